This is an optimization exercise on Yosys and OpenROAD, whose aim is small area, a short achievable clock period and few clock cycles per item, not a production implementation. At most, simulation tests tie the RTL to the original design; equivalence was not proved. Runs are listed by start time; runs that overlapped did not see each other's results, and the first one shown may already differ from the original design. The series may have gaps, and a smaller design here may also do less where the tests do not look. Only the layout flow was run in runs 2 to 8 and 10 to 12; the RTL was not checked for function there. Power and IR drop assume default switching activity.

[run.sh]
#!/bin/bash
# synth_recipe.tcl (not shown) runs the flow's synth.tcl, then flattens the netlist and writes it again
# the make line also repeats each setting of config.mk as NAME=value (left out here)
make -C /OpenROAD-flow-scripts/flow DESIGN_CONFIG=/design/flow/config.mk WORK_HOME=/design/flow/orfs CLKGATE_MAP_FILE= SYNTH_SCRIPT=/design/flow/synth_recipe.tcl finish
[config.mk]
export PLATFORM = sky130hd
export DESIGN_NAME = evt_router_top
export DESIGN_NICKNAME = evt_router_top
export VERILOG_FILES = /design/flow/design.v
export SDC_FILE = /design/flow/constraint.sdc
export NUM_CORES = 4
export LEC_CHECK = 0
export CAP_MARGIN = 20
export CORE_MARGIN = 2
export CORE_UTILIZATION = 40
export SLEW_MARGIN = 20
[constraint.sdc]
create_clock -name core_clock -period 5.5 [get_ports {pl_clk0_buf_int}]
set_input_delay 1.1000 -clock core_clock [delete_from_list [all_inputs] [get_ports {pl_clk0_buf_int}]]
set_output_delay 1.1000 -clock core_clock [all_outputs]
set_load 0.01 [all_outputs]
[design.v]
package evt_router_pkg;
  typedef logic [31:0] evt_t;
  typedef logic [31:0] key_t;
  typedef logic [4:0] shift_t;
  typedef logic [2:0] route_t;
  typedef logic [7:0] cfg_addr_t;
  typedef logic [15:0] wait_t;
  typedef logic [31:0] count_t;
  localparam cfg_addr_t ADDR_MP_KEY        = 8'h00;
  localparam cfg_addr_t ADDR_MP_FMSK_BASE  = 8'h10;
  localparam cfg_addr_t ADDR_MP_FSFT_BASE  = 8'h18;
  localparam cfg_addr_t ADDR_RT_KEY_BASE   = 8'h20;
  localparam cfg_addr_t ADDR_RT_MASK_BASE  = 8'h40;
  localparam cfg_addr_t ADDR_RT_ROUTE_BASE = 8'h60;
  localparam cfg_addr_t ADDR_DROP_WAIT     = 8'h80;
endpackage
`timescale 1ns/1ps
module cfg_regs
#(
  parameter int NUM_MREGS = 4,
  parameter int NUM_RREGS = 16
)
(
  input  logic                        pl_clk0_buf_int,
  input  logic                        rst_n,
  input  logic                        cfg_wr,
  input  evt_router_pkg::cfg_addr_t   cfg_addr,
  input  evt_router_pkg::key_t        cfg_wdata,
  output evt_router_pkg::key_t        mp_key,
  output evt_router_pkg::key_t [NUM_MREGS-1:0] mp_fmsk,
  output evt_router_pkg::shift_t [NUM_MREGS-1:0] mp_fsft,
  output evt_router_pkg::key_t [NUM_RREGS-1:0] rt_key,
  output evt_router_pkg::key_t [NUM_RREGS-1:0] rt_mask,
  output evt_router_pkg::route_t [NUM_RREGS-1:0] rt_route,
  output evt_router_pkg::wait_t       drop_wait
);
  always_ff @(posedge pl_clk0_buf_int or negedge rst_n)
  begin
    if (!rst_n)
    begin
      mp_key    <= '0;
      drop_wait <= '0;
    end
    else if (cfg_wr)
    begin
      if (cfg_addr == evt_router_pkg::ADDR_MP_KEY)
        mp_key <= cfg_wdata;
      if (cfg_addr == evt_router_pkg::ADDR_DROP_WAIT)
        drop_wait <= evt_router_pkg::wait_t'(cfg_wdata);
    end
  end
  always_ff @(posedge pl_clk0_buf_int or negedge rst_n)
  begin
    if (!rst_n)
    begin
      for (int i = 0; i < NUM_MREGS; i++)
      begin
        mp_fmsk[i] <= '0;
        mp_fsft[i] <= '0;
      end
    end
    else if (cfg_wr)
    begin
      for (int i = 0; i < NUM_MREGS; i++)
      begin
        if (cfg_addr == evt_router_pkg::cfg_addr_t'(evt_router_pkg::ADDR_MP_FMSK_BASE + i))
          mp_fmsk[i] <= cfg_wdata;
        if (cfg_addr == evt_router_pkg::cfg_addr_t'(evt_router_pkg::ADDR_MP_FSFT_BASE + i))
          mp_fsft[i] <= evt_router_pkg::shift_t'(cfg_wdata);
      end
    end
  end
  always_ff @(posedge pl_clk0_buf_int or negedge rst_n)
  begin
    if (!rst_n)
    begin
      for (int i = 0; i < NUM_RREGS; i++)
      begin
        rt_key[i]   <= '0;
        rt_mask[i]  <= '0;
        rt_route[i] <= '0;
      end
    end
    else if (cfg_wr)
    begin
      for (int i = 0; i < NUM_RREGS; i++)
      begin
        if (cfg_addr == evt_router_pkg::cfg_addr_t'(evt_router_pkg::ADDR_RT_KEY_BASE + i))
          rt_key[i] <= cfg_wdata;
        if (cfg_addr == evt_router_pkg::cfg_addr_t'(evt_router_pkg::ADDR_RT_MASK_BASE + i))
          rt_mask[i] <= cfg_wdata;
        if (cfg_addr == evt_router_pkg::cfg_addr_t'(evt_router_pkg::ADDR_RT_ROUTE_BASE + i))
          rt_route[i] <= evt_router_pkg::route_t'(cfg_wdata);
      end
    end
  end
endmodule
`timescale 1ns/1ps
module evt_mapper
#(
  parameter int NUM_MREGS = 4
)
(
  input  logic                      pl_clk0_buf_int,
  input  logic                      rst_n,
  input  evt_router_pkg::key_t      mp_key,
  input  evt_router_pkg::key_t [NUM_MREGS-1:0] mp_fmsk,
  input  evt_router_pkg::shift_t [NUM_MREGS-1:0] mp_fsft,
  input  logic                      evt_vld,
  input  evt_router_pkg::evt_t      evt_data,
  output logic                      evt_rdy,
  output logic                      map_vld,
  output evt_router_pkg::key_t      map_key,
  input  logic                      map_rdy
);
  evt_router_pkg::key_t key_nxt;
  always_comb
  begin
    key_nxt = mp_key;
    for (int i = 0; i < NUM_MREGS; i++)
      key_nxt = key_nxt | ((evt_data & mp_fmsk[i]) >> mp_fsft[i]);
  end
  assign evt_rdy = !map_vld || map_rdy;
  always_ff @(posedge pl_clk0_buf_int or negedge rst_n)
  begin
    if (!rst_n)
      map_vld <= 1'b0;
    else if (evt_vld && evt_rdy)
      map_vld <= 1'b1;
    else if (map_rdy)
      map_vld <= 1'b0;
  end
  always_ff @(posedge pl_clk0_buf_int)
  begin
    if (evt_vld && evt_rdy)
      map_key <= key_nxt;
  end
endmodule
`timescale 1ns/1ps
module route_lookup
#(
  parameter int NUM_RREGS    = 16,
  parameter int NUM_CHANNELS = 8
)
(
  input  logic                      pl_clk0_buf_int,
  input  logic                      rst_n,
  input  evt_router_pkg::key_t [NUM_RREGS-1:0] rt_key,
  input  evt_router_pkg::key_t [NUM_RREGS-1:0] rt_mask,
  input  evt_router_pkg::route_t [NUM_RREGS-1:0] rt_route,
  input  logic                      map_vld,
  input  evt_router_pkg::key_t      map_key,
  output logic                      map_rdy,
  output logic                      lkp_vld,
  output evt_router_pkg::key_t      lkp_key,
  output evt_router_pkg::route_t    lkp_route,
  input  logic                      lkp_rdy,
  output evt_router_pkg::count_t    unmatched_cnt
);
  logic                      hit;
  evt_router_pkg::route_t    hit_route;
  logic                      routable;
  logic                      map_acc;
  always_comb
  begin
    hit       = 1'b0;
    hit_route = '0;
    for (int i = NUM_RREGS - 1; i >= 0; i--)
    begin
      if ((map_key & rt_mask[i]) == rt_key[i])
      begin
        hit       = 1'b1;
        hit_route = rt_route[i];
      end
    end
  end
  assign routable = hit && (int'(hit_route) < NUM_CHANNELS);
  assign map_rdy = !lkp_vld || lkp_rdy;
  assign map_acc = map_vld && map_rdy;
  always_ff @(posedge pl_clk0_buf_int or negedge rst_n)
  begin
    if (!rst_n)
      lkp_vld <= 1'b0;
    else if (map_acc && routable)
      lkp_vld <= 1'b1;
    else if (lkp_rdy)
      lkp_vld <= 1'b0;
  end
  always_ff @(posedge pl_clk0_buf_int)
  begin
    if (map_acc && routable)
    begin
      lkp_key   <= map_key;
      lkp_route <= hit_route;
    end
  end
  always_ff @(posedge pl_clk0_buf_int or negedge rst_n)
  begin
    if (!rst_n)
      unmatched_cnt <= '0;
    else if (map_acc && !routable)
      unmatched_cnt <= unmatched_cnt + 1'b1;
  end
endmodule
`timescale 1ns/1ps
module chan_dispatch
#(
  parameter int NUM_CHANNELS = 8
)
(
  input  logic                      pl_clk0_buf_int,
  input  logic                      rst_n,
  input  evt_router_pkg::wait_t     drop_wait,
  input  logic                      lkp_vld,
  input  evt_router_pkg::key_t      lkp_key,
  input  evt_router_pkg::route_t    lkp_route,
  output logic                      lkp_rdy,
  output logic [NUM_CHANNELS-1:0]   ch_vld,
  output evt_router_pkg::key_t [NUM_CHANNELS-1:0] ch_key,
  input  logic [NUM_CHANNELS-1:0]   ch_rdy,
  output evt_router_pkg::count_t    dropped_cnt
);
  logic                      pkt_vld;
  evt_router_pkg::key_t      pkt_key;
  evt_router_pkg::route_t    pkt_route;
  evt_router_pkg::wait_t     wait_cnt;
  logic                      sent;
  logic                      drop;
  logic                      free;
  for (genvar c = 0; c < NUM_CHANNELS; c++)
  begin : g_chan
    assign ch_vld[c] = pkt_vld && (pkt_route == evt_router_pkg::route_t'(c));
    assign ch_key[c] = pkt_key;
  end
  assign sent = |(ch_vld & ch_rdy);
  assign drop = pkt_vld && !sent && (drop_wait != '0) &&
                (wait_cnt == drop_wait - 1'b1);
  assign free    = sent || drop;
  assign lkp_rdy = !pkt_vld || free;
  always_ff @(posedge pl_clk0_buf_int or negedge rst_n)
  begin
    if (!rst_n)
    begin
      pkt_vld  <= 1'b0;
      wait_cnt <= '0;
    end
    else if (lkp_vld && lkp_rdy)
    begin
      pkt_vld  <= 1'b1;
      wait_cnt <= '0;
    end
    else if (free)
      pkt_vld <= 1'b0;
    else if (pkt_vld)
      wait_cnt <= wait_cnt + 1'b1;
  end
  always_ff @(posedge pl_clk0_buf_int)
  begin
    if (lkp_vld && lkp_rdy)
    begin
      pkt_key   <= lkp_key;
      pkt_route <= lkp_route;
    end
  end
  always_ff @(posedge pl_clk0_buf_int or negedge rst_n)
  begin
    if (!rst_n)
      dropped_cnt <= '0;
    else if (drop)
      dropped_cnt <= dropped_cnt + 1'b1;
  end
endmodule
`timescale 1ns/1ps
module evt_router_top
#(
  parameter int NUM_MREGS    = 4,
  parameter int NUM_RREGS    = 16,
  parameter int NUM_CHANNELS = 8
)
(
  input  logic                        pl_clk0_buf_int,
  input  logic                        rst_n,
  input  logic                        cfg_wr,
  input  evt_router_pkg::cfg_addr_t   cfg_addr,
  input  evt_router_pkg::key_t        cfg_wdata,
  input  logic                        evt_vld,
  input  evt_router_pkg::evt_t        evt_data,
  output logic                        evt_rdy,
  output logic [NUM_CHANNELS-1:0]     ch_vld,
  output logic [NUM_CHANNELS*32-1:0] ch_key,    
  input  logic [NUM_CHANNELS-1:0]     ch_rdy,
  output evt_router_pkg::count_t      unmatched_cnt,
  output evt_router_pkg::count_t      dropped_cnt
);
  evt_router_pkg::key_t      mp_key;
  evt_router_pkg::key_t [NUM_MREGS-1:0] mp_fmsk;
  evt_router_pkg::shift_t [NUM_MREGS-1:0] mp_fsft;
  evt_router_pkg::key_t [NUM_RREGS-1:0] rt_key;
  evt_router_pkg::key_t [NUM_RREGS-1:0] rt_mask;
  evt_router_pkg::route_t [NUM_RREGS-1:0] rt_route;
  evt_router_pkg::wait_t     drop_wait;
  evt_router_pkg::key_t [NUM_CHANNELS-1:0] ch_key_a;
  assign ch_key = ch_key_a;
  logic                      map_vld;
  evt_router_pkg::key_t      map_key;
  logic                      map_rdy;
  logic                      lkp_vld;
  evt_router_pkg::key_t      lkp_key;
  evt_router_pkg::route_t    lkp_route;
  logic                      lkp_rdy;
  cfg_regs #(.NUM_MREGS (NUM_MREGS), .NUM_RREGS (NUM_RREGS)) cr (
      .pl_clk0_buf_int (pl_clk0_buf_int)
    , .rst_n           (rst_n)
    , .cfg_wr          (cfg_wr)
    , .cfg_addr        (cfg_addr)
    , .cfg_wdata       (cfg_wdata)
    , .mp_key          (mp_key)
    , .mp_fmsk         (mp_fmsk)
    , .mp_fsft         (mp_fsft)
    , .rt_key          (rt_key)
    , .rt_mask         (rt_mask)
    , .rt_route        (rt_route)
    , .drop_wait       (drop_wait)
    );
  evt_mapper #(.NUM_MREGS (NUM_MREGS)) em (
      .pl_clk0_buf_int (pl_clk0_buf_int)
    , .rst_n           (rst_n)
    , .mp_key          (mp_key)
    , .mp_fmsk         (mp_fmsk)
    , .mp_fsft         (mp_fsft)
    , .evt_vld         (evt_vld)
    , .evt_data        (evt_data)
    , .evt_rdy         (evt_rdy)
    , .map_vld         (map_vld)
    , .map_key         (map_key)
    , .map_rdy         (map_rdy)
    );
  route_lookup #(.NUM_RREGS (NUM_RREGS), .NUM_CHANNELS (NUM_CHANNELS)) rl (
      .pl_clk0_buf_int (pl_clk0_buf_int)
    , .rst_n           (rst_n)
    , .rt_key          (rt_key)
    , .rt_mask         (rt_mask)
    , .rt_route        (rt_route)
    , .map_vld         (map_vld)
    , .map_key         (map_key)
    , .map_rdy         (map_rdy)
    , .lkp_vld         (lkp_vld)
    , .lkp_key         (lkp_key)
    , .lkp_route       (lkp_route)
    , .lkp_rdy         (lkp_rdy)
    , .unmatched_cnt   (unmatched_cnt)
    );
  chan_dispatch #(.NUM_CHANNELS (NUM_CHANNELS)) cd (
      .pl_clk0_buf_int (pl_clk0_buf_int)
    , .rst_n           (rst_n)
    , .drop_wait       (drop_wait)
    , .lkp_vld         (lkp_vld)
    , .lkp_key         (lkp_key)
    , .lkp_route       (lkp_route)
    , .lkp_rdy         (lkp_rdy)
    , .ch_vld          (ch_vld)
    , .ch_key          (ch_key_a)
    , .ch_rdy          (ch_rdy)
    , .dropped_cnt     (dropped_cnt)
    );
endmodule
==> results of run 1 <==
what timing repair did:
action,4_1_cts,5_1_grt
hold buffers,0,0
endpoints found under the setup margin,1,1
gates resized for setup,0,2
pin swaps,1,1
setup buffers,0,2
sequential cells by signal, indices dropped and copies added, names as in the netlist, 16 cells and up:
register / count
cr.mp_key: 32
cd.wait_cnt: 16
cd.dropped_cnt: 32
rl.lkp_key: 32
cr.rt_mask: 512
cr.drop_wait: 16
cr.rt_key: 512
cr.rt_route: 48
rl.unmatched_cnt: 32
em.map_key: 32
cd.pkt_key: 32
cr.mp_fsft: 20
cr.mp_fmsk: 128
cell families (layout without fill, tap and decap cells):
family / count (synthesis) / in the layout
AO/OA/AOI/OAI: 1176 / 1176
XOR/XNOR: 83 / 83
adder cells (fa/ha/maj): 4 / 4
buffers and inverters: 766 / 960
flip-flops: 1453 / 1453
multiplexers: 1483 / 1483
other: 0 / 8
AND/OR/NAND/NOR: 1404 / 1404
stage by stage:
stage	util	worst slack, ps
after global placement	0.431	847
after detailed placement	0.431	886
final	0.461	467
after global routing	0.461	282
after floorplan	-	943
after CTS	0.460	114
worst max-delay path, delay by kind of cell, from the launching register on:
family          cells  cell delay [ps]
simple gates        7             1950
buf+inv             3              480
flops               1              440
fa+ha+maj           1              180
compound gates      1               70
final cells by class:
cell class	instances	area, um2
multi-input combinational	4150	32900
sequential	1453	36900
timing repair buffer	625	5870
tap	2385	2980
clock buffer	235	4640
fill	16600	98500
inverter	48	180
antenna	8	20.0
clock inverter	52	658
layout by cell type, fill, tap and decap left out, drive strengths merged, types with 18 or more instances in the layout:
cell and n:
dfrtp 1351, mux2 1303, clkdlybuf4s50 378, a21oi 312
nand3 285, nand2 268, and3 263, buf 246
clkbuf 235, o21ai 190, nor2 174, mux2i 170
a211oi 150, a21o 131, o22a 129, a21boi 128
and3b 128, edfxtp 102, nand4 85, nor3 59
nor4 54, inv 51, xor2 50, clkinv 42
o211ai 39, xnor2 33, o22ai 25, nand2b 23
nor2b 18
worst paths after layout:
path,from,to,slack (ps),cells after the start
worst max-delay path,cr.drop_wait[0],evt_rdy,470,12
worst min-delay path,rst_n,cr.rt_key[237],280,1
worst max register to register,cr.drop_wait[0],cd.dropped_cnt[16],1000,13
worst min register to register,rl.lkp_key[24],cd.pkt_key[24],420,0
max in group asynchronous,rst_n,cr.rt_key[387],3840,2
min in group core_clock,rl.lkp_key[24],cd.pkt_key[24],420,0
metal layers:
layer  vias up  share of wire  track usage
met4         0          0.033       0.0830
met2      1857           0.46        0.409
met3       360          0.064       0.0345
met1     27400           0.44        0.360
met5         -              0            0
li1      23300              -            -
power breakdown:
part / switching, mW / internal [mW] / total [mW]
registers: 1.03 / 11.9 / 12.9
clock network: 4.68 / 6.15 / 10.8
logic: 4.18 / 3.18 / 7.36
==> results.yml, run 1 <==
power:
  vdd.ir_drop.worst_mv: 0.323
  powerDensity_nw_per_um2: 369
  leakagePower_nw: 40.2
  p_total_mw: 31.1
synth:
  post_synth_num_cell_types: 74
  netlist.top_cell.by_area: "sky130_fd_sc_hd__dfrtp_1"
  post_synth.cell_area_avg_um2: 11.5
  yosysMostFrequentCell: "sky130_fd_sc_hd__dfrtp_1"
  asyncSetResetFlopFracSynth: 0.930
  post-synth-top-area-fraction: 0.460
  synth_comb_area_leader: "multiplexers"
  synth_fa_ha_area_frac: 0.000682
  yosys_register_bits: 1453
  post_synthesis_mux_area_share: 0.226
  sequential_area_share_after_synthesis: 0.502
  synth-compound-area-share: 0.106
  syn-cell-area_um2: 73400
  postSynthNetCount: 6457
  synth_area_leaders: "sky130_fd_sc_hd__dfrtp_1 46%, sky130_fd_sc_hd__mux2_2 20%, sky130_fd_sc_hd__edfxtp_1 4.2%"
  number_of_synthesis_warnings: 4
  synth_ff_type: "sky130_fd_sc_hd__dfrtp_1"
  synthesis.instances: 6369
  post_synth_xor_area_fraction: 0.0100
  synth_common_cells: "1,351 x sky130_fd_sc_hd__dfrtp_1, 1,303 x sky130_fd_sc_hd__mux2_2, 358 x sky130_fd_sc_hd__clkbuf_1"
  synth_edf_count: 102
  share_of_synthesized_cell_area_in_and_or_nand_and_nor_gates: 0.104
critical_path:
  max_stage_delay_ps: 540
  cp_data_arrival_time_ps: 3930
  worst-setup-path-type: "flop to primary output"
  timing.critical_path.fanout_max: 7
  worst_setup_path_start_kind: "flop"
  crit_chain: "inv_1 -> ha_1 -> nor3b_2 -> buf_4 -> a32oi_1 -> or4_1 -> or4_4 -> nor4_4 -> nor2_2 -> and2_1 -> nand2_1 -> dlymetal6s2s_1"
  critical_path.endpoint_type: "primary output"
  critical-path-slowest-cell: "sky130_fd_sc_hd__or4_4"
  worst-endpoint-required_ps: 4400
clock_tree:
  max-clock-path-buffers: 3
  clock_transition_at_the_register_clock_pins_on_the_worst_setup_and_hold_paths_after_cts_ps: 60
  cts_sinks: 1453
  clk-insertion-delay-late_ps: 830
  cts_buffers: 159
  cts-root-buf: "sky130_fd_sc_hd__clkbuf_16"
  clock_tree_from_tritoncts: "done"
  h-tree-depth: 4
global_route:
  grt_first_pass_wirelength_um: 354000
  first_global_vias: 51300
  antenna_found_initial: 24
  grt_start_max_net_pins: 150
  grt-ovfl-total: 0
  groute.usage.overall: 0.256
drt:
  route.detailed.wl_per_inst_um: 27.1
  drtPass1Iterations: 6
  viasPerCell: 5.91
  dr_total_vias: 52900
  ant_nets: 0
  detail_route.iter0.violations: 5249
  wirelength_um: 242000
  drt_drc_violations_left: 0
timing:
  relSlewSlack: 0.201
  tns_ps: 0
  timing.fmax_mhz: 199
  post-route-min-period_ps: 5030
  unrepaired_setup_endpoints_after_global_routing: "false"
  timing_worst_slew_pin_value_ps: 1200
  hold_violations: 0
  final-setup-viol-count: 0
  fin_worst_hold_slack_ps: 283
  clock_skew_ps: 52.7
  finalCritPeriodShare: 0.915
  drv_slew: 0
min_path:
  timing.hold.worst.class: "input port to async pin"
final_layout:
  final_cell_area_um2: 84200
  drive_above_1_share: 0.281
  nets: 6525
  area_growth_from_synthesis_to_layout_pct: 14.6
  finalNonFillerCells: 8956
placement:
  dpl_cell_area_um2: 78800
  instance_count_after_placement_with_tap_cells_included: 8659
  portBuffers: 412
  hpwlAfterDp_um: 153000
  routabilityCongestion: 1.00
floorplan:
  die_area_um2: 187000
  fp.dieW_um: 432
  initial_cell_density_of_the_core: 0.402
  die_h_um: 432
  placement_rows: 157
  core_um2: 183000
  number_of_primary_i_o_pins: 413
run:
  drv.max_cap_violation_count: 0
outcome:
  outcome: "complete, no violations"
Testbench counts, summed over its fixed seeds: cycles 19,860, items 16,000.
==> run 2, diff against run 1 <==
==> design.v (replaced) <==
package evt_router_pkg;
  typedef logic [31:0] evt_t;
  typedef logic [31:0] key_t;
  typedef logic [4:0] shift_t;
  typedef logic [2:0] route_t;
  typedef logic [7:0] cfg_addr_t;
  typedef logic [15:0] wait_t;
  typedef logic [31:0] count_t;
  localparam cfg_addr_t ADDR_MP_KEY        = 8'h00;
  localparam cfg_addr_t ADDR_MP_FMSK_BASE  = 8'h10;
  localparam cfg_addr_t ADDR_MP_FSFT_BASE  = 8'h18;
  localparam cfg_addr_t ADDR_RT_KEY_BASE   = 8'h20;
  localparam cfg_addr_t ADDR_RT_MASK_BASE  = 8'h40;
  localparam cfg_addr_t ADDR_RT_ROUTE_BASE = 8'h60;
  localparam cfg_addr_t ADDR_DROP_WAIT     = 8'h80;
endpackage
`timescale 1ns/1ps
module cfg_regs
#(
  parameter int NUM_MREGS = 4,
  parameter int NUM_RREGS = 16
)
(
  input  logic                        pl_clk0_buf_int,
  input  logic                        rst_n,
  input  logic                        cfg_wr,
  input  evt_router_pkg::cfg_addr_t   cfg_addr,
  input  evt_router_pkg::key_t        cfg_wdata,
  output evt_router_pkg::key_t        mp_key,
  output evt_router_pkg::key_t [NUM_MREGS-1:0] mp_fmsk,
  output evt_router_pkg::shift_t [NUM_MREGS-1:0] mp_fsft,
  output evt_router_pkg::key_t [NUM_RREGS-1:0] rt_key,
  output evt_router_pkg::key_t [NUM_RREGS-1:0] rt_mask,
  output evt_router_pkg::route_t [NUM_RREGS-1:0] rt_route,
  output evt_router_pkg::wait_t       dw_m1,
  output logic                        dw_zero
);
  logic                 clr;
  evt_router_pkg::key_t wd;
  always_ff @(posedge pl_clk0_buf_int or negedge rst_n)
  begin
    if (!rst_n)
      clr <= 1'b1;
    else
      clr <= 1'b0;
  end
  assign wd = clr ? '0 : cfg_wdata;
  logic                 we_key;
  logic                 we_dw;
  logic [NUM_MREGS-1:0] we_fmsk;
  logic [NUM_MREGS-1:0] we_fsft;
  logic [NUM_RREGS-1:0] we_rkey;
  logic [NUM_RREGS-1:0] we_rmsk;
  logic [NUM_RREGS-1:0] we_rrt;
  assign we_key = clr || (cfg_wr && cfg_addr == evt_router_pkg::ADDR_MP_KEY);
  assign we_dw  = clr || (cfg_wr && cfg_addr == evt_router_pkg::ADDR_DROP_WAIT);
  for (genvar i = 0; i < NUM_MREGS; i++)
  begin : g_mw
    assign we_fmsk[i] = clr || (cfg_wr &&
      cfg_addr == evt_router_pkg::cfg_addr_t'(evt_router_pkg::ADDR_MP_FMSK_BASE + i));
    assign we_fsft[i] = clr || (cfg_wr &&
      cfg_addr == evt_router_pkg::cfg_addr_t'(evt_router_pkg::ADDR_MP_FSFT_BASE + i));
  end
  for (genvar i = 0; i < NUM_RREGS; i++)
  begin : g_rw
    assign we_rkey[i] = clr || (cfg_wr &&
      cfg_addr == evt_router_pkg::cfg_addr_t'(evt_router_pkg::ADDR_RT_KEY_BASE + i));
    assign we_rmsk[i] = clr || (cfg_wr &&
      cfg_addr == evt_router_pkg::cfg_addr_t'(evt_router_pkg::ADDR_RT_MASK_BASE + i));
    assign we_rrt[i]  = clr || (cfg_wr &&
      cfg_addr == evt_router_pkg::cfg_addr_t'(evt_router_pkg::ADDR_RT_ROUTE_BASE + i));
  end
  always_ff @(posedge pl_clk0_buf_int)
  begin
    if (we_key)
      mp_key <= wd;
    if (we_dw)
    begin
      dw_m1   <= evt_router_pkg::wait_t'(wd) - 1'b1;
      dw_zero <= (evt_router_pkg::wait_t'(wd) == '0);
    end
    for (int i = 0; i < NUM_MREGS; i++)
    begin
      if (we_fmsk[i])
        mp_fmsk[i] <= wd;
      if (we_fsft[i])
        mp_fsft[i] <= evt_router_pkg::shift_t'(wd);
    end
    for (int i = 0; i < NUM_RREGS; i++)
    begin
      if (we_rkey[i])
        rt_key[i] <= wd;
      if (we_rmsk[i])
        rt_mask[i] <= wd;
      if (we_rrt[i])
        rt_route[i] <= evt_router_pkg::route_t'(wd);
    end
  end
endmodule
`timescale 1ns/1ps
module evt_mapper
#(
  parameter int NUM_MREGS = 4
)
(
  input  logic                      pl_clk0_buf_int,
  input  logic                      rst_n,
  input  logic                      go,
  input  logic                      go_nxt,
  input  evt_router_pkg::key_t      mp_key,
  input  evt_router_pkg::key_t [NUM_MREGS-1:0] mp_fmsk,
  input  evt_router_pkg::shift_t [NUM_MREGS-1:0] mp_fsft,
  input  logic                      evt_vld,
  input  evt_router_pkg::evt_t      evt_data,
  output logic                      evt_rdy,
  output logic                      map_vld,
  output evt_router_pkg::key_t      map_key
);
  logic                 in_vld;
  evt_router_pkg::evt_t in_data;
  evt_router_pkg::key_t key_nxt;
  logic                 in_vld_nxt;
  assign in_vld_nxt = evt_rdy ? evt_vld : in_vld;
  always_ff @(posedge pl_clk0_buf_int or negedge rst_n)
  begin
    if (!rst_n)
    begin
      in_vld  <= 1'b0;
      map_vld <= 1'b0;
      evt_rdy <= 1'b0;
    end
    else
    begin
      in_vld  <= in_vld_nxt;
      evt_rdy <= go_nxt || !in_vld_nxt;
      if (go)
        map_vld <= in_vld;
    end
  end
  always_comb
  begin
    key_nxt = mp_key;
    for (int i = 0; i < NUM_MREGS; i++)
      key_nxt = key_nxt | ((in_data & mp_fmsk[i]) >> mp_fsft[i]);
  end
  always_ff @(posedge pl_clk0_buf_int)
  begin
    if (evt_rdy)
      in_data <= evt_data;
    if (go)
      map_key <= key_nxt;
  end
endmodule
`timescale 1ns/1ps
module route_lookup
#(
  parameter int NUM_RREGS    = 16,
  parameter int NUM_CHANNELS = 8
)
(
  input  logic                      pl_clk0_buf_int,
  input  logic                      rst_n,
  input  logic                      go,
  input  evt_router_pkg::key_t [NUM_RREGS-1:0] rt_key,
  input  evt_router_pkg::key_t [NUM_RREGS-1:0] rt_mask,
  input  evt_router_pkg::route_t [NUM_RREGS-1:0] rt_route,
  input  logic                      map_vld,
  input  evt_router_pkg::key_t      map_key,
  output logic                      lkp_push,
  output evt_router_pkg::key_t      lkp_key,
  output logic [NUM_CHANNELS-1:0]   lkp_ch,
  output evt_router_pkg::count_t    unmatched_cnt
);
  logic                   mt_vld;
  logic [NUM_RREGS-1:0]   mt_hit;
  logic                   hit;
  evt_router_pkg::route_t hit_route;
  always_ff @(posedge pl_clk0_buf_int or negedge rst_n)
  begin
    if (!rst_n)
      mt_vld <= 1'b0;
    else if (go)
      mt_vld <= map_vld;
  end
  always_ff @(posedge pl_clk0_buf_int)
  begin
    if (go)
    begin
      lkp_key <= map_key;
      for (int i = 0; i < NUM_RREGS; i++)
        mt_hit[i] <= ((map_key & rt_mask[i]) == rt_key[i]);
    end
  end
  always_comb
  begin
    hit_route = '0;
    for (int i = NUM_RREGS - 1; i >= 0; i--)
      if (mt_hit[i])
        hit_route = rt_route[i];
  end
  assign hit = |mt_hit;
  for (genvar c = 0; c < NUM_CHANNELS; c++)
  begin : g_ch
    assign lkp_ch[c] = (hit_route == evt_router_pkg::route_t'(c));
  end
  assign lkp_push = go && mt_vld && hit;
  always_ff @(posedge pl_clk0_buf_int or negedge rst_n)
  begin
    if (!rst_n)
      unmatched_cnt <= '0;
    else if (go && mt_vld && !hit)
      unmatched_cnt <= unmatched_cnt + 1'b1;
  end
endmodule
`timescale 1ns/1ps
module chan_dispatch
#(
  parameter int NUM_CHANNELS = 8,
  parameter int NUM_TRK      = 2,     
  parameter int NUM_Q        = 3      
)
(
  input  logic                      pl_clk0_buf_int,
  input  logic                      rst_n,
  input  evt_router_pkg::wait_t     dw_m1,
  input  logic                      dw_zero,
  output logic                      go,
  output logic                      go_nxt,
  input  logic                      lkp_push,
  input  evt_router_pkg::key_t      lkp_key,
  input  logic [NUM_CHANNELS-1:0]   lkp_ch,
  output logic [NUM_CHANNELS-1:0]   ch_vld,
  output evt_router_pkg::key_t [NUM_CHANNELS-1:0] ch_key,
  input  logic [NUM_CHANNELS-1:0]   ch_rdy,
  output evt_router_pkg::count_t    dropped_cnt
);
  localparam int TW = (NUM_TRK > 1) ? $clog2(NUM_TRK) : 1;
  logic [NUM_Q-1:0]          q_vld;
  evt_router_pkg::key_t      q_key [NUM_Q];
  logic [NUM_CHANNELS-1:0]   q_ch  [NUM_Q];
  logic [NUM_TRK-1:0]        t_bsy;
  evt_router_pkg::route_t    t_ch [NUM_TRK];
  evt_router_pkg::wait_t     t_rem [NUM_TRK];   
  logic [NUM_TRK-1:0]        t_exp;      
  logic [NUM_TRK-1:0]        t_drop;
  logic [NUM_TRK-1:0]        t_keep;     
  logic [NUM_CHANNELS-1:0]   c_exp;
  logic [NUM_CHANNELS-1:0]   c_stay;
  logic [NUM_CHANNELS-1:0]   c_load;
  logic                      few;        
  logic                      pop;
  logic [TW-1:0]             t_sel;
  evt_router_pkg::route_t    q0_rt;
  logic [1:0]                n_drop;
  logic [1:0]                drop_pend;
  always_comb
  begin
    for (int c = 0; c < NUM_CHANNELS; c++)
    begin
      c_exp[c] = 1'b0;
      for (int i = 0; i < NUM_TRK; i++)
        if (t_bsy[i] && t_exp[i] && t_ch[i] == evt_router_pkg::route_t'(c))
          c_exp[c] = 1'b1;
    end
  end
  assign c_stay = ch_vld & ~ch_rdy & ~c_exp;
  always_comb
  begin
    int n;
    n = 0;
    for (int i = 0; i < NUM_TRK; i++)
    begin
      t_drop[i] = t_bsy[i] && t_exp[i] && !ch_rdy[t_ch[i]];
      t_keep[i] = t_bsy[i] && !t_exp[i] && !ch_rdy[t_ch[i]];
      n = n + int'(t_keep[i]);
    end
    few = (n < NUM_TRK);
  end
  logic [NUM_Q-1:0]          q_ld;
  logic [NUM_Q-1:0]          q_sel;
  logic [NUM_Q-1:0]          q_sh;       
  logic [NUM_Q-1:0]          q_tv;       
  logic [NUM_Q-1:0]          q_put;      
  logic [NUM_Q-1:0]          q_nxt;
  evt_router_pkg::key_t      s_key;
  logic [NUM_CHANNELS-1:0]   s_ch;
  always_comb
  begin
    logic found;
    found = 1'b0;
    s_key = '0;
    s_ch  = '0;
    for (int i = 0; i < NUM_Q; i++)
    begin
      q_ld[i]  = q_vld[i] && few && |(q_ch[i] & ~c_stay);
      q_sel[i] = q_ld[i] && !found;
      found    = found || q_ld[i];
      q_sh[i]  = found;
      if (q_sel[i])
      begin
        s_key = s_key | q_key[i];
        s_ch  = s_ch  | q_ch[i];
      end
    end
    for (int i = 0; i < NUM_Q; i++)
      q_tv[i] = q_sh[i] ? ((i + 1 < NUM_Q) ? q_vld[(i + 1) % NUM_Q] : 1'b0) : q_vld[i];
    for (int i = 0; i < NUM_Q; i++)
      q_put[i] = lkp_push && !q_tv[i] && ((i == 0) ? 1'b1 : q_tv[(i + NUM_Q - 1) % NUM_Q]);
    q_nxt = q_tv | q_put;
  end
  assign pop    = |q_sel;
  assign c_load = s_ch & {NUM_CHANNELS{pop}};
  assign go_nxt = !(&q_nxt);
  always_comb
  begin
    q0_rt = '0;
    for (int c = 0; c < NUM_CHANNELS; c++)
      if (s_ch[c])
        q0_rt = evt_router_pkg::route_t'(c);
    n_drop = '0;
    t_sel  = '0;
    for (int i = 0; i < NUM_TRK; i++)
      n_drop = n_drop + 2'(t_drop[i]);
    for (int i = NUM_TRK - 1; i >= 0; i--)
      if (!t_keep[i])
        t_sel = TW'(i);
  end
  always_ff @(posedge pl_clk0_buf_int or negedge rst_n)
  begin
    if (!rst_n)
    begin
      q_vld <= '0;
      go    <= 1'b0;
    end
    else
    begin
      q_vld <= q_nxt;
      go    <= go_nxt;
    end
  end
  always_ff @(posedge pl_clk0_buf_int)
  begin
    for (int i = 0; i < NUM_Q; i++)
    begin
      if (q_put[i])
      begin
        q_key[i] <= lkp_key;
        q_ch[i]  <= lkp_ch;
      end
      else if (q_sh[i] && i + 1 < NUM_Q)
      begin
        q_key[i] <= q_key[(i + 1) % NUM_Q];
        q_ch[i]  <= q_ch[(i + 1) % NUM_Q];
      end
    end
  end
  always_ff @(posedge pl_clk0_buf_int or negedge rst_n)
  begin
    if (!rst_n)
    begin
      ch_vld <= '0;
      t_bsy  <= '0;
    end
    else
    begin
      ch_vld <= c_stay | c_load;
      for (int i = 0; i < NUM_TRK; i++)
        t_bsy[i] <= t_keep[i] || (pop && t_sel == TW'(i));
    end
  end
  always_ff @(posedge pl_clk0_buf_int)
  begin
    for (int c = 0; c < NUM_CHANNELS; c++)
      if (c_load[c])
        ch_key[c] <= s_key;
    for (int i = 0; i < NUM_TRK; i++)
    begin
      if (pop && t_sel == TW'(i))
      begin
        t_ch[i]  <= q0_rt;
        t_rem[i] <= dw_m1;
        t_exp[i] <= !dw_zero && (dw_m1 == '0);
      end
      else
      begin
        t_rem[i] <= t_rem[i] - 1'b1;
        t_exp[i] <= !dw_zero && (t_rem[i] == evt_router_pkg::wait_t'(1));
      end
    end
  end
  always_ff @(posedge pl_clk0_buf_int or negedge rst_n)
  begin
    if (!rst_n)
    begin
      drop_pend   <= '0;
      dropped_cnt <= '0;
    end
    else
    begin
      drop_pend   <= n_drop;
      dropped_cnt <= dropped_cnt + evt_router_pkg::count_t'(drop_pend);
    end
  end
endmodule
`timescale 1ns/1ps
module evt_router_top
#(
  parameter int NUM_MREGS    = 4,
  parameter int NUM_RREGS    = 16,
  parameter int NUM_CHANNELS = 8
)
(
  input  logic                        pl_clk0_buf_int,
  input  logic                        rst_n,
  input  logic                        cfg_wr,
  input  evt_router_pkg::cfg_addr_t   cfg_addr,
  input  evt_router_pkg::key_t        cfg_wdata,
  input  logic                        evt_vld,
  input  evt_router_pkg::evt_t        evt_data,
  output logic                        evt_rdy,
  output logic [NUM_CHANNELS-1:0]     ch_vld,
  output logic [NUM_CHANNELS*32-1:0] ch_key,    
  input  logic [NUM_CHANNELS-1:0]     ch_rdy,
  output evt_router_pkg::count_t      unmatched_cnt,
  output evt_router_pkg::count_t      dropped_cnt
);
  evt_router_pkg::key_t      mp_key;
  evt_router_pkg::key_t [NUM_MREGS-1:0] mp_fmsk;
  evt_router_pkg::shift_t [NUM_MREGS-1:0] mp_fsft;
  evt_router_pkg::key_t [NUM_RREGS-1:0] rt_key;
  evt_router_pkg::key_t [NUM_RREGS-1:0] rt_mask;
  evt_router_pkg::route_t [NUM_RREGS-1:0] rt_route;
  evt_router_pkg::wait_t     dw_m1;
  logic                      dw_zero;
  evt_router_pkg::key_t [NUM_CHANNELS-1:0] ch_key_a;
  assign ch_key = ch_key_a;
  logic                      go;
  logic                      go_nxt;
  logic                      map_vld;
  evt_router_pkg::key_t      map_key;
  logic                      lkp_push;
  evt_router_pkg::key_t      lkp_key;
  logic [NUM_CHANNELS-1:0]   lkp_ch;
  cfg_regs #(.NUM_MREGS (NUM_MREGS), .NUM_RREGS (NUM_RREGS)) cr (
      .pl_clk0_buf_int (pl_clk0_buf_int)
    , .rst_n           (rst_n)
    , .cfg_wr          (cfg_wr)
    , .cfg_addr        (cfg_addr)
    , .cfg_wdata       (cfg_wdata)
    , .mp_key          (mp_key)
    , .mp_fmsk         (mp_fmsk)
    , .mp_fsft         (mp_fsft)
    , .rt_key          (rt_key)
    , .rt_mask         (rt_mask)
    , .rt_route        (rt_route)
    , .dw_m1           (dw_m1)
    , .dw_zero         (dw_zero)
    );
  evt_mapper #(.NUM_MREGS (NUM_MREGS)) em (
      .pl_clk0_buf_int (pl_clk0_buf_int)
    , .rst_n           (rst_n)
    , .go              (go)
    , .go_nxt          (go_nxt)
    , .mp_key          (mp_key)
    , .mp_fmsk         (mp_fmsk)
    , .mp_fsft         (mp_fsft)
    , .evt_vld         (evt_vld)
    , .evt_data        (evt_data)
    , .evt_rdy         (evt_rdy)
    , .map_vld         (map_vld)
    , .map_key         (map_key)
    );
  route_lookup #(.NUM_RREGS (NUM_RREGS), .NUM_CHANNELS (NUM_CHANNELS)) rl (
      .pl_clk0_buf_int (pl_clk0_buf_int)
    , .rst_n           (rst_n)
    , .go              (go)
    , .rt_key          (rt_key)
    , .rt_mask         (rt_mask)
    , .rt_route        (rt_route)
    , .map_vld         (map_vld)
    , .map_key         (map_key)
    , .lkp_push        (lkp_push)
    , .lkp_key         (lkp_key)
    , .lkp_ch          (lkp_ch)
    , .unmatched_cnt   (unmatched_cnt)
    );
  chan_dispatch #(.NUM_CHANNELS (NUM_CHANNELS)) cd (
      .pl_clk0_buf_int (pl_clk0_buf_int)
    , .rst_n           (rst_n)
    , .dw_m1           (dw_m1)
    , .dw_zero         (dw_zero)
    , .go              (go)
    , .go_nxt          (go_nxt)
    , .lkp_push        (lkp_push)
    , .lkp_key         (lkp_key)
    , .lkp_ch          (lkp_ch)
    , .ch_vld          (ch_vld)
    , .ch_key          (ch_key_a)
    , .ch_rdy          (ch_rdy)
    , .dropped_cnt     (dropped_cnt)
    );
endmodule
--- a/config.mk
+++ b/config.mk
@@ -9,3 +9,4 @@
 export CORE_MARGIN = 2
 export CORE_UTILIZATION = 40
+export SETUP_SLACK_MARGIN = 3.0
 export SLEW_MARGIN = 20
==> run 2 against run 1 <==
Routed wire length grew 8.9%. Flip-flop and latch count grew 429. Critical path type is now input port to flop. Largest cell class unchanged. Total power grew 7.1%. Synthesized cell count shrank 16%.
==> results.yml, run 2 <==
outcome:
  outcome: "complete, no violations"
floorplan:
  number_of_primary_i_o_pins: 413
  initial_cell_density_of_the_core: 0.403
  placement_rows: 160
  fp.dieW_um: 442
  die_area_um2: 195000
  core_um2: 190000
  die_h_um: 442
synth:
  syn-cell-area_um2: 76700
  synth_common_cells: "1,763 x sky130_fd_sc_hd__edfxtp_1, 824 x sky130_fd_sc_hd__nand2_1, 574 x sky130_fd_sc_hd__xnor2_1"
  synth-compound-area-share: 0.0462
  synth_ff_type: "sky130_fd_sc_hd__edfxtp_1"
  netlist.top_cell.by_area: "sky130_fd_sc_hd__edfxtp_1"
  sequential_area_share_after_synthesis: 0.727
  post_synthesis_mux_area_share: 0.0413
  asyncSetResetFlopFracSynth: 0.0452
  share_of_synthesized_cell_area_in_and_or_nand_and_nor_gates: 0.0997
  synthesis.instances: 5322
  number_of_synthesis_warnings: 8
  post_synth_xor_area_fraction: 0.0697
  synth_comb_area_leader: "simple AND/OR/NAND/NOR gates"
  post_synth.cell_area_avg_um2: 14.4
  yosys_register_bits: 1882
  synth_area_leaders: "sky130_fd_sc_hd__edfxtp_1 69%, sky130_fd_sc_hd__xnor2_1 6.6%, sky130_fd_sc_hd__nand2_1 4.0%"
  yosysMostFrequentCell: "sky130_fd_sc_hd__edfxtp_1"
  synth_edf_count: 1763
  postSynthNetCount: 5416
  post-synth-top-area-fraction: 0.690
  synth_fa_ha_area_frac: 0.00173
  post_synth_num_cell_types: 78
global_route:
  grt_first_pass_wirelength_um: 358000
  antenna_found_initial: 18
  groute.usage.overall: 0.254
  grt_start_max_net_pins: 70
  first_global_vias: 48700
  grt-ovfl-total: 0
drt:
  dr_total_vias: 51200
  drt_drc_violations_left: 0
  drtPass1Iterations: 8
  detail_route.iter0.violations: 5395
  viasPerCell: 5.60
  route.detailed.wl_per_inst_um: 28.9
  ant_nets: 0
  wirelength_um: 264000
timing:
  drv_slew: 0
  unrepaired_setup_endpoints_after_global_routing: "true"
  timing.fmax_mhz: 292
  final-setup-viol-count: 0
  finalCritPeriodShare: 0.623
  relSlewSlack: 0.0696
  hold_violations: 0
  timing_worst_slew_pin_value_ps: 1390
  tns_ps: 0
  post-route-min-period_ps: 3430
  fin_worst_hold_slack_ps: 330
  clock_skew_ps: 34.5
critical_path:
  crit_chain: "clkdlybuf4s15_1 -> nand2b_4 -> a22o_1 -> or4_4 -> a2111oi_4 -> a31oi_4 -> nor3b_4 -> buf_12 -> a221o_1 -> nand2_2 -> clkinvlp_4 -> buf_12 -> buf_12"
  worst-r2r-cell-count: 14
  worst_r2r_startpoint: "cd.t_ch[0][0]"
  worst-endpoint-required_ps: 6080
  max_stage_delay_ps: 530
  worst_setup_path_start_kind: "input port"
  critical_path.endpoint_type: "flop"
  crit_path_start: "ch_rdy[3]"
  cp_data_arrival_time_ps: 4010
  critical-path-slowest-cell: "sky130_fd_sc_hd__or4_4"
  worst-setup-path-type: "input port to flop"
  timing.critical_path.fanout_max: 8
  crit_path_frequent_cell: "sky130_fd_sc_hd__buf_12"
final_layout:
  multi_input_area_um2: 25100
  drive_above_1_share: 0.323
  largest_registers: "cr.rt_key x512, cr.rt_mask x512, cd.ch_key x256"
  final_common_cell: "sky130_fd_sc_hd__edfxtp_1"
  nets: 6571
  final_cell_mix: "1,763 x sky130_fd_sc_hd__edfxtp_1, 771 x sky130_fd_sc_hd__nand2_1, 572 x sky130_fd_sc_hd__xnor2_1"
  fillerInstances: 15300
  sequential_cell_area_um2: 55800
  area_growth_from_synthesis_to_layout_pct: 33.0
clock_tree:
  cts_sinks: 1882
  cts_buffers: 185
  cts-root-buf: "sky130_fd_sc_hd__clkbuf_16"
  h-tree-depth: 4
  max-clock-path-buffers: 3
  clock_tree_from_tritoncts: "done"
  clock_transition_at_the_register_clock_pins_on_the_worst_setup_and_hold_paths_after_cts_ps: 60
  clk-insertion-delay-late_ps: 840
power:
  powerDensity_nw_per_um2: 326
  vdd.ir_drop.worst_mv: 0.265
  p_total_mw: 33.3
  leakagePower_nw: 36.2
placement:
  routabilityCongestion: 0.963
  hpwlAfterDp_um: 150000
  portBuffers: 412
min_path:
  timing.hold.worst.class: "input port to async pin"
run:
  drv.max_cap_violation_count: 0
run 2: changes by cell type after synthesis, moves of 249 or more:
| cell | change |
|---|---|
| sky130_fd_sc_hd__edfxtp_1 | +1661 |
| sky130_fd_sc_hd__nand2_1 | +556 |
| sky130_fd_sc_hd__dfrtp_1 | -1267 |
| sky130_fd_sc_hd__and3_1 | -249 |
| sky130_fd_sc_hd__xnor2_1 | +542 |
| sky130_fd_sc_hd__mux2_2 | -1227 |
run 2: cell type report:
class,instances,area share
flip-flops and latches,1882,0.547
multi-input cells,3199,0.246
repair buffers,1168,0.115
clock buffers,231,0.0489
well taps,2511,0.0308
clock inverters,105,0.0105
inverters,39,0.00244
repair inverters,2,0.000196
diodes,4,0.0000981
run 2: worst max-delay path: cells and delay by family:
family          cells  cell delay [ps]
compound gates      4             1050
buf+inv             5              800
simple gates        4             1040
run 2: worst paths after layout:
| path | end | slack (ps) |
|---|---|---|
| setup / recovery | cd.ch_key[226] | 2070 |
| hold / removal | cd.dropped_cnt[30] | 330 |
| setup reg to reg | cd.q_key[1][2] | 2090 |
| hold reg to reg | rl.lkp_key[20] | 470 |
| max in group asynchronous | cd.go | 3990 |
| min in group core_clock | rl.lkp_key[20] | 470 |
run 2: routing by layer:
metal,vias to the layer above,GRT usage,share of wire
met2,2583,0.439,0.49
met5,-,0,0.000087
met3,573,0.0437,0.080
met1,26000,0.323,0.38
met4,4,0.0857,0.047
li1,22100,-,-
run 2: per-stage QoR:
step / instances / area [um2] / worst slack, ps / util
CTS: 8950 / 97900 / 2130 / 0.514
global route: 9137 / 102000 / 2030 / 0.536
detailed placement: 8136 / 85200 / 336 / 0.447
floorplan: 5322 / 77800 / 1550 / -
finish: 9141 / 102000 / 2070 / 0.536
global placement: 8135 / 85100 / 421 / 0.447
run 2: what timing repair did:
item,in CTS,in global routing
cloned,77,33
hold buffers,0,0
setup buffers,401,154
pin swaps,183,162
resized for setup,2137,510
setup endpoints to repair,2589,2257
run 2: cells by family (layout without fill, tap and decap cells):
family                     after synthesis  in the layout
buffers and inverters                  280           1545
other                                    1              5
xor gates and xnor gates               611            611
adders and majority gates               10             10
AOI/OAI and AO/OA                      565            583
and+or+nand+nor                       1693           1714
DFF                                   1882           1882
muxes                                  280            280
run 2: report_power, final:
part	leakage, nW	internal (mW)	switching [mW]
Combinational	14.7	1.41	2.37
Sequential	18.6	16.4	0.371
Clock	2.95	7.20	5.51
==> run 3, diff against run 2 <==
--- a/config.mk
+++ b/config.mk
@@ -8,5 +8,5 @@
 export CAP_MARGIN = 20
 export CORE_MARGIN = 2
-export CORE_UTILIZATION = 40
+export CORE_UTILIZATION = 60
 export SETUP_SLACK_MARGIN = 3.0
 export SLEW_MARGIN = 20
==> run 3 against run 2 <==
Still clean on timing, DRC and antenna. First-iteration DRC count increased by 47%. Total power up 0.58%. Flip-flop and latch count did not move. Hold slack improved by 56 ps. Clock power about the same. Via count grew 5.4%. Area after synthesis did not move. Synthesized cell count did not move. Clock skew increased by 13 ps. Die area fell by 33%. Critical endpoint is now cd.t_ch[0][1].
==> results.yml, run 3 <==
outcome:
  outcome: "complete, no violations"
floorplan:
  core_um2: 127000
  placement_rows: 131
  initial_cell_density_of_the_core: 0.603
  number_of_primary_i_o_pins: 413
  die_area_um2: 131000
  die_h_um: 362
  fp.dieW_um: 362
timing:
  relSlewSlack: 0.169
  timing.fmax_mhz: 277
  clock_skew_ps: 47.8
  fin_worst_hold_slack_ps: 386
  hold_violations: 0
  post-route-min-period_ps: 3600
  drv_slew: 0
  final-setup-viol-count: 0
  finalCritPeriodShare: 0.655
  worst_slack_ps: 1900
  timing_worst_slew_pin_value_ps: 1250
  unrepaired_setup_endpoints_after_global_routing: "true"
  tns_ps: 0
power:
  powerDensity_nw_per_um2: 332
  p_sw_frac: 0.253
  power_frac_comb: 0.113
  p_total_mw: 33.5
  cell_internal_power_dissipation_mw: 25.0
  vdd.ir_drop.worst_mv: 0.355
  total_switching_power_mw: 8.47
  leakagePower_nw: 36.4
  pwr-share-clk: 0.384
  seq_power_share: 0.502
clock_tree:
  cts_hold_buf: 0
  cts_sinks: 1882
  cts-root-buf: "sky130_fd_sc_hd__clkbuf_16"
  clk-insertion-delay-late_ps: 850
  cts_buffers: 185
  clock_tree_from_tritoncts: "done"
  h-tree-depth: 4
  clock_transition_at_the_register_clock_pins_on_the_worst_setup_and_hold_paths_after_cts_ps: 70
  max-clock-path-buffers: 3
synth:
  synthesis.instances: 5322
  synth_edf_count: 1763
  asyncSetResetFlopFracSynth: 0.0452
  yosysMostFrequentCell: "sky130_fd_sc_hd__edfxtp_1"
  post_synth_num_cell_types: 78
  synth_ff_type: "sky130_fd_sc_hd__edfxtp_1"
  yosys_register_bits: 1882
  synth_common_cells: "1,763 x sky130_fd_sc_hd__edfxtp_1, 824 x sky130_fd_sc_hd__nand2_1, 574 x sky130_fd_sc_hd__xnor2_1"
  netlist.top_cell.by_area: "sky130_fd_sc_hd__edfxtp_1"
  postSynthNetCount: 5416
  synth_area_leaders: "sky130_fd_sc_hd__edfxtp_1 69%, sky130_fd_sc_hd__xnor2_1 6.6%, sky130_fd_sc_hd__nand2_1 4.0%"
  number_of_synthesis_warnings: 8
  post-synth-top-area-fraction: 0.690
  post_synth.cell_area_avg_um2: 14.4
  sequential_area_share_after_synthesis: 0.727
  syn-cell-area_um2: 76700
final_layout:
  final_cell_area_um2: 101000
  final_cell_mix: "1,763 x sky130_fd_sc_hd__edfxtp_1, 762 x sky130_fd_sc_hd__nand2_1, 564 x sky130_fd_sc_hd__xnor2_1"
  multi_input_area_um2: 25000
  area_growth_from_synthesis_to_layout_pct: 31.5
  fillerInstances: 6825
  final_common_cell: "sky130_fd_sc_hd__edfxtp_1"
  largest_registers: "cr.rt_key x512, cr.rt_mask x512, cd.ch_key x256"
  nets: 6568
  drive_above_1_share: 0.323
  sequential_cell_area_um2: 55800
critical_path:
  worst-setup-path-type: "flop to flop"
  worst-endpoint-required_ps: 6040
  critical_path.endpoint_type: "flop"
  worst_setup_path_start_kind: "flop"
  timing.critical_path.fanout_max: 5
  cp_data_arrival_time_ps: 4140
global_route:
  grt-ovfl-total: 0
  grt_first_pass_wirelength_um: 365000
  first_global_vias: 50100
  antenna_found_initial: 12
  groute.usage.overall: 0.397
  grt_start_max_net_pins: 59
placement:
  hpwlAfterDp_um: 148000
  post-place-ws_ps: 420
  dpl_cell_area_um2: 84100
  portBuffers: 412
  routabilityCongestion: 0.977
drt:
  ant_nets: 0
  drtPass1Iterations: 10
  wirelength_um: 277000
  detail_route.iter0.violations: 7946
  viasPerCell: 6.50
  route.detailed.wl_per_inst_um: 33.4
  drt_drc_violations_left: 0
  dr_total_vias: 54000
min_path:
  timing.hold.worst.class: "input port to async pin"
run:
  drv.max_cap_violation_count: 0
run 3: cell families (layout without fill, tap and decap cells):
family	count (synthesis)	count (layout)	synth area share
flip-flops	1882	1882	0.727
AND/OR/NAND/NOR	1693	1713	0.0997
XOR/XNOR	611	611	0.0697
AO/OA/AOI/OAI	565	581	0.0462
multiplexers	280	280	0.0413
buffers and inverters	280	1553	0.0148
adder cells (fa/ha/maj)	10	10	0.00173
other	1	15	0.0000489
run 3: timing repair:
action,CTS,global route
setup endpoints to repair,2606,2124
resized for setup,2225,431
cloned,77,17
setup buffers,404,157
pin swaps,161,176
run 3: path summary, 6_finish.rpt:
kind	start	endpoint	slack (ps)	depth (start not counted)
max	cd.q_ch[2][1]	cd.t_ch[0][1]	1900	12
min in group core_clock	rl.lkp_key[15]	cd.q_key[2][15]	500	0
min	rst_n	rl.unmatched_cnt[23]	390	1
max in group asynchronous	rst_n	cd.dropped_cnt[31]	4040	2
max reg2reg	cd.q_ch[2][1]	cd.t_ch[0][1]	1900	12
min reg2reg	rl.lkp_key[15]	cd.q_key[2][15]	500	0
run 3: stage by stage:
step | util | instances
after CTS | 0.765 | 8119
after global placement | 0.662 | 7294
after floorplan | - | 5322
after global routing | 0.793 | 8301
final | 0.793 | 8307
after detailed placement | 0.662 | 7294
run 3: power by group through the flow:
stage / sequential (mW) / clock, mW / combinational [mW]
2_1_floorplan: 17.0 / 0 / 1.71
3_3_place_gp: 17.2 / 0 / 2.82
3_5_place_dp: 17.2 / 0 / 2.84
4_1_cts: 16.8 / 12.7 / 3.44
5_1_grt: 16.9 / 13.4 / 3.91
6_report: 16.8 / 12.9 / 3.80
run 3: cell type report:
class                      instances  share of cell area
tap                             1662              0.0206
timing repair buffer            1170               0.115
antenna                           14            0.000347
clock buffer                     234              0.0483
clock inverter                   110              0.0124
inverter                          39             0.00216
sequential                      1882               0.553
multi-input combinational       3196               0.248
run 3: per-layer routing:
layer	vias up	routed length [um]	global-route usage
met5	-	53	0
met4	8	21400	0.225
met3	984	30900	0.0813
met2	4070	128000	0.626
met1	26800	97200	0.520
li1	22100	-	-
run 3: critical path: stages (launching register included):
cell                         delay (ps)
sky130_fd_sc_hd__edfxtp_1           580
sky130_fd_sc_hd__mux2i_1            270
sky130_fd_sc_hd__nor4_2              70
sky130_fd_sc_hd__or4_4              520
sky130_fd_sc_hd__a2111oi_4          260
sky130_fd_sc_hd__a31oi_4            190
sky130_fd_sc_hd__buf_6              160
sky130_fd_sc_hd__buf_6              110
sky130_fd_sc_hd__nand3b_1            80
sky130_fd_sc_hd__a311o_1            390
sky130_fd_sc_hd__clkinvlp_4         270
sky130_fd_sc_hd__o211ai_1           260
sky130_fd_sc_hd__nand2_1            140
==> run 4, diff against run 3 <==
--- a/design.v
+++ b/design.v
@@ -29,5 +29,7 @@
   output evt_router_pkg::key_t        mp_key,
   output evt_router_pkg::key_t [NUM_MREGS-1:0] mp_fmsk,
-  output evt_router_pkg::shift_t [NUM_MREGS-1:0] mp_fsft,
+  output logic [NUM_MREGS-1:0][3:0] mp_sft_lo,
+  output logic [NUM_MREGS-1:0][3:0] mp_sft_md,
+  output logic [NUM_MREGS-1:0]      mp_sft_hi,
   output evt_router_pkg::key_t [NUM_RREGS-1:0] rt_key,
   output evt_router_pkg::key_t [NUM_RREGS-1:0] rt_mask,
@@ -85,5 +87,9 @@
         mp_fmsk[i] <= wd;
       if (we_fsft[i])
-        mp_fsft[i] <= evt_router_pkg::shift_t'(wd);
+      begin
+        mp_sft_lo[i] <= 4'b0001 << wd[1:0];
+        mp_sft_md[i] <= 4'b0001 << wd[3:2];
+        mp_sft_hi[i] <= wd[4];
+      end
     end
     for (int i = 0; i < NUM_RREGS; i++)
@@ -110,5 +116,7 @@
   input  evt_router_pkg::key_t      mp_key,
   input  evt_router_pkg::key_t [NUM_MREGS-1:0] mp_fmsk,
-  input  evt_router_pkg::shift_t [NUM_MREGS-1:0] mp_fsft,
+  input  logic [NUM_MREGS-1:0][3:0] mp_sft_lo,
+  input  logic [NUM_MREGS-1:0][3:0] mp_sft_md,
+  input  logic [NUM_MREGS-1:0]      mp_sft_hi,
   input  logic                      evt_vld,
   input  evt_router_pkg::evt_t      evt_data,
@@ -117,14 +125,36 @@
   output evt_router_pkg::key_t      map_key
 );
-  logic                 in_vld;
-  evt_router_pkg::evt_t in_data;
   evt_router_pkg::key_t key_nxt;
-  logic                 in_vld_nxt;
-  assign in_vld_nxt = evt_rdy ? evt_vld : in_vld;
+  logic                 map_vld_nxt;
+  always_comb
+  begin
+    logic [31:0] x, y, z;
+    key_nxt = mp_key;
+    for (int i = 0; i < NUM_MREGS; i++)
+    begin
+      x = evt_data & mp_fmsk[i];
+      for (int j = 0; j < 32; j++)
+      begin
+        y[j] = 1'b0;
+        for (int t = 0; t < 4; t++)
+          if (j + t < 32)
+            y[j] = y[j] | (mp_sft_lo[i][t] & x[(j + t) % 32]);
+      end
+      for (int j = 0; j < 32; j++)
+      begin
+        z[j] = 1'b0;
+        for (int t = 0; t < 4; t++)
+          if (j + 4 * t < 32)
+            z[j] = z[j] | (mp_sft_md[i][t] & y[(j + 4 * t) % 32]);
+      end
+      for (int j = 0; j < 32; j++)
+        key_nxt[j] = key_nxt[j] | (mp_sft_hi[i] ? ((j + 16 < 32) ? z[(j + 16) % 32] : 1'b0) : z[j]);
+    end
+  end
+  assign map_vld_nxt = evt_rdy ? evt_vld : map_vld;
   always_ff @(posedge pl_clk0_buf_int or negedge rst_n)
   begin
     if (!rst_n)
     begin
-      in_vld  <= 1'b0;
       map_vld <= 1'b0;
       evt_rdy <= 1'b0;
@@ -132,21 +162,11 @@
     else
     begin
-      in_vld  <= in_vld_nxt;
-      evt_rdy <= go_nxt || !in_vld_nxt;
-      if (go)
-        map_vld <= in_vld;
+      map_vld <= map_vld_nxt;
+      evt_rdy <= go_nxt || !map_vld_nxt;
     end
   end
-  always_comb
-  begin
-    key_nxt = mp_key;
-    for (int i = 0; i < NUM_MREGS; i++)
-      key_nxt = key_nxt | ((in_data & mp_fmsk[i]) >> mp_fsft[i]);
-  end
   always_ff @(posedge pl_clk0_buf_int)
   begin
     if (evt_rdy)
-      in_data <= evt_data;
-    if (go)
       map_key <= key_nxt;
   end
@@ -217,5 +237,5 @@
 #(
   parameter int NUM_CHANNELS = 8,
-  parameter int NUM_TRK      = 2,     
+  parameter int NUM_TRK      = 3,     
   parameter int NUM_Q        = 3      
 )
@@ -236,93 +256,85 @@
 );
   localparam int TW = (NUM_TRK > 1) ? $clog2(NUM_TRK) : 1;
+  localparam int QW = (NUM_Q > 1) ? $clog2(NUM_Q) : 1;
   logic [NUM_Q-1:0]          q_vld;
   evt_router_pkg::key_t      q_key [NUM_Q];
   logic [NUM_CHANNELS-1:0]   q_ch  [NUM_Q];
+  logic [NUM_Q-1:0]          q_old [NUM_Q];
   logic [NUM_TRK-1:0]        t_bsy;
-  evt_router_pkg::route_t    t_ch [NUM_TRK];
+  logic [NUM_CHANNELS-1:0]   t_ch  [NUM_TRK];   
   evt_router_pkg::wait_t     t_rem [NUM_TRK];   
-  logic [NUM_TRK-1:0]        t_exp;      
+  logic [NUM_TRK-1:0]        t_exp;             
+  logic                      t_free;            
+  logic [NUM_TRK-1:0]        t_rdy;
   logic [NUM_TRK-1:0]        t_drop;
-  logic [NUM_TRK-1:0]        t_keep;     
+  logic [NUM_TRK-1:0]        t_keep;            
+  logic [NUM_TRK-1:0]        t_bsy_nxt;
+  logic [NUM_TRK-1:0]        t_take;
   logic [NUM_CHANNELS-1:0]   c_exp;
-  logic [NUM_CHANNELS-1:0]   c_stay;
+  logic [NUM_CHANNELS-1:0]   c_free;            
   logic [NUM_CHANNELS-1:0]   c_load;
-  logic                      few;        
+  logic [NUM_CHANNELS-1:0]   c_stay;
   logic                      pop;
-  logic [TW-1:0]             t_sel;
-  evt_router_pkg::route_t    q0_rt;
+  evt_router_pkg::key_t      s_key;
   logic [1:0]                n_drop;
   logic [1:0]                drop_pend;
+  logic [NUM_Q-1:0]          q_ld;
+  logic [NUM_Q-1:0]          q_sel;
+  logic [NUM_Q-1:0]          q_put;             
+  logic [NUM_Q-1:0]          q_nxt;
   always_comb
   begin
-    for (int c = 0; c < NUM_CHANNELS; c++)
-    begin
-      c_exp[c] = 1'b0;
-      for (int i = 0; i < NUM_TRK; i++)
-        if (t_bsy[i] && t_exp[i] && t_ch[i] == evt_router_pkg::route_t'(c))
-          c_exp[c] = 1'b1;
-    end
-  end
-  assign c_stay = ch_vld & ~ch_rdy & ~c_exp;
-  always_comb
-  begin
-    int n;
-    n = 0;
+    c_exp = '0;
     for (int i = 0; i < NUM_TRK; i++)
-    begin
-      t_drop[i] = t_bsy[i] && t_exp[i] && !ch_rdy[t_ch[i]];
-      t_keep[i] = t_bsy[i] && !t_exp[i] && !ch_rdy[t_ch[i]];
-      n = n + int'(t_keep[i]);
-    end
-    few = (n < NUM_TRK);
+      c_exp = c_exp | (t_ch[i] & {NUM_CHANNELS{t_exp[i]}});
   end
-  logic [NUM_Q-1:0]          q_ld;
-  logic [NUM_Q-1:0]          q_sel;
-  logic [NUM_Q-1:0]          q_sh;       
-  logic [NUM_Q-1:0]          q_tv;       
-  logic [NUM_Q-1:0]          q_put;      
-  logic [NUM_Q-1:0]          q_nxt;
-  evt_router_pkg::key_t      s_key;
-  logic [NUM_CHANNELS-1:0]   s_ch;
+  assign c_free = ~ch_vld | ch_rdy | c_exp;
+  assign c_stay = ch_vld & ~c_free;
   always_comb
   begin
-    logic found;
-    found = 1'b0;
-    s_key = '0;
-    s_ch  = '0;
+    for (int i = 0; i < NUM_Q; i++)
+      q_ld[i] = t_free && q_vld[i] && |(q_ch[i] & c_free);
     for (int i = 0; i < NUM_Q; i++)
     begin
-      q_ld[i]  = q_vld[i] && few && |(q_ch[i] & ~c_stay);
-      q_sel[i] = q_ld[i] && !found;
-      found    = found || q_ld[i];
-      q_sh[i]  = found;
-      if (q_sel[i])
-      begin
-        s_key = s_key | q_key[i];
-        s_ch  = s_ch  | q_ch[i];
-      end
+      q_sel[i] = q_ld[i];
+      for (int j = 0; j < NUM_Q; j++)
+        if (j != i && q_ld[j] && q_old[j][i])
+          q_sel[i] = 1'b0;
     end
+    s_key  = '0;
+    c_load = '0;
     for (int i = 0; i < NUM_Q; i++)
-      q_tv[i] = q_sh[i] ? ((i + 1 < NUM_Q) ? q_vld[(i + 1) % NUM_Q] : 1'b0) : q_vld[i];
-    for (int i = 0; i < NUM_Q; i++)
-      q_put[i] = lkp_push && !q_tv[i] && ((i == 0) ? 1'b1 : q_tv[(i + NUM_Q - 1) % NUM_Q]);
-    q_nxt = q_tv | q_put;
+    begin
+      s_key  = s_key  | (q_key[i] & {32{q_sel[i]}});
+      c_load = c_load | (q_ch[i]  & {NUM_CHANNELS{q_sel[i]}});
+    end
+    q_put = '0;
+    for (int i = NUM_Q - 1; i >= 0; i--)
+      if (!q_vld[i])
+        q_put = NUM_Q'(1) << i;
+    q_put = q_put & {NUM_Q{lkp_push}};
+    q_nxt = (q_vld & ~q_sel) | q_put;
   end
   assign pop    = |q_sel;
-  assign c_load = s_ch & {NUM_CHANNELS{pop}};
   assign go_nxt = !(&q_nxt);
   always_comb
   begin
-    q0_rt = '0;
-    for (int c = 0; c < NUM_CHANNELS; c++)
-      if (s_ch[c])
-        q0_rt = evt_router_pkg::route_t'(c);
+    logic found;
+    found  = 1'b0;
+    t_take = '0;
+    for (int i = 0; i < NUM_TRK; i++)
+    begin
+      t_take[i] = pop && !t_bsy[i] && !found;
+      found     = found || !t_bsy[i];
+    end
     n_drop = '0;
-    t_sel  = '0;
     for (int i = 0; i < NUM_TRK; i++)
-      n_drop = n_drop + 2'(t_drop[i]);
-    for (int i = NUM_TRK - 1; i >= 0; i--)
-      if (!t_keep[i])
-        t_sel = TW'(i);
+    begin
+      t_rdy[i]     = |(t_ch[i] & ch_rdy);
+      t_drop[i]    = t_exp[i] && !t_rdy[i];
+      t_keep[i]    = t_bsy[i] && !t_exp[i] && !t_rdy[i];
+      t_bsy_nxt[i] = t_keep[i] || t_take[i];
+      n_drop       = n_drop + 2'(t_drop[i]);
+    end
   end
   always_ff @(posedge pl_clk0_buf_int or negedge rst_n)
@@ -330,11 +342,23 @@
     if (!rst_n)
     begin
-      q_vld <= '0;
-      go    <= 1'b0;
+      q_vld  <= '0;
+      go     <= 1'b0;
+      ch_vld <= '0;
+      t_bsy  <= '0;
+      t_exp  <= '0;
+      t_free <= 1'b0;
     end
     else
     begin
-      q_vld <= q_nxt;
-      go    <= go_nxt;
+      q_vld  <= q_nxt;
+      go     <= go_nxt;
+      ch_vld <= c_stay | c_load;
+      t_bsy  <= t_bsy_nxt;
+      t_free <= !(&t_bsy_nxt);
+      for (int i = 0; i < NUM_TRK; i++)
+        if (t_take[i])
+          t_exp[i] <= !dw_zero && (dw_m1 == '0);
+        else
+          t_exp[i] <= t_keep[i] && !dw_zero && (t_rem[i] == evt_router_pkg::wait_t'(1));
     end
   end
@@ -347,44 +371,22 @@
         q_key[i] <= lkp_key;
         q_ch[i]  <= lkp_ch;
+        for (int j = 0; j < NUM_Q; j++)
+          q_old[i][j] <= 1'b0;
       end
-      else if (q_sh[i] && i + 1 < NUM_Q)
-      begin
-        q_key[i] <= q_key[(i + 1) % NUM_Q];
-        q_ch[i]  <= q_ch[(i + 1) % NUM_Q];
-      end
-    end
-  end
-  always_ff @(posedge pl_clk0_buf_int or negedge rst_n)
-  begin
-    if (!rst_n)
-    begin
-      ch_vld <= '0;
-      t_bsy  <= '0;
+      for (int j = 0; j < NUM_Q; j++)
+        if (q_put[j] && j != i)
+          q_old[i][j] <= 1'b1;
     end
-    else
-    begin
-      ch_vld <= c_stay | c_load;
-      for (int i = 0; i < NUM_TRK; i++)
-        t_bsy[i] <= t_keep[i] || (pop && t_sel == TW'(i));
-    end
-  end
-  always_ff @(posedge pl_clk0_buf_int)
-  begin
     for (int c = 0; c < NUM_CHANNELS; c++)
-      if (c_load[c])
-        ch_key[c] <= s_key;
+      ch_key[c] <= (s_key & {32{c_load[c]}}) | (ch_key[c] & {32{c_stay[c]}});
     for (int i = 0; i < NUM_TRK; i++)
     begin
-      if (pop && t_sel == TW'(i))
+      if (t_take[i])
       begin
-        t_ch[i]  <= q0_rt;
+        t_ch[i]  <= c_load;
         t_rem[i] <= dw_m1;
-        t_exp[i] <= !dw_zero && (dw_m1 == '0);
       end
       else
-      begin
         t_rem[i] <= t_rem[i] - 1'b1;
-        t_exp[i] <= !dw_zero && (t_rem[i] == evt_router_pkg::wait_t'(1));
-      end
     end
   end
@@ -427,5 +429,7 @@
   evt_router_pkg::key_t      mp_key;
   evt_router_pkg::key_t [NUM_MREGS-1:0] mp_fmsk;
-  evt_router_pkg::shift_t [NUM_MREGS-1:0] mp_fsft;
+  logic [NUM_MREGS-1:0][3:0] mp_sft_lo;
+  logic [NUM_MREGS-1:0][3:0] mp_sft_md;
+  logic [NUM_MREGS-1:0]      mp_sft_hi;
   evt_router_pkg::key_t [NUM_RREGS-1:0] rt_key;
   evt_router_pkg::key_t [NUM_RREGS-1:0] rt_mask;
@@ -450,5 +454,7 @@
     , .mp_key          (mp_key)
     , .mp_fmsk         (mp_fmsk)
-    , .mp_fsft         (mp_fsft)
+    , .mp_sft_lo       (mp_sft_lo)
+    , .mp_sft_md       (mp_sft_md)
+    , .mp_sft_hi       (mp_sft_hi)
     , .rt_key          (rt_key)
     , .rt_mask         (rt_mask)
@@ -464,5 +470,7 @@
     , .mp_key          (mp_key)
     , .mp_fmsk         (mp_fmsk)
-    , .mp_fsft         (mp_fsft)
+    , .mp_sft_lo       (mp_sft_lo)
+    , .mp_sft_md       (mp_sft_md)
+    , .mp_sft_hi       (mp_sft_hi)
     , .evt_vld         (evt_vld)
     , .evt_data        (evt_data)
--- a/config.mk
+++ b/config.mk
@@ -6,7 +6,9 @@
 export NUM_CORES = 4
 export LEC_CHECK = 0
+export ABC_CLOCK_PERIOD_IN_PS = 2500
 export CAP_MARGIN = 20
 export CORE_MARGIN = 2
-export CORE_UTILIZATION = 60
-export SETUP_SLACK_MARGIN = 3.0
+export CORE_UTILIZATION = 40
+export SETUP_SLACK_MARGIN = 2.85
 export SLEW_MARGIN = 20
+export TNS_END_PERCENT = 0
==> run 4 against run 3 <==
Final area is 8.3% lower. Clock skew about the same. Synthesized cell count up 9.5%. Clock power hardly changed. Global-route usage is 13 points lower. Die area rose by 49%. Largest power group unchanged. Register-to-register slack better by 490 ps. Total power down 1.4%.
==> results.yml, run 4 <==
power:
  cell_internal_power_dissipation_mw: 24.8
  pwr-share-clk: 0.393
  seq_power_share: 0.513
  p_sw_frac: 0.249
  total_switching_power_mw: 8.23
  power_frac_comb: 0.094
  p_total_mw: 33.0
  vdd.ir_drop.worst_mv: 0.335
  leakagePower_nw: 32.8
  powerDensity_nw_per_um2: 357
clock_tree:
  h-tree-depth: 4
  clock_tree_from_tritoncts: "done"
  cts-root-buf: "sky130_fd_sc_hd__clkbuf_16"
  cts_sinks: 1908
  cts_hold_buf: 0
  cts_buffers: 191
  clock_transition_at_the_register_clock_pins_on_the_worst_setup_and_hold_paths_after_cts_ps: 60
  clk-insertion-delay-late_ps: 860
  max-clock-path-buffers: 3
timing:
  clock_skew_ps: 47.6
  timing_worst_slew_pin_value_ps: 1230
  drv_slew: 0
  post-route-min-period_ps: 3120
  final-setup-viol-count: 0
  worst_slack_ps: 2380
  tns_ps: 0
  finalCritPeriodShare: 0.567
  relSlewSlack: 0.182
  timing.fmax_mhz: 321
  unrepaired_setup_endpoints_after_global_routing: "true"
  hold_violations: 0
synth:
  post_synth.cell_area_avg_um2: 13.1
  yosysMostFrequentCell: "sky130_fd_sc_hd__edfxtp_1"
  number_of_synthesis_warnings: 9
  postSynthNetCount: 5927
  asyncSetResetFlopFracSynth: 0.0466
  netlist.top_cell.by_area: "sky130_fd_sc_hd__edfxtp_1"
  synth_common_cells: "1,509 x sky130_fd_sc_hd__edfxtp_1, 918 x sky130_fd_sc_hd__nand2_1, 574 x sky130_fd_sc_hd__xnor2_1"
  synth_ff_type: "sky130_fd_sc_hd__edfxtp_1"
  post_synth_num_cell_types: 72
  post-synth-top-area-fraction: 0.593
  synth_edf_count: 1509
  synthesis.instances: 5828
  syn-cell-area_um2: 76500
  yosys_register_bits: 1908
  synth_area_leaders: "sky130_fd_sc_hd__edfxtp_1 59%, sky130_fd_sc_hd__dfxtp_1 8.1%, sky130_fd_sc_hd__xnor2_1 6.6%"
  sequential_area_share_after_synthesis: 0.703
critical_path:
  timing.critical_path.fanout_max: 9
  ff2ff_setup_slack_ps: 2380
  path_delay_family: "compound AO/OA/AOI/OAI gates"
  critical-path-slowest-cell: "sky130_fd_sc_hd__dfrtp_2"
  worst-setup-path-type: "flop to flop"
  worst-r2r-cell-count: 11
  cp_data_arrival_time_ps: 3710
  max_stage_delay_ps: 420
  critical_path.endpoint_type: "flop"
  cp_num_buf_inv: 5
  worst_setup_path_start_kind: "flop"
  crit_chain: "buf_12 -> a22oi_2 -> nand3_2 -> a22oi_2 -> a41oi_4 -> o221a_4 -> buf_4 -> a222oi_1 -> buf_4 -> bufbuf_16 -> inv_1"
  worst-endpoint-required_ps: 6100
  number_of_stages_on_the_worst_setup_path: 11
global_route:
  first_global_vias: 49200
  grt_start_max_net_pins: 78
  grt_first_pass_wirelength_um: 364000
  antenna_found_initial: 29
  groute.usage.overall: 0.262
  grt-ovfl-total: 0
final_layout:
  drive_above_1_share: 0.118
  area_growth_from_synthesis_to_layout_pct: 21.0
  final_cell_mix: "1,509 x sky130_fd_sc_hd__edfxtp_1, 916 x sky130_fd_sc_hd__nand2_1, 574 x sky130_fd_sc_hd__xnor2_1"
  final_common_cell: "sky130_fd_sc_hd__edfxtp_1"
  largest_registers: "cr.rt_key x512, cr.rt_mask x512, cd.ch_key x256"
  nets: 6518
  layout.core_utilization: 0.487
floorplan:
  die_h_um: 441
  core_um2: 190000
  placement_rows: 160
  number_of_primary_i_o_pins: 413
  die_area_um2: 195000
  fp.dieW_um: 441
  initial_cell_density_of_the_core: 0.402
drt:
  ant_nets: 0
  viasPerCell: 5.83
  wirelength_um: 262000
  drt_drc_violations_left: 0
  dr_total_vias: 53000
  drtPass1Iterations: 9
  route.detailed.wl_per_inst_um: 28.8
  detail_route.iter0.violations: 6328
placement:
  routabilityCongestion: 0.947
  portBuffers: 412
  hpwlAfterDp_um: 159000
  post-place-ws_ps: 835
outcome:
  outcome: "complete, no violations"
run:
  drv.max_cap_violation_count: 0
min_path:
  timing.hold.worst.class: "input port to async pin"
-- run 4: timing repair --
item	in CTS	in global routing
pin swaps	65	13
cloned	22	7
endpoints found under the setup margin	2324	1972
setup buffers	94	14
gates resized for setup	205	17
-- run 4: routing by layer --
layer,GRT usage,vias up,routed length [um]
li1,-,22800,-
met1,0.343,26600,101000
met2,0.429,3068,124000
met3,0.0521,560,25500
met4,0.105,10,11300
met5,0.00220,-,76
-- run 4: worst reg2reg max path, cell delays in order, from the launching register on --
cell and delay [ps]:
sky130_fd_sc_hd__dfrtp_2 420, sky130_fd_sc_hd__buf_12 140, sky130_fd_sc_hd__a22oi_2 250, sky130_fd_sc_hd__nand3_2 200
sky130_fd_sc_hd__a22oi_2 270, sky130_fd_sc_hd__a41oi_4 210, sky130_fd_sc_hd__o221a_4 220, sky130_fd_sc_hd__buf_4 200
sky130_fd_sc_hd__a222oi_1 370, sky130_fd_sc_hd__buf_4 200, sky130_fd_sc_hd__bufbuf_16 300, sky130_fd_sc_hd__inv_1 80
-- run 4: stage by stage --
stage                     hold slack, ps  cell area, um2  instances
after global routing                 345           92500       9091
final                                325           92500       9098
after detailed placement             442           84400       8599
after floorplan                      424           76800       5828
after global placement               432           84300       8593
after CTS                            323           92200       9066
-- run 4: cells by family after synthesis --
group,Yosys count,share of synthesized area
buffers and inverters,381,0.0193
other,1,0.0000490
adders and majority gates,15,0.00265
AOI/OAI and AO/OA,754,0.0667
xor gates and xnor gates,623,0.0714
and+or+nand+nor,2093,0.129
muxes,53,0.00768
DFF,1908,0.703
-- run 4: final timing paths --
kind,end,from
worst min-delay path,cd.t_exp[1],rst_n
worst max register to register,cd.t_ch[2][5],cd.t_exp[1]
worst max-delay path,cd.t_ch[2][5],cd.t_exp[1]
max in group asynchronous,rl.unmatched_cnt[3],rst_n
min in group core_clock,cd.ch_key[90],cd.ch_key[90]
worst min register to register,cd.ch_key[90],cd.ch_key[90]
-- run 4: area by class of cell --
| class | instances | area, um2 |
|---|---|---|
| tap | 2511 | 3140 |
| timing repair inverter | 1 | 7.51 |
| clock buffer | 242 | 5050 |
| antenna | 10 | 25.0 |
| timing repair buffer | 698 | 6640 |
| clock inverter | 109 | 1170 |
| inverter | 59 | 229 |
| fill | 16400 | 97500 |
| multi-input combinational | 3560 | 22400 |
| sequential | 1908 | 53800 |
-- run 4: power groups by stage --
stage / registers, mW / clock network [mW] / logic (mW)
6_report: 16.9 / 13.0 / 3.11
5_1_grt: 17.0 / 13.7 / 3.29
4_1_cts: 16.9 / 13.1 / 3.06
3_5_place_dp: 17.3 / 0 / 2.95
3_3_place_gp: 17.2 / 0 / 2.93
2_1_floorplan: 17.1 / 0 / 1.75
==> run 5, diff against run 4 <==
--- a/config.mk
+++ b/config.mk
@@ -10,4 +10,6 @@
 export CORE_MARGIN = 2
 export CORE_UTILIZATION = 40
+export CTS_CLUSTER_DIAMETER = 60
+export CTS_CLUSTER_SIZE = 30
 export SETUP_SLACK_MARGIN = 2.85
 export SLEW_MARGIN = 20
==> run 5 against run 4 <==
Utilization shrank 0.73 points. Non-clock buffer count increased by 9. Synthesized cell count is the same. Routed wire length shrank 0.34%. Highest routed layer unchanged. Hold slack better by 53 ps. First-iteration DRC count rose by 8.6%. Die area unchanged. Global-route usage is 0.11 points lower. Sequential share of layout area up 0.90 points. Worst setup slack got worse by 31 ps. Via count down 0.64%. Flip-flop and latch count did not move.
==> results.yml, run 5 <==
synth:
  synth_ff_type: "sky130_fd_sc_hd__edfxtp_1"
  syn-cell-area_um2: 76500
  post_synth_num_cell_types: 72
  yosysMostFrequentCell: "sky130_fd_sc_hd__edfxtp_1"
  sequential_area_share_after_synthesis: 0.703
  synth_edf_count: 1509
  yosys_register_bits: 1908
  synth_common_cells: "1,509 x sky130_fd_sc_hd__edfxtp_1, 918 x sky130_fd_sc_hd__nand2_1, 574 x sky130_fd_sc_hd__xnor2_1"
  number_of_synthesis_warnings: 9
  netlist.top_cell.by_area: "sky130_fd_sc_hd__edfxtp_1"
  post_synth.cell_area_avg_um2: 13.1
  asyncSetResetFlopFracSynth: 0.0466
  post-synth-top-area-fraction: 0.593
  postSynthNetCount: 5927
  synth_area_leaders: "sky130_fd_sc_hd__edfxtp_1 59%, sky130_fd_sc_hd__dfxtp_1 8.1%, sky130_fd_sc_hd__xnor2_1 6.6%"
  synthesis.instances: 5828
critical_path:
  timing.critical_path.to: "em.map_key[20]"
  number_of_stages_on_the_worst_setup_path: 7
  worst-r2r-cell-count: 12
  worst-endpoint-required_ps: 6020
  timing.critical_path.fanout_max: 12
  path_delay_family: "buffers and inverters"
  worst_r2r_startpoint: "cd.t_exp[1]"
  ff2ff_setup_slack_ps: 2390
  critical-path-slowest-cell: "sky130_fd_sc_hd__clkdlybuf4s50_1"
  crit_path_start: "evt_data[25]"
  worst_setup_path_start_kind: "input port"
  critical_path.endpoint_type: "flop"
  crit_chain: "clkdlybuf4s50_1 -> buf_4 -> nand3_1 -> nand4_1 -> a222oi_1 -> o22ai_1 -> or3_1"
  critical_path.reg2reg.endpoint: "cd.t_ch[0][5]"
  worst-setup-path-type: "input port to flop"
  cp_num_buf_inv: 2
  max_stage_delay_ps: 640
  cp_data_arrival_time_ps: 3670
final_layout:
  area_growth_from_synthesis_to_layout_pct: 19.2
  fillerInstances: 16500
  multi_input_area_um2: 22500
  largest_registers: "cr.rt_key x512, cr.rt_mask x512, cd.ch_key x256"
  final_common_cell: "sky130_fd_sc_hd__edfxtp_1"
  nets: 6467
  sequential_cell_area_um2: 53800
  drive_above_1_share: 0.116
  finalNonFillerCells: 8988
  final_cell_mix: "1,509 x sky130_fd_sc_hd__edfxtp_1, 916 x sky130_fd_sc_hd__nand2_1, 574 x sky130_fd_sc_hd__xnor2_1"
timing:
  timing_worst_slew_pin_value_ps: 1250
  relSlewSlack: 0.165
  timing.fmax_mhz: 318
  hold_violations: 0
  finalCritPeriodShare: 0.572
  clock_skew_ps: 36.4
  tns_ps: 0
  fin_worst_hold_slack_ps: 378
  unrepaired_setup_endpoints_after_global_routing: "true"
  final-setup-viol-count: 0
  drv_slew: 0
  post-route-min-period_ps: 3150
global_route:
  antenna_found_initial: 25
  first_global_vias: 48600
  groute.usage.overall: 0.261
  grt_start_max_net_pins: 83
  grt-ovfl-total: 0
  grt_first_pass_wirelength_um: 363000
floorplan:
  placement_rows: 160
  initial_cell_density_of_the_core: 0.402
  die_area_um2: 195000
  core_um2: 190000
  fp.dieW_um: 441
  die_h_um: 441
  number_of_primary_i_o_pins: 413
clock_tree:
  h-tree-depth: 4
  clock_transition_at_the_register_clock_pins_on_the_worst_setup_and_hold_paths_after_cts_ps: 90
  clk-insertion-delay-late_ps: 790
  cts_sinks: 1908
  max-clock-path-buffers: 3
  clock_tree_from_tritoncts: "done"
  cts_hold_buf: 0
  cts-root-buf: "sky130_fd_sc_hd__clkbuf_16"
  cts_buffers: 131
drt:
  detail_route.iter0.violations: 6870
  route.detailed.wl_per_inst_um: 29.0
  dr_total_vias: 52700
  ant_nets: 0
  drt_drc_violations_left: 0
  wirelength_um: 261000
  drtPass1Iterations: 10
  viasPerCell: 5.86
power:
  vdd.ir_drop.worst_mv: 0.277
  leakagePower_nw: 32.0
  powerDensity_nw_per_um2: 338
placement:
  portBuffers: 412
  routabilityCongestion: 0.947
  instance_count_after_placement_with_tap_cells_included: 8599
  hpwlAfterDp_um: 159000
outcome:
  outcome: "complete, no violations"
min_path:
  timing.hold.worst.class: "input port to async pin"
run:
  drv.max_cap_violation_count: 0
==> run 5: how the worst min path moves through the flow <==
stage | startpoint | to | cells past startpoint
final | rst_n | cd.t_exp[1] | 1
after global routing | rst_n | cd.t_exp[1] | 1
after CTS | rst_n | cd.t_exp[1] | 1
after detailed placement | cd.ch_key[43] | cd.ch_key[43] | 2
after global placement | cd.ch_key[14] | cd.ch_key[14] | 2
after floorplan | em.map_key[0] | rl.lkp_key[0] | 0
==> run 5: layout make-up <==
| class | instances | share of cell area |
|---|---|---|
| inverters | 59 | 0.00251 |
| repair buffers | 707 | 0.0744 |
| clock inverters | 94 | 0.0125 |
| well taps | 2511 | 0.0345 |
| diodes | 4 | 0.000110 |
| flip-flops and latches | 1908 | 0.591 |
| repair inverters | 1 | 0.0000824 |
| multi-input cells | 3560 | 0.247 |
| clock buffers | 144 | 0.0385 |
==> run 5: cell families after synthesis <==
kind of cell	synth area share
mux	0.00768
compound gates	0.0667
other cells	0.0000490
xor+xnor	0.0714
simple gates	0.129
flops	0.703
buf+inv	0.0193
fa+ha+maj	0.00265
==> run 5: what timing repair did <==
action | in CTS | in global routing
pin swaps | 77 | 15
gates cloned | 26 | 6
setup buffers | 100 | 14
resized for setup | 209 | 13
endpoints found under the setup margin | 2315 | 1991
==> run 5: layer usage <==
layer  routed length, um  global-route usage
met1              101000               0.344
met2              123000               0.427
met3               25000              0.0496
met4               11700               0.103
met5                  40                   0
==> run 5: worst register-to-register path, cell delays in order, from the launching register on <==
cell	delay, ps
sky130_fd_sc_hd__dfrtp_2	440
sky130_fd_sc_hd__buf_12	150
sky130_fd_sc_hd__a22oi_2	330
sky130_fd_sc_hd__nand3_4	170
sky130_fd_sc_hd__a22oi_2	220
sky130_fd_sc_hd__a41o_4	290
sky130_fd_sc_hd__a221oi_4	50
sky130_fd_sc_hd__buf_4	160
sky130_fd_sc_hd__buf_12	140
sky130_fd_sc_hd__a222oi_1	360
sky130_fd_sc_hd__buf_4	200
sky130_fd_sc_hd__bufbuf_16	290
sky130_fd_sc_hd__inv_1	80
==> run 5: stage by stage <==
stage               power, mW   util  cell area (um2)  setup slack (ps)
floorplan                18.8      -            76800              2280
global placement         20.2  0.444            84300               868
global route             31.6  0.480            91100              2340
detailed placement       20.2  0.444            84400               835
finish                   30.8  0.480            91100              2350
CTS                      30.9  0.478            90800              2560
==> run 5: where the power goes <==
| group | switching [mW] | internal (mW) | leakage [nW] | total (mW) |
|---|---|---|---|---|
| Combinational | 2.03 | 1.10 | 10.8 | 3.12 |
| Sequential | 0.506 | 16.4 | 19.0 | 16.9 |
| Clock | 5.46 | 5.26 | 2.24 | 10.7 |
==> run 6, diff against run 5 <==
--- a/design.v
+++ b/design.v
@@ -40,12 +40,26 @@
   logic                 clr;
   evt_router_pkg::key_t wd;
+  logic                      wr_q;
+  evt_router_pkg::cfg_addr_t addr_q;
+  evt_router_pkg::key_t      wdata_q;
   always_ff @(posedge pl_clk0_buf_int or negedge rst_n)
   begin
     if (!rst_n)
-      clr <= 1'b1;
+    begin
+      clr  <= 1'b1;
+      wr_q <= 1'b0;
+    end
     else
-      clr <= 1'b0;
+    begin
+      clr  <= 1'b0;
+      wr_q <= cfg_wr;
+    end
   end
-  assign wd = clr ? '0 : cfg_wdata;
+  always_ff @(posedge pl_clk0_buf_int)
+  begin
+    addr_q  <= cfg_addr;
+    wdata_q <= cfg_wdata;
+  end
+  assign wd = clr ? '0 : wdata_q;
   logic                 we_key;
   logic                 we_dw;
@@ -55,21 +69,21 @@
   logic [NUM_RREGS-1:0] we_rmsk;
   logic [NUM_RREGS-1:0] we_rrt;
-  assign we_key = clr || (cfg_wr && cfg_addr == evt_router_pkg::ADDR_MP_KEY);
-  assign we_dw  = clr || (cfg_wr && cfg_addr == evt_router_pkg::ADDR_DROP_WAIT);
+  assign we_key = clr || (wr_q && addr_q == evt_router_pkg::ADDR_MP_KEY);
+  assign we_dw  = clr || (wr_q && addr_q == evt_router_pkg::ADDR_DROP_WAIT);
   for (genvar i = 0; i < NUM_MREGS; i++)
   begin : g_mw
-    assign we_fmsk[i] = clr || (cfg_wr &&
-      cfg_addr == evt_router_pkg::cfg_addr_t'(evt_router_pkg::ADDR_MP_FMSK_BASE + i));
-    assign we_fsft[i] = clr || (cfg_wr &&
-      cfg_addr == evt_router_pkg::cfg_addr_t'(evt_router_pkg::ADDR_MP_FSFT_BASE + i));
+    assign we_fmsk[i] = clr || (wr_q &&
+      addr_q == evt_router_pkg::cfg_addr_t'(evt_router_pkg::ADDR_MP_FMSK_BASE + i));
+    assign we_fsft[i] = clr || (wr_q &&
+      addr_q == evt_router_pkg::cfg_addr_t'(evt_router_pkg::ADDR_MP_FSFT_BASE + i));
   end
   for (genvar i = 0; i < NUM_RREGS; i++)
   begin : g_rw
-    assign we_rkey[i] = clr || (cfg_wr &&
-      cfg_addr == evt_router_pkg::cfg_addr_t'(evt_router_pkg::ADDR_RT_KEY_BASE + i));
-    assign we_rmsk[i] = clr || (cfg_wr &&
-      cfg_addr == evt_router_pkg::cfg_addr_t'(evt_router_pkg::ADDR_RT_MASK_BASE + i));
-    assign we_rrt[i]  = clr || (cfg_wr &&
-      cfg_addr == evt_router_pkg::cfg_addr_t'(evt_router_pkg::ADDR_RT_ROUTE_BASE + i));
+    assign we_rkey[i] = clr || (wr_q &&
+      addr_q == evt_router_pkg::cfg_addr_t'(evt_router_pkg::ADDR_RT_KEY_BASE + i));
+    assign we_rmsk[i] = clr || (wr_q &&
+      addr_q == evt_router_pkg::cfg_addr_t'(evt_router_pkg::ADDR_RT_MASK_BASE + i));
+    assign we_rrt[i]  = clr || (wr_q &&
+      addr_q == evt_router_pkg::cfg_addr_t'(evt_router_pkg::ADDR_RT_ROUTE_BASE + i));
   end
   always_ff @(posedge pl_clk0_buf_int)
==> flow/run.sh (new file) <==
#!/bin/bash
# The standard layout, with plain buffers on the ports: ORFS's buffer_ports
# otherwise picks a delay cell (clkdlybuf4s50_1) for every port buffer.
set -euo pipefail
cd "$(dirname "$0")/.."
export BUFFER_PORTS_ARGS="-buffer_cell sky130_fd_sc_hd__buf_2"
bash standard.sh > make_finish.log 2>&1
==> standard.sh (new file) <==
#!/bin/bash
# synth_recipe.tcl (not shown) runs the flow's synth.tcl, then flattens the netlist and writes it again
# the make line also repeats each setting of config.mk as NAME=value (left out here)
make -C /OpenROAD-flow-scripts/flow DESIGN_CONFIG=/design/flow/config.mk WORK_HOME=/design/flow/orfs CLKGATE_MAP_FILE= SYNTH_SCRIPT=/design/flow/synth_recipe.tcl "${@:-finish}"
--- a/config.mk
+++ b/config.mk
@@ -10,7 +10,5 @@
 export CORE_MARGIN = 2
 export CORE_UTILIZATION = 40
-export CTS_CLUSTER_DIAMETER = 60
-export CTS_CLUSTER_SIZE = 30
-export SETUP_SLACK_MARGIN = 2.85
+export SETUP_SLACK_MARGIN = 2.9
 export SLEW_MARGIN = 20
 export TNS_END_PERCENT = 0
removed: run.sh
==> run 6 against run 5 <==
Final area grew 0.15%. Hold slack lost 24 ps. Final cell count rose by 1.8%. Area after synthesis rose by 1.1%. Count of clock-buffer cells in the layout up 122. Routed wire length rose by 0.17%. Combinational power grew 33%. Sequential power is 5% higher. Clock skew is 4.2 ps higher.
==> results.yml, run 6 <==
timing:
  relSlewSlack: 0.229
  hold_violations: 0
  worst_slack_ps: 2520
  drv_slew: 0
  tns_ps: 0
  timing.fmax_mhz: 336
  unrepaired_setup_endpoints_after_global_routing: "true"
  timing_worst_slew_pin_value_ps: 1160
  final-setup-viol-count: 0
  finalCritPeriodShare: 0.541
  fin_worst_hold_slack_ps: 353
  clock_skew_ps: 40.6
  post-route-min-period_ps: 2980
floorplan:
  fp.dieW_um: 444
  placement_rows: 161
  number_of_primary_i_o_pins: 413
  core_um2: 192000
  die_area_um2: 197000
  die_h_um: 444
  initial_cell_density_of_the_core: 0.402
drt:
  ant_nets: 0
  dr_total_vias: 52900
  route.detailed.wl_per_inst_um: 28.5
  drtPass1Iterations: 10
  detail_route.iter0.violations: 6957
  wirelength_um: 261000
  drt_drc_violations_left: 0
  viasPerCell: 5.78
synth:
  sequential_area_share_after_synthesis: 0.706
  synth_edf_count: 1509
  synth_area_leaders: "sky130_fd_sc_hd__edfxtp_1 59%, sky130_fd_sc_hd__dfxtp_1 9.1%, sky130_fd_sc_hd__xnor2_1 6.5%"
  syn-cell-area_um2: 77300
  post-synth-top-area-fraction: 0.586
  post_synth_num_cell_types: 72
  yosysMostFrequentCell: "sky130_fd_sc_hd__edfxtp_1"
  yosys_register_bits: 1949
  asyncSetResetFlopFracSynth: 0.0462
  postSynthNetCount: 5968
  synth_common_cells: "1,509 x sky130_fd_sc_hd__edfxtp_1, 918 x sky130_fd_sc_hd__nand2_1, 574 x sky130_fd_sc_hd__xnor2_1"
  synthesis.instances: 5869
  number_of_synthesis_warnings: 9
  post_synth.cell_area_avg_um2: 13.2
  netlist.top_cell.by_area: "sky130_fd_sc_hd__edfxtp_1"
  synth_ff_type: "sky130_fd_sc_hd__edfxtp_1"
clock_tree:
  clock_transition_at_the_register_clock_pins_on_the_worst_setup_and_hold_paths_after_cts_ps: 60
  clk-insertion-delay-late_ps: 850
  clock_tree_from_tritoncts: "done"
  max-clock-path-buffers: 3
  cts_buffers: 198
  cts_sinks: 1949
  cts-root-buf: "sky130_fd_sc_hd__clkbuf_16"
  h-tree-depth: 4
critical_path:
  timing.critical_path.fanout_max: 10
  critical-path-slowest-cell: "sky130_fd_sc_hd__dfrtp_2"
  worst-setup-path-type: "flop to flop"
  worst-r2r-cell-count: 12
  path_delay_family: "compound AO/OA/AOI/OAI gates"
  critical_path.endpoint_type: "flop"
  worst-endpoint-required_ps: 6080
  ff2ff_setup_slack_ps: 2520
  max_stage_delay_ps: 500
  cp_data_arrival_time_ps: 3550
  number_of_stages_on_the_worst_setup_path: 12
  timing.critical_path.to: "cd.t_ch[2][6]"
  cp_num_buf_inv: 6
  crit_chain: "buf_12 -> a22oi_2 -> nand3_2 -> a22oi_2 -> a41o_1 -> a221oi_4 -> buf_6 -> buf_12 -> a222oi_1 -> buf_4 -> bufbuf_16 -> inv_1"
  critical_path.reg2reg.endpoint: "cd.t_ch[2][6]"
  worst_r2r_startpoint: "cd.t_exp[1]"
  worst_setup_path_start_kind: "flop"
  crit_path_start: "cd.t_exp[1]"
global_route:
  groute.usage.overall: 0.258
  first_global_vias: 49500
  grt-ovfl-total: 0
  grt_start_max_net_pins: 65
  antenna_found_initial: 16
  grt_first_pass_wirelength_um: 367000
placement:
  hpwlAfterDp_um: 158000
  routabilityCongestion: 0.953
  post-place-ws_ps: 1260
  portBuffers: 412
final_layout:
  largest_registers: "cr.rt_key x512, cr.rt_mask x512, cd.ch_key x256"
  nets: 6552
  final_common_cell: "sky130_fd_sc_hd__edfxtp_1"
  fillerInstances: 16800
  final_cell_mix: "1,509 x sky130_fd_sc_hd__edfxtp_1, 916 x sky130_fd_sc_hd__nand2_1, 574 x sky130_fd_sc_hd__xnor2_1"
  area_growth_from_synthesis_to_layout_pct: 18.1
  drive_above_1_share: 0.176
  layout.core_utilization: 0.475
power:
  leakagePower_nw: 33.3
  vdd.ir_drop.worst_mv: 0.242
  powerDensity_nw_per_um2: 382
run:
  drv.max_cap_violation_count: 0
min_path:
  timing.hold.worst.class: "input port to async pin"
outcome:
  outcome: "complete, no violations"
==> run 6: power breakdown <==
part | leakage, nW | internal (mW) | switching, mW | total [mW]
clock network | 3.06 | 7.31 | 5.71 | 13.0
logic | 11.7 | 1.54 | 2.61 | 4.14
registers | 18.5 | 17.0 | 0.688 | 17.7
==> run 6: worst min-delay path by stage <==
stage	depth (start not counted)	from	endpoint	slack (ps)
3_5_place_dp	2	cd.ch_key[226]	cd.ch_key[226]	440
3_3_place_gp	2	cd.ch_key[114]	cd.ch_key[114]	430
6_report	1	rst_n	cd.dropped_cnt[19]	350
5_1_grt	1	cfg_wdata[4]	cr.wdata_q[4]	320
2_1_floorplan	0	em.map_key[0]	rl.lkp_key[0]	420
4_1_cts	1	cfg_wdata[12]	cr.wdata_q[12]	290
==> run 6: final cells by class <==
class | instances | area, um2 | share of cell area
diodes | 4 | 10.0 | 0.000110
clock buffers | 266 | 5470 | 0.0599
clock inverters | 99 | 772 | 0.00846
inverters | 59 | 221 | 0.00243
multi-input cells | 3548 | 22100 | 0.242
flip-flops and latches | 1949 | 54600 | 0.598
well taps | 2526 | 3160 | 0.0346
repair buffers | 697 | 4910 | 0.0538
==> run 6: stage by stage <==
| step | power, mW | instance area [um2] | instances |
|---|---|---|---|
| floorplan | 20.3 | 77400 | 5869 |
| global placement | 21.8 | 83000 | 8644 |
| detailed placement | 21.9 | 83000 | 8645 |
| CTS | 35.0 | 91000 | 9134 |
| global route | 36.0 | 91200 | 9144 |
| finish | 34.9 | 91200 | 9148 |
==> run 6: cells by family after synthesis <==
group,Yosys count,synth area share
DFF,1949,0.706
AOI/OAI and AO/OA,754,0.0659
buffers and inverters,381,0.0191
muxes,53,0.00759
xor gates and xnor gates,623,0.0706
and+or+nand+nor,2093,0.128
adders and majority gates,15,0.00262
other,1,0.0000485
==> run 6: what timing repair did <==
| action | in CTS | in global routing |
|---|---|---|
| hold buffers | 0 | 0 |
| setup endpoints to repair | 2198 | 1429 |
| resized for setup | 119 | 36 |
| setup buffers | 97 | 5 |
| pin swaps | 58 | 18 |
| gates cloned | 27 | 4 |
==> run 6: worst register-to-register path: cells and delay by family, from the launching register on <==
family,cells,cell delay [ps]
buffers and inverters,6,1010
AOI/OAI and AO/OA,5,1090
and+or+nand+nor,1,160
DFF,1,500
==> run 6: metal layers <==
layer,track usage,up-vias,routed length [um]
met5,0,-,7
met4,0.113,2,12100
met3,0.0477,514,24100
met2,0.422,2933,124000
met1,0.337,26500,101000
li1,-,23000,-
==> run 7, diff against run 6 <==
--- a/design.v
+++ b/design.v
@@ -139,6 +139,25 @@
   output evt_router_pkg::key_t      map_key
 );
+  logic                 in_vld;
+  evt_router_pkg::evt_t in_data;
   evt_router_pkg::key_t key_nxt;
-  logic                 map_vld_nxt;
+  logic                 in_vld_nxt;
+  assign in_vld_nxt = evt_rdy ? evt_vld : in_vld;
+  always_ff @(posedge pl_clk0_buf_int or negedge rst_n)
+  begin
+    if (!rst_n)
+    begin
+      in_vld  <= 1'b0;
+      map_vld <= 1'b0;
+      evt_rdy <= 1'b0;
+    end
+    else
+    begin
+      in_vld  <= in_vld_nxt;
+      evt_rdy <= go_nxt || !in_vld_nxt;
+      if (go)
+        map_vld <= in_vld;
+    end
+  end
   always_comb
   begin
@@ -147,5 +166,5 @@
     for (int i = 0; i < NUM_MREGS; i++)
     begin
-      x = evt_data & mp_fmsk[i];
+      x = in_data & mp_fmsk[i];
       for (int j = 0; j < 32; j++)
       begin
@@ -166,21 +185,9 @@
     end
   end
-  assign map_vld_nxt = evt_rdy ? evt_vld : map_vld;
-  always_ff @(posedge pl_clk0_buf_int or negedge rst_n)
-  begin
-    if (!rst_n)
-    begin
-      map_vld <= 1'b0;
-      evt_rdy <= 1'b0;
-    end
-    else
-    begin
-      map_vld <= map_vld_nxt;
-      evt_rdy <= go_nxt || !map_vld_nxt;
-    end
-  end
   always_ff @(posedge pl_clk0_buf_int)
   begin
     if (evt_rdy)
+      in_data <= evt_data;
+    if (go)
       map_key <= key_nxt;
   end
==> run 7 against run 6 <==
Count of clock-buffer cells in the layout increased by 7. Synthesized cell count increased by 0.41%. Via count increased by 1.9%. Non-clock buffer count increased by 49. Sequential share of layout area about the same. Worst setup slack got worse by 96 ps. Critical path depth decreased by 6. Clock skew increased by 10 ps. Utilization increased by 0.20 points. Global-route usage increased by 0.62 points. First-iteration DRC count increased by 15%. Flip-flop and latch count increased by 33. Critical endpoint is now em.map_key[4]. Largest power group unchanged.
==> results.yml, run 7 <==
outcome:
  outcome: "complete, no violations"
timing:
  relSlewSlack: 0.223
  unrepaired_setup_endpoints_after_global_routing: "true"
  tns_ps: 0
  clock_skew_ps: 50.6
  timing_worst_slew_pin_value_ps: 1160
  timing.fmax_mhz: 326
  hold_violations: 0
  finalCritPeriodShare: 0.559
  drv_slew: 0
  post-route-min-period_ps: 3070
  worst_slack_ps: 2430
  final-setup-viol-count: 0
clock_tree:
  h-tree-depth: 4
  clock_transition_at_the_register_clock_pins_on_the_worst_setup_and_hold_paths_after_cts_ps: 60
  cts_hold_buf: 0
  cts-root-buf: "sky130_fd_sc_hd__clkbuf_16"
  cts_sinks: 1982
  cts_buffers: 196
  clk-insertion-delay-late_ps: 860
  clock_tree_from_tritoncts: "done"
  max-clock-path-buffers: 3
synth:
  synth_ff_type: "sky130_fd_sc_hd__edfxtp_1"
  synth_edf_count: 1541
  synthesis.instances: 5893
  postSynthNetCount: 5992
  post_synth.cell_area_avg_um2: 13.3
  synth_common_cells: "1,541 x sky130_fd_sc_hd__edfxtp_1, 934 x sky130_fd_sc_hd__nand2_1, 579 x sky130_fd_sc_hd__xnor2_1"
  sequential_area_share_after_synthesis: 0.709
  yosys_register_bits: 1982
  netlist.top_cell.by_area: "sky130_fd_sc_hd__edfxtp_1"
  syn-cell-area_um2: 78300
  synth_area_leaders: "sky130_fd_sc_hd__edfxtp_1 59%, sky130_fd_sc_hd__dfxtp_1 8.9%, sky130_fd_sc_hd__xnor2_1 6.5%"
  post_synth_num_cell_types: 74
  post-synth-top-area-fraction: 0.591
  asyncSetResetFlopFracSynth: 0.0459
  yosysMostFrequentCell: "sky130_fd_sc_hd__edfxtp_1"
  number_of_synthesis_warnings: 9
global_route:
  first_global_vias: 50100
  groute.usage.overall: 0.265
  grt-ovfl-total: 0
  grt_start_max_net_pins: 57
  antenna_found_initial: 26
  grt_first_pass_wirelength_um: 374000
floorplan:
  number_of_primary_i_o_pins: 413
  initial_cell_density_of_the_core: 0.402
  die_area_um2: 199000
  die_h_um: 446
  placement_rows: 162
  fp.dieW_um: 446
  core_um2: 195000
final_layout:
  fillerInstances: 16900
  largest_registers: "cr.rt_key x512, cr.rt_mask x512, cd.ch_key x256"
  multi_input_area_um2: 22100
  final_common_cell: "sky130_fd_sc_hd__edfxtp_1"
  area_growth_from_synthesis_to_layout_pct: 18.6
  drive_above_1_share: 0.180
  sequential_cell_area_um2: 55600
  final_cell_mix: "1,541 x sky130_fd_sc_hd__edfxtp_1, 933 x sky130_fd_sc_hd__nand2_1, 579 x sky130_fd_sc_hd__xnor2_1"
  nets: 6621
  final_cell_area_um2: 92900
run:
  drv.max_cap_violation_count: 0
power:
  powerDensity_nw_per_um2: 379
  p_total_mw: 35.2
  vdd.ir_drop.worst_mv: 0.328
  leakagePower_nw: 33.8
placement:
  dpl_cell_area_um2: 84000
  post-place-ws_ps: 1260
  hpwlAfterDp_um: 159000
  routabilityCongestion: 0.968
  portBuffers: 412
drt:
  dr_wl_met3_um: 29900
  route.top_layer_used: "met5"
  ant_nets: 0
  dr_total_vias: 53900
  drt_drc_violations_left: 0
  viasPerCell: 5.77
  met2_length_um: 124000
  detail_route.iter0.violations: 8021
  wirelength_um: 270000
  drtPass1Iterations: 10
  drt-met1-wl_um: 102000
  route.detailed.wl_per_inst_um: 29.0
critical_path:
  path_delay_family: "compound AO/OA/AOI/OAI gates"
  worst_setup_path_start_kind: "flop"
  max_stage_delay_ps: 820
  critical_path.endpoint_type: "flop"
  cp_data_arrival_time_ps: 3580
  crit_path_frequent_cell: "sky130_fd_sc_hd__nand4_1"
  cp_num_buf_inv: 0
  worst-endpoint-required_ps: 6010
  timing.critical_path.fanout_max: 16
  critical-path-slowest-cell: "sky130_fd_sc_hd__a222oi_1"
  crit_chain: "nand3_1 -> nand4_1 -> a222oi_1 -> nand2_1 -> o21ai_0 -> nand4_1"
  worst-setup-path-type: "flop to flop"
min_path:
  timing.hold.worst.class: "input port to async pin"
-- run 7: cell types whose count changed in the layout (fill, tap and decap cells not counted), sizes merged, moves of 7 or more --
cell	change
o21ai	-7
nor3	-20
clkinv	-7
a22o	-14
bufbuf	+7
diode	+23
nand3	+9
edfxtp	+32
nand2	+16
and3	+10
buf	+43
nand4	-10
inv	-8
-- run 7: stage by stage --
stage,instances,hold WS [ps],util
floorplan,5893,424,-
global placement,8746,432,0.431
detailed placement,8750,437,0.431
CTS,9288,260,0.475
global route,9313,311,0.476
finish,9339,301,0.477
-- run 7: worst register-to-register path, stage by stage, from the launching register on --
cell                       delay (ps)
sky130_fd_sc_hd__edfxtp_1         780
sky130_fd_sc_hd__nand3_1          220
sky130_fd_sc_hd__nand4_1          340
sky130_fd_sc_hd__a222oi_1         820
sky130_fd_sc_hd__nand2_1          110
sky130_fd_sc_hd__o21ai_0          210
sky130_fd_sc_hd__nand4_1          240
-- run 7: layout make-up --
type | instances | area share
Clock inverter | 91 | 0.0102
Clock buffer | 273 | 0.0590
Inverter | 55 | 0.00226
Sequential cell | 1982 | 0.598
Tap cell | 2624 | 0.0354
Multi-Input combinational cell | 3541 | 0.238
Timing Repair Buffer | 746 | 0.0563
Antenna cell | 27 | 0.000728
-- run 7: repair_timing --
action                     in CTS  in global routing
setup buffers                 153                 18
pin swaps                      71                 17
gates cloned                   21                  6
setup endpoints to repair    1618               1389
resized for setup              61                 36
-- run 7: final timing paths --
kind                                start  slack (ps)  cells after the start                 end
min                                 rst_n         300                      1  cd.dropped_cnt[29]
max reg2reg                em.in_data[28]        2430                      6       em.map_key[4]
max in group asynchronous           rst_n        3980                      2               cd.go
max                        em.in_data[28]        2430                      6       em.map_key[4]
min in group core_clock      cfg_wdata[3]         350                      1       cr.wdata_q[3]
min reg2reg                rl.lkp_key[16]         450                      0     cd.q_key[2][16]
-- run 7: power by group --
part,switching [mW],internal (mW),leakage (nW),total [mW]
sequential,0.729,17.3,18.6,18.0
combinational,2.43,1.41,12.0,3.84
clock,5.81,7.51,3.12,13.3
-- run 7: layer usage --
metal	GRT usage	up-vias
li1	-	23200
met1	0.342	26700
met2	0.419	3405
met3	0.0678	624
met4	0.118	8
met5	0	-
-- run 7: logic make-up after synthesis --
kind of cell               after synthesis  share of synthesized area
buffers and inverters                  380                     0.0188
DFF                                   1982                      0.709
muxes                                   58                    0.00818
and+or+nand+nor                       2091                      0.126
other                                    1                  0.0000479
xor gates and xnor gates               623                     0.0697
adders and majority gates               15                    0.00259
AOI/OAI and AO/OA                      743                     0.0648
==> run 8, diff against run 7 <==
--- a/design.v
+++ b/design.v
@@ -143,4 +143,5 @@
   evt_router_pkg::key_t key_nxt;
   logic                 in_vld_nxt;
+  logic                 in_en;
   assign in_vld_nxt = evt_rdy ? evt_vld : in_vld;
   always_ff @(posedge pl_clk0_buf_int or negedge rst_n)
@@ -151,4 +152,5 @@
       map_vld <= 1'b0;
       evt_rdy <= 1'b0;
+      in_en   <= 1'b1;
     end
     else
@@ -156,4 +158,5 @@
       in_vld  <= in_vld_nxt;
       evt_rdy <= go_nxt || !in_vld_nxt;
+      in_en   <= go_nxt || !in_vld_nxt;
       if (go)
         map_vld <= in_vld;
@@ -187,5 +190,5 @@
   always_ff @(posedge pl_clk0_buf_int)
   begin
-    if (evt_rdy)
+    if (in_en)
       in_data <= evt_data;
     if (go)
@@ -292,5 +295,7 @@
   logic [NUM_TRK-1:0]        t_bsy_nxt;
   logic [NUM_TRK-1:0]        t_take;
-  logic [NUM_CHANNELS-1:0]   c_exp;
+  logic [NUM_CHANNELS-1:0]   c_exp;             
+  logic [NUM_CHANNELS-1:0]   c_rem1;            
+  logic                      w_one;             
   logic [NUM_CHANNELS-1:0]   c_free;            
   logic [NUM_CHANNELS-1:0]   c_load;
@@ -306,8 +311,9 @@
   always_comb
   begin
-    c_exp = '0;
+    c_rem1 = '0;
     for (int i = 0; i < NUM_TRK; i++)
-      c_exp = c_exp | (t_ch[i] & {NUM_CHANNELS{t_exp[i]}});
+      c_rem1 = c_rem1 | (t_ch[i] & {NUM_CHANNELS{t_bsy[i] && t_rem[i] == evt_router_pkg::wait_t'(1)}});
   end
+  assign w_one = !dw_zero && (dw_m1 == '0);
   assign c_free = ~ch_vld | ch_rdy | c_exp;
   assign c_stay = ch_vld & ~c_free;
@@ -368,4 +374,5 @@
       t_bsy  <= '0;
       t_exp  <= '0;
+      c_exp  <= '0;
       t_free <= 1'b0;
     end
@@ -377,7 +384,8 @@
       t_bsy  <= t_bsy_nxt;
       t_free <= !(&t_bsy_nxt);
+      c_exp  <= (c_load & {NUM_CHANNELS{w_one}}) | (c_stay & c_rem1 & {NUM_CHANNELS{!dw_zero}});
       for (int i = 0; i < NUM_TRK; i++)
         if (t_take[i])
-          t_exp[i] <= !dw_zero && (dw_m1 == '0);
+          t_exp[i] <= w_one;
         else
           t_exp[i] <= t_keep[i] && !dw_zero && (t_rem[i] == evt_router_pkg::wait_t'(1));
--- a/config.mk
+++ b/config.mk
@@ -10,4 +10,6 @@
 export CORE_MARGIN = 2
 export CORE_UTILIZATION = 40
+export CTS_CLUSTER_DIAMETER = 60
+export CTS_CLUSTER_SIZE = 30
 export SETUP_SLACK_MARGIN = 2.9
 export SLEW_MARGIN = 20
==> run 8 against run 7 <==
Clock skew is 10 ps higher. Sequential share of layout area increased by 1.2 points. Utilization down 0.76 points. Highest routed layer unchanged. Count of clock-buffer cells in the layout is 122 lower. Final cell count shrank 1.5%. Hold slack better by 43 ps. Largest power group unchanged. Register-to-register slack worse by 20 ps.
==> results.yml, run 8 <==
critical_path:
  ff2ff_setup_slack_ps: 2410
  critical_path.endpoint_type: "flop"
  crit_path_start: "ch_rdy[1]"
  cp_data_arrival_time_ps: 3850
  worst_setup_path_start_kind: "input port"
  worst-setup-path-type: "input port to flop"
  worst-r2r-cell-count: 11
  worst_r2r_startpoint: "cd.c_exp[0]"
  timing.critical_path.fanout_max: 8
  critical_path.reg2reg.endpoint: "cd.ch_key[56]"
  worst-endpoint-required_ps: 6230
synth:
  post_synthesis_mux_area_share: 0.00752
  post_synth_xor_area_fraction: 0.0697
  post_synth.cell_area_avg_um2: 13.2
  synth-compound-area-share: 0.0625
  sequential_area_share_after_synthesis: 0.712
  synth_fa_ha_area_frac: 0.00259
  yosys_register_bits: 1991
  synth_area_leaders: "sky130_fd_sc_hd__edfxtp_1 59%, sky130_fd_sc_hd__dfxtp_1 8.9%, sky130_fd_sc_hd__xnor2_1 6.4%"
  post_synth_num_cell_types: 70
  share_of_synthesized_cell_area_in_and_or_nand_and_nor_gates: 0.128
  netlist.top_cell.by_area: "sky130_fd_sc_hd__edfxtp_1"
  post-synth-top-area-fraction: 0.590
  synth_ff_type: "sky130_fd_sc_hd__edfxtp_1"
  number_of_synthesis_warnings: 9
  yosysMostFrequentCell: "sky130_fd_sc_hd__edfxtp_1"
  synth_comb_area_leader: "simple AND/OR/NAND/NOR gates"
  asyncSetResetFlopFracSynth: 0.0502
  synth_common_cells: "1,541 x sky130_fd_sc_hd__edfxtp_1, 955 x sky130_fd_sc_hd__nand2_1, 572 x sky130_fd_sc_hd__xnor2_1"
  postSynthNetCount: 6021
  synth_edf_count: 1541
  syn-cell-area_um2: 78400
  synthesis.instances: 5922
floorplan:
  number_of_primary_i_o_pins: 413
  initial_cell_density_of_the_core: 0.402
  placement_rows: 162
  die_h_um: 447
  fp.dieW_um: 447
  die_area_um2: 200000
  core_um2: 195000
global_route:
  grt_start_max_net_pins: 65
  grt_util_met1: 0.351
  grt_util_met3: 0.0528
  busiest_layer: "met2"
  use_met2: 0.415
  grt-ovfl-total: 0
  grt_first_pass_wirelength_um: 373000
  antenna_found_initial: 27
  groute.usage.overall: 0.262
  first_global_vias: 49400
drt:
  drtPass1Iterations: 10
  viasPerCell: 5.82
  ant_nets: 0
  route.detailed.wl_per_inst_um: 29.1
  drt_drc_violations_left: 0
  wirelength_um: 268000
  dr_total_vias: 53500
  detail_route.iter0.violations: 7603
final_layout:
  layout.core_utilization: 0.469
  multi_input_area_um2: 21800
  nets: 6542
  final_common_cell: "sky130_fd_sc_hd__edfxtp_1"
  drive_above_1_share: 0.169
  largest_registers: "cr.rt_key x512, cr.rt_mask x512, cd.ch_key x256"
  finalNonFillerCells: 9195
  sequential_cell_area_um2: 55800
  final_cell_mix: "1,541 x sky130_fd_sc_hd__edfxtp_1, 955 x sky130_fd_sc_hd__nand2_1, 572 x sky130_fd_sc_hd__xnor2_1"
  fillerInstances: 17000
  area_growth_from_synthesis_to_layout_pct: 16.6
clock_tree:
  clock_tree_from_tritoncts: "done"
  cts_buffers: 140
  max-clock-path-buffers: 3
  h-tree-depth: 4
  cts_hold_buf: 0
  cts_sinks: 1991
  clock_transition_at_the_register_clock_pins_on_the_worst_setup_and_hold_paths_after_cts_ps: 90
  cts-root-buf: "sky130_fd_sc_hd__clkbuf_16"
  clk-insertion-delay-late_ps: 860
min_path:
  worstHoldEndpoint: "cr.wdata_q[9]"
  min_path_cells: 1
  holdCritStartpoint: "cfg_wdata[9]"
  timing.hold.worst.class: "input port to flop"
power:
  vdd.ir_drop.worst_mv: 0.303
  leakagePower_nw: 33.4
  powerDensity_nw_per_um2: 367
  p_total_mw: 33.5
placement:
  post-place-ws_ps: 1050
  portBuffers: 412
  routabilityCongestion: 0.949
  hpwlAfterDp_um: 161000
  instance_count_after_placement_with_tap_cells_included: 8813
timing:
  drv_slew: 0
  hold_violations: 0
  relSlewSlack: 0.186
  unrepaired_setup_endpoints_after_global_routing: "true"
  clock_skew_ps: 60.9
  timing_worst_slew_pin_value_ps: 1220
  post-route-min-period_ps: 3110
  finalCritPeriodShare: 0.566
  timing.fmax_mhz: 321
  final-setup-viol-count: 0
  worst_slack_ps: 2390
  tns_ps: 0
outcome:
  outcome: "complete, no violations"
run:
  drv.max_cap_violation_count: 0
-- run 8: changes by cell type after synthesis, moves of 11 or more --
cell,change
sky130_fd_sc_hd__o21ai_0,+83
sky130_fd_sc_hd__a21o_1,-23
sky130_fd_sc_hd__o21bai_1,-34
sky130_fd_sc_hd__o32ai_1,+11
sky130_fd_sc_hd__nor2_1,+16
sky130_fd_sc_hd__nor3b_1,+11
sky130_fd_sc_hd__inv_1,+11
sky130_fd_sc_hd__o21ai_1,-62
sky130_fd_sc_hd__a21oi_1,+12
sky130_fd_sc_hd__nand2_1,+21
sky130_fd_sc_hd__a22oi_1,+11
-- run 8: how the worst max path moves through the flow --
stage,to,slack [ps],depth (start not counted)
global placement,cd.ch_key[242],1190,9
CTS,cd.c_exp[0],2560,11
floorplan,cd.t_ch[0][7],1790,10
finish,cd.ch_key[56],2390,12
global route,cd.ch_key[44],2350,11
detailed placement,cd.ch_key[233],1050,9
-- run 8: kinds of logic after synthesis --
group,count (synthesis)
and+or+nand+nor,2120
DFF,1991
AOI/OAI and AO/OA,737
xor gates and xnor gates,624
buffers and inverters,381
muxes,53
adders and majority gates,15
other,1
-- run 8: worst max-delay path: stages --
cell                        delay, ps
sky130_fd_sc_hd__buf_2            150
sky130_fd_sc_hd__or3b_4           450
sky130_fd_sc_hd__a22o_1           220
sky130_fd_sc_hd__a221oi_2         280
sky130_fd_sc_hd__a31oi_4          190
sky130_fd_sc_hd__and3_4           270
sky130_fd_sc_hd__buf_12           150
sky130_fd_sc_hd__a222oi_1         380
sky130_fd_sc_hd__buf_4            250
sky130_fd_sc_hd__buf_6            160
sky130_fd_sc_hd__clkbuf_16        180
sky130_fd_sc_hd__o21ai_1           80
-- run 8: final cells by class --
type                    instances  area share
clock inverters               111      0.0167
well taps                    2624      0.0359
repair buffers                696      0.0556
multi-input cells            3550       0.238
clock buffers                 151      0.0402
flip-flops and latches       1991       0.611
inverters                      64     0.00271
diodes                          8    0.000219
-- run 8: power by group --
part	total, mW	switching, mW	leakage, nW	internal (mW)
combinational	3.84	2.46	11.7	1.37
clock	11.7	6.15	2.51	5.53
sequential	18.0	0.684	19.2	17.3
total	33.5	9.30	33.4	24.2
-- run 8: timing repair --
action | in CTS | in global routing
setup buffers | 78 | 2
setup endpoints to repair | 1767 | 776
hold endpoints to repair | 0 | 0
cloned | 23 | 2
pin swaps | 43 | 5
gates resized for setup | 93 | 39
-- run 8: stage by stage --
step	instance area [um2]	hold WS (ps)
final	91400	345
after global routing	91400	321
after CTS	91100	289
after detailed placement	84400	438
after global placement	84300	434
after floorplan	78500	424
-- run 8: metal layers --
layer,vias to the layer above,wire (um)
met2,3352,122000
met1,26600,103000
met3,534,29300
met4,6,13000
li1,23000,-
met5,-,29
==> run 9, diff against run 8 <==
--- a/design.v
+++ b/design.v
@@ -139,28 +139,6 @@
   output evt_router_pkg::key_t      map_key
 );
-  logic                 in_vld;
-  evt_router_pkg::evt_t in_data;
   evt_router_pkg::key_t key_nxt;
-  logic                 in_vld_nxt;
-  logic                 in_en;
-  assign in_vld_nxt = evt_rdy ? evt_vld : in_vld;
-  always_ff @(posedge pl_clk0_buf_int or negedge rst_n)
-  begin
-    if (!rst_n)
-    begin
-      in_vld  <= 1'b0;
-      map_vld <= 1'b0;
-      evt_rdy <= 1'b0;
-      in_en   <= 1'b1;
-    end
-    else
-    begin
-      in_vld  <= in_vld_nxt;
-      evt_rdy <= go_nxt || !in_vld_nxt;
-      in_en   <= go_nxt || !in_vld_nxt;
-      if (go)
-        map_vld <= in_vld;
-    end
-  end
+  logic                 map_vld_nxt;
   always_comb
   begin
@@ -169,5 +147,5 @@
     for (int i = 0; i < NUM_MREGS; i++)
     begin
-      x = in_data & mp_fmsk[i];
+      x = evt_data & mp_fmsk[i];
       for (int j = 0; j < 32; j++)
       begin
@@ -188,9 +166,21 @@
     end
   end
+  assign map_vld_nxt = evt_rdy ? evt_vld : map_vld;
+  always_ff @(posedge pl_clk0_buf_int or negedge rst_n)
+  begin
+    if (!rst_n)
+    begin
+      map_vld <= 1'b0;
+      evt_rdy <= 1'b0;
+    end
+    else
+    begin
+      map_vld <= map_vld_nxt;
+      evt_rdy <= go_nxt || !map_vld_nxt;
+    end
+  end
   always_ff @(posedge pl_clk0_buf_int)
   begin
-    if (in_en)
-      in_data <= evt_data;
-    if (go)
+    if (evt_rdy)
       map_key <= key_nxt;
   end
@@ -279,6 +269,4 @@
   output evt_router_pkg::count_t    dropped_cnt
 );
-  localparam int TW = (NUM_TRK > 1) ? $clog2(NUM_TRK) : 1;
-  localparam int QW = (NUM_Q > 1) ? $clog2(NUM_Q) : 1;
   logic [NUM_Q-1:0]          q_vld;
   evt_router_pkg::key_t      q_key [NUM_Q];
@@ -295,7 +283,5 @@
   logic [NUM_TRK-1:0]        t_bsy_nxt;
   logic [NUM_TRK-1:0]        t_take;
-  logic [NUM_CHANNELS-1:0]   c_exp;             
-  logic [NUM_CHANNELS-1:0]   c_rem1;            
-  logic                      w_one;             
+  logic [NUM_CHANNELS-1:0]   c_exp;
   logic [NUM_CHANNELS-1:0]   c_free;            
   logic [NUM_CHANNELS-1:0]   c_load;
@@ -311,9 +297,8 @@
   always_comb
   begin
-    c_rem1 = '0;
+    c_exp = '0;
     for (int i = 0; i < NUM_TRK; i++)
-      c_rem1 = c_rem1 | (t_ch[i] & {NUM_CHANNELS{t_bsy[i] && t_rem[i] == evt_router_pkg::wait_t'(1)}});
+      c_exp = c_exp | (t_ch[i] & {NUM_CHANNELS{t_exp[i]}});
   end
-  assign w_one = !dw_zero && (dw_m1 == '0);
   assign c_free = ~ch_vld | ch_rdy | c_exp;
   assign c_stay = ch_vld & ~c_free;
@@ -374,5 +359,4 @@
       t_bsy  <= '0;
       t_exp  <= '0;
-      c_exp  <= '0;
       t_free <= 1'b0;
     end
@@ -384,8 +368,7 @@
       t_bsy  <= t_bsy_nxt;
       t_free <= !(&t_bsy_nxt);
-      c_exp  <= (c_load & {NUM_CHANNELS{w_one}}) | (c_stay & c_rem1 & {NUM_CHANNELS{!dw_zero}});
       for (int i = 0; i < NUM_TRK; i++)
         if (t_take[i])
-          t_exp[i] <= w_one;
+          t_exp[i] <= !dw_zero && (dw_m1 == '0);
         else
           t_exp[i] <= t_keep[i] && !dw_zero && (t_rem[i] == evt_router_pkg::wait_t'(1));
--- a/config.mk
+++ b/config.mk
@@ -10,6 +10,4 @@
 export CORE_MARGIN = 2
 export CORE_UTILIZATION = 40
-export CTS_CLUSTER_DIAMETER = 60
-export CTS_CLUSTER_SIZE = 30
 export SETUP_SLACK_MARGIN = 2.9
 export SLEW_MARGIN = 20
==> run 9 against run 8 <==
Fmax up 4.6%. Hold slack better by 8.9 ps. Critical endpoint is now cd.t_ch[2][6]. Still clean. Highest routed layer unchanged. Routed wire length is 2.4% lower.
==> results.yml, run 9 <==
drt:
  drtPass1Iterations: 10
  drt-met1-wl_um: 101000
  met2_length_um: 124000
  route.detailed.wl_per_inst_um: 28.5
  wirelength_um: 261000
  viasPerCell: 5.78
  route.top_layer_used: "met5"
  dr_total_vias: 52900
  detail_route.iter0.violations: 6957
  drt_drc_violations_left: 0
  dr_wl_met3_um: 24100
  ant_nets: 0
synth:
  synth_common_cells: "1,509 x sky130_fd_sc_hd__edfxtp_1, 918 x sky130_fd_sc_hd__nand2_1, 574 x sky130_fd_sc_hd__xnor2_1"
  netlist.top_cell.by_area: "sky130_fd_sc_hd__edfxtp_1"
  synth_area_leaders: "sky130_fd_sc_hd__edfxtp_1 59%, sky130_fd_sc_hd__dfxtp_1 9.1%, sky130_fd_sc_hd__xnor2_1 6.5%"
  sequential_area_share_after_synthesis: 0.706
  synth_comb_area_leader: "simple AND/OR/NAND/NOR gates"
  synth-compound-area-share: 0.0659
  share_of_synthesized_cell_area_in_and_or_nand_and_nor_gates: 0.128
  post_synthesis_mux_area_share: 0.00759
  post_synth.cell_area_avg_um2: 13.2
  synth_ff_type: "sky130_fd_sc_hd__edfxtp_1"
  synthesis.instances: 5869
  post_synth_xor_area_fraction: 0.0706
  post-synth-top-area-fraction: 0.586
  post_synth_num_cell_types: 72
  yosys_register_bits: 1949
  synth_edf_count: 1509
  yosysMostFrequentCell: "sky130_fd_sc_hd__edfxtp_1"
  synth_fa_ha_area_frac: 0.00262
  syn-cell-area_um2: 77300
  number_of_synthesis_warnings: 9
  asyncSetResetFlopFracSynth: 0.0462
  postSynthNetCount: 5968
timing:
  timing_worst_slew_pin_value_ps: 1160
  fin_worst_hold_slack_ps: 353
  drv_slew: 0
  hold_violations: 0
  tns_ps: 0
  unrepaired_setup_endpoints_after_global_routing: "true"
  clock_skew_ps: 40.6
  post-route-min-period_ps: 2980
  final-setup-viol-count: 0
  timing.fmax_mhz: 336
  relSlewSlack: 0.229
  worst_slack_ps: 2520
  finalCritPeriodShare: 0.541
power:
  power_frac_comb: 0.119
  pwr-share-clk: 0.373
  leakagePower_nw: 33.3
  p_total_mw: 34.9
  cell_internal_power_dissipation_mw: 25.9
  powerDensity_nw_per_um2: 382
  total_switching_power_mw: 9.00
  seq_power_share: 0.508
  vdd.ir_drop.worst_mv: 0.242
  p_sw_frac: 0.258
clock_tree:
  clock_transition_at_the_register_clock_pins_on_the_worst_setup_and_hold_paths_after_cts_ps: 60
  cts_sinks: 1949
  max-clock-path-buffers: 3
  cts_hold_buf: 0
  h-tree-depth: 4
  cts_buffers: 198
  cts-root-buf: "sky130_fd_sc_hd__clkbuf_16"
  clk-insertion-delay-late_ps: 850
  clock_tree_from_tritoncts: "done"
floorplan:
  die_h_um: 444
  core_um2: 192000
  placement_rows: 161
  number_of_primary_i_o_pins: 413
  fp.dieW_um: 444
  die_area_um2: 197000
  initial_cell_density_of_the_core: 0.402
final_layout:
  area_growth_from_synthesis_to_layout_pct: 18.1
  drive_above_1_share: 0.176
  nets: 6552
  finalNonFillerCells: 9148
  final_cell_area_um2: 91200
  final_cell_mix: "1,509 x sky130_fd_sc_hd__edfxtp_1, 916 x sky130_fd_sc_hd__nand2_1, 574 x sky130_fd_sc_hd__xnor2_1"
  layout.core_utilization: 0.475
  final_common_cell: "sky130_fd_sc_hd__edfxtp_1"
  largest_registers: "cr.rt_key x512, cr.rt_mask x512, cd.ch_key x256"
  fillerInstances: 16800
critical_path:
  worst_r2r_startpoint: "cd.t_exp[1]"
  max_stage_delay_ps: 500
  worst-r2r-cell-count: 12
  critical-path-slowest-cell: "sky130_fd_sc_hd__dfrtp_2"
  worst_setup_path_start_kind: "flop"
  worst-setup-path-type: "flop to flop"
  ff2ff_setup_slack_ps: 2520
  cp_data_arrival_time_ps: 3550
  worst-endpoint-required_ps: 6080
  timing.critical_path.fanout_max: 10
  critical_path.endpoint_type: "flop"
  crit_chain: "buf_12 -> a22oi_2 -> nand3_2 -> a22oi_2 -> a41o_1 -> a221oi_4 -> buf_6 -> buf_12 -> a222oi_1 -> buf_4 -> bufbuf_16 -> inv_1"
  critical_path.reg2reg.endpoint: "cd.t_ch[2][6]"
global_route:
  grt_start_max_net_pins: 65
  grt_first_pass_wirelength_um: 367000
  first_global_vias: 49500
  antenna_found_initial: 16
  groute.usage.overall: 0.258
  grt-ovfl-total: 0
placement:
  routabilityCongestion: 0.953
  dpl_cell_area_um2: 83000
  instance_count_after_placement_with_tap_cells_included: 8645
  post-place-ws_ps: 1260
  hpwlAfterDp_um: 158000
  portBuffers: 412
min_path:
  timing.hold.worst.class: "input port to async pin"
outcome:
  outcome: "complete, no violations"
run:
  drv.max_cap_violation_count: 0
[run 9: cell count changes in the layout (fill, tap and decap cells not counted), moves of 19 or more]
cell and change:
sky130_fd_sc_hd__inv_8 -22, sky130_fd_sc_hd__nor3_1 +19, sky130_fd_sc_hd__a21o_1 +22, sky130_fd_sc_hd__nand2_1 -39, sky130_fd_sc_hd__clkbuf_16 +58, sky130_fd_sc_hd__clkbuf_1 +45, sky130_fd_sc_hd__clkinv_2 +34, sky130_fd_sc_hd__clkinv_1 +27
sky130_fd_sc_hd__edfxtp_1 -32, sky130_fd_sc_hd__a22oi_1 -19, sky130_fd_sc_hd__a22o_1 +19
[run 9: worst max path at each step]
stage | startpoint | endpoint
floorplan | cr.addr_q[7] | cr.rt_mask[160]
global placement | ch_rdy[7] | cd.ch_key[228]
detailed placement | ch_rdy[2] | cd.ch_key[245]
CTS | cd.t_exp[1] | cd.ch_key[169]
global route | cd.t_exp[2] | cd.ch_key[126]
finish | cd.t_exp[1] | cd.t_ch[2][6]
[run 9: kinds of logic (layout without fill, tap and decap cells)]
| kind of cell | count (synthesis) | in the layout |
|---|---|---|
| flip-flops | 1949 | 1949 |
| XOR/XNOR | 623 | 623 |
| buffers and inverters | 381 | 1121 |
| AO/OA/AOI/OAI | 754 | 762 |
| AND/OR/NAND/NOR | 2093 | 2094 |
| multiplexers | 53 | 53 |
| adder cells (fa/ha/maj) | 15 | 15 |
| other | 1 | 5 |
[run 9: what timing repair did]
item	in CTS	in global routing
pin swaps	58	18
setup endpoints to repair	2198	1429
hold endpoints to repair	0	0
setup buffers	97	5
resized for setup	119	36
gates cloned	27	4
[run 9: final cells by class]
| type | count | area [um2] | share of cell area |
|---|---|---|---|
| Inverter | 59 | 221 | 0.00243 |
| Clock buffer | 266 | 5470 | 0.0599 |
| Tap cell | 2526 | 3160 | 0.0346 |
| Multi-Input combinational cell | 3548 | 22100 | 0.242 |
| Timing Repair Buffer | 697 | 4910 | 0.0538 |
| Antenna cell | 4 | 10.0 | 0.000110 |
| Clock inverter | 99 | 772 | 0.00846 |
| Sequential cell | 1949 | 54600 | 0.598 |
[run 9: critical path, delay by kind of cell (launching register included)]
kind	cells	cell delay, ps
AND/OR/NAND/NOR	1	160
AO/OA/AOI/OAI	5	1070
flip-flops	1	500
buffers and inverters	6	1010
[run 9: layer usage]
metal  global-route usage  vias to the layer above
met5                    0                        -
met4                0.113                        2
met3               0.0477                      514
met2                0.422                     2933
met1                0.337                    26500
li1                     -                    23000
[run 9: power groups by stage]
stage	logic, mW	clock network, mW	registers (mW)
floorplan	2.50	0	17.8
global placement	3.76	0	18.0
detailed placement	3.81	0	18.1
CTS	4.09	13.2	17.7
global route	4.41	13.8	17.8
finish	4.14	13.0	17.7
Testbench counts for the RTL of run 9, summed over its fixed seeds: cycles 17,130, items 16,000.
==> run 10, diff against run 9 <==
--- a/design.v
+++ b/design.v
@@ -166,4 +166,5 @@
     end
   end
+  logic                 map_en;
   assign map_vld_nxt = evt_rdy ? evt_vld : map_vld;
   always_ff @(posedge pl_clk0_buf_int or negedge rst_n)
@@ -173,4 +174,5 @@
       map_vld <= 1'b0;
       evt_rdy <= 1'b0;
+      map_en  <= 1'b1;
     end
     else
@@ -178,9 +180,10 @@
       map_vld <= map_vld_nxt;
       evt_rdy <= go_nxt || !map_vld_nxt;
+      map_en  <= go_nxt || !map_vld_nxt;
     end
   end
   always_ff @(posedge pl_clk0_buf_int)
   begin
-    if (evt_rdy)
+    if (map_en)
       map_key <= key_nxt;
   end
@@ -283,5 +286,7 @@
   logic [NUM_TRK-1:0]        t_bsy_nxt;
   logic [NUM_TRK-1:0]        t_take;
-  logic [NUM_CHANNELS-1:0]   c_exp;
+  logic [NUM_CHANNELS-1:0]   c_exp;             
+  logic [NUM_CHANNELS-1:0]   c_rem1;            
+  logic                      w_one;             
   logic [NUM_CHANNELS-1:0]   c_free;            
   logic [NUM_CHANNELS-1:0]   c_load;
@@ -297,8 +302,9 @@
   always_comb
   begin
-    c_exp = '0;
+    c_rem1 = '0;
     for (int i = 0; i < NUM_TRK; i++)
-      c_exp = c_exp | (t_ch[i] & {NUM_CHANNELS{t_exp[i]}});
+      c_rem1 = c_rem1 | (t_ch[i] & {NUM_CHANNELS{t_bsy[i] && t_rem[i] == evt_router_pkg::wait_t'(1)}});
   end
+  assign w_one = !dw_zero && (dw_m1 == '0);
   assign c_free = ~ch_vld | ch_rdy | c_exp;
   assign c_stay = ch_vld & ~c_free;
@@ -359,4 +365,5 @@
       t_bsy  <= '0;
       t_exp  <= '0;
+      c_exp  <= '0;
       t_free <= 1'b0;
     end
@@ -368,7 +375,8 @@
       t_bsy  <= t_bsy_nxt;
       t_free <= !(&t_bsy_nxt);
+      c_exp  <= (c_load & {NUM_CHANNELS{w_one}}) | (c_stay & c_rem1 & {NUM_CHANNELS{!dw_zero}});
       for (int i = 0; i < NUM_TRK; i++)
         if (t_take[i])
-          t_exp[i] <= !dw_zero && (dw_m1 == '0);
+          t_exp[i] <= w_one;
         else
           t_exp[i] <= t_keep[i] && !dw_zero && (t_rem[i] == evt_router_pkg::wait_t'(1));
==> run 10 against run 9 <==
Die area is essentially flat. Sequential power is essentially flat. Critical path depth shrank 2. Largest power group unchanged. Largest cell class unchanged. Via count shrank 0.12%. Final cell count grew 0.32%.
==> results.yml, run 10 <==
drt:
  drtPass1Iterations: 9
  dr_total_vias: 52800
  viasPerCell: 5.75
  detail_route.iter0.violations: 6990
  route.detailed.wl_per_inst_um: 28.3
  drt_drc_violations_left: 0
  ant_nets: 0
  wirelength_um: 260000
global_route:
  grt_start_max_net_pins: 63
  grt-ovfl-total: 0
  grt_first_pass_wirelength_um: 365000
  antenna_found_initial: 18
  first_global_vias: 49600
  groute.usage.overall: 0.257
critical_path:
  worst-endpoint-required_ps: 6070
  cp_data_arrival_time_ps: 3680
  timing.critical_path.fanout_max: 35
  critical_path.endpoint_type: "flop"
  worst-setup-path-type: "input port to flop"
  worst_setup_path_start_kind: "input port"
outcome:
  outcome: "complete, no violations"
clock_tree:
  clock_transition_at_the_register_clock_pins_on_the_worst_setup_and_hold_paths_after_cts_ps: 60
  cts_hold_buf: 0
  clk-insertion-delay-late_ps: 850
  cts_sinks: 1958
  cts-root-buf: "sky130_fd_sc_hd__clkbuf_16"
  cts_buffers: 200
  max-clock-path-buffers: 3
  clock_tree_from_tritoncts: "done"
  h-tree-depth: 4
final_layout:
  final_common_cell: "sky130_fd_sc_hd__edfxtp_1"
  area_growth_from_synthesis_to_layout_pct: 18.2
  largest_registers: "cr.rt_key x512, cr.rt_mask x512, cd.ch_key x256"
  layout.core_utilization: 0.475
  drive_above_1_share: 0.175
  nets: 6569
  final_cell_mix: "1,509 x sky130_fd_sc_hd__edfxtp_1, 962 x sky130_fd_sc_hd__nand2_1, 559 x sky130_fd_sc_hd__xnor2_1"
timing:
  worst_slack_ps: 2390
  clock_skew_ps: 56.5
  unrepaired_setup_endpoints_after_global_routing: "true"
  drv_slew: 0
  finalCritPeriodShare: 0.565
  timing.fmax_mhz: 322
  hold_violations: 0
  tns_ps: 0
  final-setup-viol-count: 0
  post-route-min-period_ps: 3110
  relSlewSlack: 0.187
  fin_worst_hold_slack_ps: 351
  timing_worst_slew_pin_value_ps: 1220
placement:
  routabilityCongestion: 0.951
  hpwlAfterDp_um: 158000
  post-place-ws_ps: 1100
  portBuffers: 412
power:
  p_total_mw: 35.5
  powerDensity_nw_per_um2: 388
  vdd.ir_drop.worst_mv: 0.236
  leakagePower_nw: 33.5
synth:
  synth_edf_count: 1509
  synthesis.instances: 5883
  asyncSetResetFlopFracSynth: 0.0506
  synth_area_leaders: "sky130_fd_sc_hd__edfxtp_1 59%, sky130_fd_sc_hd__dfxtp_1 9.1%, sky130_fd_sc_hd__xnor2_1 6.3%"
  yosys_register_bits: 1958
  yosysMostFrequentCell: "sky130_fd_sc_hd__edfxtp_1"
  post-synth-top-area-fraction: 0.586
  post_synth_num_cell_types: 70
  post_synth.cell_area_avg_um2: 13.1
  netlist.top_cell.by_area: "sky130_fd_sc_hd__edfxtp_1"
  postSynthNetCount: 5982
  synth_common_cells: "1,509 x sky130_fd_sc_hd__edfxtp_1, 967 x sky130_fd_sc_hd__nand2_1, 559 x sky130_fd_sc_hd__xnor2_1"
  sequential_area_share_after_synthesis: 0.709
  synth_ff_type: "sky130_fd_sc_hd__edfxtp_1"
  syn-cell-area_um2: 77300
  number_of_synthesis_warnings: 9
run:
  drv.max_cap_violation_count: 0
floorplan:
  number_of_primary_i_o_pins: 413
  placement_rows: 161
  core_um2: 192000
  die_h_um: 444
  fp.dieW_um: 444
  die_area_um2: 197000
  initial_cell_density_of_the_core: 0.402
min_path:
  timing.hold.worst.class: "input port to async pin"
[run 10: cell types whose count changed after synthesis, sizes merged, moves of 9 or more]
cell    change
a21o       -26
nand4      -11
o21bai     -34
o32ai      +11
a22oi       -9
nor3b      +14
nand2      +49
xor2       +14
o21ai      +28
xnor2      -15
nor2b       -9
[run 10: power by group]
group          internal, mW  switching, mW  total [mW]
clock network          7.90           5.93        13.8
logic                  1.44           2.50        3.94
registers              17.1          0.651        17.7
[run 10: what timing repair did]
item	in CTS	in global routing
resized for setup	92	35
pin swaps	42	14
endpoints found under the hold margin	0	0
setup buffers	69	13
endpoints found under the setup margin	1386	1505
gates cloned	19	3
[run 10: cell type report]
class,count,area [um2]
diodes,9,22.5
clock buffers,265,5530
clock inverters,109,1210
fillers,16700,101000
inverters,62,240
multi-input cells,3556,21800
flip-flops and latches,1958,54800
well taps,2526,3160
repair buffers,692,4680
[run 10: cells by family after synthesis]
| logic type | synth area share |
|---|---|
| multiplexers | 0.00798 |
| XOR/XNOR | 0.0704 |
| AND/OR/NAND/NOR | 0.129 |
| adder cells (fa/ha/maj) | 0.00262 |
| other | 0.0000485 |
| flip-flops | 0.709 |
| AO/OA/AOI/OAI | 0.0631 |
| buffers and inverters | 0.0186 |
[run 10: worst max-delay path: stages]
cell,delay [ps]
sky130_fd_sc_hd__buf_2,140
sky130_fd_sc_hd__or3b_4,440
sky130_fd_sc_hd__a22o_1,230
sky130_fd_sc_hd__a221oi_2,250
sky130_fd_sc_hd__a31oi_4,190
sky130_fd_sc_hd__o221a_4,190
sky130_fd_sc_hd__buf_12,160
sky130_fd_sc_hd__a222oi_1,430
sky130_fd_sc_hd__bufbuf_16,430
sky130_fd_sc_hd__inv_1,110
[run 10: final timing paths]
check / start / to / slack [ps] / cells after the start
worst max-delay path: ch_rdy[2] / cd.t_ch[0][5] / 2390 / 10
worst min register to register: rl.lkp_key[24] / cd.q_key[1][24] / 440 / 0
worst max register to register: cd.c_exp[2] / cd.t_ch[0][5] / 2430 / 9
min in group core_clock: cfg_wdata[4] / cr.wdata_q[4] / 370 / 1
max in group asynchronous: rst_n / rl.unmatched_cnt[1] / 3970 / 2
worst min-delay path: rst_n / cd.dropped_cnt[26] / 350 / 1
[run 10: through the flow]
stage               cells  instance area [um2]
global placement     8682                83100
global route         9171                91400
detailed placement   8690                83200
CTS                  9152                91200
floorplan            5883                77400
finish               9177                91400
[run 10: routing by layer]
layer | global-route usage | vias up | wire length (um)
met1 | 0.338 | 26300 | 101000
li1 | - | 23000 | -
met4 | 0.107 | 0 | 11700
met5 | 0 | - | 0
met3 | 0.0507 | 489 | 25000
met2 | 0.416 | 2996 | 122000
==> run 11, diff against run 10 <==
--- a/config.mk
+++ b/config.mk
@@ -10,4 +10,5 @@
 export CORE_MARGIN = 2
 export CORE_UTILIZATION = 40
+export CTS_BUF_LIST = sky130_fd_sc_hd__clkbuf_8
 export SETUP_SLACK_MARGIN = 2.9
 export SLEW_MARGIN = 20
==> run 11 against run 10 <==
Fmax rose by 3.0%. Sequential share of layout area rose by 0.26 points. Area after synthesis did not move. Critical path type is now flop to flop. Largest power group unchanged.
==> results.yml, run 11 <==
clock_tree:
  clk-insertion-delay-late_ps: 1050
  cts_hold_buf: 0
  cts-root-buf: "sky130_fd_sc_hd__clkbuf_8"
  clock_transition_at_the_register_clock_pins_on_the_worst_setup_and_hold_paths_after_cts_ps: 70
  h-tree-depth: 5
  cts_sinks: 1958
  cts_buffers: 343
  max-clock-path-buffers: 4
  clock_tree_from_tritoncts: "done"
final_layout:
  sequential_cell_area_um2: 54800
  fillerInstances: 16900
  final_common_cell: "sky130_fd_sc_hd__edfxtp_1"
  finalNonFillerCells: 9409
  area_growth_from_synthesis_to_layout_pct: 17.8
  multi_input_area_um2: 21800
  largest_registers: "cr.rt_key x512, cr.rt_mask x512, cd.ch_key x256"
  final_cell_mix: "1,509 x sky130_fd_sc_hd__edfxtp_1, 963 x sky130_fd_sc_hd__nand2_1, 559 x sky130_fd_sc_hd__xnor2_1"
  nets: 6724
  drive_above_1_share: 0.188
floorplan:
  fp.dieW_um: 444
  die_area_um2: 197000
  initial_cell_density_of_the_core: 0.402
  core_um2: 192000
  number_of_primary_i_o_pins: 413
  placement_rows: 161
  die_h_um: 444
drt:
  wirelength_um: 263000
  route.detailed.wl_per_inst_um: 28.0
  ant_nets: 0
  detail_route.iter0.violations: 6714
  drtPass1Iterations: 9
  drt_drc_violations_left: 0
  viasPerCell: 5.73
  dr_total_vias: 53900
global_route:
  grt_first_pass_wirelength_um: 370000
  grt_start_max_net_pins: 63
  grt-ovfl-total: 0
  antenna_found_initial: 16
  first_global_vias: 50700
  groute.usage.overall: 0.261
power:
  power_frac_comb: 0.117
  cell_internal_power_dissipation_mw: 25.1
  pwr-share-clk: 0.364
  total_switching_power_mw: 9.03
  vdd.ir_drop.worst_mv: 0.219
  leakagePower_nw: 33.8
  powerDensity_nw_per_um2: 375
  p_sw_frac: 0.265
  seq_power_share: 0.520
timing:
  relSlewSlack: 0.172
  clock_skew_ps: 76.7
  drv_slew: 0
  worst_slack_ps: 2480
  fin_worst_hold_slack_ps: 149
  timing.fmax_mhz: 332
  final-setup-viol-count: 0
  finalCritPeriodShare: 0.548
  timing_worst_slew_pin_value_ps: 1240
  hold_violations: 0
  post-route-min-period_ps: 3020
  unrepaired_setup_endpoints_after_global_routing: "true"
  tns_ps: 0
min_path:
  worstHoldEndpoint: "cr.wdata_q[0]"
  min_path_cells: 1
  timing.hold.worst.class: "input port to flop"
  holdCritStartpoint: "cfg_wdata[0]"
critical_path:
  worst-endpoint-required_ps: 6430
  worst-r2r-cell-count: 10
  ff2ff_setup_slack_ps: 2480
  worst_r2r_startpoint: "cd.c_exp[2]"
  critical_path.reg2reg.endpoint: "cd.t_rem[1][9]"
  critical_path.endpoint_type: "flop"
  timing.critical_path.fanout_max: 9
  worst_setup_path_start_kind: "flop"
  worst-setup-path-type: "flop to flop"
  cp_data_arrival_time_ps: 3950
synth:
  syn-cell-area_um2: 77300
  post_synth_num_cell_types: 70
  sequential_area_share_after_synthesis: 0.709
  post-synth-top-area-fraction: 0.586
  yosysMostFrequentCell: "sky130_fd_sc_hd__edfxtp_1"
  synthesis.instances: 5883
  yosys_register_bits: 1958
  postSynthNetCount: 5982
  synth_area_leaders: "sky130_fd_sc_hd__edfxtp_1 59%, sky130_fd_sc_hd__dfxtp_1 9.1%, sky130_fd_sc_hd__xnor2_1 6.3%"
  synth_common_cells: "1,509 x sky130_fd_sc_hd__edfxtp_1, 967 x sky130_fd_sc_hd__nand2_1, 559 x sky130_fd_sc_hd__xnor2_1"
  synth_edf_count: 1509
  number_of_synthesis_warnings: 9
  post_synth.cell_area_avg_um2: 13.1
  netlist.top_cell.by_area: "sky130_fd_sc_hd__edfxtp_1"
  synth_ff_type: "sky130_fd_sc_hd__edfxtp_1"
  asyncSetResetFlopFracSynth: 0.0506
run:
  drv.max_cap_violation_count: 0
placement:
  instance_count_after_placement_with_tap_cells_included: 8690
  portBuffers: 412
  post-place-ws_ps: 1100
  routabilityCongestion: 0.951
  hpwlAfterDp_um: 158000
outcome:
  outcome: "complete, no violations"
==> run 11: cell counts after synthesis <==
No cell type changed its count.
==> run 11: layer usage <==
| metal | part of all wire | global-route usage | routed length, um |
|---|---|---|---|
| met1 | 0.39 | 0.338 | 102000 |
| met2 | 0.47 | 0.421 | 123000 |
| met3 | 0.096 | 0.0566 | 25400 |
| met4 | 0.047 | 0.116 | 12500 |
| met5 | 0.00014 | 0 | 38 |
==> run 11: how the worst max path moves through the flow <==
stage / startpoint / endpoint / slack, ps / cells after the start
after CTS: cd.c_exp[2] / cd.ch_key[88] / 2600 / 12
after detailed placement: ch_rdy[2] / cd.t_ch[1][2] / 1100 / 8
final: cd.c_exp[2] / cd.t_rem[1][9] / 2480 / 10
after global routing: cd.c_exp[2] / cd.t_rem[1][13] / 2420 / 10
after floorplan: ch_rdy[2] / cd.t_ch[0][7] / 1860 / 10
after global placement: ch_rdy[1] / cd.ch_key[229] / 1090 / 10
==> run 11: kinds of logic after synthesis <==
kind of cell / synth area share
compound gates: 0.0631
fa+ha+maj: 0.00262
mux: 0.00798
flops: 0.709
xor+xnor: 0.0704
simple gates: 0.129
buf+inv: 0.0186
other cells: 0.0000485
==> run 11: metrics by stage <==
stage / cell area, um2 / power (mW) / utilization
2_1_floorplan: 77400 / 20.3 / -
3_3_place_gp: 83100 / 21.7 / 0.432
3_5_place_dp: 83200 / 21.8 / 0.433
4_1_cts: 90900 / 34.3 / 0.473
5_1_grt: 91100 / 35.4 / 0.473
6_report: 91100 / 34.1 / 0.473
==> run 11: repair_timing <==
action | 4_1_cts | 5_1_grt
gates cloned | 24 | 2
setup endpoints to repair | 1618 | 1468
setup buffers | 82 | 8
pin swaps | 44 | 6
resized for setup | 96 | 108
==> run 11: cell type report <==
cell class,count,area share
multi-input cells,3556,0.240
clock inverters,222,0.0121
clock buffers,372,0.0562
well taps,2526,0.0347
flip-flops and latches,1958,0.602
repair buffers,704,0.0526
diodes,9,0.000247
inverters,62,0.00264
==> run 11: power by group through the flow <==
stage / combinational [mW] / sequential [mW] / clock [mW]
2_1_floorplan: 2.43 / 17.8 / 0
3_3_place_gp: 3.66 / 18.0 / 0
3_5_place_dp: 3.75 / 18.0 / 0
4_1_cts: 3.90 / 17.7 / 12.6
5_1_grt: 4.23 / 17.8 / 13.3
6_report: 3.98 / 17.7 / 12.4
==> run 11: critical path, cell delays in order, from the launching register on <==
cell                       delay [ps]
sky130_fd_sc_hd__dfrtp_1          380
sky130_fd_sc_hd__or3b_4           410
sky130_fd_sc_hd__a22o_1           230
sky130_fd_sc_hd__a221oi_2         260
sky130_fd_sc_hd__a31oi_4          190
sky130_fd_sc_hd__o221a_4          200
sky130_fd_sc_hd__buf_4            200
sky130_fd_sc_hd__buf_4            150
sky130_fd_sc_hd__o311ai_4         270
sky130_fd_sc_hd__buf_4            270
sky130_fd_sc_hd__mux2_2           350
==> run 12, diff against run 11 <==
--- a/config.mk
+++ b/config.mk
@@ -9,6 +9,7 @@
 export CAP_MARGIN = 20
 export CORE_MARGIN = 2
-export CORE_UTILIZATION = 40
+export CORE_UTILIZATION = 55
 export CTS_BUF_LIST = sky130_fd_sc_hd__clkbuf_8
+export PLACE_DENSITY = 0.7
 export SETUP_SLACK_MARGIN = 2.9
 export SLEW_MARGIN = 20
==> run 12 against run 11 <==
Still clean. Register-to-register slack got worse by 220 ps. Count of clock-buffer cells in the layout is 13 lower. Global-route usage is 6.7 points higher. Final cell count is 7.6% lower. Utilization grew 17 points. Final area shrank 1.7%. Routed wire length down 8.2%.
==> results.yml, run 12 <==
synth:
  synth-compound-area-share: 0.0631
  synth_common_cells: "1,509 x sky130_fd_sc_hd__edfxtp_1, 967 x sky130_fd_sc_hd__nand2_1, 559 x sky130_fd_sc_hd__xnor2_1"
  postSynthNetCount: 5982
  asyncSetResetFlopFracSynth: 0.0506
  synthesis.instances: 5883
  post-synth-top-area-fraction: 0.586
  syn-cell-area_um2: 77300
  netlist.top_cell.by_area: "sky130_fd_sc_hd__edfxtp_1"
  synth_comb_area_leader: "simple AND/OR/NAND/NOR gates"
  yosys_register_bits: 1958
  synth_fa_ha_area_frac: 0.00262
  yosysMostFrequentCell: "sky130_fd_sc_hd__edfxtp_1"
  post_synth_num_cell_types: 70
  share_of_synthesized_cell_area_in_and_or_nand_and_nor_gates: 0.129
  synth_area_leaders: "sky130_fd_sc_hd__edfxtp_1 59%, sky130_fd_sc_hd__dfxtp_1 9.1%, sky130_fd_sc_hd__xnor2_1 6.3%"
  post_synth_xor_area_fraction: 0.0704
  synth_ff_type: "sky130_fd_sc_hd__edfxtp_1"
  synth_edf_count: 1509
  sequential_area_share_after_synthesis: 0.709
  post_synth.cell_area_avg_um2: 13.1
  post_synthesis_mux_area_share: 0.00798
  number_of_synthesis_warnings: 9
placement:
  portBuffers: 412
  instance_count_after_placement_with_tap_cells_included: 8026
  post-place-ws_ps: 1120
  routabilityCongestion: 0.983
  hpwlAfterDp_um: 145000
drt:
  route.detailed.wl_per_inst_um: 27.8
  drtPass1Iterations: 10
  viasPerCell: 6.19
  dr_total_vias: 53800
  drt_drc_violations_left: 0
  detail_route.iter0.violations: 7529
  wirelength_um: 242000
  ant_nets: 0
global_route:
  grt-ovfl-total: 0
  grt_util_met3: 0.0781
  use_met2: 0.504
  first_global_vias: 49700
  busiest_layer: "met2"
  grt_start_max_net_pins: 66
  grt_util_met1: 0.446
  groute.usage.overall: 0.328
  antenna_found_initial: 21
  grt_first_pass_wirelength_um: 340000
timing:
  hold_violations: 0
  tns_ps: 0
  clock_skew_ps: 64.5
  unrepaired_setup_endpoints_after_global_routing: "true"
  timing.fmax_mhz: 309
  timing_worst_slew_pin_value_ps: 1260
  fin_worst_hold_slack_ps: 184
  worst_slack_ps: 2260
  finalCritPeriodShare: 0.589
  relSlewSlack: 0.162
  post-route-min-period_ps: 3240
  drv_slew: 0
  final-setup-viol-count: 0
critical_path:
  cp_num_buf_inv: 3
  worst-endpoint-required_ps: 6390
  worst-setup-path-type: "flop to flop"
  crit_chain: "or3b_4 -> buf_4 -> a22oi_1 -> a31oi_4 -> o221a_4 -> a222oi_1 -> buf_4 -> clkbuf_16 -> o21ai_0"
  crit_path_frequent_cell: "sky130_fd_sc_hd__buf_4"
  cp_data_arrival_time_ps: 4130
  critical_path.endpoint_type: "flop"
  timing.critical_path.fanout_max: 14
  critical-path-slowest-cell: "sky130_fd_sc_hd__a222oi_1"
  path_delay_family: "compound AO/OA/AOI/OAI gates"
  worst_setup_path_start_kind: "flop"
  max_stage_delay_ps: 610
outcome:
  outcome: "complete, no violations"
clock_tree:
  clock_transition_at_the_register_clock_pins_on_the_worst_setup_and_hold_paths_after_cts_ps: 70
  cts_sinks: 1958
  max-clock-path-buffers: 4
  cts_hold_buf: 0
  clk-insertion-delay-late_ps: 1010
  cts-root-buf: "sky130_fd_sc_hd__clkbuf_8"
  h-tree-depth: 5
  cts_buffers: 325
  clock_tree_from_tritoncts: "done"
final_layout:
  area_growth_from_synthesis_to_layout_pct: 15.8
  final_cell_mix: "1,509 x sky130_fd_sc_hd__edfxtp_1, 963 x sky130_fd_sc_hd__nand2_1, 559 x sky130_fd_sc_hd__xnor2_1"
  sequential_cell_area_um2: 54800
  fillerInstances: 10400
  nets: 6672
  multi_input_area_um2: 21900
  finalNonFillerCells: 8690
  final_common_cell: "sky130_fd_sc_hd__edfxtp_1"
  drive_above_1_share: 0.180
  largest_registers: "cr.rt_key x512, cr.rt_mask x512, cd.ch_key x256"
floorplan:
  die_h_um: 379
  fp.dieW_um: 379
  initial_cell_density_of_the_core: 0.554
  number_of_primary_i_o_pins: 413
  die_area_um2: 144000
  core_um2: 140000
  placement_rows: 137
min_path:
  timing.hold.worst.class: "input port to async pin"
power:
  p_total_mw: 33.4
  powerDensity_nw_per_um2: 373
  vdd.ir_drop.worst_mv: 0.257
  leakagePower_nw: 33.4
run:
  drv.max_cap_violation_count: 0
run 12: path summary, 6_finish.rpt:
check / slack [ps] / cells after the start / endpoint / startpoint
setup / recovery: 2260 / 9 / cd.ch_key[16] / cd.c_exp[7]
hold reg to reg: 450 / 2 / cd.ch_key[58] / cd.ch_key[58]
min in group core_clock: 220 / 1 / cr.wdata_q[11] / cfg_wdata[11]
setup reg to reg: 2260 / 9 / cd.ch_key[16] / cd.c_exp[7]
hold / removal: 180 / 1 / cd.dropped_cnt[31] / rst_n
max in group asynchronous: 4130 / 2 / cd.go / rst_n
run 12: metal layers:
| metal | wire length [um] | vias up |
|---|---|---|
| li1 | - | 23200 |
| met1 | 91200 | 26400 |
| met2 | 110000 | 3552 |
| met3 | 29100 | 607 |
| met4 | 11500 | 4 |
| met5 | 40 | - |
run 12: power breakdown:
part / switching, mW / internal (mW)
combinational: 2.46 / 1.41
clock: 5.62 / 6.23
sequential: 0.625 / 17.1
total: 8.70 / 24.7
run 12: cell type report:
type / instances / area share
antenna: 9 / 0.000252
clock buffer: 359 / 0.0552
clock inverter: 200 / 0.0108
inverter: 62 / 0.00279
multi-input combinational: 3560 / 0.244
sequential: 1958 / 0.612
tap: 1876 / 0.0262
timing repair buffer: 666 / 0.0485
run 12: logic make-up after synthesis:
kind of cell,Yosys count
adder cells (fa/ha/maj),15
AO/OA/AOI/OAI,736
AND/OR/NAND/NOR,2120
multiplexers,56
other,1
buffers and inverters,375
flip-flops,1958
XOR/XNOR,622
run 12: metrics by stage:
stage | utilization | area, um2
after floorplan | - | 77400
after global placement | 0.590 | 82300
after detailed placement | 0.590 | 82300
after CTS | 0.636 | 88800
after global routing | 0.642 | 89500
final | 0.642 | 89500
run 12: timing repair:
action                                   CTS  global route
gates resized for setup                   30            93
setup buffers                             41            33
cloned                                    10            11
endpoints found under the setup margin  1511          1465
pin swaps                                 43            20
==> run 13, diff against run 12 <==
--- a/design.v
+++ b/design.v
@@ -166,5 +166,4 @@
     end
   end
-  logic                 map_en;
   assign map_vld_nxt = evt_rdy ? evt_vld : map_vld;
   always_ff @(posedge pl_clk0_buf_int or negedge rst_n)
@@ -174,5 +173,4 @@
       map_vld <= 1'b0;
       evt_rdy <= 1'b0;
-      map_en  <= 1'b1;
     end
     else
@@ -180,10 +178,9 @@
       map_vld <= map_vld_nxt;
       evt_rdy <= go_nxt || !map_vld_nxt;
-      map_en  <= go_nxt || !map_vld_nxt;
     end
   end
   always_ff @(posedge pl_clk0_buf_int)
   begin
-    if (map_en)
+    if (evt_rdy)
       map_key <= key_nxt;
   end
@@ -286,7 +283,5 @@
   logic [NUM_TRK-1:0]        t_bsy_nxt;
   logic [NUM_TRK-1:0]        t_take;
-  logic [NUM_CHANNELS-1:0]   c_exp;             
-  logic [NUM_CHANNELS-1:0]   c_rem1;            
-  logic                      w_one;             
+  logic [NUM_CHANNELS-1:0]   c_exp;
   logic [NUM_CHANNELS-1:0]   c_free;            
   logic [NUM_CHANNELS-1:0]   c_load;
@@ -302,9 +297,8 @@
   always_comb
   begin
-    c_rem1 = '0;
+    c_exp = '0;
     for (int i = 0; i < NUM_TRK; i++)
-      c_rem1 = c_rem1 | (t_ch[i] & {NUM_CHANNELS{t_bsy[i] && t_rem[i] == evt_router_pkg::wait_t'(1)}});
+      c_exp = c_exp | (t_ch[i] & {NUM_CHANNELS{t_exp[i]}});
   end
-  assign w_one = !dw_zero && (dw_m1 == '0);
   assign c_free = ~ch_vld | ch_rdy | c_exp;
   assign c_stay = ch_vld & ~c_free;
@@ -365,5 +359,4 @@
       t_bsy  <= '0;
       t_exp  <= '0;
-      c_exp  <= '0;
       t_free <= 1'b0;
     end
@@ -375,8 +368,7 @@
       t_bsy  <= t_bsy_nxt;
       t_free <= !(&t_bsy_nxt);
-      c_exp  <= (c_load & {NUM_CHANNELS{w_one}}) | (c_stay & c_rem1 & {NUM_CHANNELS{!dw_zero}});
       for (int i = 0; i < NUM_TRK; i++)
         if (t_take[i])
-          t_exp[i] <= w_one;
+          t_exp[i] <= !dw_zero && (dw_m1 == '0);
         else
           t_exp[i] <= t_keep[i] && !dw_zero && (t_rem[i] == evt_router_pkg::wait_t'(1));
--- a/config.mk
+++ b/config.mk
@@ -9,7 +9,6 @@
 export CAP_MARGIN = 20
 export CORE_MARGIN = 2
-export CORE_UTILIZATION = 55
+export CORE_UTILIZATION = 40
 export CTS_BUF_LIST = sky130_fd_sc_hd__clkbuf_8
-export PLACE_DENSITY = 0.7
 export SETUP_SLACK_MARGIN = 2.9
 export SLEW_MARGIN = 20
==> run 13 against run 12 <==
Clock power up 3%. Die area up 37%. Count of clock-buffer cells in the layout up 8. Register-to-register slack better by 240 ps. Sequential power about the same. Combinational power up 8.0%. Global-route usage down 6.7 points. Final area up 2.2%. Via count about the same. Utilization down 17 points. Clock skew up 12 ps. Critical path depth up 4. Critical path type unchanged. Critical endpoint is now cd.ch_key[143]. Largest cell class unchanged. Largest power group unchanged. Highest routed layer unchanged.
==> results.yml, run 13 <==
outcome:
  outcome: "complete, no violations"
timing:
  tns_ps: 0
  drv_slew: 0
  unrepaired_setup_endpoints_after_global_routing: "true"
  clock_skew_ps: 76.2
  finalCritPeriodShare: 0.545
  timing_worst_slew_pin_value_ps: 1160
  hold_violations: 0
  timing.fmax_mhz: 334
  post-route-min-period_ps: 3000
  fin_worst_hold_slack_ps: 160
  final-setup-viol-count: 0
  relSlewSlack: 0.227
power:
  leakagePower_nw: 33.9
  vdd.ir_drop.worst_mv: 0.239
  p_total_mw: 34.1
  powerDensity_nw_per_um2: 373
critical_path:
  path_delay_family: "compound AO/OA/AOI/OAI gates"
  critical_path.endpoint_type: "flop"
  cp_num_buf_inv: 6
  worst_setup_path_start_kind: "flop"
  max_stage_delay_ps: 430
  crit_chain: "buf_12 -> a22oi_2 -> nand3_4 -> a22oi_2 -> a41oi_4 -> a221oi_4 -> buf_6 -> clkbuf_16 -> a222oi_1 -> buf_4 -> buf_4 -> buf_12 -> o21ai_0"
  worst-endpoint-required_ps: 6440
  timing.critical_path.fanout_max: 17
  critical-path-slowest-cell: "sky130_fd_sc_hd__dfrtp_2"
  cp_data_arrival_time_ps: 3940
  worst-setup-path-type: "flop to flop"
floorplan:
  placement_rows: 161
  die_area_um2: 197000
  fp.dieW_um: 444
  initial_cell_density_of_the_core: 0.402
  die_h_um: 444
  core_um2: 192000
  number_of_primary_i_o_pins: 413
global_route:
  grt_first_pass_wirelength_um: 371000
  antenna_found_initial: 20
  groute.usage.overall: 0.261
  first_global_vias: 50800
  grt-ovfl-total: 0
  grt_start_max_net_pins: 65
final_layout:
  fillerInstances: 16900
  layout.core_utilization: 0.476
  final_cell_mix: "1,509 x sky130_fd_sc_hd__edfxtp_1, 915 x sky130_fd_sc_hd__nand2_1, 574 x sky130_fd_sc_hd__xnor2_1"
  finalNonFillerCells: 9378
  drive_above_1_share: 0.194
  area_growth_from_synthesis_to_layout_pct: 18.4
  largest_registers: "cr.rt_key x512, cr.rt_mask x512, cd.ch_key x256"
  nets: 6705
  final_common_cell: "sky130_fd_sc_hd__edfxtp_1"
synth:
  yosys_register_bits: 1949
  number_of_synthesis_warnings: 9
  synth_ff_type: "sky130_fd_sc_hd__edfxtp_1"
  netlist.top_cell.by_area: "sky130_fd_sc_hd__edfxtp_1"
  asyncSetResetFlopFracSynth: 0.0462
  yosysMostFrequentCell: "sky130_fd_sc_hd__edfxtp_1"
  synth_common_cells: "1,509 x sky130_fd_sc_hd__edfxtp_1, 918 x sky130_fd_sc_hd__nand2_1, 574 x sky130_fd_sc_hd__xnor2_1"
  post-synth-top-area-fraction: 0.586
  synth_edf_count: 1509
  sequential_area_share_after_synthesis: 0.706
  postSynthNetCount: 5968
  post_synth_num_cell_types: 72
  syn-cell-area_um2: 77300
  synth_area_leaders: "sky130_fd_sc_hd__edfxtp_1 59%, sky130_fd_sc_hd__dfxtp_1 9.1%, sky130_fd_sc_hd__xnor2_1 6.5%"
  post_synth.cell_area_avg_um2: 13.2
  synthesis.instances: 5869
drt:
  ant_nets: 0
  drtPass1Iterations: 7
  dr_total_vias: 53800
  wirelength_um: 265000
  detail_route.iter0.violations: 7060
  drt_drc_violations_left: 0
  viasPerCell: 5.73
  route.detailed.wl_per_inst_um: 28.3
clock_tree:
  cts-root-buf: "sky130_fd_sc_hd__clkbuf_8"
  clock_tree_from_tritoncts: "done"
  cts_hold_buf: 0
  clk-insertion-delay-late_ps: 1040
  cts_sinks: 1949
  clock_transition_at_the_register_clock_pins_on_the_worst_setup_and_hold_paths_after_cts_ps: 60
  cts_buffers: 339
  h-tree-depth: 5
  max-clock-path-buffers: 4
placement:
  routabilityCongestion: 0.953
  instance_count_after_placement_with_tap_cells_included: 8645
  portBuffers: 412
  hpwlAfterDp_um: 158000
run:
  drv.max_cap_violation_count: 0
min_path:
  timing.hold.worst.class: "input port to flop"
run 13: changes by cell type in the layout (fill, tap and decap cells not counted), moves of 14 or more:
cell	before	now
sky130_fd_sc_hd__nand2_1	963	915
sky130_fd_sc_hd__clkinv_1	74	49
sky130_fd_sc_hd__inv_1	143	167
sky130_fd_sc_hd__a21o_1	1	24
sky130_fd_sc_hd__buf_12	6	29
sky130_fd_sc_hd__o21ai_4	19	0
sky130_fd_sc_hd__a22oi_2	2	20
sky130_fd_sc_hd__xnor2_1	559	574
sky130_fd_sc_hd__o21bai_2	0	14
sky130_fd_sc_hd__xor2_1	63	49
run 13: cell type report:
cell class / instances / area (um2) / area share
multi-input combinational: 3547 / 22200 / 0.243
clock inverter: 213 / 1030 / 0.0112
tap: 2526 / 3160 / 0.0346
inverter: 59 / 224 / 0.00245
antenna: 7 / 17.5 / 0.000191
clock buffer: 367 / 5050 / 0.0552
sequential: 1949 / 54600 / 0.597
timing repair buffer: 710 / 5200 / 0.0569
run 13: report_power, final:
group / switching (mW) / internal, mW / total [mW]
Sequential: 0.679 / 17.0 / 17.7
Clock: 5.83 / 6.34 / 12.2
Combinational: 2.63 / 1.56 / 4.18
run 13: through the flow:
stage	instance area (um2)	setup WS, ps
3_5_place_dp	83000	1260
2_1_floorplan	77400	2270
6_report	91500	2500
5_1_grt	91500	2440
4_1_cts	90800	2560
3_3_place_gp	83000	1280
run 13: timing repair:
action / CTS / global route
pin swaps: 60 / 36
setup buffers: 88 / 19
endpoints found under the setup margin: 2500 / 1713
gates resized for setup: 106 / 92
cloned: 25 / 10
run 13: final timing paths:
| path | startpoint | slack [ps] | end | depth (start not counted) |
|---|---|---|---|---|
| max | cd.t_exp[1] | 2500 | cd.ch_key[143] | 13 |
| min | cfg_wdata[28] | 160 | cr.wdata_q[28] | 1 |
| max reg2reg | cd.t_exp[1] | 2500 | cd.ch_key[143] | 13 |
| min reg2reg | cd.ch_key[114] | 450 | cd.ch_key[114] | 2 |
| max in group asynchronous | rst_n | 4190 | cd.t_exp[0] | 2 |
| min in group asynchronous | rst_n | 190 | cd.dropped_cnt[15] | 1 |
run 13: per-layer routing:
metal  up-vias  part of all wire  GRT usage
met3       552             0.096     0.0521
met5         -          0.000026          0
met1     26800              0.38      0.339
li1      23300                 -          -
met2      3118              0.48      0.426
met4         2             0.045      0.108
run 13: cell families (layout without fill, tap and decap cells):
kind of cell             Yosys count  count (layout)  synth area share
AO/OA/AOI/OAI                    754             761            0.0659
XOR/XNOR                         623             623            0.0706
adder cells (fa/ha/maj)           15              15           0.00262
buffers and inverters            381            1349            0.0191
flip-flops                      1949            1949             0.706
multiplexers                      53              53           0.00759
other                              1               8         0.0000485
AND/OR/NAND/NOR                 2093            2094             0.128
run 13: worst reg2reg max path, stage by stage, from the launching register on:
cell and delay, ps:
sky130_fd_sc_hd__dfrtp_2 430, sky130_fd_sc_hd__buf_12 150, sky130_fd_sc_hd__a22oi_2 270, sky130_fd_sc_hd__nand3_4 160
sky130_fd_sc_hd__a22oi_2 230, sky130_fd_sc_hd__a41oi_4 210, sky130_fd_sc_hd__a221oi_4 340, sky130_fd_sc_hd__buf_6 190
sky130_fd_sc_hd__clkbuf_16 150, sky130_fd_sc_hd__a222oi_1 90, sky130_fd_sc_hd__buf_4 170, sky130_fd_sc_hd__buf_4 150
sky130_fd_sc_hd__buf_12 170, sky130_fd_sc_hd__o21ai_0 200
Testbench counts for the RTL of run 13, summed over its fixed seeds: cycles 17,130, items 16,000.
==> run 14, diff against run 13 <==
--- a/config.mk
+++ b/config.mk
@@ -11,5 +11,5 @@
 export CORE_UTILIZATION = 40
 export CTS_BUF_LIST = sky130_fd_sc_hd__clkbuf_8
-export SETUP_SLACK_MARGIN = 2.9
+export SETUP_SLACK_MARGIN = 2.75
 export SLEW_MARGIN = 20
 export TNS_END_PERCENT = 0
==> run 14 against run 13 <==
Fmax decreased by 0.57%. Clock power about the same. Non-clock buffer count decreased by 13. Largest cell class unchanged. Final cell count decreased by 0.15%. Routed wire length decreased by 0.43%. Synthesized cell count unchanged. Critical path type unchanged. Total power about the same. Utilization decreased by 0.097 points. Die area unchanged. Still clean on timing, DRC and antenna. Sequential share of layout area increased by 0.12 points. Global-route usage decreased by 0.19 points.
==> results.yml, run 14 <==
critical_path:
  max_stage_delay_ps: 430
  crit_path_start: "cd.t_exp[1]"
  path_delay_family: "compound AO/OA/AOI/OAI gates"
  timing.critical_path.fanout_max: 8
  critical_path.reg2reg.endpoint: "cd.ch_key[108]"
  cp_num_buf_inv: 6
  crit_chain: "buf_12 -> a22oi_2 -> nand3_4 -> a22oi_2 -> a41o_1 -> a221oi_4 -> buf_6 -> buf_12 -> a222oi_1 -> buf_4 -> buf_8 -> clkbuf_16 -> o21ai_2"
  worst_setup_path_start_kind: "flop"
  critical_path.endpoint_type: "flop"
  number_of_stages_on_the_worst_setup_path: 13
  worst-r2r-cell-count: 13
  cp_data_arrival_time_ps: 3930
  worst-setup-path-type: "flop to flop"
  critical-path-slowest-cell: "sky130_fd_sc_hd__dfrtp_2"
  worst_r2r_startpoint: "cd.t_exp[1]"
  ff2ff_setup_slack_ps: 2490
  timing.critical_path.to: "cd.ch_key[108]"
  worst-endpoint-required_ps: 6420
final_layout:
  final_cell_mix: "1,509 x sky130_fd_sc_hd__edfxtp_1, 916 x sky130_fd_sc_hd__nand2_1, 574 x sky130_fd_sc_hd__xnor2_1"
  largest_registers: "cr.rt_key x512, cr.rt_mask x512, cd.ch_key x256"
  multi_input_area_um2: 22200
  layout.core_utilization: 0.475
  fillerInstances: 16900
  final_cell_area_um2: 91300
  nets: 6692
  final_common_cell: "sky130_fd_sc_hd__edfxtp_1"
  sequential_cell_area_um2: 54600
  area_growth_from_synthesis_to_layout_pct: 18.1
  drive_above_1_share: 0.192
run:
  drv.max_cap_violation_count: 0
power:
  vdd.ir_drop.worst_mv: 0.242
  leakagePower_nw: 33.8
  p_total_mw: 34.1
  powerDensity_nw_per_um2: 373
floorplan:
  core_um2: 192000
  die_h_um: 444
  fp.dieW_um: 444
  initial_cell_density_of_the_core: 0.402
  die_area_um2: 197000
  number_of_primary_i_o_pins: 413
  placement_rows: 161
drt:
  dr_total_vias: 53500
  drt_drc_violations_left: 0
  wirelength_um: 264000
  viasPerCell: 5.72
  detail_route.iter0.violations: 7130
  route.detailed.wl_per_inst_um: 28.2
  drtPass1Iterations: 9
  ant_nets: 0
clock_tree:
  cts_sinks: 1949
  clk-insertion-delay-late_ps: 1040
  h-tree-depth: 5
  cts_hold_buf: 0
  clock_tree_from_tritoncts: "done"
  cts_buffers: 339
  cts-root-buf: "sky130_fd_sc_hd__clkbuf_8"
  max-clock-path-buffers: 4
  clock_transition_at_the_register_clock_pins_on_the_worst_setup_and_hold_paths_after_cts_ps: 60
synth:
  synthesis.instances: 5869
  yosys_register_bits: 1949
  number_of_synthesis_warnings: 9
  synth_edf_count: 1509
  postSynthNetCount: 5968
  post_synth.cell_area_avg_um2: 13.2
  synth_area_leaders: "sky130_fd_sc_hd__edfxtp_1 59%, sky130_fd_sc_hd__dfxtp_1 9.1%, sky130_fd_sc_hd__xnor2_1 6.5%"
  netlist.top_cell.by_area: "sky130_fd_sc_hd__edfxtp_1"
  synth_ff_type: "sky130_fd_sc_hd__edfxtp_1"
  post-synth-top-area-fraction: 0.586
  syn-cell-area_um2: 77300
  synth_common_cells: "1,509 x sky130_fd_sc_hd__edfxtp_1, 918 x sky130_fd_sc_hd__nand2_1, 574 x sky130_fd_sc_hd__xnor2_1"
  yosysMostFrequentCell: "sky130_fd_sc_hd__edfxtp_1"
  sequential_area_share_after_synthesis: 0.706
  post_synth_num_cell_types: 72
  asyncSetResetFlopFracSynth: 0.0462
timing:
  finalCritPeriodShare: 0.548
  hold_violations: 0
  final-setup-viol-count: 0
  timing.fmax_mhz: 332
  tns_ps: 0
  post-route-min-period_ps: 3010
  relSlewSlack: 0.234
  timing_worst_slew_pin_value_ps: 1150
  unrepaired_setup_endpoints_after_global_routing: "true"
  drv_slew: 0
  clock_skew_ps: 78.0
placement:
  routabilityCongestion: 0.953
  portBuffers: 412
  dpl_cell_area_um2: 83000
  hpwlAfterDp_um: 158000
global_route:
  first_global_vias: 50600
  grt_start_max_net_pins: 63
  groute.usage.overall: 0.259
  grt-ovfl-total: 0
  grt_first_pass_wirelength_um: 368000
  antenna_found_initial: 20
min_path:
  timing.hold.worst.class: "input port to flop"
outcome:
  outcome: "complete, no violations"
## run 14: cell counts after synthesis
Identical to the previous run, type by type.
## run 14: how the worst min path moves through the flow
stage	from	to	slack [ps]	cells after the start
6_report	cfg_wdata[28]	cr.wdata_q[28]	150	1
3_3_place_gp	cd.ch_key[114]	cd.ch_key[114]	430	2
2_1_floorplan	em.map_key[0]	rl.lkp_key[0]	420	0
5_1_grt	cfg_wdata[8]	cr.wdata_q[8]	90	1
4_1_cts	cfg_wdata[28]	cr.wdata_q[28]	60	1
3_5_place_dp	cd.ch_key[226]	cd.ch_key[226]	440	2
## run 14: cells by family (layout without fill, tap and decap cells)
| kind of cell | Yosys count | after routing | synth area share |
|---|---|---|---|
| AOI/OAI and AO/OA | 754 | 761 | 0.0659 |
| xor gates and xnor gates | 623 | 623 | 0.0706 |
| adders and majority gates | 15 | 15 | 0.00262 |
| buffers and inverters | 381 | 1336 | 0.0191 |
| DFF | 1949 | 1949 | 0.706 |
| muxes | 53 | 53 | 0.00759 |
| other | 1 | 7 | 0.0000485 |
| and+or+nand+nor | 2093 | 2094 | 0.128 |
## run 14: stage by stage
stage                     worst slack (ps)  instances  hold slack (ps)
after floorplan                       2270       5869              424
after global placement                1280       8644              431
after detailed placement              1260       8645              441
after CTS                             2460       9319             56.6
after global routing                  2430       9361             93.5
final                                 2490       9364              152
## run 14: area by class of cell
cell class / count / area share
inverter: 59 / 0.00243
multi-input combinational: 3547 / 0.243
sequential: 1949 / 0.598
clock buffer: 367 / 0.0553
clock inverter: 213 / 0.0113
tap: 2526 / 0.0346
timing repair buffer: 697 / 0.0551
antenna: 6 / 0.000164
## run 14: where the power goes
group / total [mW] / internal [mW] / switching, mW / leakage, nW
sequential: 17.7 / 17.0 / 0.688 / 18.5
combinational: 4.14 / 1.54 / 2.60 / 11.8
clock: 12.2 / 6.34 / 5.85 / 3.55
## run 14: what timing repair did
item / CTS / global route
hold endpoints to repair: 0 / 0
pin swaps: 48 / 36
endpoints found under the setup margin: 2075 / 1083
setup buffers: 74 / 23
gates cloned: 20 / 12
gates resized for setup: 63 / 111
## run 14: layer usage
metal  wire length, um  up-vias  GRT usage
met4             11900        2      0.109
met5                 7        -          0
met3             25600      572     0.0522
li1                  -    23300          -
met1            101000    26600      0.337
met2            126000     3143      0.421
## run 14: worst reg2reg max path, stage by stage (launching register included)
cell	delay, ps
sky130_fd_sc_hd__dfrtp_2	430
sky130_fd_sc_hd__buf_12	150
sky130_fd_sc_hd__a22oi_2	300
sky130_fd_sc_hd__nand3_4	150
sky130_fd_sc_hd__a22oi_2	230
sky130_fd_sc_hd__a41o_1	270
sky130_fd_sc_hd__a221oi_4	50
sky130_fd_sc_hd__buf_6	170
sky130_fd_sc_hd__buf_12	130
sky130_fd_sc_hd__a222oi_1	390
sky130_fd_sc_hd__buf_4	230
sky130_fd_sc_hd__buf_8	140
sky130_fd_sc_hd__clkbuf_16	200
sky130_fd_sc_hd__o21ai_2	70

## port drivers added, routing unchanged
No port has a modelled driver above. Below, the same layouts with a new extraction and two added sets of constraints. Step 1: set_driving_cell puts a clkbuf_16 on pl_clk0_buf_int and a buf_2 on each other input, an assumption about the parent block. Step 2 adds t to the input delays and takes it off the output delays; t is the mean of the earliest and latest rising clock arrival at the registers after step 1. Input paths then give back, and output paths get back, about the clock's delay inside the block. Three values: no drivers, after step 1, after step 2; two values: the first two.
run | shift t [ns] | slack for setup (ns) | hold slack, ns | pins driven straight from the clock port
run 1 | 0.897 | 0.467 / 0.373 / 0.999 | 0.283 / 0.316 / 0.417 | 1
run 2 | 0.915 | 2.074 / 2.088 / 1.213 | 0.330 / 0.263 / 0.472 | 1
run 3 | 0.909 | 1.895 / 1.895 / 1.074 | 0.386 / 0.327 / 0.497 | 1
run 4 | 0.921 | 2.383 / 2.383 / 1.546 | 0.325 / 0.266 / 0.453 | 1
run 5 | 0.871 | 2.352 / 2.392 / 1.547 | 0.378 / 0.316 / 0.462 | 1
run 6 | 0.911 | 2.524 / 2.524 / 1.885 | 0.353 / 0.296 / 0.448 | 1
run 7 | 0.913 | 2.428 / 2.428 / 1.783 | 0.301 / 0.247 / 0.445 | 1
run 8 | 0.903 | 2.386 / 2.393 / 1.490 | 0.345 / 0.287 / 0.453 | 1
run 9 | 0.911 | 2.524 / 2.524 / 1.885 | 0.353 / 0.296 / 0.448 | 1
run 10 | 0.915 | 2.394 / 2.433 / 1.524 | 0.351 / 0.299 / 0.442 | 1
run 11 | 1.089 | 2.484 / 2.484 / 1.575 | 0.149 / 0.098 / 0.443 | 1
run 12 | 1.055 | 2.259 / 2.259 / 1.400 | 0.184 / 0.144 / 0.446 | 1
run 13 | 1.078 | 2.504 / 2.504 / 1.928 | 0.160 / 0.104 / 0.447 | 1
run 14 | 1.085 | 2.487 / 2.478 / 1.939 | 0.152 / 0.096 / 0.451 | 1
After both steps every run listed still meets setup and hold. For run 11, which loses most, drivers alone change the setup slack by 0.000 ns; drivers and shift together by -0.909 ns.
